Background: an optimization exercise with open tools, aiming at small area. Do not read the settings as production practice.
Only simulation tests tie the RTL to the original design; equivalence was not proved.
Runs are listed by start time; runs that overlapped did not see each other's results, and the first one shown may already differ from the original design.
Some runs may be left out. An edit can pass the tests and still lose a function that they never use.
Power figures rest on the tool's default switching activity, not on a simulated workload.

$ cat design/flow/run.sh
#!/bin/bash
# synth_recipe.tcl (not shown) runs the flow's synth.tcl, then flattens the netlist and writes it again
# the make line also repeats each setting of config.mk as NAME=value (left out here)
make -C /OpenROAD-flow-scripts/flow DESIGN_CONFIG=/design/flow/config.mk WORK_HOME=/design/flow/orfs CLKGATE_MAP_FILE= SYNTH_SCRIPT=/design/flow/synth_recipe.tcl finish
$ cat design/flow/config.mk
export PLATFORM = sky130hd
export DESIGN_NAME = reorder_buffer_commit_retire_unit
export DESIGN_NICKNAME = reorder_buffer_commit_retire_unit
export VERILOG_FILES = /design/flow/design.v
export SDC_FILE = /design/flow/constraint.sdc
export NUM_CORES = 4
export LEC_CHECK = 0
export CAP_MARGIN = 20
export CORE_MARGIN = 2
export CORE_UTILIZATION = 40
export SLEW_MARGIN = 20
$ cat design/flow/constraint.sdc
create_clock -name core_clock -period 5.0 [get_ports {i_clk}]
set_input_delay 1.0000 -clock core_clock [delete_from_list [all_inputs] [get_ports {i_clk}]]
set_output_delay 1.0000 -clock core_clock [all_outputs]
set_load 0.01 [all_outputs]
$ cat design/flow/design.v
`timescale 1ns / 1ps
package rbcr_pkg;
    localparam logic [2:0] MODE_ALLOC  = 3'd0;
    localparam logic [2:0] MODE_POP    = 3'd1;
    localparam logic [2:0] MODE_COMMIT = 3'd2;
    localparam logic [2:0] MODE_RETIRE = 3'd3;
    localparam logic [2:0] MODE_FLUSH  = 3'd4;
    localparam logic [2:0] MODE_QUERY  = 3'd5;
endpackage
`timescale 1ns / 1ps
module reorder_buffer_commit_retire_unit (
    input  wire          i_clk,
    input  wire          i_rst_n,
    input  wire          start,
    output wire          busy,
    input  wire [35:0]   i_cmd,
    output wire          o_done,
    output wire [101:0]  o_result,
    input  wire          i_cfg_we,
    input  wire [1:0]    i_cfg_index,
    input  wire [6:0]    i_cfg_data
);
    localparam [2:0] S_IDLE = 3'd0;
    localparam [2:0] S_W    = 3'd1;
    localparam [2:0] S_2    = 3'd2;
    localparam [2:0] S_3    = 3'd3;
    localparam [2:0] S_FIN  = 3'd4;
    wire [2:0] mode  = i_cmd[35:33];
    wire [5:0] slot  = i_cmd[32:27];
    wire       uopz  = (i_cmd[10:7] == 4'd0);
    wire [6:0] req   = i_cmd[6:0];
    wire m_alloc  = (mode == 3'd0);
    wire m_pop    = (mode == 3'd1);
    wire m_commit = (mode == 3'd2);
    wire m_retire = (mode == 3'd3);
    wire m_flush  = (mode == 3'd4);
    wire m_query  = (mode == 3'd5);
    reg  [5:0]  rot;
    reg  [63:0] mk;           
    reg  [63:0] uz;           
    reg  [31:0] ops, ins;     
    reg         c_ops, c_ins, p_ops, p_ins, clr;
    reg  [5:0]  head, commit, tail;
    reg         cf, uf;       
    reg  [6:0]  cap;
    reg         roc, sim;
    reg  [2:0]  st;
    reg         fs, fd;       
    reg  [6:0]  cnt;
    reg  [1:0]  status;
    reg  [1:0]  kd;           
    reg         can;
    reg         done;
    wire [5:0] rot_n  = rot + 6'd1;
    wire       k0     = (rot[4:0] == 5'd0);
    wire       k31    = (rot[4:0] == 5'd31);
    wire       eqS    = (rot == slot);
    wire       eqH    = (rot == head);
    wire       eqC    = (rot == commit);
    wire       eqT    = (rot == tail);
    wire [5:0] tail_m1 = tail - 6'd1;
    wire [5:0] unc_lo  = tail - commit;
    wire [5:0] com_lo  = commit - head;
    wire       unc_zero  = !uf && (unc_lo == 6'd0);
    wire       all_empty = unc_zero && !cf && (com_lo == 6'd0);
    wire       full      = eqH && !all_empty;           
    wire       ready  = (st == S_FIN) && k31 && !p_ops && !p_ins;
    wire       acc    = start && ready;
    assign busy   = !ready;
    assign o_done = done;
    reg        mk_in, uz_in;
    reg [2:0]  st_n;
    reg [5:0]  head_n, commit_n, tail_n;
    reg        cf_n, uf_n, fs_n, fd_n, p_ops_set, p_ins_set;
    reg [6:0]  cnt_n;
    reg [1:0]  status_n, kd_n;
    reg        can_n;
    reg        cnt_inc, drain;
    always @* begin
        mk_in     = mk[0];
        uz_in     = uz[0];
        st_n      = st;
        head_n    = head;
        commit_n  = commit;
        tail_n    = tail;
        cf_n      = cf;
        uf_n      = uf;
        fs_n      = fs;
        fd_n      = fd;
        p_ops_set = 1'b0;
        p_ins_set = 1'b0;
        status_n  = status;
        kd_n      = kd;
        can_n     = can;
        cnt_inc   = 1'b0;
        drain     = 1'b0;
        cnt_n     = cnt;
        case (st)
            S_IDLE: begin
                if (start) begin
                    st_n     = S_W;
                    status_n = 2'd0;
                    kd_n     = m_flush ? 2'd2 : m_retire ? 2'd3 : 2'd0;
                    can_n    = m_query;
                    cnt_n    = m_query ? req : 7'd0;
                    fs_n     = 1'b0;
                    fd_n     = !sim;
                    p_ops_set = m_retire;
                end
            end
            S_W: begin
                if (m_alloc) begin
                    if (eqT) begin
                        if (full) begin
                            status_n = 2'd1;
                            st_n     = S_FIN;
                        end else begin
                            uz_in  = uopz;
                            tail_n = rot_n;
                            kd_n   = 2'd1;
                            st_n   = S_2;
                        end
                    end
                end else if (m_pop) begin
                    if (unc_zero) begin
                        status_n = 2'd2;
                    end else begin
                        tail_n = tail_m1;
                        uf_n   = 1'b0;
                    end
                    st_n = S_FIN;
                end else if (m_commit) begin
                    if (!sim) begin
                        st_n = S_FIN;
                    end else if (unc_zero) begin
                        status_n = 2'd2;
                        st_n     = S_FIN;
                    end else if (eqC) begin
                        mk_in    = 1'b0;
                        status_n = eqS ? 2'd0 : 2'd3;
                        commit_n = rot_n;
                        uf_n     = 1'b0;
                        st_n     = S_2;
                    end
                end else if (m_retire) begin
                    if (eqS && !fs) begin
                        fs_n      = 1'b1;
                        p_ins_set = uz[0];
                        if (sim) mk_in = 1'b1;
                    end
                    if (!fd && eqH) begin
                        if ((cf || !eqC) && (mk[0] || eqS)) begin
                            drain   = 1'b1;
                            head_n  = rot_n;
                            cf_n    = 1'b0;
                            cnt_inc = 1'b1;
                        end else begin
                            fd_n = 1'b1;
                        end
                    end
                    if (fs_n && fd_n) st_n = S_FIN;
                end else if (m_flush) begin
                    if (unc_zero) begin
                        st_n = S_FIN;
                    end else if (eqC) begin
                        if (eqS) begin
                            cnt_inc = 1'b1;
                            st_n    = S_3;
                        end else begin
                            st_n = S_2;
                        end
                    end
                end else if (m_query) begin
                    if (roc ? unc_zero : all_empty) begin
                        st_n = S_FIN;
                    end else if (roc ? eqC : eqH) begin
                        cnt_inc = 1'b1;
                        st_n    = S_2;
                    end
                end else begin
                    st_n = S_FIN;
                end
            end
            S_2: begin
                if (m_alloc) begin
                    if (eqC) uf_n = 1'b1;
                    st_n = S_FIN;
                end else if (m_commit) begin
                    if (eqH) cf_n = 1'b1;
                    st_n = S_FIN;
                end else if (m_flush) begin
                    if (eqT) begin
                        st_n = S_FIN;
                    end else if (eqS) begin
                        cnt_inc = 1'b1;
                        st_n    = S_3;
                    end
                end else begin
                    if (eqT) begin
                        st_n = S_FIN;
                    end else begin
                        cnt_inc = 1'b1;
                    end
                end
            end
            S_3: begin
                if (eqT) begin
                    tail_n = slot;
                    uf_n   = 1'b0;
                    st_n   = S_FIN;
                end else begin
                    cnt_inc = 1'b1;
                end
            end
            default: begin
                if (m_query) can_n = can && (cnt <= cap);
                if (acc) st_n = S_IDLE;
            end
        endcase
        if (cnt_inc) begin
            cnt_n = cnt + 7'd1;
            if (cnt == 7'd127) can_n = 1'b0;
        end
    end
    wire v_ops   = ops[0] & !clr;
    wire v_ins   = ins[0] & !clr;
    wire ci_ops  = k0 ? p_ops : c_ops;
    wire ci_ins  = k0 ? p_ins : c_ins;
    always @(posedge i_clk) begin
        mk  <= {mk_in, mk[63:1]};
        uz  <= {uz_in, uz[63:1]};
        ops <= {v_ops ^ ci_ops, ops[31:1]};
        ins <= {v_ins ^ ci_ins, ins[31:1]};
        c_ops <= v_ops & ci_ops;
        c_ins <= v_ins & ci_ins;
        cnt    <= cnt_n;
        status <= status_n;
        kd     <= kd_n;
        can    <= can_n;
        fs     <= fs_n;
        fd     <= fd_n;
        if (!i_rst_n) begin
            rot    <= 6'd0;
            clr    <= 1'b1;
            p_ops  <= 1'b0;
            p_ins  <= 1'b0;
            head   <= 6'd0;
            commit <= 6'd0;
            tail   <= 6'd0;
            cf     <= 1'b0;
            uf     <= 1'b0;
            cap    <= 7'd64;
            roc    <= 1'b0;
            sim    <= 1'b1;
            st     <= S_IDLE;
            done   <= 1'b0;
        end else begin
            rot    <= rot_n;
            if (k31) clr <= 1'b0;
            p_ops  <= p_ops_set | (p_ops & !k0);
            p_ins  <= p_ins_set | (p_ins & !k0);
            head   <= head_n;
            commit <= commit_n;
            tail   <= tail_n;
            cf     <= cf_n;
            uf     <= uf_n;
            if (i_cfg_we) begin
                case (i_cfg_index)
                    2'd0: cap <= i_cfg_data;
                    2'd1: roc <= i_cfg_data[0];
                    2'd2: sim <= i_cfg_data[0];
                    default: ;
                endcase
            end
            st     <= st_n;
            done   <= acc;
        end
    end
    assign o_result[101:100] = status;
    assign o_result[99:94]   = (kd == 2'd1) ? tail_m1 : 6'd0;
    assign o_result[93]      = can;
    assign o_result[92:86]   = (kd == 2'd2) ? cnt : 7'd0;
    assign o_result[85:79]   = (kd == 2'd3) ? cnt : 7'd0;
    assign o_result[78:47]   = ops;
    assign o_result[46:15]   = ins;
    assign o_result[14:8]    = {uf, unc_lo};
    assign o_result[7:1]     = {cf, com_lo};
    assign o_result[0]       = all_empty;
endmodule
==> out/metrics.yaml, run 1 <==
drt-vias-per-instance: 4.74
grt_max_degree: 26
drt-pass1-iter-count: 5
hold_viol: 0
yosysSeqAreaShare: 0.619
num_antenna_cells: 0
drcViolationCount: 0
ys.flop_type: "dfxtp_1"
cts_buffers: 24
yosys_warnings: 1
io_pins: 153
endpoint_kind: "output port"
synthCells: 733
die_y_um: 148
via_count: 5499
max_cap_violations: 0
post_cts_resized: 0
cts_setup_buffers: 0
rsz0062_at_grt: "false"
cts-root-buf: "clkbuf_16"
synth_top_area_frac: 0.572
power.leakage_nw: 4.25
clock-sinks: 250
crit_arrival_ns: 3.59
clk_latency_ns: 0.52
p_comb_frac: 0.305
start_util: 0.409
cts_buffer_depth: 3
path_class: "flip-flop to output port"
gp_congestion: 0.874
powerDensity_mw_per_mm2: 555
synth_cell_types: 62
outcome: "no timing/DRC/antenna violations"
dp_cells: 1118
drt-total-wl_um: 18000
syn2layout_area_growth_pct: 29.2
place_ws_ns: 0.948
slew_violations: 0
swShare: 0.312
switching_power_w: 0.00186
hold_buffers: 0
synthArstFlopShare: 0
worst_pin_slew_ns: 0.828
gr-total-overflow: 0
hold_path_startpoint: "uz[57]"
fin_setup_tns_ns: 0
finalClockSkew_ns: 0.00925
grt_pass1_wl_um: 29100
syn_nets: 808
core_area_mm2: 0.0203
hold_class: "flip-flop to flip-flop"
n_fill_cell: 1821
drive_gt1_frac: 0.0787
wl_per_cell_um: 15.5
period_share: 0.919
p_int_w: 0.00409
fmax_mhz: 218
crit_fanout: 7
whs_ns: 0.322
critPathLaunchType: "flip-flop"
reg2reg_depth: 13
clk_pin_slew_ns: 0.07
stdcell_count: 1160
final-seq-area_mm2: 0.00513
grt_usage: 0.166
r2r_setup_slack_ns: 1.02
worstHoldEndpoint: "uz[56]"
multi_input_area_mm2: 0.00288
critPathRequiredTime_ns: 4.00
rr_endpoint: "cnt[4]"
min_path_cells: 0
first_global_vias: 5502
setup_slack_ns: 0.405
cts_tree: "done"
final_antenna_net_count: 0
layout.nets: 949
rows: 52
cts_htree_levels: 1
seqPwrFrac: 0.387
die-area_mm2: 0.0219
dp_hpwl_um: 12400
antenna_found_initial: 0
io_buffers: 136
period_minus_slack_ns: 4.59
syn_area_mm2: 0.00830
ys_seq_elements: 250
vdd_drop_max_uv: 296
fp.dieW_um: 148
syn_avg_cell_area_um2: 11.3
synth_area_leader_cell: "dfxtp_1"
r2r_start: "tail[0]"
ys_top_cells_by_area: "dfxtp_1 (57%), edfxtp_1 (4.7%), ha_1 (3.6%)"
drtIter0Drc: 286
pwr-share-clk: 0.308
synth_edf_count: 13
finalSetupViolCount: 0
slew_headroom: 0.447
==> kinds of logic (layout without fill, tap and decap cells) <==
family,count (synthesis),count (layout),share of synthesized area
flops,250,250,0.619
simple gates,226,226,0.140
compound gates,97,97,0.0834
buf+inv,62,219,0.0342
xor+xnor,44,44,0.0492
mux,28,28,0.0338
fa+ha+maj,26,26,0.0410
==> flip-flops by register name, indices dropped and copies added (netlist names), 2 cells and up <==
signal / flops
mk: 64
uz: 64
ins: 32
ops: 32
cap: 7
cnt: 7
commit: 6
head: 6
rot: 6
tail: 6
st: 3
kd: 2
status: 2
==> power groups by stage <==
stage | Sequential, W | Combinational (W) | Clock, W
floorplan | 0.00228 | 0.00127 | 0
global placement | 0.00235 | 0.00180 | 0
detailed placement | 0.00235 | 0.00180 | 0
CTS | 0.00230 | 0.00182 | 0.00188
global route | 0.00232 | 0.00201 | 0.00196
finish | 0.00230 | 0.00182 | 0.00184
==> cells in the mapped netlist, types with 3 or more instances <==
master,n
dfxtp_1,237
nor2_1,70
nand2_1,52
inv_1,35
mux2i_1,28
xnor2_1,27
a21oi_1,25
ha_1,24
o21ai_0,19
and2_1,17
clkbuf_1,16
and3_1,14
xor2_1,14
edfxtp_1,13
nand2b_1,11
nand3_1,11
o21a_1,10
o211ai_1,9
nor3_1,7
a211oi_1,6
nor2b_1,6
or3_1,6
buf_4,5
nand4_1,5
or2_2,5
buf_6,4
a22oi_1,3
a31oi_1,3
nor4_1,3
xnor2_2,3
==> final cells by class <==
type                       instances  area share
inverter                          35      0.0123
clock buffer                      35      0.0694
multi-input combinational        421       0.269
sequential                       250       0.479
clock inverter                     7     0.00817
tap                              270      0.0315
timing repair buffer             142       0.131
==> per-layer routing <==
layer	routed length [um]	up-vias	GRT usage	share of wire
li1	-	2758	-	-
met5	0	-	0	0
met2	7200	191	0.239	0.40
met1	8660	2519	0.231	0.48
met4	453	0	0.0481	0.025
met3	1710	31	0.0664	0.095
==> worst max-delay path, stage by stage, from the launching register on <==
cell	delay, ns
dfxtp_1	0.43
inv_1	0.12
ha_1	0.22
fa_1	0.39
xnor2_1	0.17
nor4_1	0.24
mux2i_1	0.12
nor4_2	0.58
and2_1	0.26
clkdlybuf4s50_1	0.54
==> how the worst max path moves through the flow <==
stage	from	end	slack [ns]	depth (start not counted)
6_report	tail[0]	o_result[0]	0.41	9
5_1_grt	tail[0]	o_result[0]	0.17	9
4_1_cts	tail[0]	o_result[0]	0.37	9
3_5_place_dp	tail[0]	o_result[0]	0.95	9
3_3_place_gp	i_cmd[30]	cnt[5]	0.95	10
2_1_floorplan	tail[0]	o_result[0]	1.76	10
==> metrics by stage <==
stage	power (W)	instance area, um2	util
after detailed placement	0.00415	9890	0.487
after CTS	0.00600	10700	0.528
after global placement	0.00415	9890	0.487
after floorplan	0.00354	8300	-
after global routing	0.00630	10700	0.528
final	0.00595	10700	0.528
==> layout by cell type, fill, tap and decap left out, types with 3 or more instances in the layout <==
cell / n
a211oi_1: 6
a21oi_1: 25
a22oi_1: 3
a31oi_1: 3
and2_1: 17
and3_1: 14
buf_4: 6
clkbuf_1: 3
clkbuf_16: 26
clkbuf_8: 6
clkdlybuf4s50_1: 136
clkinv_2: 4
dfxtp_1: 237
edfxtp_1: 13
ha_1: 24
inv_1: 35
mux2i_1: 28
nand2_1: 52
nand2b_1: 11
nand3_1: 11
nand4_1: 5
nor2_1: 70
nor2b_1: 6
nor3_1: 7
nor4_1: 3
o211ai_1: 9
o21a_1: 10
o21ai_0: 19
or2_2: 5
or3_1: 6
xnor2_1: 27
xnor2_2: 3
xor2_1: 14
==> inputs of run 2 (changes only) <==
--- a/design/flow/config.mk
+++ b/design/flow/config.mk
@@ -8,4 +8,6 @@
 export CAP_MARGIN = 20
 export CORE_MARGIN = 2
 export CORE_UTILIZATION = 40
+export CTS_BUF_LIST = sky130_fd_sc_hd__clkbuf_2
+export CTS_CLUSTER_SIZE = 30
 export SLEW_MARGIN = 20
==> run 2 against run 1 <==
  * Wire length increased by 1.1%
  * Cell count increased by 5.5%
  * Synthesized area unchanged
  * Sequential share of layout area increased by 1.3 points
  * First-iteration DRC count decreased by 21%
  * Clock skew increased by 0.040 ns
  * Via count increased by 3.4%
  * Critical path depth unchanged
  * Sequential power about the same
  * Count of clock-buffer cells in the layout increased by 50
  * Sequential cell count unchanged
  * Largest power group unchanged
  * Highest routed layer unchanged
==> out/metrics.yaml, run 2 <==
die_y_um: 148  # unchanged
finalClockSkew_ns: 0.0495  # +0.0403 ns
synthCells: 733  # unchanged
power.leakage_nw: 4.25  # about the same
endpoint_kind: "output port"
start_util: 0.409  # unchanged
gp_congestion: 0.874  # unchanged
drcViolationCount: 0  # unchanged
r2r_start: "tail[0]"
period_share: 0.934  # +0.0150
max_cap_violations: 0  # unchanged
drt-vias-per-instance: 4.65  # -2.0%
io_buffers: 136  # unchanged
crit_fanout: 7  # unchanged
ys.flop_type: "dfxtp_1"
clk_latency_ns: 0.79  # +0.27 ns
multi_input_area_mm2: 0.00289  # +0.30%
critPathRequiredTime_ns: 4.00  # about the same
gr-total-overflow: 0  # unchanged
fin_setup_tns_ns: 0  # unchanged
first_global_vias: 5834  # +6.0%
via_count: 5687  # +3.4%
min_path_cells: 0  # unchanged
syn_avg_cell_area_um2: 11.3  # unchanged
synthArstFlopShare: 0  # unchanged
drive_gt1_frac: 0.127  # +0.0483
crit_path_start: "tail[0]"
path_class: "flip-flop to output port"
syn_nets: 808  # unchanged
core_area_mm2: 0.0203  # unchanged
cts_tree: "done"
period_minus_slack_ns: 4.67  # +0.0751 ns
stdcell_count: 1224  # +5.5%
io_pins: 153  # unchanged
die-area_mm2: 0.0219  # unchanged
yosysMostFrequentCell: "dfxtp_1"
ys_seq_elements: 250  # unchanged
yosys_warnings: 1  # unchanged
cts-root-buf: "clkbuf_2"
worst_pin_slew_ns: 0.844  # +0.0152 ns
ys_top_cells_by_area: "dfxtp_1 (57%), edfxtp_1 (4.7%), ha_1 (3.6%)"
synthTopCellsByCount: "dfxtp_1 (237), nor2_1 (70), nand2_1 (52)"
cts_htree_levels: 2  # +1
layout.nets: 984  # +3.7%
drtIter0Drc: 226  # -21%
hold_class: "flip-flop to flip-flop"
drt-pass1-iter-count: 5  # unchanged
top_regs: "mk x64, uz x64"
grt_max_degree: 26  # unchanged
syn2layout_area_growth_pct: 25.8
powerDensity_mw_per_mm2: 518  # -6.7%
placed_area_mm2: 0.00989  # unchanged
whs_ns: 0.305  # -0.0173 ns
final_antenna_net_count: 0  # unchanged
slew_headroom: 0.437  # -0.0101
yosysSeqAreaShare: 0.619  # unchanged
clk_pin_slew_ns: 0.10  # +0.03 ns
setup_slack_ns: 0.330  # -0.0751 ns
final-seq-area_mm2: 0.00513  # unchanged
cts_setup_buffers: 0  # unchanged
wl_per_cell_um: 14.9  # -4.2%
cts_buffer_depth: 3  # unchanged
finalSetupViolCount: 0  # unchanged
antenna_found_initial: 1  # +1
grt_usage: 0.171  # +0.00450
rsz0062_at_grt: "false"
fmax_mhz: 214  # -1.6%
r2r_setup_slack_ns: 1.22  # +0.20 ns
critPathLaunchType: "flip-flop"
layout_common_cells: "dfxtp_1 (237), clkdlybuf4s50_1 (136), clkbuf_2 (85)"
outcome: "no timing/DRC/antenna violations"
synth_edf_count: 13  # unchanged
syn_area_mm2: 0.00830  # unchanged
synth_cell_types: 62  # unchanged
slew_violations: 0  # unchanged
post_cts_resized: 0  # unchanged
dp_cells: 1118  # unchanged
hold_viol: 0  # unchanged
crit_arrival_ns: 3.67  # +0.08 ns
rows: 52  # unchanged
drt-total-wl_um: 18200  # +1.1%
synth_area_leader_cell: "dfxtp_1"
grt_pass1_wl_um: 29800  # +2.2%
hold_path_startpoint: "mk[8]"
fp.dieW_um: 148  # unchanged
n_fill_cell: 1894  # +4.0%
reg2reg_depth: 13  # unchanged
synth_top_area_frac: 0.572  # unchanged
place_ws_ns: 0.948  # unchanged
finalInstanceArea_mm2: 0.0104  # -2.7%
hold_buffers: 0  # unchanged
dp_hpwl_um: 12400  # unchanged
clock-sinks: 250  # unchanged
cts_buffers: 59  # +150%
vdd_drop_max_uv: 268  # -9.5%
final_common_cell: "dfxtp_1"
run 2: cell counts after synthesis:
Identical to the previous run, type by type.
run 2: cell type report:
cell class / count / area share
diodes: 1 / 0.000240
clock buffers: 85 / 0.0408
clock inverters: 20 / 0.0106
inverters: 35 / 0.0126
multi-input cells: 421 / 0.277
flip-flops and latches: 250 / 0.492
well taps: 270 / 0.0324
repair buffers: 142 / 0.135
run 2: worst paths after layout:
| check | endpoint |
|---|---|
| max reg2reg | cnt[5] |
| max | o_result[0] |
| min | mk[7] |
| min reg2reg | mk[7] |
run 2: cells by family (layout without fill, tap and decap cells):
| kind of cell | after synthesis | count (layout) | synth area share |
|---|---|---|---|
| flip-flops | 250 | 250 | 0.619 |
| AND/OR/NAND/NOR | 226 | 226 | 0.140 |
| AO/OA/AOI/OAI | 97 | 97 | 0.0834 |
| buffers and inverters | 62 | 282 | 0.0342 |
| XOR/XNOR | 44 | 44 | 0.0492 |
| multiplexers | 28 | 28 | 0.0338 |
| adder cells (fa/ha/maj) | 26 | 26 | 0.0410 |
| other | 0 | 1 | 0 |
run 2: where the power goes:
| part | leakage [nW] | total [W] | internal, W | switching [W] |
|---|---|---|---|---|
| clock | 0.407 | 0.00127 | 0.000511 | 0.000758 |
| combinational | 1.81 | 0.00184 | 0.000871 | 0.000965 |
| sequential | 2.04 | 0.00230 | 0.00214 | 0.000157 |
| total | 4.25 | 0.00541 | 0.00353 | 0.00188 |
run 2: metal layers:
| metal | wire [um] | vias up | global-route usage |
|---|---|---|---|
| met3 | 1850 | 35 | 0.0744 |
| met4 | 448 | 0 | 0.0700 |
| met2 | 7330 | 211 | 0.242 |
| li1 | - | 2860 | - |
| met5 | 0 | - | 0 |
| met1 | 8580 | 2581 | 0.228 |
run 2: worst max-delay path: stages, from the launching register on:
cell	delay [ns]
dfxtp_1	0.44
inv_1	0.12
ha_1	0.22
fa_1	0.39
xnor2_1	0.18
nor4_1	0.25
mux2i_1	0.15
nor4_4	0.38
and2_1	0.23
clkdlybuf4s50_1	0.54
run 2: stage by stage:
| step | power, W | util |
|---|---|---|
| after floorplan | 0.00354 | - |
| after global placement | 0.00415 | 0.487 |
| after detailed placement | 0.00415 | 0.487 |
| after CTS | 0.00545 | 0.514 |
| after global routing | 0.00581 | 0.514 |
| final | 0.00541 | 0.514 |
==> inputs of run 3 (changes only) <==
--- a/design/flow/config.mk
+++ b/design/flow/config.mk
@@ -8,6 +8,5 @@
 export CAP_MARGIN = 20
 export CORE_MARGIN = 2
 export CORE_UTILIZATION = 40
-export CTS_BUF_LIST = sky130_fd_sc_hd__clkbuf_2
-export CTS_CLUSTER_SIZE = 30
+export CTS_BUF_LIST = sky130_fd_sc_hd__clkbuf_4
 export SLEW_MARGIN = 20
==> run 3 against run 2 <==
  * First-iteration DRC count down 2.7%
  * Highest routed layer unchanged
  * Worst setup slack got worse by 0.072 ns
  * Sequential share of layout area is 1.1 points lower
  * Still clean
  * Largest power group unchanged
==> out/metrics.yaml, run 3 <==
outcome: "no timing/DRC/antenna violations"
cp_slowest_cell: "nor4_2"
clk_pin_slew_ns: 0.07  # -0.03 ns
core_area_mm2: 0.0203  # unchanged
powerDensity_mw_per_mm2: 537  # +3.6%
io_buffers: 136  # unchanged
gp_congestion: 0.874  # unchanged
yosysMostFrequentCell: "dfxtp_1"
clk_latency_ns: 0.68  # -0.11 ns
syn2layout_area_growth_pct: 28.5
via_count: 5686  # -0.018%
cts_htree_levels: 2  # unchanged
drtIter0Drc: 220  # -2.7%
post_cts_resized: 0  # unchanged
grt_usage: 0.171  # about the same
io_pins: 153  # unchanged
synth_cell_types: 62  # unchanged
drt-pass1-iter-count: 4  # -1
drt-vias-per-instance: 4.63  # -0.34%
rr_endpoint: "cnt[5]"
final_common_cell: "dfxtp_1"
crit_fanout: 7  # unchanged
dp_hpwl_um: 12400  # unchanged
critical_path.endpoint: "o_result[0]"
reg2reg_depth: 13  # unchanged
stdcell_count: 1228  # +0.33%
layout.nets: 985  # +0.10%
worst_pin_slew_ns: 0.821  # -0.0228 ns
fin_setup_tns_ns: 0  # unchanged
gr-total-overflow: 0  # unchanged
period_share: 0.948  # +0.0144
n_fill_cell: 1866  # -1.5%
endpoint_kind: "output port"
rows: 52  # unchanged
cts_buffers: 60  # +1.7%
start_util: 0.409  # unchanged
antenna_found_initial: 1  # unchanged
power.leakage_nw: 4.30  # +1.1%
layout_common_cells: "dfxtp_1 (237), clkdlybuf4s50_1 (136), clkbuf_4 (91)"
critPathLaunchType: "flip-flop"
first_global_vias: 5833  # -0.017%
syn_avg_cell_area_um2: 11.3  # unchanged
synthTopCellsByCount: "dfxtp_1 (237), nor2_1 (70), nand2_1 (52)"
hold_buffers: 0  # unchanged
period_minus_slack_ns: 4.74  # +0.0720 ns
wl_per_cell_um: 14.9  # +0.12%
synth_top_area_frac: 0.572  # unchanged
ys_top_cells_by_area: "dfxtp_1 (57%), edfxtp_1 (4.7%), ha_1 (3.6%)"
hold_class: "flip-flop to flip-flop"
final_antenna_net_count: 0  # unchanged
top_regs: "mk x64, uz x64"
die_y_um: 148  # unchanged
critPathRequiredTime_ns: 4.00  # about the same
ys.flop_type: "dfxtp_1"
path_cells: "inv_1, ha_1, fa_1, xnor2_1, nor4_1, mux2i_1, nor4_2, and2_1, clkdlybuf4s50_1"
die-area_mm2: 0.0219  # unchanged
cts-root-buf: "clkbuf_4"
cts_buffer_depth: 3  # unchanged
path_class: "flip-flop to output port"
max_cap_violations: 0  # unchanged
drive_gt1_frac: 0.131  # +0.00365
synthArstFlopShare: 0  # unchanged
clock-sinks: 250  # unchanged
slew_violations: 0  # unchanged
r2r_start: "tail[0]"
yosys_warnings: 1  # unchanged
crit_path_start: "tail[0]"
r2r_setup_slack_ns: 1.01  # -0.21 ns
hold_viol: 0  # unchanged
fp.dieW_um: 148  # unchanged
ys_seq_elements: 250  # unchanged
grt_pass1_wl_um: 29800  # +0.12%
syn_area_mm2: 0.00830  # unchanged
cts_tree: "done"
synth_edf_count: 13  # unchanged
finalSetupViolCount: 0  # unchanged
drt-total-wl_um: 18300  # +0.44%
grt_max_degree: 26  # unchanged
yosysSeqAreaShare: 0.619  # unchanged
rsz0062_at_grt: "false"
syn_nets: 808  # unchanged
dp_cells: 1118  # unchanged
synthCells: 733  # unchanged
drcViolationCount: 0  # unchanged
vdd_drop_max_uv: 261  # -2.6%
fmax_mhz: 211  # -1.5%
slowest_delay_ns: 0.58  # +0.04 ns
cts_setup_buffers: 0  # unchanged
crit_arrival_ns: 3.74  # +0.07 ns
synth_area_leader_cell: "dfxtp_1"
finalClockSkew_ns: 0.0401  # -0.00941 ns
slew_headroom: 0.450  # +0.0128
-- run 3: cell counts after synthesis --
Identical to the previous run, type by type.
-- run 3: worst min path at each step --
stage,start,to,slack [ns],depth (start not counted)
2_1_floorplan,mk[1],mk[0],0.31,0
3_3_place_gp,mk[24],mk[23],0.31,0
3_5_place_dp,mk[39],mk[38],0.31,0
4_1_cts,mk[5],mk[4],0.30,0
5_1_grt,mk[5],mk[4],0.30,0
6_report,mk[5],mk[4],0.29,0
-- run 3: kinds of logic after synthesis --
group,Yosys count,synth area share
AO/OA/AOI/OAI,97,0.0834
buffers and inverters,62,0.0342
AND/OR/NAND/NOR,226,0.140
flip-flops,250,0.619
XOR/XNOR,44,0.0492
multiplexers,28,0.0338
adder cells (fa/ha/maj),26,0.0410
-- run 3: per-layer routing --
metal / vias up / GRT usage / part of all wire
met5: - / 0 / 0
met4: 0 / 0.0671 / 0.019
met3: 25 / 0.0756 / 0.11
met2: 204 / 0.242 / 0.41
met1: 2600 / 0.229 / 0.47
li1: 2857 / - / -
-- run 3: worst max-delay path: cells and delay by family, from the launching register on --
| family | cells | cell delay (ns) |
|---|---|---|
| AND/OR/NAND/NOR | 3 | 1.08 |
| buffers and inverters | 2 | 0.67 |
| adder cells (fa/ha/maj) | 2 | 0.61 |
| flip-flops | 1 | 0.43 |
| XOR/XNOR | 1 | 0.17 |
| multiplexers | 1 | 0.12 |
-- run 3: cell type report --
| cell class | count | area [um2] | area share |
|---|---|---|---|
| clock buffer | 91 | 683 | 0.0641 |
| antenna | 1 | 2.50 | 0.000235 |
| inverter | 35 | 131 | 0.0123 |
| sequential | 250 | 5130 | 0.482 |
| tap | 270 | 338 | 0.0317 |
| clock inverter | 18 | 88.8 | 0.00833 |
| timing repair buffer | 142 | 1410 | 0.132 |
| multi-input combinational | 421 | 2880 | 0.270 |
-- run 3: power by group --
group,switching [W],internal [W]
Clock,0.000777,0.000835
Sequential,0.000157,0.00215
Combinational,0.000952,0.000859
Total,0.00189,0.00384
-- run 3: stage by stage --
stage / setup WS, ns / cell area (um2) / total power (W) / hold WS, ns / util
floorplan: 1.76 / 8300 / 0.00354 / 0.310 / -
global placement: 0.950 / 9890 / 0.00415 / 0.311 / 0.487
detailed placement: 0.948 / 9890 / 0.00415 / 0.312 / 0.487
CTS: 0.214 / 10700 / 0.00579 / 0.297 / 0.525
global route: 0.0270 / 10700 / 0.00612 / 0.299 / 0.525
finish: 0.258 / 10700 / 0.00572 / 0.295 / 0.525
==> inputs of run 4 (changes only) <==
==> design/flow/flow/run.sh (new file) <==
#!/bin/bash
# Standard layout, with the ports buffered by the smallest buffer and a leaner clock tree.
set -euo pipefail
export BUFFER_PORTS_ARGS="-buffer_cell sky130_fd_sc_hd__buf_1"
export CTS_ARGS="-sink_clustering_enable -repair_clock_nets -dont_use_dummy_load -buf_list sky130_fd_sc_hd__clkbuf_8"
bash standard.sh > standard.log 2>&1
==> design/flow/standard.sh (new file) <==
#!/bin/bash
# synth_recipe.tcl (not shown) runs the flow's synth.tcl, then flattens the netlist and writes it again
# the make line also repeats each setting of config.mk as NAME=value (left out here)
make -C /OpenROAD-flow-scripts/flow DESIGN_CONFIG=/design/flow/config.mk WORK_HOME=/design/flow/orfs CLKGATE_MAP_FILE= SYNTH_SCRIPT=/design/flow/synth_recipe.tcl "${@:-finish}"
--- a/design/flow/config.mk
+++ b/design/flow/config.mk
@@ -8,5 +8,4 @@
 export CAP_MARGIN = 20
 export CORE_MARGIN = 2
 export CORE_UTILIZATION = 40
-export CTS_BUF_LIST = sky130_fd_sc_hd__clkbuf_4
 export SLEW_MARGIN = 20
removed: design/flow/run.sh
==> run 4 against run 3 <==
  * Worst hold slack got worse by 0.0055 ns
  * Sequential share of layout area up 5.7 points
  * Via count shrank 3.8%
  * Wire length decreased by 4.0%
  * Core utilization decreased by 5.5 points
  * Cell count fell by 6.1%
  * Clock skew grew 0.0062 ns
  * Critical path depth grew 1
  * Die area unchanged
  * Synthesized cell count unchanged
==> out/metrics.yaml, run 4 <==
fin_setup_tns_ns: 0  # unchanged
syn_nets: 808  # unchanged
worst_pin_slew_ns: 0.895  # +0.0742 ns
num_antenna_cells: 0  # -1
path_cells: "inv_1, ha_1, fa_1, xnor2_1, nor4_1, mux2i_1, nor4_2, buf_4, and2_1, buf_1"
p_int_w: 0.00347  # -9.5%
clock-sinks: 250  # unchanged
ys.flop_type: "dfxtp_1"
powerDensity_mw_per_mm2: 547  # +1.8%
multi_input_area_mm2: 0.00288  # unchanged
path_class: "flip-flop to output port"
dp_hpwl_um: 12300  # -0.88%
yosysSeqAreaShare: 0.619  # unchanged
drt-pass1-iter-count: 4  # unchanged
setup_slack_ns: 0.659  # +0.401 ns
drive_gt1_frac: 0.0747  # -0.0559
gp_congestion: 0.802  # -8.2%
finalClockSkew_ns: 0.0464  # +0.00625 ns
wl_per_cell_um: 15.2  # +2.3%
via_count: 5471  # -3.8%
critPathRequiredTime_ns: 4.00  # about the same
crit_arrival_ns: 3.34  # -0.40 ns
place_ws_ns: 1.14  # +0.187 ns
post_cts_resized: 0  # unchanged
die-area_mm2: 0.0219  # unchanged
drtIter0Drc: 261  # +19%
n_fill_cell: 1955  # +4.8%
final-seq-area_mm2: 0.00513  # unchanged
hold_viol: 0  # unchanged
grt_usage: 0.160  # -0.0105
outcome: "no timing/DRC/antenna violations"
power.leakage_nw: 3.78  # -12%
vdd_drop_max_uv: 262  # +0.33%
r2r_start: "tail[0]"
synthArstFlopShare: 0  # unchanged
syn_avg_cell_area_um2: 11.3  # unchanged
period_minus_slack_ns: 4.34  # -0.401 ns
pwr-share-clk: 0.254  # -0.028
layout.nets: 960  # -2.5%
yosys_warnings: 1  # unchanged
cts_setup_buffers: 0  # unchanged
clk_pin_slew_ns: 0.05  # -0.02 ns
io_buffers: 136  # unchanged
slowest_delay_ns: 0.57  # about the same
yosysMostFrequentCell: "dfxtp_1"
finalInstanceArea_mm2: 0.00954  # -11%
crit_path_start: "tail[0]"
hold_class: "flip-flop to flip-flop"
max_cap_violations: 0  # unchanged
seqPwrFrac: 0.442  # +0.040
synth_area_leader_cell: "dfxtp_1"
cts_buffers: 38  # -37%
synthCells: 733  # unchanged
clk_latency_ns: 0.52  # -0.16 ns
period_share: 0.868  # -0.0802
grt_pass1_wl_um: 27900  # -6.4%
finalSetupViolCount: 0  # unchanged
slew_headroom: 0.399  # -0.0511
io_pins: 153  # unchanged
final_common_cell: "dfxtp_1"
crit_fanout: 7  # unchanged
core_area_mm2: 0.0203  # unchanged
syn_area_mm2: 0.00830  # unchanged
endpoint_kind: "output port"
synth_edf_count: 13  # unchanged
placed_area_mm2: 0.00902  # -8.8%
ys_top_cells_by_area: "dfxtp_1 (57%), edfxtp_1 (4.7%), ha_1 (3.6%)"
p_comb_frac: 0.304  # -0.012
start_util: 0.409  # unchanged
antenna_found_initial: 0  # -1
ys_seq_elements: 250  # unchanged
rr_endpoint: "cnt[0]"
hold_buffers: 0  # unchanged
die_y_um: 148  # unchanged
critical_path.endpoint: "o_result[0]"
synth_cell_types: 62  # unchanged
drt-total-wl_um: 17600  # -4.0%
slew_violations: 0  # unchanged
fmax_mhz: 230  # +9.2%
fp.dieW_um: 148  # unchanged
cts_tree: "done"
top_regs: "mk x64, uz x64"
syn2layout_area_growth_pct: 15.0
rsz0062_at_grt: "false"
grt_max_degree: 26  # unchanged
swShare: 0.334  # +0.00463
gr-total-overflow: 0  # unchanged
final_util: 0.470  # -0.0554
reg2reg_depth: 11  # -2
switching_power_w: 0.00174  # -7.6%
cts-root-buf: "clkbuf_8"
critPathLaunchType: "flip-flop"
final_antenna_net_count: 0  # unchanged
cts_htree_levels: 2  # unchanged
drt-vias-per-instance: 4.75  # +2.5%
first_global_vias: 5380  # -7.8%
synth_top_area_frac: 0.572  # unchanged
cts_buffer_depth: 3  # unchanged
drcViolationCount: 0  # unchanged
whs_ns: 0.289  # -0.00553 ns
r2r_setup_slack_ns: 1.19  # +0.18 ns
cp_slowest_cell: "nor4_2"
layout_common_cells: "dfxtp_1 (237), buf_1 (136), nor2_1 (70)"
rows: 52  # unchanged
synthTopCellsByCount: "dfxtp_1 (237), nor2_1 (70), nand2_1 (52)"
-- run 4: cell count changes in the layout (fill, tap and decap cells not counted), sizes merged --
cell	change
diode	-1
buf	+133
clkbuf	-53
clkinv	-16
clkinvlp	-1
inv	-1
clkdlybuf4s50	-136
-- run 4: cells by family (layout without fill, tap and decap cells) --
| logic type | count (synthesis) | after routing | share of synthesized area |
|---|---|---|---|
| and+or+nand+nor | 226 | 226 | 0.140 |
| adders and majority gates | 26 | 26 | 0.0410 |
| muxes | 28 | 28 | 0.0338 |
| DFF | 250 | 250 | 0.619 |
| AOI/OAI and AO/OA | 97 | 97 | 0.0834 |
| buffers and inverters | 62 | 212 | 0.0342 |
| xor gates and xnor gates | 44 | 44 | 0.0492 |
-- run 4: worst max-delay path, delay by kind of cell, from the launching register on --
family                     cells  cell delay [ns]
adders and majority gates      2             0.65
and+or+nand+nor                3             0.94
muxes                          1             0.12
xor gates and xnor gates       1             0.18
buffers and inverters          3             0.55
DFF                            1             0.43
-- run 4: final cells by class --
cell class / count / share of cell area
Timing Repair Buffer: 139 / 0.0559
Multi-Input combinational cell: 421 / 0.302
Sequential cell: 250 / 0.538
Tap cell: 270 / 0.0354
Inverter: 35 / 0.0138
Clock buffer: 38 / 0.0548
-- run 4: through the flow --
step / instances / total power [W]
5_1_grt: 1153 / 0.00555
3_3_place_gp: 1115 / 0.00393
4_1_cts: 1153 / 0.00528
6_report: 1153 / 0.00521
3_5_place_dp: 1115 / 0.00393
2_1_floorplan: 733 / 0.00354
-- run 4: per-layer routing --
layer | global-route usage | share of wire | wire (um) | up-vias
li1 | - | - | - | 2754
met1 | 0.223 | 0.49 | 8560 | 2499
met2 | 0.232 | 0.42 | 7310 | 195
met3 | 0.0596 | 0.082 | 1440 | 23
met4 | 0.0486 | 0.015 | 264 | 0
met5 | 0 | 0 | 0 | -
-- run 4: worst min path at each step --
stage / startpoint / slack (ns) / cells past startpoint / end
after global routing: uz[54] / 0.30 / 0 / uz[53]
after detailed placement: uz[46] / 0.31 / 0 / uz[45]
after CTS: uz[54] / 0.29 / 0 / uz[53]
after global placement: uz[1] / 0.31 / 0 / uz[0]
after floorplan: mk[1] / 0.31 / 0 / mk[0]
final: uz[54] / 0.29 / 0 / uz[53]
-- run 4: power groups by stage --
stage | Sequential, W | Clock, W | Combinational [W]
floorplan | 0.00228 | 0 | 0.00127
global placement | 0.00234 | 0 | 0.00159
detailed placement | 0.00235 | 0 | 0.00159
CTS | 0.00230 | 0.00138 | 0.00160
global route | 0.00232 | 0.00147 | 0.00176
finish | 0.00231 | 0.00132 | 0.00159
==> inputs of run 5 (changes only) <==
--- a/design/flow/design.v
+++ b/design/flow/design.v
@@ -24,7 +24,10 @@
     localparam [2:0] S_W    = 3'd1;
     localparam [2:0] S_2    = 3'd2;
     localparam [2:0] S_3    = 3'd3;
-    localparam [2:0] S_FIN  = 3'd4;
+    localparam [2:0] S_4    = 3'd4;
+    localparam [2:0] S_FIN  = 3'd5;
+    localparam [2:0] S_DONE = 3'd6;    
+    localparam [2:0] S_CLR  = 3'd7;    
     wire [2:0] mode  = i_cmd[35:33];
     wire [5:0] slot  = i_cmd[32:27];
     wire       uopz  = (i_cmd[10:7] == 4'd0);
@@ -39,19 +42,17 @@
     reg  [63:0] mk;           
     reg  [63:0] uz;           
     reg  [31:0] ops, ins;     
-    reg         c_ops, c_ins, p_ops, p_ins, clr;
+    reg         c_ops, c_ins;
     reg  [5:0]  head, commit, tail;
     reg         cf, uf;       
     reg  [6:0]  cap;
     reg         roc, sim;
     reg  [2:0]  st;
-    reg         fs, fd;       
+    reg         fs, pz;       
     reg  [6:0]  cnt;
     reg  [1:0]  status;
     reg  [1:0]  kd;           
     reg         can;
-    reg         done;
-    wire [5:0] rot_n  = rot + 6'd1;
     wire       k0     = (rot[4:0] == 5'd0);
     wire       k31    = (rot[4:0] == 5'd31);
     wire       eqS    = (rot == slot);
@@ -59,44 +60,60 @@
     wire       eqC    = (rot == commit);
     wire       eqT    = (rot == tail);
     wire [5:0] tail_m1 = tail - 6'd1;
-    wire [5:0] unc_lo  = tail - commit;
-    wire [5:0] com_lo  = commit - head;
+    wire [5:0] unc_lo, com_lo;
+    wire [6:0] ub, cb;        
+    assign ub[0] = 1'b0;
+    assign cb[0] = 1'b0;
+    genvar gi;
+    generate
+        for (gi = 0; gi < 6; gi = gi + 1) begin : g_sub
+            assign unc_lo[gi] = tail[gi] ^ commit[gi] ^ ub[gi];
+            assign ub[gi+1]   = (~tail[gi] & commit[gi]) | (~(tail[gi] ^ commit[gi]) & ub[gi]);
+            assign com_lo[gi] = commit[gi] ^ head[gi] ^ cb[gi];
+            assign cb[gi+1]   = (~commit[gi] & head[gi]) | (~(commit[gi] ^ head[gi]) & cb[gi]);
+        end
+    endgenerate
     wire       unc_zero  = !uf && (unc_lo == 6'd0);
     wire       all_empty = unc_zero && !cf && (com_lo == 6'd0);
-    wire       full      = eqH && !all_empty;           
-    wire       ready  = (st == S_FIN) && k31 && !p_ops && !p_ins;
+    wire       ready  = (st == S_FIN) && k31;
     wire       acc    = start && ready;
     assign busy   = !ready;
-    assign o_done = done;
-    reg        mk_in, uz_in;
+    assign o_done = (st == S_DONE);
+    reg        mk_in, uz_in, inj;
     reg [2:0]  st_n;
-    reg [5:0]  head_n, commit_n, tail_n;
-    reg        cf_n, uf_n, fs_n, fd_n, p_ops_set, p_ins_set;
+    reg        head_ld, commit_ld, tail_ld, tail_dec, tail_slot;
+    reg        cf_n, uf_n, fs_n, pz_n;
     reg [6:0]  cnt_n;
     reg [1:0]  status_n, kd_n;
     reg        can_n;
-    reg        cnt_inc, drain;
+    reg        cnt_inc;
     always @* begin
         mk_in     = mk[0];
         uz_in     = uz[0];
+        inj       = 1'b0;
         st_n      = st;
-        head_n    = head;
-        commit_n  = commit;
-        tail_n    = tail;
+        head_ld   = 1'b0;
+        commit_ld = 1'b0;
+        tail_ld   = 1'b0;
+        tail_dec  = 1'b0;
+        tail_slot = 1'b0;
         cf_n      = cf;
         uf_n      = uf;
         fs_n      = fs;
-        fd_n      = fd;
-        p_ops_set = 1'b0;
-        p_ins_set = 1'b0;
+        pz_n      = pz;
         status_n  = status;
         kd_n      = kd;
         can_n     = can;
         cnt_inc   = 1'b0;
-        drain     = 1'b0;
         cnt_n     = cnt;
+        if (m_retire && eqS && !fs && st != S_IDLE) begin
+            fs_n = 1'b1;
+            pz_n = uz[0];
+            if (sim) mk_in = 1'b1;
+        end
         case (st)
-            S_IDLE: begin
+            S_IDLE, S_DONE: begin
+                st_n = S_IDLE;
                 if (start) begin
                     st_n     = S_W;
                     status_n = 2'd0;
@@ -104,19 +121,16 @@
                     can_n    = m_query;
                     cnt_n    = m_query ? req : 7'd0;
                     fs_n     = 1'b0;
-                    fd_n     = !sim;
-                    p_ops_set = m_retire;
                 end
             end
             S_W: begin
                 if (m_alloc) begin
                     if (eqT) begin
-                        if (full) begin
+                        if (eqH && !all_empty) begin
                             status_n = 2'd1;
                             st_n     = S_FIN;
                         end else begin
                             uz_in  = uopz;
-                            tail_n = rot_n;
                             kd_n   = 2'd1;
                             st_n   = S_2;
                         end
@@ -125,8 +139,8 @@
                     if (unc_zero) begin
                         status_n = 2'd2;
                     end else begin
-                        tail_n = tail_m1;
-                        uf_n   = 1'b0;
+                        tail_dec = 1'b1;
+                        uf_n     = 1'b0;
                     end
                     st_n = S_FIN;
                 end else if (m_commit) begin
@@ -138,27 +152,20 @@
                     end else if (eqC) begin
                         mk_in    = 1'b0;
                         status_n = eqS ? 2'd0 : 2'd3;
-                        commit_n = rot_n;
                         uf_n     = 1'b0;
                         st_n     = S_2;
                     end
                 end else if (m_retire) begin
-                    if (eqS && !fs) begin
-                        fs_n      = 1'b1;
-                        p_ins_set = uz[0];
-                        if (sim) mk_in = 1'b1;
-                    end
-                    if (!fd && eqH) begin
+                    if (!sim) begin
+                        st_n = S_3;
+                    end else if (eqH) begin
                         if ((cf || !eqC) && (mk[0] || eqS)) begin
-                            drain   = 1'b1;
-                            head_n  = rot_n;
-                            cf_n    = 1'b0;
                             cnt_inc = 1'b1;
+                            st_n    = S_2;
                         end else begin
-                            fd_n = 1'b1;
+                            st_n = S_3;
                         end
                     end
-                    if (fs_n && fd_n) st_n = S_FIN;
                 end else if (m_flush) begin
                     if (unc_zero) begin
                         st_n = S_FIN;
@@ -183,11 +190,21 @@
             end
             S_2: begin
                 if (m_alloc) begin
+                    tail_ld = 1'b1;
                     if (eqC) uf_n = 1'b1;
                     st_n = S_FIN;
                 end else if (m_commit) begin
+                    commit_ld = 1'b1;
                     if (eqH) cf_n = 1'b1;
                     st_n = S_FIN;
+                end else if (m_retire) begin
+                    if (!eqC && (mk[0] || eqS)) begin
+                        cnt_inc = 1'b1;
+                    end else begin
+                        head_ld = 1'b1;
+                        cf_n    = 1'b0;
+                        st_n    = S_3;
+                    end
                 end else if (m_flush) begin
                     if (eqT) begin
                         st_n = S_FIN;
@@ -204,17 +221,30 @@
                 end
             end
             S_3: begin
-                if (eqT) begin
-                    tail_n = slot;
-                    uf_n   = 1'b0;
-                    st_n   = S_FIN;
+                if (m_retire) begin
+                    if (fs_n) st_n = S_4;
                 end else begin
-                    cnt_inc = 1'b1;
+                    if (eqT) begin
+                        tail_slot = 1'b1;
+                        uf_n      = 1'b0;
+                        st_n      = S_FIN;
+                    end else begin
+                        cnt_inc = 1'b1;
+                    end
                 end
             end
-            default: begin
+            S_4: begin
+                if (k0) begin
+                    inj  = 1'b1;
+                    st_n = S_FIN;
+                end
+            end
+            S_FIN: begin
                 if (m_query) can_n = can && (cnt <= cap);
-                if (acc) st_n = S_IDLE;
+                if (acc) st_n = S_DONE;
+            end
+            default: begin
+                if (k31) st_n = S_IDLE;
             end
         endcase
         if (cnt_inc) begin
@@ -222,10 +252,11 @@
             if (cnt == 7'd127) can_n = 1'b0;
         end
     end
+    wire clr     = (st == S_CLR);
     wire v_ops   = ops[0] & !clr;
     wire v_ins   = ins[0] & !clr;
-    wire ci_ops  = k0 ? p_ops : c_ops;
-    wire ci_ins  = k0 ? p_ins : c_ins;
+    wire ci_ops  = k0 ? inj : c_ops;
+    wire ci_ins  = k0 ? (inj & pz) : c_ins;
     always @(posedge i_clk) begin
         mk  <= {mk_in, mk[63:1]};
         uz  <= {uz_in, uz[63:1]};
@@ -238,12 +269,9 @@
         kd     <= kd_n;
         can    <= can_n;
         fs     <= fs_n;
-        fd     <= fd_n;
+        pz     <= pz_n;
         if (!i_rst_n) begin
             rot    <= 6'd0;
-            clr    <= 1'b1;
-            p_ops  <= 1'b0;
-            p_ins  <= 1'b0;
             head   <= 6'd0;
             commit <= 6'd0;
             tail   <= 6'd0;
@@ -252,16 +280,14 @@
             cap    <= 7'd64;
             roc    <= 1'b0;
             sim    <= 1'b1;
-            st     <= S_IDLE;
-            done   <= 1'b0;
+            st     <= S_CLR;
         end else begin
-            rot    <= rot_n;
-            if (k31) clr <= 1'b0;
-            p_ops  <= p_ops_set | (p_ops & !k0);
-            p_ins  <= p_ins_set | (p_ins & !k0);
-            head   <= head_n;
-            commit <= commit_n;
-            tail   <= tail_n;
+            rot    <= rot + 6'd1;
+            if (head_ld)   head   <= rot;
+            if (commit_ld) commit <= rot;
+            if (tail_ld)   tail   <= rot;
+            if (tail_dec)  tail   <= tail_m1;
+            if (tail_slot) tail   <= slot;
             cf     <= cf_n;
             uf     <= uf_n;
             if (i_cfg_we) begin
@@ -273,7 +299,6 @@
                 endcase
             end
             st     <= st_n;
-            done   <= acc;
         end
     end
     assign o_result[101:100] = status;
==> design/flow/flow/run.sh (replaced) <==
#!/bin/bash
# Standard layout, with the ports buffered by the smallest buffer and a leaner clock tree.
set -euo pipefail
export BUFFER_PORTS_ARGS="-buffer_cell sky130_fd_sc_hd__buf_1"
export CTS_ARGS="-sink_clustering_enable -repair_clock_nets -dont_use_dummy_load -buf_list {sky130_fd_sc_hd__clkbuf_8 sky130_fd_sc_hd__clkbuf_16} -sink_clustering_size 20 -sink_clustering_max_diameter 100"
bash standard.sh > standard.log 2>&1
==> run 5 against run 4 <==
  * Clock skew down 0.025 ns
  * Design area down 4.4%
  * Worst setup slack lost 0.41 ns
  * Clock power down 12%
  * Die area shrank 3.6%
  * Cell count decreased by 5.0%
  * Register-to-register slack worse by 0.58 ns
  * Synthesized area fell by 3.7%
  * Largest cell class unchanged
  * Highest routed layer unchanged
  * Sequential share of layout area grew 1.5 points
  * Worst hold slack better by 0.033 ns
  * Sequential cell count down 4
  * Critical path type unchanged
==> out/metrics.yaml, run 5 <==
post_cts_resized: 0  # unchanged
crit_path_start: "commit[0]"
yosysMostFrequentCell: "dfxtp_1"
vdd_drop_max_uv: 195  # -26%
layout.nets: 907  # -5.5%
io_buffers: 136  # unchanged
ys_top_cells_by_area: "dfxtp_1 (59%), edfxtp_1 (4.5%), xnor2_1 (3.6%)"
cts_buffers: 16  # -58%
finalClockSkew_ns: 0.0216  # -0.0248 ns
synthCells: 706  # -3.7%
ys_seq_elements: 246  # -1.6%
place_ws_ns: 0.614  # -0.521 ns
die-area_mm2: 0.0211  # -3.6%
num_antenna_cells: 0  # unchanged
path_class: "flip-flop to output port"
r2r_setup_slack_ns: 0.61  # -0.58 ns
wl_per_cell_um: 15.1  # -0.63%
core_area_mm2: 0.0195  # -3.8%
hold_buffers: 0  # unchanged
final_antenna_net_count: 0  # unchanged
slew_headroom: 0.504  # +0.106
drive_gt1_frac: 0.0373  # -0.0374
drcViolationCount: 0  # unchanged
final-seq-area_mm2: 0.00504  # -1.8%
n_fill_cell: 1878  # -3.9%
yosys_warnings: 1  # unchanged
syn_avg_cell_area_um2: 11.3  # about the same
synth_edf_count: 12  # -1
cts_htree_levels: 1  # -1
syn_area_mm2: 0.00799  # -3.7%
slew_violations: 0  # unchanged
first_global_vias: 4952  # -8.0%
synth_area_leader_cell: "dfxtp_1"
period_share: 0.950  # +0.0814
powerDensity_mw_per_mm2: 452  # -17%
synthTopCellsByCount: "dfxtp_1 (234), nor2_1 (66), nand2_1 (42)"
syn_nets: 781  # -3.3%
hold_class: "flip-flop to flip-flop"
fin_setup_tns_ns: 0  # unchanged
die_y_um: 145  # -1.8%
drt-total-wl_um: 16600  # -5.6%
io_pins: 153  # unchanged
gp_congestion: 0.920  # +15%
cts_buffer_depth: 3  # unchanged
rsz0062_at_grt: "false"
syn2layout_area_growth_pct: 14.0
clk_latency_ns: 0.47  # -0.05 ns
power.leakage_nw: 3.64  # -3.8%
dp_hpwl_um: 11800  # -4.2%
period_minus_slack_ns: 4.75  # +0.407 ns
yosysSeqAreaShare: 0.631  # +0.0124
finalInstanceArea_mm2: 0.00911  # -4.4%
cts_tree: "done"
setup_slack_ns: 0.252  # -0.407 ns
ys.flop_type: "dfxtp_1"
synth_top_area_frac: 0.586  # +0.0143
critPathRequiredTime_ns: 4.00  # about the same
rows: 51  # -1.9%
start_util: 0.409  # +0.000553
crit_fanout: 4  # -3
layout_common_cells: "dfxtp_1 (234), buf_1 (136), nor2_1 (66)"
fp.dieW_um: 145  # -1.8%
max_cap_violations: 0  # unchanged
clk_pin_slew_ns: 0.08  # +0.03 ns
finalPower_w: 0.00412  # -21%
cts_setup_buffers: 0  # unchanged
worst_pin_slew_ns: 0.744  # -0.151 ns
final_common_cell: "dfxtp_1"
synth_cell_types: 68  # +9.7%
placed_area_mm2: 0.00871  # -3.3%
grt_usage: 0.154  # -0.00619
clock-sinks: 246  # -1.6%
via_count: 5278  # -3.5%
drtIter0Drc: 434  # +66%
top_regs: "mk x64, uz x64"
crit_arrival_ns: 3.75  # +0.41 ns
multi_input_area_mm2: 0.00264  # -8.2%
r2r_start: "commit[0]"
grt_pass1_wl_um: 26500  # -4.8%
rr_endpoint: "cnt[2]"
drt-vias-per-instance: 4.82  # +1.6%
drt-pass1-iter-count: 5  # +1
synthArstFlopShare: 0  # unchanged
outcome: "no timing/DRC/antenna violations"
antenna_found_initial: 0  # unchanged
critical_path.endpoint: "o_result[0]"
finalSetupViolCount: 0  # unchanged
cts-root-buf: "clkbuf_16"
gr-total-overflow: 0  # unchanged
hold_viol: 0  # unchanged
grt_max_degree: 30  # +15%
fmax_mhz: 211  # -8.6%
critPathLaunchType: "flip-flop"
endpoint_kind: "output port"
reg2reg_depth: 14  # +3
==> run 5: cell types whose count changed after synthesis, sizes merged, moves of 5 or more <==
cell    delta
inv        +6
o21a       -7
nand2     -10
xor2      -11
nand2b     -5
mux2i     -10
fa         +6
or2        -5
ha         -6
==> run 5: power breakdown <==
part           switching [W]  internal (W)  total [W]
combinational       0.000455      0.000282   0.000737
clock               0.000586      0.000570    0.00116
sequential          0.000133       0.00209    0.00222
total                0.00117       0.00294    0.00412
==> run 5: layout make-up <==
| type | count | area share |
|---|---|---|
| multi-input combinational | 387 | 0.290 |
| inverter | 41 | 0.0169 |
| tap | 265 | 0.0364 |
| timing repair buffer | 140 | 0.0593 |
| clock buffer | 16 | 0.0439 |
| sequential | 246 | 0.553 |
==> run 5: per-layer routing <==
layer	share of wire	wire length [um]	GRT usage	vias to the layer above
met3	0.069	1140	0.0345	34
met5	0	0	0	-
met2	0.43	7090	0.238	185
met1	0.48	7910	0.214	2445
li1	-	-	-	2614
met4	0.026	438	0.0534	0
==> run 5: worst min path at each step <==
| stage | start | cells after the start | to | slack [ns] |
|---|---|---|---|---|
| 3_5_place_dp | mk[2] | 0 | mk[1] | 0.31 |
| 6_report | uz[25] | 0 | uz[24] | 0.32 |
| 5_1_grt | mk[51] | 0 | mk[50] | 0.33 |
| 2_1_floorplan | mk[1] | 0 | mk[0] | 0.31 |
| 4_1_cts | mk[51] | 0 | mk[50] | 0.33 |
| 3_3_place_gp | mk[19] | 0 | mk[18] | 0.31 |
==> run 5: logic make-up after synthesis <==
| logic type | count (synthesis) | share of synthesized area |
|---|---|---|
| buffers and inverters | 73 | 0.0380 |
| adders and majority gates | 26 | 0.0482 |
| xor gates and xnor gates | 38 | 0.0452 |
| AOI/OAI and AO/OA | 97 | 0.0839 |
| muxes | 18 | 0.0225 |
| and+or+nand+nor | 208 | 0.131 |
| DFF | 246 | 0.631 |
==> run 5: critical path, stage by stage, from the launching register on <==
cell and delay [ns]:
dfxtp_1 0.41, inv_1 0.06, ha_1 0.17, inv_1 0.06, fa_1 0.15, inv_1 0.05, fa_1 0.38, fa_1 0.40
fa_1 0.38, xor3_1 0.24, nor4_1 0.53, nand2_1 0.18, inv_1 0.09, buf_1 0.17
==> run 5: through the flow <==
step | utilization | instances | hold slack [ns]
2_1_floorplan | - | 706 | 0.310
3_3_place_gp | 0.446 | 1079 | 0.311
3_5_place_dp | 0.446 | 1079 | 0.312
4_1_cts | 0.467 | 1095 | 0.326
5_1_grt | 0.467 | 1095 | 0.332
6_report | 0.467 | 1095 | 0.322
==> inputs of run 6 (changes only) <==
==> design/flow/flow/run.sh (replaced) <==
#!/bin/bash
# Standard layout, with the ports buffered by the smallest buffer and a leaner clock tree.
set -euo pipefail
export BUFFER_PORTS_ARGS="-buffer_cell sky130_fd_sc_hd__buf_1"
export CTS_ARGS="-sink_clustering_enable -repair_clock_nets -dont_use_dummy_load -buf_list sky130_fd_sc_hd__clkbuf_8 -sink_clustering_size 16 -sink_clustering_max_diameter 100"
bash standard.sh > standard.log 2>&1
==> run 6 against run 5 <==
  * Worst setup slack improved by 0.093 ns
  * Synthesized cell count unchanged
  * Global-route usage is 0.071 points lower
  * Worst hold slack improved by 0.0051 ns
  * Sequential power is essentially flat
  * Clock skew rose by 0.022 ns
  * Clock power down 23%
  * Critical endpoint unchanged
  * Largest cell class unchanged
==> out/metrics.yaml, run 6 <==
place_ws_ns: 0.614  # unchanged
crit_fanout: 7  # +3
finalSetupViolCount: 0  # unchanged
fin_setup_tns_ns: 0  # unchanged
power.leakage_nw: 3.58  # -1.6%
via_count: 5305  # +0.51%
layout_common_cells: "dfxtp_1 (234), buf_1 (136), nor2_1 (66)"
worst_pin_slew_ns: 0.733  # -0.0107 ns
slowest_delay_ns: 0.50  # -0.03 ns
hold_viol: 0  # unchanged
ys.flop_type: "dfxtp_1"
cts_tree: "done"
synthCells: 706  # unchanged
ys_top_cells_by_area: "dfxtp_1 (59%), edfxtp_1 (4.5%), xnor2_1 (3.6%)"
crit_arrival_ns: 3.66  # -0.09 ns
path_class: "flip-flop to output port"
syn_area_mm2: 0.00799  # unchanged
setup_slack_ns: 0.345  # +0.0926 ns
finalClockSkew_ns: 0.0439  # +0.0223 ns
grt_pass1_wl_um: 26600  # about the same
first_global_vias: 4991  # +0.79%
gp_congestion: 0.920  # unchanged
synthArstFlopShare: 0  # unchanged
fp.dieW_um: 145  # unchanged
syn2layout_area_growth_pct: 12.4
final_util: 0.460  # -0.00679
clock-sinks: 246  # unchanged
hold_path_startpoint: "uz[25]"
cts_setup_buffers: 0  # unchanged
cts_buffer_depth: 3  # unchanged
grt_max_degree: 30  # unchanged
use_met3: 0.0335  # -0.000940
die-area_mm2: 0.0211  # unchanged
ys_seq_elements: 246  # unchanged
synth_edf_count: 12  # unchanged
drt-total-wl_um: 16500  # -0.24%
drtIter0Drc: 475  # +9.4%
slew_headroom: 0.511  # +0.00711
clk_latency_ns: 0.51  # +0.04 ns
hold_class: "flip-flop to flip-flop"
crit_path_start: "tail[0]"
core_area_mm2: 0.0195  # unchanged
synth_area_leader_cell: "dfxtp_1"
rows: 51  # unchanged
drt-vias-per-instance: 4.83  # +0.24%
wl_per_cell_um: 15.1  # -0.51%
synthTopCellsByCount: "dfxtp_1 (234), nor2_1 (66), nand2_1 (42)"
critPathRequiredTime_ns: 4.00  # about the same
die_y_um: 145  # unchanged
use_met1: 0.213  # -0.000874
whs_ns: 0.327  # +0.00515 ns
powerDensity_mw_per_mm2: 430  # -4.9%
layout.nets: 910  # +0.33%
multi_input_area_mm2: 0.00265  # +0.24%
cts_buffers: 19  # +3
final-seq-area_mm2: 0.00504  # unchanged
yosysMostFrequentCell: "dfxtp_1"
synth_cell_types: 68  # unchanged
num_antenna_cells: 0  # unchanged
met2_usage: 0.240  # +0.00118
antenna_found_initial: 0  # unchanged
n_fill_cell: 1899  # +1.1%
rsz0062_at_grt: "false"
path_cells: "inv_1, ha_1, inv_1, fa_1, inv_1, fa_1, fa_1, fa_1, and2_1, and3_1, buf_4, nand2_1, inv_1, buf_1"
cp_slowest_cell: "fa_1"
syn_nets: 781  # unchanged
synth_top_area_frac: 0.586  # unchanged
outcome: "no timing/DRC/antenna violations"
dp_hpwl_um: 11800  # unchanged
period_share: 0.931  # -0.0185
endpoint_kind: "output port"
critPathLaunchType: "flip-flop"
vdd_drop_max_uv: 244  # +25%
start_util: 0.409  # unchanged
io_pins: 153  # unchanged
yosys_warnings: 1  # unchanged
grt_usage: 0.153  # -0.000708
period_minus_slack_ns: 4.66  # -0.0926 ns
yosysSeqAreaShare: 0.631  # unchanged
final_antenna_net_count: 0  # unchanged
slew_violations: 0  # unchanged
gr-total-overflow: 0  # unchanged
max_cap_violations: 0  # unchanged
finalPower_w: 0.00386  # -6.3%
top_regs: "mk x64, uz x64"
clk_pin_slew_ns: 0.10  # +0.02 ns
cts-root-buf: "clkbuf_8"
syn_avg_cell_area_um2: 11.3  # unchanged
final_common_cell: "dfxtp_1"
io_buffers: 136  # unchanged
grt_busiest_layer: "met2"
fmax_mhz: 215  # +2.0%
cts_htree_levels: 1  # unchanged
r2r_start: "commit[0]"
drcViolationCount: 0  # unchanged
drive_gt1_frac: 0.0420  # +0.00467
drt-pass1-iter-count: 5  # unchanged
[run 6: cell counts after synthesis]
Identical to the previous run, type by type.
[run 6: worst paths after layout]
| path | endpoint | slack, ns | depth (start not counted) |
|---|---|---|---|
| worst max-delay path | o_result[0] | 0.34 | 14 |
| worst min-delay path | uz[24] | 0.33 | 0 |
| worst max register to register | cnt[6] | 0.53 | 14 |
| worst min register to register | uz[24] | 0.33 | 0 |
[run 6: cell type report]
cell class | count | share of cell area
tap | 265 | 0.0369
sequential | 246 | 0.562
clock buffer | 19 | 0.0291
multi-input combinational | 387 | 0.295
timing repair buffer | 140 | 0.0602
inverter | 41 | 0.0171
[run 6: worst max-delay path: cells and delay by family, from the launching register on]
family                     cells  cell delay (ns)
buffers and inverters          6             0.64
DFF                            1             0.44
and+or+nand+nor                3             0.47
adders and majority gates      5             1.60
[run 6: where the power goes]
group | total [W] | leakage (nW) | internal, W | switching (W)
combinational | 0.000738 | 1.44 | 0.000283 | 0.000456
sequential | 0.00222 | 2.00 | 0.00209 | 0.000133
clock | 0.000897 | 0.137 | 0.000342 | 0.000555
[run 6: routing by layer]
| layer | wire [um] | part of all wire |
|---|---|---|
| met1 | 7760 | 0.47 |
| met2 | 7190 | 0.43 |
| met3 | 1100 | 0.067 |
| met4 | 486 | 0.029 |
| met5 | 0 | 0 |
[run 6: timing repair]
| action | in CTS | in global routing |
|---|---|---|
| resized for setup | 0 | 1 |
| setup endpoints to repair | 0 | 1 |
| hold buffers | 0 | 0 |
[run 6: kinds of logic after synthesis]
kind of cell / share of synthesized area
xor+xnor: 0.0452
compound gates: 0.0839
buf+inv: 0.0380
simple gates: 0.131
flops: 0.631
fa+ha+maj: 0.0482
mux: 0.0225
[run 6: through the flow]
| stage | instances | cell area, um2 |
|---|---|---|
| after floorplan | 706 | 7990 |
| after global placement | 1079 | 8710 |
| after detailed placement | 1079 | 8710 |
| after CTS | 1098 | 8980 |
| after global routing | 1098 | 8980 |
| final | 1098 | 8980 |
==> inputs of run 7 (changes only) <==
==> design/flow/flow/run.sh (replaced) <==
#!/bin/bash
# Standard synthesis, then its combinational logic re-mapped for area (registers
# untouched), then the standard layout with the ports buffered by the smallest
# buffer and a leaner clock tree. Each tool's output goes to a log here.
set -euo pipefail
here=$(pwd)
export BUFFER_PORTS_ARGS="-buffer_cell sky130_fd_sc_hd__buf_1"
export CTS_ARGS="-sink_clustering_enable -repair_clock_nets -dont_use_dummy_load -buf_list sky130_fd_sc_hd__clkbuf_8 -sink_clustering_size 16 -sink_clustering_max_diameter 100"
bash standard.sh synth > synth.log 2>&1
export RES=$here/orfs/results/$FLOW_PLATFORM/reorder_buffer_commit_retire_unit/base
export ABC_SCRIPT=$here/flow/area.abc
YOSYS=$FLOW_HOME/../tools/install/yosys/bin/yosys
[[ -x $YOSYS ]] || YOSYS=yosys
cp $RES/1_2_yosys.v $RES/1_2_yosys.std.v
$YOSYS -c $here/flow/remap.tcl > remap.log 2>&1
rm -f $RES/1_synth.odb $RES/1_synth.sdc
bash standard.sh > standard.log 2>&1
==> design/flow/flow/area.abc (new file) <==
strash
&get -n
&st
&deepsyn -T 30
&nf -R 1000
&put
==> design/flow/flow/remap.tcl (new file) <==
# Re-map the combinational logic of the standard synthesis netlist for area.
# The registers are kept as they are: same cells, same instance names.
set lib $::env(FLOW_HOME)/platforms/sky130hd/lib/sky130_fd_sc_hd__tt_025C_1v80.lib
set res $::env(RES)
set dont_use {sky130_fd_sc_hd__probe_p_8 sky130_fd_sc_hd__probec_p_8 sky130_fd_sc_hd__lpflow_bleeder_1 sky130_fd_sc_hd__lpflow_clkbufkapwr_1 sky130_fd_sc_hd__lpflow_clkbufkapwr_16 sky130_fd_sc_hd__lpflow_clkbufkapwr_2 sky130_fd_sc_hd__lpflow_clkbufkapwr_4 sky130_fd_sc_hd__lpflow_clkbufkapwr_8 sky130_fd_sc_hd__lpflow_clkinvkapwr_1 sky130_fd_sc_hd__lpflow_clkinvkapwr_16 sky130_fd_sc_hd__lpflow_clkinvkapwr_2 sky130_fd_sc_hd__lpflow_clkinvkapwr_4 sky130_fd_sc_hd__lpflow_clkinvkapwr_8 sky130_fd_sc_hd__lpflow_decapkapwr_12 sky130_fd_sc_hd__lpflow_decapkapwr_3 sky130_fd_sc_hd__lpflow_decapkapwr_4 sky130_fd_sc_hd__lpflow_decapkapwr_6 sky130_fd_sc_hd__lpflow_decapkapwr_8 sky130_fd_sc_hd__lpflow_inputiso0n_1 sky130_fd_sc_hd__lpflow_inputiso0p_1 sky130_fd_sc_hd__lpflow_inputiso1n_1 sky130_fd_sc_hd__lpflow_inputiso1p_1 sky130_fd_sc_hd__lpflow_inputisolatch_1 sky130_fd_sc_hd__lpflow_isobufsrc_1 sky130_fd_sc_hd__lpflow_isobufsrc_16 sky130_fd_sc_hd__lpflow_isobufsrc_2 sky130_fd_sc_hd__lpflow_isobufsrc_4 sky130_fd_sc_hd__lpflow_isobufsrc_8 sky130_fd_sc_hd__lpflow_isobufsrckapwr_16 sky130_fd_sc_hd__lpflow_lsbuf_lh_hl_isowell_tap_1 sky130_fd_sc_hd__lpflow_lsbuf_lh_hl_isowell_tap_2 sky130_fd_sc_hd__lpflow_lsbuf_lh_hl_isowell_tap_4 sky130_fd_sc_hd__lpflow_lsbuf_lh_isowell_4 sky130_fd_sc_hd__lpflow_lsbuf_lh_isowell_tap_1 sky130_fd_sc_hd__lpflow_lsbuf_lh_isowell_tap_2 sky130_fd_sc_hd__lpflow_lsbuf_lh_isowell_tap_4 }
set du_args {}
foreach c $dont_use { lappend du_args -dont_use $c }
yosys read_liberty -ignore_miss_func $lib
yosys read_verilog $res/1_2_yosys.std.v
yosys hierarchy -top $::env(FLOW_TOP)
yosys setattr -mod -set keep_hierarchy 1 sky130_fd_sc_hd__*df* sky130_fd_sc_hd__*dl*
yosys flatten
yosys rename -hide w:*.*
yosys opt_clean -purge
yosys abc -liberty $lib {*}$du_args -script $::env(ABC_SCRIPT) -D 5000 $::env(FLOW_TOP)
yosys opt_clean -purge
yosys hilomap -singleton -hicell sky130_fd_sc_hd__conb_1 HI -locell sky130_fd_sc_hd__conb_1 LO $::env(FLOW_TOP)
yosys splitnets
yosys opt_clean -purge
yosys insbuf -buf sky130_fd_sc_hd__buf_1 A X
yosys opt_clean
yosys tee -o $res/remap_stat.txt stat
yosys select -module $::env(FLOW_TOP)
yosys write_verilog -noattr -nohex -nodec -selected $res/1_2_yosys.v
==> run 7 against run 6 <==
  * Wire length shrank 8.3%
  * Worst setup slack gained 0.31 ns
  * Clock power is essentially flat
  * Sequential power shrank 4%
  * Cell count shrank 9.1%
  * Design area shrank 8.0%
  * Worst hold slack lost 0.045 ns
  * Sequential share of layout area grew 4.9 points
  * Via count shrank 6.1%
  * Synthesized area shrank 9.9%
  * Combinational power shrank 47%
  * Synthesized cell count shrank 13%
  * Critical path type is now flip-flop to flip-flop
  * Critical endpoint is now st[0]
==> out/metrics.yaml, run 7 <==
cp_slowest_cell: "or4_1"
drt-vias-per-instance: 4.99  # +3.4%
layout_common_cells: "dfxtp_1 (234), buf_1 (136), nand2_1 (48)"
io_buffers: 136  # unchanged
p_comb_frac: 0.114  # -0.077
final_antenna_net_count: 0  # unchanged
hold_class: "flip-flop to flip-flop"
powerDensity_mw_per_mm2: 415  # -3.4%
yosys_warnings: 1  # unchanged
die_y_um: 138  # -5.0%
cts_htree_levels: 1  # unchanged
syn2layout_area_growth_pct: 14.9
slowest_delay_ns: 0.62  # +0.12 ns
antenna_found_initial: 0  # unchanged
cts_buffers: 19  # unchanged
gr-total-overflow: 0  # unchanged
period_minus_slack_ns: 4.34  # -0.312 ns
critPathLaunchType: "flip-flop"
syn_nets: 663  # -15%
cp_num_buf_inv: 1  # -5
stdcell_count: 998  # -9.1%
post_cts_resized: 0  # unchanged
rows: 49  # -3.9%
drtIter0Drc: 241  # -49%
hold_viol: 0  # unchanged
path_cells: "xor2_1, nor2_1, a21oi_1, nor2_1, a21oi_1, nor2_1, a21oi_1, nor2_1, a21oi_1, xnor2_1, nor4_1, and2_0, or3_1, nand2_1, clkinv_1, o21ai_0, a21oi_1, or4_1, a2111oi_0, o31ai_1"
crit_fanout: 6  # -1
drt-total-wl_um: 15200  # -8.3%
path_class: "flip-flop to flip-flop"
start_util: 0.405  # -0.00447
drcViolationCount: 0  # unchanged
fmax_mhz: 230  # +7.2%
slew_headroom: 0.336  # -0.176
gp_congestion: 0.882  # -4.1%
cp_top_family: "simple AND/OR/NAND/NOR gates"
grt_usage: 0.156  # +0.00270
layout.nets: 820  # -9.9%
cts_buffer_depth: 3  # unchanged
drt-pass1-iter-count: 5  # unchanged
core_area_mm2: 0.0178  # -8.9%
switching_power_w: 0.000887  # -22%
pwr-share-clk: 0.262  # +0.030
top_regs: "mk x64, uz x64"
slew_violations: 0  # unchanged
clk_pin_slew_ns: 0.10  # about the same
worst_pin_slew_ns: 0.987  # +0.254 ns
max_cap_violations: 0  # unchanged
cts_tree: "done"
io_pins: 153  # unchanged
finalClockSkew_ns: 0.0542  # +0.0103 ns
dp_cells: 979  # -9.3%
syn_area_mm2: 0.00720  # -9.9%
grt_pass1_wl_um: 25000  # -6.0%
fin_setup_tns_ns: 0  # unchanged
final_common_cell: "dfxtp_1"
crit_top_cell: "a21oi_1"
rsz0062_at_grt: "false"
first_global_vias: 4982  # -0.18%
drive_gt1_frac: 0.0286  # -0.0134
vdd_drop_max_uv: 206  # -16%
seqPwrFrac: 0.624  # +0.048
outcome: "no timing/DRC/antenna violations"
dp_hpwl_um: 10900  # -7.7%
crit_arrival_ns: 4.72  # +1.06 ns
period_share: 0.869  # -0.0623
synthCells: 614  # -13%
swShare: 0.259  # -0.0377
clock-sinks: 246  # unchanged
clk_latency_ns: 0.50  # about the same
finalSetupViolCount: 0  # unchanged
num_antenna_cells: 0  # unchanged
wl_per_cell_um: 15.2  # +0.93%
endpoint_kind: "flip-flop"
fp.dieW_um: 138  # -5.0%
hold_buffers: 0  # unchanged
syn_avg_cell_area_um2: 11.7  # +3.6%
p_int_w: 0.00254  # -6.3%
via_count: 4984  # -6.1%
grt_max_degree: 17  # -43%
die-area_mm2: 0.0191  # -9.7%
critPathRequiredTime_ns: 5.38  # +1.38 ns
power.leakage_nw: 3.11  # -13%
cts-root-buf: "clkbuf_8"
cts_setup_buffers: 0  # unchanged
-- run 7: cell type report --
type / count / area [um2]
flip-flops and latches: 246 / 5040
well taps: 229 / 287
fillers: 1681 / 9510
clock buffers: 19 / 262
multi-input cells: 334 / 2030
repair buffers: 139 / 533
inverters: 31 / 116
-- run 7: power by group through the flow --
| stage | logic (W) | registers, W | clock network (W) |
|---|---|---|---|
| 6_report | 0.000393 | 0.00214 | 0.000898 |
| 5_1_grt | 0.000437 | 0.00215 | 0.00101 |
| 4_1_cts | 0.000394 | 0.00214 | 0.000934 |
| 3_5_place_dp | 0.000392 | 0.00218 | 0 |
| 3_3_place_gp | 0.000388 | 0.00218 | 0 |
| 2_1_floorplan | 0.000252 | 0.00217 | 0 |
-- run 7: per-stage QoR --
stage                     hold slack, ns  power, W  instance area, um2  utilization  worst slack [ns]
after global placement             0.310   0.00257                8010        0.450             0.804
after global routing               0.287   0.00360                8270        0.465             0.110
after detailed placement           0.312   0.00258                8010        0.450             0.745
final                              0.283   0.00343                8270        0.465             0.656
after CTS                          0.287   0.00347                8270        0.465             0.734
after floorplan                    0.310   0.00242                7200            -              1.03
-- run 7: per-layer routing --
metal	up-vias	GRT usage	part of all wire
met3	24	0.0242	0.048
met5	-	0	0
met4	0	0.0489	0.020
li1	2444	-	-
met2	137	0.257	0.46
met1	2379	0.213	0.47
-- run 7: worst paths after layout --
| check | start | endpoint | slack, ns | cells past startpoint |
|---|---|---|---|---|
| max | commit[1] | st[0] | 0.66 | 20 |
| min | uz[41] | uz[40] | 0.28 | 0 |
| max reg2reg | commit[1] | st[0] | 0.66 | 20 |
| min reg2reg | uz[41] | uz[40] | 0.28 | 0 |
-- run 7: worst register-to-register path, stage by stage (launching register included) --
cell and delay (ns):
dfxtp_1 0.50, xor2_1 0.29, nor2_1 0.07, a21oi_1 0.19
nor2_1 0.07, a21oi_1 0.20, nor2_1 0.07, a21oi_1 0.20
nor2_1 0.06, a21oi_1 0.15, xnor2_1 0.15, nor4_1 0.09
and2_0 0.22, or3_1 0.41, nand2_1 0.08, clkinv_1 0.07
o21ai_0 0.16, a21oi_1 0.06, or4_1 0.62, a2111oi_0 0.45
o31ai_1 0.12
==> inputs of run 8 (changes only) <==
--- a/design/flow/design.v
+++ b/design/flow/design.v
@@ -50,16 +50,13 @@
     reg  [2:0]  st;
     reg         fs, pz;       
     reg  [6:0]  cnt;
-    reg  [1:0]  status;
-    reg  [1:0]  kd;           
-    reg         can;
+    reg  [2:0]  rk;
     wire       k0     = (rot[4:0] == 5'd0);
     wire       k31    = (rot[4:0] == 5'd31);
     wire       eqS    = (rot == slot);
     wire       eqH    = (rot == head);
     wire       eqC    = (rot == commit);
     wire       eqT    = (rot == tail);
-    wire [5:0] tail_m1 = tail - 6'd1;
     wire [5:0] unc_lo, com_lo;
     wire [6:0] ub, cb;        
     assign ub[0] = 1'b0;
@@ -81,12 +78,11 @@
     assign o_done = (st == S_DONE);
     reg        mk_in, uz_in, inj;
     reg [2:0]  st_n;
-    reg        head_ld, commit_ld, tail_ld, tail_dec, tail_slot;
+    reg        head_ld, commit_ld, tail_ld;
     reg        cf_n, uf_n, fs_n, pz_n;
     reg [6:0]  cnt_n;
-    reg [1:0]  status_n, kd_n;
-    reg        can_n;
-    reg        cnt_inc;
+    reg [2:0]  rk_n;
+    reg        cnt_inc, cnt_ld;
     always @* begin
         mk_in     = mk[0];
         uz_in     = uz[0];
@@ -95,16 +91,13 @@
         head_ld   = 1'b0;
         commit_ld = 1'b0;
         tail_ld   = 1'b0;
-        tail_dec  = 1'b0;
-        tail_slot = 1'b0;
         cf_n      = cf;
         uf_n      = uf;
         fs_n      = fs;
         pz_n      = pz;
-        status_n  = status;
-        kd_n      = kd;
-        can_n     = can;
+        rk_n      = rk;
         cnt_inc   = 1'b0;
+        cnt_ld    = 1'b0;
         cnt_n     = cnt;
         if (m_retire && eqS && !fs && st != S_IDLE) begin
             fs_n = 1'b1;
@@ -116,9 +109,7 @@
                 st_n = S_IDLE;
                 if (start) begin
                     st_n     = S_W;
-                    status_n = 2'd0;
-                    kd_n     = m_flush ? 2'd2 : m_retire ? 2'd3 : 2'd0;
-                    can_n    = m_query;
+                    rk_n     = m_flush ? 3'd5 : m_retire ? 3'd6 : m_query ? 3'd7 : 3'd0;
                     cnt_n    = m_query ? req : 7'd0;
                     fs_n     = 1'b0;
                 end
@@ -127,31 +118,32 @@
                 if (m_alloc) begin
                     if (eqT) begin
                         if (eqH && !all_empty) begin
-                            status_n = 2'd1;
+                            rk_n = 3'd1;
                             st_n     = S_FIN;
                         end else begin
                             uz_in  = uopz;
-                            kd_n   = 2'd1;
+                            rk_n   = 3'd4;
+                            cnt_ld = 1'b1;
                             st_n   = S_2;
                         end
                     end
                 end else if (m_pop) begin
                     if (unc_zero) begin
-                        status_n = 2'd2;
-                    end else begin
-                        tail_dec = 1'b1;
-                        uf_n     = 1'b0;
+                        rk_n = 3'd2;
+                        st_n = S_FIN;
+                    end else if (eqT) begin
+                        cnt_inc = 1'b1;
+                        st_n    = S_2;
                     end
-                    st_n = S_FIN;
                 end else if (m_commit) begin
                     if (!sim) begin
                         st_n = S_FIN;
                     end else if (unc_zero) begin
-                        status_n = 2'd2;
+                        rk_n = 3'd2;
                         st_n     = S_FIN;
                     end else if (eqC) begin
                         mk_in    = 1'b0;
-                        status_n = eqS ? 2'd0 : 2'd3;
+                        rk_n = eqS ? 3'd0 : 3'd3;
                         uf_n     = 1'b0;
                         st_n     = S_2;
                     end
@@ -193,6 +185,14 @@
                     tail_ld = 1'b1;
                     if (eqC) uf_n = 1'b1;
                     st_n = S_FIN;
+                end else if (m_pop) begin
+                    if (cnt[5:0] == 6'd63) begin
+                        tail_ld = 1'b1;
+                        uf_n    = 1'b0;
+                        st_n    = S_FIN;
+                    end else begin
+                        cnt_inc = 1'b1;
+                    end
                 end else if (m_commit) begin
                     commit_ld = 1'b1;
                     if (eqH) cf_n = 1'b1;
@@ -225,31 +225,36 @@
                     if (fs_n) st_n = S_4;
                 end else begin
                     if (eqT) begin
-                        tail_slot = 1'b1;
-                        uf_n      = 1'b0;
-                        st_n      = S_FIN;
+                        uf_n = 1'b0;
+                        st_n = S_4;
                     end else begin
                         cnt_inc = 1'b1;
                     end
                 end
             end
             S_4: begin
-                if (k0) begin
+                if (m_flush) begin
+                    if (eqS) begin
+                        tail_ld = 1'b1;
+                        st_n    = S_FIN;
+                    end
+                end else if (k0) begin
                     inj  = 1'b1;
                     st_n = S_FIN;
                 end
             end
             S_FIN: begin
-                if (m_query) can_n = can && (cnt <= cap);
+                if (m_query && !(cnt <= cap)) rk_n = 3'd0;
                 if (acc) st_n = S_DONE;
             end
             default: begin
                 if (k31) st_n = S_IDLE;
             end
         endcase
+        if (cnt_ld) cnt_n = {1'b0, rot};
         if (cnt_inc) begin
             cnt_n = cnt + 7'd1;
-            if (cnt == 7'd127) can_n = 1'b0;
+            if (m_query && cnt == 7'd127) rk_n = 3'd0;
         end
     end
     wire clr     = (st == S_CLR);
@@ -265,9 +270,7 @@
         c_ops <= v_ops & ci_ops;
         c_ins <= v_ins & ci_ins;
         cnt    <= cnt_n;
-        status <= status_n;
-        kd     <= kd_n;
-        can    <= can_n;
+        rk     <= rk_n;
         fs     <= fs_n;
         pz     <= pz_n;
         if (!i_rst_n) begin
@@ -286,8 +289,6 @@
             if (head_ld)   head   <= rot;
             if (commit_ld) commit <= rot;
             if (tail_ld)   tail   <= rot;
-            if (tail_dec)  tail   <= tail_m1;
-            if (tail_slot) tail   <= slot;
             cf     <= cf_n;
             uf     <= uf_n;
             if (i_cfg_we) begin
@@ -301,11 +302,11 @@
             st     <= st_n;
         end
     end
-    assign o_result[101:100] = status;
-    assign o_result[99:94]   = (kd == 2'd1) ? tail_m1 : 6'd0;
-    assign o_result[93]      = can;
-    assign o_result[92:86]   = (kd == 2'd2) ? cnt : 7'd0;
-    assign o_result[85:79]   = (kd == 2'd3) ? cnt : 7'd0;
+    assign o_result[101:100] = rk[2] ? 2'd0 : rk[1:0];
+    assign o_result[99:94]   = (rk == 3'd4) ? cnt[5:0] : 6'd0;
+    assign o_result[93]      = (rk == 3'd7);
+    assign o_result[92:86]   = (rk == 3'd5) ? cnt : 7'd0;
+    assign o_result[85:79]   = (rk == 3'd6) ? cnt : 7'd0;
     assign o_result[78:47]   = ops;
     assign o_result[46:15]   = ins;
     assign o_result[14:8]    = {uf, unc_lo};
==> run 8 against run 7 <==
  * Sequential power is 3% lower
  * Worst setup slack worse by 0.34 ns
  * Critical path depth down 9
  * Sequential share of layout area is 0.083 points lower
  * Synthesized area is 1.7% lower
  * Non-clock buffer count is the same
  * Critical path type is now flip-flop to output port
  * Critical endpoint is now o_result[0]
==> out/metrics.yaml, run 8 <==
outcome: "no timing/DRC/antenna violations"
powerDensity_mw_per_mm2: 391  # -5.9%
vdd_drop_max_uv: 219  # +6.5%
yosys_warnings: 1  # unchanged
p_comb_frac: 0.070  # -0.044
final_util: 0.471  # +0.00604
slowest_delay_ns: 0.73  # +0.11 ns
clock-sinks: 244  # -0.81%
dp_hpwl_um: 11000  # +1.0%
io_buffers: 136  # unchanged
hold_buffers: 0  # unchanged
pwr-share-clk: 0.281  # +0.019
layout_common_cells: "dfxtp_1 (236), buf_1 (136), nand2_1 (42)"
syn_avg_cell_area_um2: 11.8  # +1.1%
cts_tree: "done"
period_share: 0.938  # +0.0688
critPathRequiredTime_ns: 4.00  # -1.38 ns
cts-root-buf: "clkbuf_8"
path_cells: "xor2_1, nor2_1, o21ai_0, a21oi_1, a21oi_1, maj3_1, xnor2_1, or4_1, nor2_1, buf_4, buf_1"
clk_pin_slew_ns: 0.10  # about the same
slew_headroom: 0.320  # -0.0153
post_cts_resized: 0  # unchanged
synthCells: 597  # -2.8%
power.leakage_nw: 3.06  # -1.8%
whs_ns: 0.283  # +0.000301 ns
die-area_mm2: 0.0188  # -1.7%
start_util: 0.409  # +0.00407
switching_power_w: 0.000746  # -16%
grt_pass1_wl_um: 23500  # -5.7%
fmax_mhz: 213  # -7.3%
cp_num_buf_inv: 2  # +1
swShare: 0.234  # -0.0243
syn2layout_area_growth_pct: 15.2
n_fill_cell: 1641  # -2.4%
gp_congestion: 0.864  # -2.1%
grt_max_degree: 17  # unchanged
fin_setup_tns_ns: 0  # unchanged
cp_top_family: "simple AND/OR/NAND/NOR gates"
endpoint_kind: "output port"
seqPwrFrac: 0.649  # +0.025
final_antenna_net_count: 0  # unchanged
grt_usage: 0.158  # +0.00233
top_regs: "mk x64, uz x64"
first_global_vias: 4522  # -9.2%
finalClockSkew_ns: 0.0487  # -0.00547 ns
fp.dieW_um: 137  # -0.85%
final_common_cell: "dfxtp_1"
gr-total-overflow: 0  # unchanged
rows: 48  # -2.0%
wl_per_cell_um: 15.5  # +2.3%
via_count: 4864  # -2.4%
drtIter0Drc: 235  # -2.5%
hold_class: "flip-flop to flip-flop"
multi_input_area_mm2: 0.00198  # -2.3%
finalSetupViolCount: 0  # unchanged
cts_setup_buffers: 0  # unchanged
drcViolationCount: 0  # unchanged
cts_buffers: 19  # unchanged
antenna_found_initial: 0  # unchanged
worst_pin_slew_ns: 1.01  # +0.0259 ns
clk_latency_ns: 0.52  # +0.02 ns
syn_nets: 646  # -2.6%
syn_area_mm2: 0.00707  # -1.7%
setup_slack_ns: 0.312  # -0.344 ns
die_y_um: 137  # -0.85%
place_ws_ns: 0.531  # -0.214 ns
p_int_w: 0.00244  # -4.2%
cts_htree_levels: 1  # unchanged
final-seq-area_mm2: 0.00496  # -1.6%
slew_violations: 0  # unchanged
path_class: "flip-flop to output port"
drt-vias-per-instance: 4.97  # -0.41%
layout.nets: 804  # -2.0%
core_area_mm2: 0.0173  # -2.7%
dp_cells: 959  # -2.0%
max_cap_violations: 0  # unchanged
hold_viol: 0  # unchanged
io_pins: 153  # unchanged
crit_fanout: 8  # +2
drt-total-wl_um: 15200  # +0.21%
rsz0062_at_grt: "false"
drive_gt1_frac: 0.0305  # +0.00194
critPathLaunchType: "flip-flop"
cts_buffer_depth: 3  # unchanged
stdcell_count: 978  # -2.0%
crit_arrival_ns: 3.69  # -1.03 ns
num_antenna_cells: 0  # unchanged
drt-pass1-iter-count: 5  # unchanged
period_minus_slack_ns: 4.69  # +0.344 ns
cp_slowest_cell: "or4_1"
[run 8: path summary, 6_finish.rpt]
kind | startpoint | to | slack [ns] | cells past startpoint
max reg2reg | commit[1] | cnt[1] | 0.44 | 18
min | mk[56] | mk[55] | 0.28 | 0
max | commit[1] | o_result[0] | 0.31 | 11
min reg2reg | mk[56] | mk[55] | 0.28 | 0
[run 8: cell type report]
class | instances | share of cell area
sequential | 244 | 0.609
clock buffer | 19 | 0.0321
inverter | 34 | 0.0157
tap | 225 | 0.0346
timing repair buffer | 139 | 0.0654
multi-input combinational | 317 | 0.243
[run 8: worst reg2reg max path, delay by kind of cell (launching register included)]
kind / cells / cell delay [ns]
buffers and inverters: 2 / 0.29
flip-flops: 1 / 0.52
adder cells (fa/ha/maj): 1 / 0.23
AO/OA/AOI/OAI: 7 / 1.22
AND/OR/NAND/NOR: 6 / 1.77
XOR/XNOR: 2 / 0.38
[run 8: per-layer routing]
| layer | global-route usage | part of all wire | vias up |
|---|---|---|---|
| li1 | - | - | 2387 |
| met1 | 0.219 | 0.46 | 2311 |
| met2 | 0.250 | 0.45 | 133 |
| met3 | 0.0307 | 0.058 | 33 |
| met4 | 0.0498 | 0.029 | 0 |
| met5 | 0 | 0 | - |
[run 8: power groups by stage]
| stage | Clock (W) | Sequential, W | Combinational (W) |
|---|---|---|---|
| finish | 0.000893 | 0.00207 | 0.000224 |
| global route | 0.00100 | 0.00208 | 0.000250 |
| CTS | 0.000933 | 0.00207 | 0.000226 |
| detailed placement | 0 | 0.00211 | 0.000225 |
| global placement | 0 | 0.00211 | 0.000222 |
| floorplan | 0 | 0.00210 | 0.000144 |
[run 8: stage by stage]
stage               total power [W]  instance area, um2
floorplan                   0.00224                7070
global placement            0.00233                7880
detailed placement          0.00233                7880
CTS                         0.00322                8140
global route                0.00333                8150
finish                      0.00318                8150
==> inputs of run 9 (changes only) <==
--- a/design/flow/flow/run.sh
+++ b/design/flow/flow/run.sh
@@ -5,7 +5,7 @@
 set -euo pipefail
 here=$(pwd)
 export BUFFER_PORTS_ARGS="-buffer_cell sky130_fd_sc_hd__buf_1"
-export CTS_ARGS="-sink_clustering_enable -repair_clock_nets -dont_use_dummy_load -buf_list sky130_fd_sc_hd__clkbuf_8 -sink_clustering_size 16 -sink_clustering_max_diameter 100"
+export CTS_ARGS="-sink_clustering_enable -repair_clock_nets -dont_use_dummy_load -buf_list sky130_fd_sc_hd__clkbuf_16 -sink_clustering_size 32 -sink_clustering_max_diameter 60"
 bash standard.sh synth > synth.log 2>&1
 export RES=$here/orfs/results/$FLOW_PLATFORM/reorder_buffer_commit_retire_unit/base
 export ABC_SCRIPT=$here/flow/area.abc
==> run 9 against run 8 <==
  * Register-to-register slack is essentially flat
  * Clock power is 19% higher
  * Global-route usage fell by 0.22 points
  * Sequential share of layout area fell by 0.66 points
  * Cell count down 0.51%
  * Worst hold slack better by 0.034 ns
  * Still clean on timing, DRC and antenna
  * Die area unchanged
  * Synthesized area did not move
  * Highest routed layer unchanged
  * First-iteration DRC count fell by 8.1%
  * Non-clock buffer count unchanged
==> out/metrics.yaml, run 9 <==
dp_hpwl_um: 11000  # unchanged
p_int_w: 0.00260  # +6.5%
die_y_um: 137  # unchanged
antenna_found_initial: 0  # unchanged
cts_buffers: 14  # -5
hold_buffers: 0  # unchanged
clock-sinks: 244  # unchanged
switching_power_w: 0.000750  # +0.58%
syn_area_mm2: 0.00707  # unchanged
cts_tree: "done"
clk_pin_slew_ns: 0.11  # about the same
path_class: "flip-flop to output port"
vdd_drop_max_uv: 347  # +58%
io_pins: 153  # unchanged
cts-root-buf: "clkbuf_16"
drive_gt1_frac: 0.0241  # -0.00648
dp_cells: 959  # unchanged
syn_avg_cell_area_um2: 11.8  # unchanged
crit_fanout: 8  # unchanged
critical_path.endpoint: "o_result[0]"
grt_usage: 0.156  # -0.00224
reg2reg_depth: 17  # -1
endpoint_kind: "output port"
clk_latency_ns: 0.48  # -0.04 ns
slowest_delay_ns: 0.73  # about the same
finalInstanceArea_mm2: 0.00824  # +1.1%
cp_top_family: "simple AND/OR/NAND/NOR gates"
rsz0062_at_grt: "false"
swShare: 0.224  # -0.0101
hold_class: "flip-flop to flip-flop"
grt_max_degree: 33  # +16
layout_common_cells: "dfxtp_1 (236), buf_1 (136), nand2_1 (42)"
drtIter0Drc: 216  # -8.1%
drcViolationCount: 0  # unchanged
r2r_start: "commit[1]"
cp_num_buf_inv: 2  # unchanged
drt-pass1-iter-count: 4  # -1
syn2layout_area_growth_pct: 16.5
num_antenna_cells: 0  # unchanged
stdcell_count: 973  # -0.51%
placed_area_mm2: 0.00788  # unchanged
n_fill_cell: 1615  # -1.6%
drt-total-wl_um: 15100  # -0.36%
max_cap_violations: 0  # unchanged
seqPwrFrac: 0.617  # -0.032
setup_slack_ns: 0.369  # +0.0565 ns
r2r_setup_slack_ns: 0.43  # about the same
cts_buffer_depth: 3  # unchanged
finalSetupViolCount: 0  # unchanged
worst_pin_slew_ns: 0.978  # -0.0348 ns
hold_viol: 0  # unchanged
critPathLaunchType: "flip-flop"
critPathRequiredTime_ns: 4.00  # about the same
min_path_cells: 0  # unchanged
powerDensity_mw_per_mm2: 406  # +4.0%
crit_path_start: "commit[1]"
rr_endpoint: "cnt[2]"
final_antenna_net_count: 0  # unchanged
first_global_vias: 4428  # -2.1%
top_regs: "mk x64, uz x64"
cts_htree_levels: 1  # unchanged
start_util: 0.409  # unchanged
syn_nets: 646  # unchanged
cts_setup_buffers: 0  # unchanged
cp_slowest_cell: "or4_1"
gp_congestion: 0.864  # unchanged
final_common_cell: "dfxtp_1"
place_ws_ns: 0.531  # unchanged
synthCells: 597  # unchanged
gr-total-overflow: 0  # unchanged
finalClockSkew_ns: 0.0561  # +0.00740 ns
core_area_mm2: 0.0173  # unchanged
p_comb_frac: 0.067  # -0.003
outcome: "no timing/DRC/antenna violations"
pwr-share-clk: 0.315  # +0.034
slew_violations: 0  # unchanged
period_minus_slack_ns: 4.63  # -0.0565 ns
via_count: 4834  # -0.62%
slew_headroom: 0.344  # +0.0233
wl_per_cell_um: 15.6  # +0.15%
io_buffers: 136  # unchanged
die-area_mm2: 0.0188  # unchanged
path_cells: "xor2_1, nor2_1, o21ai_0, a21oi_1, a21oi_1, maj3_1, xnor2_1, or4_1, nor2_1, buf_4, buf_1"
layout.nets: 799  # -0.62%
fmax_mhz: 216  # +1.2%
yosys_warnings: 1  # unchanged
period_share: 0.926  # -0.0113
rows: 48  # unchanged
fin_setup_tns_ns: 0  # unchanged
post_cts_resized: 0  # unchanged
grt_pass1_wl_um: 23200  # -1.3%
path_depth: 11  # unchanged
fp.dieW_um: 137  # unchanged
power.leakage_nw: 3.09  # +1.2%
crit_arrival_ns: 3.63  # -0.06 ns
drt-vias-per-instance: 4.97  # -0.11%
[run 9: metrics by stage]
| step | hold slack (ns) | total power (W) | util |
|---|---|---|---|
| after floorplan | 0.310 | 0.00224 | - |
| final | 0.317 | 0.00335 | 0.476 |
| after global placement | 0.313 | 0.00233 | 0.456 |
| after global routing | 0.328 | 0.00348 | 0.476 |
| after CTS | 0.319 | 0.00338 | 0.476 |
| after detailed placement | 0.312 | 0.00233 | 0.456 |
[run 9: power by group through the flow]
stage	clock, W	combinational [W]	sequential [W]
after detailed placement	0	0.000225	0.00211
after floorplan	0	0.000144	0.00210
final	0.00106	0.000225	0.00207
after global routing	0.00116	0.000250	0.00208
after CTS	0.00109	0.000226	0.00207
after global placement	0	0.000222	0.00211
[run 9: layout make-up]
cell class                      count  area [um2]  area share
Sequential cell                   244        4960       0.603
Timing Repair Buffer              139         533      0.0647
Inverter                           34         128      0.0155
Tap cell                          225         282      0.0342
Multi-Input combinational cell    317        1980       0.240
Clock buffer                       14         350      0.0425
[run 9: how the worst min path moves through the flow]
stage                     startpoint  endpoint  slack [ns]
after CTS                     mk[45]    mk[44]        0.32
after global routing          mk[45]    mk[44]        0.33
after detailed placement      uz[59]    uz[58]        0.31
after floorplan                mk[1]     mk[0]        0.31
final                         mk[45]    mk[44]        0.32
after global placement        uz[28]    uz[27]        0.31
[run 9: layer usage]
metal	vias up	global-route usage	part of all wire
met1	2316	0.221	0.46
met3	22	0.0307	0.060
met2	115	0.245	0.46
met4	0	0.0401	0.023
li1	2381	-	-
met5	-	0	0
[run 9: worst register-to-register path, delay by kind of cell (launching register included)]
family | cells | cell delay [ns]
flops | 1 | 0.51
buf+inv | 2 | 0.30
compound gates | 7 | 1.38
fa+ha+maj | 1 | 0.23
xor+xnor | 2 | 0.38
simple gates | 5 | 1.67
==> inputs of run 10 (changes only) <==
--- a/design/flow/flow/run.sh
+++ b/design/flow/flow/run.sh
@@ -5,7 +5,7 @@
 set -euo pipefail
 here=$(pwd)
 export BUFFER_PORTS_ARGS="-buffer_cell sky130_fd_sc_hd__buf_1"
-export CTS_ARGS="-sink_clustering_enable -repair_clock_nets -dont_use_dummy_load -buf_list sky130_fd_sc_hd__clkbuf_16 -sink_clustering_size 32 -sink_clustering_max_diameter 60"
+export CTS_ARGS="-sink_clustering_enable -repair_clock_nets -dont_use_dummy_load -buf_list sky130_fd_sc_hd__clkbuf_8 -sink_clustering_size 16 -sink_clustering_max_diameter 100"
 bash standard.sh synth > synth.log 2>&1
 export RES=$here/orfs/results/$FLOW_PLATFORM/reorder_buffer_commit_retire_unit/base
 export ABC_SCRIPT=$here/flow/area.abc
==> design/flow/flow/area.abc (replaced) <==
strash
&get -n
&st
&deepsyn -T 60
&put
dch -f
amap
==> run 10 against run 9 <==
  * Register-to-register slack gained 0.02 ns
  * Design area shrank 2.7%
  * Largest power group unchanged
  * Non-clock buffer count grew 2
  * Core utilization shrank 0.81 points
  * Critical path type is now flip-flop to flip-flop
  * Die area shrank 2.1%
  * Sequential cell count is the same
  * Critical path depth grew 12
  * Synthesized cell count grew 4.4%
  * Worst hold slack lost 0.035 ns
  * Fmax grew 1.7%
==> out/metrics.yaml, run 10 <==
power.leakage_nw: 2.89  # -6.6%
cts_buffer_depth: 3  # unchanged
cts_htree_levels: 1  # unchanged
dp_hpwl_um: 11600  # +5.6%
p_comb_frac: 0.081  # +0.014
reg2reg_depth: 23  # +6
dr_wl_met2_um: 7320  # +6.1%
via_count: 5147  # +6.5%
final_util: 0.468  # -0.00814
io_pins: 153  # unchanged
critPathRequiredTime_ns: 5.16  # +1.16 ns
finalClockSkew_ns: 0.0409  # -0.0152 ns
r2r_setup_slack_ns: 0.45  # +0.02 ns
final_antenna_net_count: 0  # unchanged
crit_arrival_ns: 4.72  # +1.09 ns
top_regs: "mk x64, uz x64"
grt_usage: 0.168  # +0.0120
synthCells: 623  # +4.4%
path_class: "flip-flop to flip-flop"
gp_congestion: 0.905  # +4.7%
drcViolationCount: 0  # unchanged
hold_path_startpoint: "uz[20]"
drtIter0Drc: 365  # +69%
cp_num_buf_inv: 4  # +2
clk_pin_slew_ns: 0.10  # about the same
rr_endpoint: "cnt[3]"
antenna_found_initial: 0  # unchanged
met3_length_um: 1030  # +13%
drt-pass1-iter-count: 9  # +5
syn_avg_cell_area_um2: 11.1  # -6.2%
yosys_warnings: 1  # unchanged
layout_common_cells: "dfxtp_1 (236), buf_1 (136), clkinv_1 (67), nor2_1 (67), o21ai_0 (43)"
cts-root-buf: "clkbuf_8"
clk_latency_ns: 0.50  # +0.02 ns
worstHoldEndpoint: "uz[19]"
cts_buffers: 19  # +5
crit_fanout: 7  # -1
finalInstanceArea_mm2: 0.00801  # -2.7%
finalSetupViolCount: 0  # unchanged
critPathLaunchType: "flip-flop"
period_share: 0.911  # -0.0152
rsz0062_at_grt: "true"
hold_viol: 0  # unchanged
dr.max_layer_used: "met4"
r2r_start: "commit[1]"
drt-total-wl_um: 15800  # +4.4%
path_cells: "clkinv_1, o22ai_1, clkinv_1, nand2_1, o21ai_0, nand2_1, o21ai_0, nand2_1, o21ai_0, nand2_1, o21ai_0, nor2_1, a21oi_1, nor4_2, clkinv_1, nor2_1, nor3_1, a31oi_1, o22a_1, o22a_1, o21ai_0, clkinv_1, nand3_1"
m1WireLength_um: 7080  # +1.3%
hold_buffers: 0  # unchanged
layout.nets: 832  # +4.1%
powerDensity_mw_per_mm2: 399  # -1.8%
cp_top_family: "simple AND/OR/NAND/NOR gates"
cts_tree: "done"
hold_class: "flip-flop to flip-flop"
cp_slowest_cell: "dfxtp_1"
die-area_mm2: 0.0184  # -2.1%
swShare: 0.238  # +0.0139
rows: 48  # unchanged
first_global_vias: 4931  # +11%
clock-sinks: 244  # unchanged
grt_max_degree: 17  # -48%
seqPwrFrac: 0.643  # +0.026
slew_violations: 0  # unchanged
grt_pass1_wl_um: 24800  # +6.8%
dp_cells: 987  # +2.9%
crit_top_cell: "o21ai_0"
path_depth: 23  # +12
vdd_drop_max_uv: 300  # -13%
syn_area_mm2: 0.00692  # -2.1%
fmax_mhz: 220  # +1.7%
p_int_w: 0.00244  # -6.2%
min_path_cells: 0  # unchanged
slew_headroom: 0.397  # +0.0536
core_area_mm2: 0.0171  # -1.0%
fp.dieW_um: 136  # -1.0%
num_antenna_cells: 0  # unchanged
switching_power_w: 0.000761  # +1.5%
endpoint_kind: "flip-flop"
period_minus_slack_ns: 4.55  # -0.0762 ns
outcome: "no timing/DRC/antenna violations"
slowest_delay_ns: 0.42  # -0.31 ns
pwr-share-clk: 0.276  # -0.039
io_buffers: 136  # unchanged
drive_gt1_frac: 0.0320  # +0.00795
start_util: 0.404  # -0.00454
syn2layout_area_growth_pct: 15.7
wl_per_cell_um: 15.7  # +0.98%
placed_area_mm2: 0.00774  # -1.7%
whs_ns: 0.282  # -0.0347 ns
die_y_um: 136  # -1.0%
stdcell_count: 1006  # +3.4%
max_cap_violations: 0  # unchanged
drt-vias-per-instance: 5.12  # +3.0%
syn_nets: 672  # +4.0%
worst_pin_slew_ns: 0.894  # -0.0840 ns
gr-total-overflow: 0  # unchanged
final_common_cell: "dfxtp_1"
fin_setup_tns_ns: 0  # unchanged
[run 10: worst max-delay path by stage]
stage               slack [ns]           to  startpoint
detailed placement        0.34       cnt[0]   commit[1]
CTS                       0.28  o_result[0]   commit[1]
floorplan                 0.95       cnt[5]   commit[1]
finish                    0.45       cnt[3]   commit[1]
global placement          0.46       cnt[0]   commit[1]
global route             -0.05       cnt[4]   commit[1]
[run 10: what timing repair did]
| item | 4_1_cts | 5_1_grt |
|---|---|---|
| endpoints found under the setup margin | 0 | 17 |
| hold endpoints to repair | 0 | 0 |
| setup buffers | 0 | 0 |
| resized for setup | 0 | 1 |
[run 10: through the flow]
step | setup WS (ns) | total power, W
2_1_floorplan | 0.947 | 0.00225
3_3_place_gp | 0.456 | 0.00235
3_5_place_dp | 0.337 | 0.00235
4_1_cts | 0.277 | 0.00324
5_1_grt | -0.0549 | 0.00335
6_report | 0.445 | 0.00320
[run 10: area by class of cell]
cell class	instances	area [um2]
Clock buffer	19	262
Fill cell	1653	9100
Inverter	67	251
Multi-Input combinational cell	310	1700
Sequential cell	244	4960
Tap cell	225	282
Timing Repair Buffer	141	548
[run 10: power by group through the flow]
stage / clock [W] / sequential, W / combinational [W]
floorplan: 0 / 0.00209 / 0.000161
detailed placement: 0 / 0.00210 / 0.000256
global route: 0.000997 / 0.00206 / 0.000289
global placement: 0 / 0.00210 / 0.000253
CTS: 0.000925 / 0.00205 / 0.000257
finish: 0.000884 / 0.00205 / 0.000259
[run 10: layer usage]
metal | global-route usage | vias to the layer above
li1 | - | 2501
met1 | 0.225 | 2400
met2 | 0.275 | 207
met3 | 0.0299 | 39
met4 | 0.0608 | 0
met5 | 0 | -
==> inputs of run 11 (changes only) <==
--- a/design/flow/flow/run.sh
+++ b/design/flow/flow/run.sh
@@ -5,7 +5,7 @@
 set -euo pipefail
 here=$(pwd)
 export BUFFER_PORTS_ARGS="-buffer_cell sky130_fd_sc_hd__buf_1"
-export CTS_ARGS="-sink_clustering_enable -repair_clock_nets -dont_use_dummy_load -buf_list sky130_fd_sc_hd__clkbuf_8 -sink_clustering_size 16 -sink_clustering_max_diameter 100"
+export CTS_ARGS="-sink_clustering_enable -repair_clock_nets -dont_use_dummy_load -buf_list sky130_fd_sc_hd__clkbuf_8 -sink_clustering_size 20 -sink_clustering_max_diameter 60"
 bash standard.sh synth > synth.log 2>&1
 export RES=$here/orfs/results/$FLOW_PLATFORM/reorder_buffer_commit_retire_unit/base
 export ABC_SCRIPT=$here/flow/area.abc
--- a/design/flow/config.mk
+++ b/design/flow/config.mk
@@ -7,5 +7,6 @@
 export LEC_CHECK = 0
 export CAP_MARGIN = 20
 export CORE_MARGIN = 2
-export CORE_UTILIZATION = 40
+export CORE_UTILIZATION = 65
+export PLACE_DENSITY = 0.75
 export SLEW_MARGIN = 20
==> run 11 against run 10 <==
  * Worst hold slack gained 0.031 ns
  * Cell count shrank 9.2%
  * Wire length up 3.7%
  * Count of clock-buffer cells in the layout decreased by 3
  * Synthesized cell count unchanged
  * Largest cell class unchanged
  * Combinational power rose by 3%
  * Worst setup slack improved by 0.025 ns
  * First-iteration DRC count up 64%
  * Still clean
  * Via count increased by 1.3%
==> out/metrics.yaml, run 11 <==
outcome: "no timing/DRC/antenna violations"
dp_hpwl_um: 12100  # +4.1%
crit_top_cell: "o21ai_0"
clock-sinks: 244  # unchanged
slew_headroom: 0.467  # +0.0695
drive_gt1_frac: 0.0296  # -0.00241
first_global_vias: 4925  # -0.12%
antenna_found_initial: 0  # unchanged
rows: 37  # -23%
num_antenna_cells: 0  # unchanged
period_minus_slack_ns: 4.53  # -0.0248 ns
cts-root-buf: "clkbuf_8"
rr_endpoint: "cnt[4]"
r2r_setup_slack_ns: 0.47  # +0.02 ns
core_area_mm2: 0.0103  # -40%
drcViolationCount: 0  # unchanged
syn_avg_cell_area_um2: 11.1  # unchanged
r2r_start: "commit[1]"
critPathLaunchType: "flip-flop"
critPathRequiredTime_ns: 5.15  # about the same
whs_ns: 0.313  # +0.0310 ns
period_share: 0.906  # -0.00495
io_buffers: 136  # unchanged
crit_fanout: 7  # unchanged
hold_class: "flip-flop to flip-flop"
grt_usage: 0.276  # +0.108
fin_setup_tns_ns: 0  # unchanged
fmax_mhz: 221  # +0.55%
layout_common_cells: "dfxtp_1 (236), buf_1 (136), clkinv_1 (67)"
final_antenna_net_count: 0  # unchanged
die_y_um: 107  # -21%
die-area_mm2: 0.0115  # -37%
syn_area_mm2: 0.00692  # unchanged
reg2reg_depth: 21  # -8.7%
worst_pin_slew_ns: 0.791  # -0.103 ns
power.leakage_nw: 2.86  # -0.93%
max_cap_violations: 0  # unchanged
drtIter0Drc: 597  # +64%
drt-total-wl_um: 16400  # +3.7%
via_count: 5213  # +1.3%
cts_htree_levels: 1  # unchanged
finalClockSkew_ns: 0.0399  # -0.00101 ns
fp.dieW_um: 107  # -21%
path_cells: "clkinv_1, o22ai_1, clkinv_1, nand2_1, o21ai_0, nand2_1, o21ai_0, nand2_1, o21ai_0, nand2_1, o21ai_0, o21ai_0, or3_1, nor2_2, nor3_1, a31oi_1, o22a_1, o22a_1, o21ai_0, clkinv_1, nand3_1"
io_pins: 153  # unchanged
grt_pass1_wl_um: 24900  # +0.47%
wl_per_cell_um: 18.0  # +14%
grt_max_degree: 21  # +4
syn_nets: 672  # unchanged
powerDensity_mw_per_mm2: 401  # +0.42%
rsz0062_at_grt: "false"
finalSetupViolCount: 0  # unchanged
yosys_warnings: 1  # unchanged
cp_slowest_cell: "dfxtp_1"
clk_latency_ns: 0.51  # about the same
top_regs: "mk x64, uz x64"
start_util: 0.670  # +0.266
synthCells: 623  # unchanged
cts_tree: "done"
slowest_delay_ns: 0.43  # about the same
drt-vias-per-instance: 5.71  # +12%
clk_pin_slew_ns: 0.10  # about the same
endpoint_kind: "flip-flop"
final_common_cell: "dfxtp_1"
gp_congestion: 0.990  # +9.4%
crit_arrival_ns: 4.68  # -0.04 ns
gr-total-overflow: 0  # unchanged
cts_buffers: 16  # -3
hold_viol: 0  # unchanged
syn2layout_area_growth_pct: 13.5
slew_violations: 0  # unchanged
layout.nets: 828  # -0.48%
crit_path_start: "commit[1]"
critical_path.endpoint: "cnt[4]"
vdd_drop_max_uv: 473  # +58%
path_class: "flip-flop to flip-flop"
cts_buffer_depth: 3  # unchanged
drt-pass1-iter-count: 7  # -2
==> run 11: stage by stage <==
step	setup WS, ns	utilization	power, W	area, um2	std cells
floorplan	0.947	-	0.00225	6920	623
global placement	0.621	0.739	0.00234	7620	897
detailed placement	0.460	0.739	0.00235	7620	897
CTS	0.431	0.760	0.00314	7850	913
global route	0.0278	0.761	0.00324	7860	913
finish	0.470	0.761	0.00315	7860	913
==> run 11: cell type report <==
class,count,area [um2]
multi-input cells,310,1710
inverters,67,251
clock buffers,16,220
fillers,653,2470
flip-flops and latches,244,4960
well taps,136,170
repair buffers,140,541
==> run 11: worst max-delay path, delay by kind of cell, from the launching register on <==
family | cells | cell delay (ns)
AO/OA/AOI/OAI | 10 | 1.67
buffers and inverters | 3 | 0.68
flip-flops | 1 | 0.43
AND/OR/NAND/NOR | 8 | 1.42
==> run 11: worst min-delay path by stage <==
stage	startpoint	end	slack (ns)	cells after the start
after floorplan	mk[1]	mk[0]	0.31	0
after detailed placement	uz[22]	uz[21]	0.31	0
final	mk[5]	mk[4]	0.31	0
after global routing	mk[57]	mk[56]	0.32	0
after CTS	mk[5]	mk[4]	0.32	0
after global placement	uz[39]	uz[38]	0.31	0
==> run 11: routing by layer <==
layer | track usage | vias to the layer above | wire [um]
li1 | - | 2483 | -
met1 | 0.367 | 2425 | 6840
met2 | 0.472 | 261 | 7960
met3 | 0.0389 | 44 | 1140
met4 | 0.0853 | 0 | 457
met5 | 0 | - | 0
==> run 11: timing repair <==
action	4_1_cts	5_1_grt
hold buffers	0	0
gates resized for setup	0	3
setup endpoints to repair	0	16
setup buffers	0	0
==> run 11: where the power goes <==
group	internal (W)	leakage [nW]	switching, W
Clock	0.000291	0.115	0.000536
Combinational	0.0000838	0.768	0.000183
Sequential	0.00201	1.98	0.0000438
==> inputs of run 12 (changes only) <==
==> design/flow/flow/run.sh (replaced) <==
#!/bin/bash
# Standard synthesis, then its combinational logic re-mapped for area (registers
# untouched; the smallest of a few ABC runs is kept), then the standard layout
# with the ports buffered by the smallest buffer and a leaner clock tree.
# Each tool's output goes to a log here.
set -euo pipefail
here=$(pwd)
export BUFFER_PORTS_ARGS="-buffer_cell sky130_fd_sc_hd__buf_1"
export CTS_ARGS="-sink_clustering_enable -repair_clock_nets -dont_use_dummy_load -buf_list sky130_fd_sc_hd__clkbuf_8 -sink_clustering_size 20 -sink_clustering_max_diameter 60"
bash standard.sh synth > synth.log 2>&1
export RES=$here/orfs/results/$FLOW_PLATFORM/reorder_buffer_commit_retire_unit/base
YOSYS=$FLOW_HOME/../tools/install/yosys/bin/yosys
[[ -x $YOSYS ]] || YOSYS=yosys
LIB=$FLOW_HOME/platforms/$FLOW_PLATFORM/lib/sky130_fd_sc_hd__tt_025C_1v80.lib
cp $RES/1_2_yosys.v $RES/1_2_yosys.std.v
for s in 1 2 3 4; do
  printf 'strash\n&get -n\n&st\n&deepsyn -T 45 -S %s\n&put\ndch -f\namap\n' $s > $here/area_$s.abc
  ABC_SCRIPT=$here/area_$s.abc OUT_V=$RES/remap_$s.v $YOSYS -c $here/flow/remap.tcl > remap_$s.log 2>&1 &
done
wait
best=""; best_area=""
for s in 1 2 3 4; do
  [[ -s $RES/remap_$s.v ]] || continue
  $YOSYS -p "read_liberty -lib $LIB; read_verilog $RES/remap_$s.v; tee -o $RES/remap_$s.area stat -liberty $LIB" > area_$s.log 2>&1 || continue
  a=$(grep "Chip area" $RES/remap_$s.area | awk '{print $NF}')
  echo "seed $s: $a" >> remap_choice.log
  if [[ -z "$best" ]] || awk -v a="$a" -v b="$best_area" 'BEGIN{exit !(a<b)}'; then best=$s; best_area=$a; fi
done
echo "kept seed $best: $best_area" >> remap_choice.log
cp $RES/remap_$best.v $RES/1_2_yosys.v
rm -f $RES/1_synth.odb $RES/1_synth.sdc
bash standard.sh > standard.log 2>&1
--- a/design/flow/flow/remap.tcl
+++ b/design/flow/flow/remap.tcl
@@ -19,6 +19,6 @@
 yosys opt_clean -purge
 yosys insbuf -buf sky130_fd_sc_hd__buf_1 A X
 yosys opt_clean
-yosys tee -o $res/remap_stat.txt stat
+yosys tee -o $::env(OUT_V).stat stat
 yosys select -module $::env(FLOW_TOP)
-yosys write_verilog -noattr -nohex -nodec -selected $res/1_2_yosys.v
+yosys write_verilog -noattr -nohex -nodec -selected $::env(OUT_V)
removed: design/flow/flow/area.abc
==> run 12 against run 11 <==
  * Still clean on timing, DRC and antenna
  * Die area up 0.37%
  * Core utilization down 0.050 points
  * Design area up 0.38%
  * Synthesized area up 0.38%
  * Via count up 1.2%
==> out/metrics.yaml, run 12 <==
syn_area_mm2: 0.00695  # +0.38%
top_regs: "mk x64, uz x64"
final_antenna_net_count: 0  # unchanged
io_buffers: 136  # unchanged
die-area_mm2: 0.0115  # +0.37%
hold_buffers: 0  # unchanged
powerDensity_mw_per_mm2: 393  # -1.8%
cts_buffers: 16  # unchanged
cts_buffer_depth: 3  # unchanged
hold_class: "flip-flop to flip-flop"
slowest_delay_ns: 0.60  # +0.17 ns
synthCells: 636  # +2.1%
use_met1: 0.363  # -0.00364
gp_congestion: 0.904  # -8.7%
endpoint_kind: "output port"
pwr-share-clk: 0.268  # +0.005
drt-total-wl_um: 15900  # -2.8%
syn_nets: 685  # +1.9%
worstHoldEndpoint: "mk[61]"
gr-total-overflow: 0  # unchanged
path_class: "flip-flop to output port"
r2r_start: "commit[1]"
crit_fanout: 5  # -2
path_cells: "clkinv_1, o22ai_1, clkinv_1, nand2_1, o21ai_0, nand2_1, o21ai_0, nand2_1, o21ai_0, nand2_1, o21ai_0, nor2_1, a21oi_1, nor4_1, nor2b_1, buf_1"
place_ws_ns: 0.533  # +0.0726 ns
n_fill_cell: 734  # +12%
grt_busiest_layer: "met2"
final_util: 0.760  # about the same
fmax_mhz: 219  # -0.65%
period_minus_slack_ns: 4.56  # +0.0295 ns
met2_usage: 0.467  # -0.00452
p_comb_frac: 0.074  # -0.011
clk_pin_slew_ns: 0.12  # +0.02 ns
vdd_drop_max_uv: 372  # -21%
setup_slack_ns: 0.440  # -0.0295 ns
worst_pin_slew_ns: 1.02  # +0.228 ns
min_path_cells: 0  # unchanged
seqPwrFrac: 0.659  # +0.006
rows: 37  # unchanged
critPathRequiredTime_ns: 4.00  # -1.15 ns
r2r_setup_slack_ns: 0.48  # about the same
swShare: 0.236  # -0.00563
syn2layout_area_growth_pct: 13.5  # about the same
layout_common_cells: "dfxtp_1 (236), buf_1 (136), nor2_1 (82)"
syn_avg_cell_area_um2: 10.9  # -1.7%
first_global_vias: 4868  # -1.2%
final_common_cell: "dfxtp_1"
power.leakage_nw: 2.88  # +0.71%
core_area_mm2: 0.0104  # +0.45%
grt_usage: 0.273  # -0.00364
slew_violations: 0  # unchanged
cts_htree_levels: 1  # unchanged
reg2reg_depth: 25  # +19%
whs_ns: 0.332  # +0.0190 ns
fp.dieW_um: 107  # +0.19%
drt-pass1-iter-count: 5  # -2
p_int_w: 0.00237  # -0.73%
wl_per_cell_um: 17.2  # -4.3%
via_count: 5278  # +1.2%
start_util: 0.670  # about the same
crit_arrival_ns: 3.56  # -1.12 ns
drcViolationCount: 0  # unchanged
hold_viol: 0  # unchanged
grt_pass1_wl_um: 24500  # -1.5%
layout.nets: 843  # +1.8%
grt_max_degree: 21  # unchanged
dp_hpwl_um: 11700  # -3.1%
slew_headroom: 0.315  # -0.152
rr_endpoint: "cnt[3]"
use_met3: 0.0393  # +0.000440
io_pins: 153  # unchanged
critPathLaunchType: "flip-flop"
yosys_warnings: 1  # unchanged
finalClockSkew_ns: 0.0224  # -0.0175 ns
drive_gt1_frac: 0.0278  # -0.00182
antenna_found_initial: 0  # unchanged
finalSetupViolCount: 0  # unchanged
hold_path_startpoint: "mk[62]"
fin_setup_tns_ns: 0  # unchanged
die_y_um: 107  # +0.19%
finalPower_w: 0.00310  # -1.5%
rsz0062_at_grt: "false"
outcome: "no timing/DRC/antenna violations"
max_cap_violations: 0  # unchanged
drtIter0Drc: 407  # -32%
period_share: 0.912  # +0.00590
switching_power_w: 0.000734  # -3.8%
cp_slowest_cell: "nor4_1"
clk_latency_ns: 0.49  # -0.02 ns
cts-root-buf: "clkbuf_8"
cts_tree: "done"
clock-sinks: 244  # unchanged
drt-vias-per-instance: 5.69  # -0.39%
num_antenna_cells: 0  # unchanged
-- run 12: cell count changes in the layout (fill, tap and decap cells not counted), moves of 4 or more --
cell	before	now
o211ai_1	2	8
or2_0	7	2
or3_1	5	1
nor2_1	65	82
o21ai_0	43	36
clkinv_1	67	78
-- run 12: worst max-delay path by stage --
stage	from	slack, ns	to
floorplan	i_cmd[31]	0.95	cnt[0]
global placement	i_cmd[31]	0.61	cnt[3]
detailed placement	commit[1]	0.53	cnt[2]
CTS	commit[1]	0.50	o_result[0]
global route	commit[1]	0.05	cnt[2]
finish	commit[1]	0.44	o_result[0]
-- run 12: worst max-delay path: cells and delay by family, from the launching register on --
family	cells	cell delay, ns
flops	1	0.43
buf+inv	3	0.52
compound gates	6	0.72
simple gates	7	1.43
-- run 12: per-layer routing --
layer  vias to the layer above  share of wire
met3                        49          0.076
li1                       2518              -
met1                      2447           0.42
met2                       264           0.47
met4                         0          0.027
met5                         -              0
-- run 12: what timing repair did --
action,4_1_cts,5_1_grt
gates resized for setup,0,1
setup endpoints to repair,0,6
setup buffers,0,0
-- run 12: power by group through the flow --
stage,combinational (W),sequential [W],clock (W)
6_report,0.000228,0.00204,0.000830
5_1_grt,0.000254,0.00205,0.000900
4_1_cts,0.000224,0.00204,0.000842
3_5_place_dp,0.000222,0.00209,0
3_3_place_gp,0.000216,0.00208,0
2_1_floorplan,0.000139,0.00208,0
-- run 12: through the flow --
stage,instance area [um2],std cells
finish,7890,928
global route,7890,928
CTS,7890,928
detailed placement,7670,912
global placement,7670,912
floorplan,6950,636
-- run 12: cell type report --
cell class	instances	area (um2)	area share
clock buffers	16	220	0.0279
repair buffers	142	556	0.0704
inverters	78	293	0.0371
well taps	136	170	0.0216
multi-input cells	312	1680	0.213
flip-flops and latches	244	4960	0.630
==> inputs of run 13 (changes only) <==
--- a/design/flow/flow/run.sh
+++ b/design/flow/flow/run.sh
@@ -6,7 +6,7 @@
 set -euo pipefail
 here=$(pwd)
 export BUFFER_PORTS_ARGS="-buffer_cell sky130_fd_sc_hd__buf_1"
-export CTS_ARGS="-sink_clustering_enable -repair_clock_nets -dont_use_dummy_load -buf_list sky130_fd_sc_hd__clkbuf_8 -sink_clustering_size 20 -sink_clustering_max_diameter 60"
+export CTS_ARGS="-sink_clustering_enable -repair_clock_nets -dont_use_dummy_load -buf_list sky130_fd_sc_hd__clkbuf_8 -sink_clustering_size 20 -sink_clustering_max_diameter 50"
 bash standard.sh synth > synth.log 2>&1
 export RES=$here/orfs/results/$FLOW_PLATFORM/reorder_buffer_commit_retire_unit/base
 YOSYS=$FLOW_HOME/../tools/install/yosys/bin/yosys
--- a/design/flow/config.mk
+++ b/design/flow/config.mk
@@ -7,6 +7,6 @@
 export LEC_CHECK = 0
 export CAP_MARGIN = 20
 export CORE_MARGIN = 2
-export CORE_UTILIZATION = 65
-export PLACE_DENSITY = 0.75
+export CORE_UTILIZATION = 75
+export PLACE_DENSITY = 0.85
 export SLEW_MARGIN = 20
==> run 13 against run 12 <==
  * Still clean
  * Core utilization is 10 points higher
  * Die area is 13% lower
  * Design area is 0.43% lower
  * Clock power is 2% higher
  * Worst setup slack better by 0.048 ns
  * Wire length is 15% higher
  * First-iteration DRC count is 50% higher
  * Synthesized cell count is 0.63% lower
  * Synthesized area hardly changed
  * Power is 2.0% higher
  * Critical endpoint is now cnt[2]
  * Highest routed layer unchanged
==> out/metrics.yaml, run 13 <==
outcome: "no timing/DRC/antenna violations"
critPathLaunchType: "flip-flop"
start_util: 0.763  # +0.0926
drt-vias-per-instance: 6.33  # +11%
cts_tree: "done"
synthCells: 632  # -0.63%
fin_setup_tns_ns: 0  # unchanged
endpoint_kind: "flip-flop"
max_cap_violations: 0  # unchanged
cts_setup_buffers: 0  # unchanged
hold_viol: 0  # unchanged
crit_fanout: 8  # +3
via_count: 5688  # +7.8%
whs_ns: 0.323  # -0.00946 ns
drtIter0Drc: 612  # +50%
hold_buffers: 0  # unchanged
worst_pin_slew_ns: 0.935  # -0.0841 ns
post_cts_resized: 0  # unchanged
crit_path_start: "commit[1]"
die_y_um: 100  # -6.7%
hold_class: "flip-flop to flip-flop"
io_pins: 153  # unchanged
drt-total-wl_um: 18300  # +15%
drcViolationCount: 0  # unchanged
grt_max_degree: 21  # unchanged
period_share: 0.902  # -0.00959
num_antenna_cells: 0  # unchanged
syn_avg_cell_area_um2: 11.0  # +0.61%
p_int_w: 0.00239  # +1.0%
path_class: "flip-flop to flip-flop"
slew_violations: 0  # unchanged
first_global_vias: 5468  # +12%
cp_num_buf_inv: 5  # +2
p_comb_frac: 0.083  # +0.009
finalSetupViolCount: 0  # unchanged
r2r_start: "commit[1]"
swShare: 0.244  # +0.00722
cts-root-buf: "clkbuf_8"
clk_latency_ns: 0.51  # +0.02 ns
syn_area_mm2: 0.00695  # about the same
powerDensity_mw_per_mm2: 403  # +2.4%
top_regs: "mk x64, uz x64"
drt-pass1-iter-count: 6  # +1
finalPower_w: 0.00316  # +2.0%
yosys_warnings: 1  # unchanged
gp_congestion: 0.956  # +5.8%
vdd_drop_max_uv: 340  # -8.7%
switching_power_w: 0.000771  # +5.1%
dp_hpwl_um: 13200  # +13%
seqPwrFrac: 0.649  # -0.010
finalClockSkew_ns: 0.0561  # +0.0337 ns
final_antenna_net_count: 0  # unchanged
die-area_mm2: 0.0100  # -13%
place_ws_ns: 0.593  # +0.0609 ns
clock-sinks: 244  # unchanged
syn2layout_area_growth_pct: 13.0
wl_per_cell_um: 20.4  # +19%
cts_buffers: 17  # +1
syn_nets: 681  # -0.58%
slowest_delay_ns: 0.42  # -0.18 ns
hold_path_startpoint: "mk[24]"
cts_htree_levels: 1  # unchanged
final_common_cell: "dfxtp_1"
fp.dieW_um: 100  # -6.7%
power.leakage_nw: 2.86  # -0.72%
cp_top_family: "compound AO/OA/AOI/OAI gates"
drive_gt1_frac: 0.0267  # -0.00109
io_buffers: 136  # unchanged
critPathRequiredTime_ns: 5.19  # +1.19 ns
rsz0062_at_grt: "false"
n_fill_cell: 441  # -40%
period_minus_slack_ns: 4.51  # -0.0480 ns
gr-total-overflow: 0  # unchanged
rows: 35  # -5.4%
crit_arrival_ns: 4.70  # +1.14 ns
core_area_mm2: 0.00911  # -12%
fmax_mhz: 222  # +1.1%
grt_pass1_wl_um: 28400  # +16%
pwr-share-clk: 0.268  # about the same
cts_buffer_depth: 3  # unchanged
slew_headroom: 0.370  # +0.0553
grt_usage: 0.367  # +0.0943
antenna_found_initial: 0  # unchanged
setup_slack_ns: 0.488  # +0.0480 ns
layout.nets: 838  # -0.59%
clk_pin_slew_ns: 0.11  # about the same
cp_slowest_cell: "dfxtp_1"
layout_common_cells: "dfxtp_1 (236), buf_1 (136), nor2_1 (88)"
run 13: final timing paths:
| kind | endpoint | slack [ns] | depth (start not counted) |
|---|---|---|---|
| min reg2reg | mk[23] | 0.32 | 0 |
| max | cnt[2] | 0.49 | 25 |
| min | mk[23] | 0.32 | 0 |
| max reg2reg | cnt[2] | 0.49 | 25 |
run 13: area by class of cell:
cell class              instances  area [um2]  share of cell area
clock buffers                  17         234              0.0298
well taps                     111         139              0.0177
repair buffers                140         541              0.0688
multi-input cells             312        1700               0.216
flip-flops and latches        244        4960               0.632
inverters                      74         278              0.0354
run 13: power groups by stage:
stage	logic (W)	registers (W)	clock network, W
floorplan	0.000148	0.00208	0
global placement	0.000227	0.00209	0
detailed placement	0.000245	0.00209	0
CTS	0.000252	0.00205	0.000854
global route	0.000277	0.00206	0.000916
finish	0.000264	0.00205	0.000848
run 13: routing by layer:
layer  vias up  GRT usage  share of wire
met5         -          0              0
met4         0      0.184          0.059
met3       126     0.0870           0.11
met2       487      0.625           0.48
met1      2563      0.437           0.35
li1       2512          -              -
run 13: through the flow:
stage / utilization / std cells / cell area (um2)
floorplan: - / 632 / 6950
global placement: 0.836 / 881 / 7620
detailed placement: 0.836 / 881 / 7620
CTS: 0.862 / 898 / 7850
global route: 0.862 / 898 / 7850
finish: 0.862 / 898 / 7850
run 13: worst reg2reg max path: cells and delay by family, from the launching register on:
| kind | cells | cell delay, ns |
|---|---|---|
| AO/OA/AOI/OAI | 9 | 1.66 |
| AND/OR/NAND/NOR | 11 | 1.26 |
| buffers and inverters | 5 | 0.90 |
| flip-flops | 1 | 0.42 |
==> inputs of run 14 (changes only) <==
--- a/design/flow/flow/run.sh
+++ b/design/flow/flow/run.sh
@@ -6,7 +6,7 @@
 set -euo pipefail
 here=$(pwd)
 export BUFFER_PORTS_ARGS="-buffer_cell sky130_fd_sc_hd__buf_1"
-export CTS_ARGS="-sink_clustering_enable -repair_clock_nets -dont_use_dummy_load -buf_list sky130_fd_sc_hd__clkbuf_8 -sink_clustering_size 20 -sink_clustering_max_diameter 50"
+export CTS_ARGS="-sink_clustering_enable -repair_clock_nets -dont_use_dummy_load -buf_list sky130_fd_sc_hd__clkbuf_8 -sink_clustering_size 20 -sink_clustering_max_diameter 60"
 bash standard.sh synth > synth.log 2>&1
 export RES=$here/orfs/results/$FLOW_PLATFORM/reorder_buffer_commit_retire_unit/base
 YOSYS=$FLOW_HOME/../tools/install/yosys/bin/yosys
==> design/flow/config.mk (replaced) <==
export PLATFORM = sky130hd
export DESIGN_NAME = reorder_buffer_commit_retire_unit
export DESIGN_NICKNAME = reorder_buffer_commit_retire_unit
export VERILOG_FILES = /design/flow/design.v
export SDC_FILE = /design/flow/constraint.sdc
export NUM_CORES = 4
export LEC_CHECK = 0
export CAP_MARGIN = 0
export CORE_MARGIN = 2
export CORE_UTILIZATION = 65
export GPL_TIMING_DRIVEN = 0
export PLACE_DENSITY = 0.75
export SLEW_MARGIN = 0
==> run 14 against run 13 <==
  * Wire length fell by 12%
  * Worst hold slack worse by 0.0088 ns
  * Clock power is 2.8% lower
  * Critical path depth shrank 14
  * Via count fell by 6.3%
  * Register-to-register slack worse by 0.04 ns
  * Critical endpoint is now o_result[0]
  * Global-route usage down 9.4 points
  * Combinational power fell by 13%
  * Clock skew shrank 0.028 ns
  * Largest cell class unchanged
  * Largest power group unchanged
==> out/metrics.yaml, run 14 <==
n_fill_cell: 728  # +65%
period_minus_slack_ns: 4.68  # +0.164 ns
cts_setup_buffers: 0  # unchanged
slew_headroom: 0.342  # -0.0280
p_int_w: 0.00237  # -1.1%
critPathLaunchType: "flip-flop"
r2r_setup_slack_ns: 0.45  # -0.04 ns
synthCells: 636  # +0.63%
final_util: 0.759  # -0.103
dp_hpwl_um: 11600  # -11%
gp_congestion: 0.913  # -4.5%
num_antenna_cells: 0  # unchanged
syn2layout_area_growth_pct: 13.3
swShare: 0.236  # -0.00802
drt-total-wl_um: 16000  # -12%
syn_nets: 685  # +0.59%
rows: 37  # +5.7%
outcome: "no timing/DRC/antenna violations"
cts_buffer_depth: 3  # unchanged
rr_endpoint: "cnt[2]"
vdd_drop_max_uv: 426  # +26%
cts-root-buf: "clkbuf_8"
power.leakage_nw: 2.87  # +0.20%
drt-pass1-iter-count: 5  # -1
antenna_found_initial: 0  # unchanged
cts_htree_levels: 1  # unchanged
cts_buffers: 16  # -1
io_buffers: 136  # unchanged
drtIter0Drc: 428  # -30%
finalClockSkew_ns: 0.0279  # -0.0283 ns
first_global_vias: 4933  # -9.8%
powerDensity_mw_per_mm2: 393  # -2.4%
final_antenna_net_count: 0  # unchanged
start_util: 0.670  # -0.0926
io_pins: 153  # unchanged
hold_class: "flip-flop to flip-flop"
syn_avg_cell_area_um2: 10.9  # -0.61%
crit_arrival_ns: 3.68  # -1.02 ns
r2r_start: "commit[1]"
grt_max_degree: 21  # unchanged
final_common_cell: "dfxtp_1"
hold_buffers: 0  # unchanged
switching_power_w: 0.000730  # -5.3%
drive_gt1_frac: 0.0228  # -0.00387
seqPwrFrac: 0.660  # +0.011
die_y_um: 107  # +7.1%
period_share: 0.935  # +0.0327
pwr-share-clk: 0.266  # -0.002
syn_area_mm2: 0.00695  # about the same
die-area_mm2: 0.0115  # +15%
core_area_mm2: 0.0104  # +14%
p_comb_frac: 0.074  # -0.009
clk_latency_ns: 0.50  # about the same
hold_viol: 0  # unchanged
crit_fanout: 5  # -3
layout.nets: 840  # +0.24%
clk_pin_slew_ns: 0.11  # about the same
slew_violations: 0  # unchanged
cts_tree: "done"
critical_path.endpoint: "o_result[0]"
layout_common_cells: "dfxtp_1 (236), buf_1 (138), nor2_1 (82)"
yosys_warnings: 1  # unchanged
crit_path_start: "commit[1]"
wl_per_cell_um: 17.3  # -15%
top_regs: "mk x64, uz x64"
via_count: 5332  # -6.3%
path_class: "flip-flop to output port"
drcViolationCount: 0  # unchanged
fp.dieW_um: 107  # +7.1%
worst_pin_slew_ns: 0.978  # +0.0435 ns
reg2reg_depth: 18  # -28%
grt_pass1_wl_um: 24700  # -13%
endpoint_kind: "output port"
post_cts_resized: 1  # +1
clock-sinks: 244  # unchanged
drt-vias-per-instance: 5.76  # -9.0%
finalSetupViolCount: 0  # unchanged
critPathRequiredTime_ns: 4.00  # -1.19 ns
gr-total-overflow: 0  # unchanged
fmax_mhz: 214  # -3.5%
grt_usage: 0.274  # -0.0935
rsz0062_at_grt: "false"
max_cap_violations: 0  # unchanged
whs_ns: 0.314  # -0.00881 ns
==> run 14: cell types whose count changed in the layout (fill, tap and decap cells not counted), moves of 2 or more <==
cell | previous run | this run
a2111oi_0 | 4 | 1
a221o_1 | 2 | 0
buf_1 | 136 | 138
buf_4 | 4 | 0
clkinv_1 | 74 | 78
nand2_1 | 34 | 32
nor2_1 | 88 | 82
nor3_1 | 10 | 15
o21a_1 | 5 | 2
o21ai_0 | 30 | 34
o21ai_1 | 1 | 3
o221ai_1 | 8 | 10
o22ai_1 | 39 | 37
==> run 14: area by class of cell <==
class                      count  area [um2]  share of cell area
tap                          136         170              0.0216
buffer                         2        7.51            0.000953
timing repair buffer         137         520              0.0661
sequential                   244        4960               0.630
clock buffer                  16         220              0.0280
multi-input combinational    312        1700               0.216
inverter                      78         293              0.0372
==> run 14: worst min-delay path by stage <==
stage          cells past startpoint     end   start
3_5_place_dp                       0  mk[50]  mk[51]
2_1_floorplan                      0   mk[0]   mk[1]
3_3_place_gp                       0  uz[26]  uz[27]
5_1_grt                            0  mk[24]  mk[25]
4_1_cts                            0  mk[24]  mk[25]
6_report                           0  mk[24]  mk[25]
==> run 14: critical path, cell delays in order, from the launching register on <==
cell and delay [ns]:
dfxtp_1 0.44, clkinv_1 0.20, o22ai_1 0.26, clkinv_1 0.13
nand2_1 0.09, o21ai_0 0.10, nand2_1 0.10, o21ai_0 0.12
or4_1 0.52, nor4_1 0.67, nor2b_1 0.34, buf_1 0.22
==> run 14: power by group through the flow <==
stage          clock network [W]  registers (W)  logic, W
6_report                0.000824        0.00204  0.000230
5_1_grt                 0.000898        0.00205  0.000251
4_1_cts                 0.000831        0.00204  0.000223
3_5_place_dp                   0        0.00209  0.000220
3_3_place_gp                   0        0.00208  0.000213
2_1_floorplan                  0        0.00208  0.000139
==> run 14: routing by layer <==
layer  wire, um  part of all wire  track usage  vias to the layer above
met2       7470              0.47        0.469                      276
li1           -                 -            -                     2513
met3       1130             0.071       0.0400                       67
met5          0                 0            0                        -
met4        572             0.036       0.0897                        0
met1       6840              0.43        0.359                     2476
==> run 14: stage by stage <==
| stage | total power, W | area, um2 | setup slack (ns) | TNS [ns] | std cells |
|---|---|---|---|---|---|
| after floorplan | 0.00222 | 6950 | 0.952 | 0 | 636 |
| after global placement | 0.00229 | 7630 | -0.648 | -10.07 | 908 |
| after detailed placement | 0.00231 | 7640 | -0.0286 | -0.200 | 909 |
| after CTS | 0.00310 | 7870 | 0.188 | 0 | 925 |
| after global routing | 0.00320 | 7880 | 0.0765 | 0 | 925 |
| final | 0.00310 | 7880 | 0.325 | 0 | 925 |
==> inputs of run 15 (changes only) <==
--- a/design/flow/config.mk
+++ b/design/flow/config.mk
@@ -5,9 +5,9 @@
 export SDC_FILE = /design/flow/constraint.sdc
 export NUM_CORES = 4
 export LEC_CHECK = 0
-export CAP_MARGIN = 0
+export CAP_MARGIN = 20
 export CORE_MARGIN = 2
 export CORE_UTILIZATION = 65
 export GPL_TIMING_DRIVEN = 0
 export PLACE_DENSITY = 0.75
-export SLEW_MARGIN = 0
+export SLEW_MARGIN = 20
==> run 15 against run 14 <==
  * Critical path depth up 1
  * Worst hold slack improved by 0.0062 ns
  * Power down 0.27%
  * Synthesized area is the same
  * Fmax is 1.0% lower
  * Register-to-register slack worse by 0.02 ns
  * Critical endpoint unchanged
==> out/metrics.yaml, run 15 <==
vdd_drop_max_uv: 309  # -28%
rr_endpoint: "cnt[3]"
syn_avg_cell_area_um2: 10.9  # unchanged
gr-total-overflow: 0  # unchanged
grt_max_degree: 21  # unchanged
clk_latency_ns: 0.49  # about the same
gp_congestion: 0.913  # unchanged
final_util: 0.759  # about the same
cts-root-buf: "clkbuf_8"
clock-sinks: 244  # unchanged
final_common_cell: "dfxtp_1"
max_cap_violations: 0  # unchanged
syn_nets: 685  # unchanged
io_buffers: 136  # unchanged
syn2layout_area_growth_pct: 13.3  # about the same
clk_pin_slew_ns: 0.11  # about the same
via_count: 5246  # -1.6%
grt_usage: 0.269  # -0.00496
syn_area_mm2: 0.00695  # unchanged
crit_arrival_ns: 3.72  # +0.04 ns
hold_viol: 0  # unchanged
fin_setup_tns_ns: 0  # unchanged
final_antenna_net_count: 0  # unchanged
slew_headroom: 0.325  # -0.0168
top_regs: "mk x64, uz x64"
crit_fanout: 5  # unchanged
io_pins: 153  # unchanged
layout.nets: 839  # -0.12%
rsz0062_at_grt: "false"
cts_htree_levels: 1  # unchanged
seqPwrFrac: 0.661  # about the same
grt_pass1_wl_um: 24400  # -1.5%
rows: 37  # unchanged
drtIter0Drc: 454  # +6.1%
crit_top_cell: "clkinv_1"
r2r_setup_slack_ns: 0.43  # -0.02 ns
critPathRequiredTime_ns: 4.00  # about the same
place_ws_ns: 0.00169  # +0.0303 ns
slew_violations: 0  # unchanged
first_global_vias: 4916  # -0.34%
cts_buffers: 16  # unchanged
p_comb_frac: 0.074  # about the same
endpoint_kind: "output port"
critical_path.endpoint: "o_result[0]"
die-area_mm2: 0.0115  # unchanged
r2r_start: "commit[1]"
hold_class: "flip-flop to flip-flop"
wl_per_cell_um: 17.0  # -1.7%
drt-vias-per-instance: 5.68  # -1.5%
cp_slowest_cell: "or4_1"
path_cells: "clkinv_1, o22ai_1, clkinv_1, nand2_1, o21ai_0, nand2_1, o21ai_0, or4_1, nor4_4, clkinv_1, nor2b_1, buf_1"
critPathLaunchType: "flip-flop"
cts_buffer_depth: 3  # unchanged
reg2reg_depth: 19  # +1
slowest_delay_ns: 0.56  # -0.11 ns
finalSetupViolCount: 0  # unchanged
crit_path_start: "commit[1]"
switching_power_w: 0.000722  # -1.1%
pwr-share-clk: 0.264  # -0.002
period_share: 0.945  # +0.00992
start_util: 0.670  # unchanged
layout_common_cells: "dfxtp_1 (236), buf_1 (138), nor2_1 (82)"
worst_pin_slew_ns: 1.00  # +0.0250 ns
path_class: "flip-flop to output port"
drt-total-wl_um: 15700  # -1.8%
drive_gt1_frac: 0.0228  # +0.0000290
drt-pass1-iter-count: 5  # unchanged
finalClockSkew_ns: 0.0268  # -0.00103 ns
fp.dieW_um: 107  # unchanged
p_int_w: 0.00237  # about the same
power.leakage_nw: 2.86  # -0.13%
num_antenna_cells: 0  # unchanged
core_area_mm2: 0.0104  # unchanged
yosys_warnings: 1  # unchanged
placed_area_mm2: 0.00763  # about the same
dp_hpwl_um: 11600  # -0.45%
drcViolationCount: 0  # unchanged
powerDensity_mw_per_mm2: 393  # -0.20%
fmax_mhz: 212  # -1.0%
antenna_found_initial: 0  # unchanged
period_minus_slack_ns: 4.72  # +0.0496 ns
cts_tree: "done"
setup_slack_ns: 0.275  # -0.0496 ns
cts_setup_buffers: 0  # unchanged
whs_ns: 0.320  # +0.00616 ns
synthCells: 636  # unchanged
finalInstanceArea_mm2: 0.00787  # about the same
outcome: "no timing/DRC/antenna violations"
swShare: 0.234  # -0.00202
n_fill_cell: 704  # -3.3%
die_y_um: 107  # unchanged
==> run 15: cell count changes in the layout (fill, tap and decap cells not counted), sizes merged <==
| cell | delta |
|---|---|
| clkdlybuf4s18 | -1 |
==> run 15: power by group through the flow <==
stage	clock [W]	combinational, W	sequential, W
global route	0.000895	0.000249	0.00205
detailed placement	0	0.000221	0.00209
CTS	0.000831	0.000224	0.00204
finish	0.000817	0.000229	0.00204
global placement	0	0.000213	0.00208
floorplan	0	0.000139	0.00208
==> run 15: worst min path at each step <==
stage / startpoint / endpoint / cells after the start
after global routing: mk[62] / mk[61] / 0
final: mk[24] / mk[23] / 0
after detailed placement: mk[51] / mk[50] / 0
after CTS: uz[57] / uz[56] / 0
after floorplan: mk[1] / mk[0] / 0
after global placement: uz[27] / uz[26] / 0
==> run 15: repair_timing <==
action	in CTS	in global routing
resized for setup	1	3
setup endpoints to repair	11	18
hold buffers	0	0
==> run 15: routing by layer <==
layer / share of wire / global-route usage
met1: 0.43 / 0.349
met2: 0.48 / 0.464
met5: 0 / 0
met4: 0.024 / 0.0897
met3: 0.065 / 0.0381
==> run 15: critical path, delay by kind of cell, from the launching register on <==
kind	cells	cell delay [ns]
compound gates	3	0.52
buf+inv	4	0.78
flops	1	0.42
simple gates	5	1.54
==> run 15: area by class of cell <==
cell class,instances,area [um2],share of cell area
buffer,2,7.51,0.000954
clock buffer,16,220,0.0280
inverter,78,293,0.0372
multi-input combinational,312,1700,0.217
sequential,244,4960,0.631
tap,136,170,0.0216
timing repair buffer,136,510,0.0649
==> run 15: stage by stage <==
step                      total power [W]  cells
after floorplan                   0.00222    636
after global placement            0.00229    908
after detailed placement          0.00231    908
after CTS                         0.00310    924
after global routing              0.00319    924
final                             0.00309    924
==> inputs of run 16 (changes only) <==
--- a/design/flow/flow/run.sh
+++ b/design/flow/flow/run.sh
@@ -6,7 +6,7 @@
 set -euo pipefail
 here=$(pwd)
 export BUFFER_PORTS_ARGS="-buffer_cell sky130_fd_sc_hd__buf_1"
-export CTS_ARGS="-sink_clustering_enable -repair_clock_nets -dont_use_dummy_load -buf_list sky130_fd_sc_hd__clkbuf_8 -sink_clustering_size 20 -sink_clustering_max_diameter 60"
+export CTS_ARGS="-sink_clustering_enable -dont_use_dummy_load -buf_list sky130_fd_sc_hd__clkbuf_8 -sink_clustering_size 20 -sink_clustering_max_diameter 60"
 bash standard.sh synth > synth.log 2>&1
 export RES=$here/orfs/results/$FLOW_PLATFORM/reorder_buffer_commit_retire_unit/base
 YOSYS=$FLOW_HOME/../tools/install/yosys/bin/yosys
==> run 16 against run 15 <==
  * Cell count unchanged
  * Worst hold slack unchanged
  * Register-to-register slack about the same
  * Synthesized area unchanged
  * Combinational power about the same
  * Clock skew unchanged
  * Worst setup slack unchanged
  * Power unchanged
==> out/metrics.yaml, run 16 <==
cts_buffer_depth: 3  # unchanged
period_minus_slack_ns: 4.72  # unchanged
drt-total-wl_um: 15700  # unchanged
yosys_warnings: 1  # unchanged
gr-total-overflow: 0  # unchanged
placed_area_mm2: 0.00763  # unchanged
r2r_setup_slack_ns: 0.43  # about the same
cts_buffers: 16  # unchanged
hold_buffers: 0  # unchanged
pwr-share-clk: 0.264  # about the same
drt-pass1-iter-count: 5  # unchanged
powerDensity_mw_per_mm2: 393  # unchanged
syn_nets: 685  # unchanged
synthCells: 636  # unchanged
syn_area_mm2: 0.00695  # unchanged
fmax_mhz: 212  # unchanged
antenna_found_initial: 0  # unchanged
finalInstanceArea_mm2: 0.00787  # unchanged
finalSetupViolCount: 0  # unchanged
die-area_mm2: 0.0115  # unchanged
num_antenna_cells: 0  # unchanged
layout.nets: 839  # unchanged
top_regs: "mk x64, uz x64"
critPathRequiredTime_ns: 4.00  # about the same
grt_pass1_wl_um: 24400  # unchanged
final_common_cell: "dfxtp_1"
fp.dieW_um: 107  # unchanged
layout_common_cells: "dfxtp_1 (236), buf_1 (138), nor2_1 (82)"
dp_hpwl_um: 11600  # unchanged
io_buffers: 136  # unchanged
rows: 37  # unchanged
core_area_mm2: 0.0104  # unchanged
crit_fanout: 5  # unchanged
syn2layout_area_growth_pct: 13.3  # unchanged
via_count: 5246  # unchanged
path_class: "flip-flop to output port"
cts_htree_levels: 1  # unchanged
switching_power_w: 0.000722  # unchanged
grt_usage: 0.269  # unchanged
critPathLaunchType: "flip-flop"
cts-root-buf: "clkbuf_8"
power.leakage_nw: 2.86  # unchanged
first_global_vias: 4916  # unchanged
finalClockSkew_ns: 0.0268  # unchanged
die_y_um: 107  # unchanged
vdd_drop_max_uv: 309  # unchanged
seqPwrFrac: 0.661  # about the same
dp_cells: 908  # unchanged
crit_arrival_ns: 3.72  # about the same
grt_max_degree: 21  # unchanged
syn_avg_cell_area_um2: 10.9  # unchanged
drcViolationCount: 0  # unchanged
gp_congestion: 0.913  # unchanged
p_comb_frac: 0.074  # about the same
drtIter0Drc: 454  # unchanged
stdcell_count: 924  # unchanged
clk_latency_ns: 0.49  # about the same
slew_headroom: 0.325  # unchanged
final_antenna_net_count: 0  # unchanged
p_int_w: 0.00237  # unchanged
period_share: 0.945  # unchanged
clk_pin_slew_ns: 0.11  # about the same
drt-vias-per-instance: 5.68  # unchanged
max_cap_violations: 0  # unchanged
worst_pin_slew_ns: 1.00  # unchanged
io_pins: 153  # unchanged
cts_tree: "done"
endpoint_kind: "output port"
swShare: 0.234  # unchanged
clock-sinks: 244  # unchanged
drive_gt1_frac: 0.0228  # unchanged
slew_violations: 0  # unchanged
start_util: 0.670  # unchanged
wl_per_cell_um: 17.0  # unchanged
hold_viol: 0  # unchanged
rsz0062_at_grt: "false"
setup_slack_ns: 0.275  # unchanged
outcome: "no timing/DRC/antenna violations"
place_ws_ns: 0.00169  # unchanged
hold_class: "flip-flop to flip-flop"
n_fill_cell: 704  # unchanged
[run 16: cell counts in the layout (fill, tap and decap cells not counted)]
Identical to the previous run, type by type.
[run 16: area by class of cell]
cell class                 count  area (um2)  share of cell area
tap                          136         170              0.0216
inverter                      78         293              0.0372
clock buffer                  16         220              0.0280
timing repair buffer         136         510              0.0649
buffer                         2        7.51            0.000954
sequential                   244        4960               0.631
multi-input combinational    312        1700               0.217
[run 16: repair_timing]
action	in CTS	in global routing
setup endpoints to repair	11	18
setup buffers	0	0
gates resized for setup	1	3
[run 16: stage by stage]
step / hold slack [ns] / TNS [ns] / utilization / power, W
5_1_grt: 0.322 / 0 / 0.759 / 0.00319
6_report: 0.320 / 0 / 0.759 / 0.00309
3_5_place_dp: 0.312 / 0 / 0.736 / 0.00231
4_1_cts: 0.322 / 0 / 0.758 / 0.00310
2_1_floorplan: 0.310 / 0 / - / 0.00222
3_3_place_gp: 0.313 / -10.07 / 0.736 / 0.00229
[run 16: worst max-delay path, stage by stage (launching register included)]
cell and delay [ns]:
dfxtp_1 0.42, clkinv_1 0.19, o22ai_1 0.27, clkinv_1 0.14
nand2_1 0.10, o21ai_0 0.12, nand2_1 0.11, o21ai_0 0.13
or4_1 0.56, nor4_4 0.50, clkinv_1 0.23, nor2b_1 0.27
buf_1 0.22
[run 16: path summary, 6_finish.rpt]
check | startpoint | cells after the start | end
max reg2reg | commit[1] | 19 | cnt[3]
max | commit[1] | 12 | o_result[0]
min | mk[24] | 0 | mk[23]
min reg2reg | mk[24] | 0 | mk[23]
[run 16: per-layer routing]
metal  part of all wire  GRT usage  routed length [um]  vias up
met5                  0          0                   0        -
met4              0.024     0.0897                 376        0
met3              0.065     0.0381                1020       35
met2               0.48      0.464                7590      239
met1               0.43      0.349                6740     2469
li1                   -          -                   -     2503
[run 16: power groups by stage]
stage          combinational (W)  sequential, W  clock, W
2_1_floorplan           0.000139        0.00208         0
3_3_place_gp            0.000213        0.00208         0
3_5_place_dp            0.000221        0.00209         0
5_1_grt                 0.000249        0.00205  0.000895
6_report                0.000229        0.00204  0.000817
4_1_cts                 0.000224        0.00204  0.000831
==> inputs of run 17 (changes only) <==
--- a/design/flow/flow/run.sh
+++ b/design/flow/flow/run.sh
@@ -6,20 +6,22 @@
 set -euo pipefail
 here=$(pwd)
 export BUFFER_PORTS_ARGS="-buffer_cell sky130_fd_sc_hd__buf_1"
-export CTS_ARGS="-sink_clustering_enable -dont_use_dummy_load -buf_list sky130_fd_sc_hd__clkbuf_8 -sink_clustering_size 20 -sink_clustering_max_diameter 60"
+export CTS_ARGS="-sink_clustering_enable -repair_clock_nets -dont_use_dummy_load -buf_list sky130_fd_sc_hd__clkbuf_8 -sink_clustering_size 20 -sink_clustering_max_diameter 60"
 bash standard.sh synth > synth.log 2>&1
 export RES=$here/orfs/results/$FLOW_PLATFORM/reorder_buffer_commit_retire_unit/base
 YOSYS=$FLOW_HOME/../tools/install/yosys/bin/yosys
 [[ -x $YOSYS ]] || YOSYS=yosys
 LIB=$FLOW_HOME/platforms/$FLOW_PLATFORM/lib/sky130_fd_sc_hd__tt_025C_1v80.lib
 cp $RES/1_2_yosys.v $RES/1_2_yosys.std.v
-for s in 1 2 3 4; do
-  printf 'strash\n&get -n\n&st\n&deepsyn -T 45 -S %s\n&put\ndch -f\namap\n' $s > $here/area_$s.abc
-  ABC_SCRIPT=$here/area_$s.abc OUT_V=$RES/remap_$s.v $YOSYS -c $here/flow/remap.tcl > remap_$s.log 2>&1 &
+for batch in "1 2 3 4" "5 6 7 8" "9 10 11 12" "13 14 15 16"; do
+  for s in $batch; do
+    printf 'strash\n&get -n\n&st\n&deepsyn -T 45 -S %s\n&put\ndch -f\namap\n' $s > $here/area_$s.abc
+    ABC_SCRIPT=$here/area_$s.abc OUT_V=$RES/remap_$s.v $YOSYS -c $here/flow/remap.tcl > remap_$s.log 2>&1 &
+  done
+  wait
 done
-wait
 best=""; best_area=""
-for s in 1 2 3 4; do
+for s in $(seq 1 16); do
   [[ -s $RES/remap_$s.v ]] || continue
   $YOSYS -p "read_liberty -lib $LIB; read_verilog $RES/remap_$s.v; tee -o $RES/remap_$s.area stat -liberty $LIB" > area_$s.log 2>&1 || continue
   a=$(grep "Chip area" $RES/remap_$s.area | awk '{print $NF}')
==> run 17 against run 16 <==
  * Power down 0.30%
  * Synthesized cell count down 2.4%
  * Fmax up 2.9%
  * Critical endpoint unchanged
  * Still clean
  * Synthesized area down 0.92%
==> out/metrics.yaml, run 17 <==
drive_gt1_frac: 0.0246  # +0.00174
grt_max_degree: 21  # unchanged
endpoint_kind: "output port"
layout.nets: 824  # -1.8%
syn_avg_cell_area_um2: 11.1  # +1.5%
outcome: "no timing/DRC/antenna violations"
cts-root-buf: "clkbuf_8"
cts_tree: "done"
final_antenna_net_count: 0  # unchanged
slew_violations: 0  # unchanged
clk_latency_ns: 0.49  # about the same
yosys_warnings: 1  # unchanged
wl_per_cell_um: 17.2  # +1.3%
clock-sinks: 244  # unchanged
die-area_mm2: 0.0114  # -0.89%
cts_buffers: 16  # unchanged
final_util: 0.756  # -0.00314
gr-total-overflow: 0  # unchanged
drt-vias-per-instance: 5.66  # -0.25%
start_util: 0.667  # -0.00318
worst_pin_slew_ns: 1.00  # -0.00189 ns
path_cells: "clkinv_1, o22ai_1, clkinv_1, nand2_1, o21ai_0, nand2_1, o21ai_0, nand2_1, o21ai_0, nand2_1, o21ai_0, nand2_1, o21ai_0, nor4_1, clkinv_1, nor2_1, buf_1"
cp_slowest_cell: "dfxtp_1"
critPathLaunchType: "flip-flop"
num_antenna_cells: 0  # unchanged
die_y_um: 107  # -0.45%
cts_buffer_depth: 3  # unchanged
dp_hpwl_um: 11600  # +0.17%
crit_fanout: 5  # unchanged
power.leakage_nw: 2.87  # about the same
fin_setup_tns_ns: 0  # unchanged
slowest_delay_ns: 0.43  # -0.13 ns
core_area_mm2: 0.0103  # -0.45%
critPathRequiredTime_ns: 4.00  # about the same
period_share: 0.919  # -0.0263
first_global_vias: 4863  # -1.1%
drtIter0Drc: 524  # +15%
rows: 37  # unchanged
finalClockSkew_ns: 0.0341  # +0.00732 ns
vdd_drop_max_uv: 331  # +7.3%
rsz0062_at_grt: "false"
fmax_mhz: 218  # +2.9%
crit_arrival_ns: 3.59  # -0.13 ns
io_pins: 153  # unchanged
placed_area_mm2: 0.00756  # -0.92%
gp_congestion: 0.991  # +8.5%
drcViolationCount: 0  # unchanged
syn_nets: 670  # -2.2%
path_class: "flip-flop to output port"
slew_headroom: 0.325  # about the same
n_fill_cell: 685  # -2.7%
final-seq-area_mm2: 0.00496  # unchanged
hold_class: "flip-flop to flip-flop"
cts_setup_buffers: 0  # unchanged
finalInstanceArea_mm2: 0.00780  # -0.86%
hold_viol: 0  # unchanged
place_ws_ns: 0.394  # +0.392 ns
layout_common_cells: "dfxtp_1 (236), buf_1 (138), nor2_1 (81)"
max_cap_violations: 0  # unchanged
syn2layout_area_growth_pct: 13.3  # about the same
synthCells: 621  # -2.4%
antenna_found_initial: 0  # unchanged
setup_slack_ns: 0.407  # +0.132 ns
clk_pin_slew_ns: 0.11  # about the same
stdcell_count: 909  # -1.6%
cp_top_family: "simple AND/OR/NAND/NOR gates"
powerDensity_mw_per_mm2: 395  # +0.56%
via_count: 5148  # -1.9%
finalSetupViolCount: 0  # unchanged
fp.dieW_um: 107  # -0.45%
cp_num_buf_inv: 4  # unchanged
grt_usage: 0.269  # +0.000481
final_common_cell: "dfxtp_1"
syn_area_mm2: 0.00688  # -0.92%
period_minus_slack_ns: 4.59  # -0.132 ns
top_regs: "mk x64, uz x64"
drt-total-wl_um: 15700  # -0.32%
drt-pass1-iter-count: 6  # +1
multi_input_area_mm2: 0.00168  # -1.3%
cts_htree_levels: 1  # unchanged
grt_pass1_wl_um: 24500  # +0.34%
io_buffers: 136  # unchanged
dp_cells: 893  # -1.7%
-- run 17: path summary, 6_finish.rpt --
| path | startpoint | to | slack, ns | cells past startpoint |
|---|---|---|---|---|
| worst min-delay path | uz[13] | uz[12] | 0.31 | 0 |
| worst max-delay path | commit[1] | o_result[0] | 0.41 | 17 |
| worst min register to register | uz[13] | uz[12] | 0.31 | 0 |
| worst max register to register | commit[1] | rk[0] | 0.51 | 23 |
-- run 17: repair_timing --
action	CTS	global route
resized for setup	0	2
setup endpoints to repair	0	11
hold buffers	0	0
-- run 17: per-layer routing --
| metal | up-vias | wire (um) | global-route usage |
|---|---|---|---|
| met4 | 0 | 316 | 0.0733 |
| met5 | - | 0 | 0 |
| met3 | 34 | 901 | 0.0334 |
| li1 | 2474 | - | - |
| met2 | 210 | 7600 | 0.455 |
| met1 | 2430 | 6850 | 0.369 |
-- run 17: metrics by stage --
step	hold WS, ns	power, W
detailed placement	0.312	0.00230
finish	0.315	0.00308
CTS	0.316	0.00308
floorplan	0.310	0.00221
global route	0.327	0.00318
global placement	0.311	0.00228
-- run 17: power breakdown --
part / internal, W / leakage [nW] / total (W) / switching, W
combinational: 0.0000725 / 0.776 / 0.000239 / 0.000167
sequential: 0.00199 / 1.97 / 0.00202 / 0.0000300
clock: 0.000291 / 0.115 / 0.000823 / 0.000532
-- run 17: cell type report --
class	count	share of cell area
repair buffers	136	0.0654
well taps	136	0.0218
clock buffers	16	0.0282
plain buffers	2	0.000962
inverters	66	0.0318
flip-flops and latches	244	0.636
multi-input cells	309	0.216

==> separate check: timing with driven ports <==
In the flow no input, the clock included, has a driving cell. The finished layouts below were timed again as built, in two steps. Step 1 sets driving cells, clkbuf_16 on the clock port and buf_2 on the other inputs (assumed; they add their load-dependent delay and slew). Step 2 times the ports against the registers' clock, not the clock port: input delays grow and output delays shrink by t, the midpoint of the rising clock arrivals with the driver on. Slacks: ideal / step 1 / step 2; pairs: ideal / step 1.
run	t (ns)	setup WS [ns]	hold WS [ns]	worst setup path after step 2
run 1	0.560	0.405 / 0.362 / 0.922	0.322 / 0.322 / 0.322	register to output
run 2	0.809	0.330 / 0.292 / 0.942	0.305 / 0.305 / 0.305	input to register
run 3	0.702	0.258 / 0.219 / 0.917	0.295 / 0.295 / 0.295	input to register
run 4	0.538	0.659 / 0.621 / 1.159	0.289 / 0.289 / 0.289	register to output
run 5	0.503	0.252 / 0.211 / 0.607	0.322 / 0.322 / 0.322	register to register
run 6	0.526	0.345 / 0.308 / 0.530	0.327 / 0.327 / 0.327	register to register
run 7	0.511	0.656 / 0.656 / 0.656	0.283 / 0.283 / 0.283	register to register
run 8	0.528	0.312 / 0.276 / 0.442	0.283 / 0.283 / 0.283	register to register
run 9	0.499	0.369 / 0.328 / 0.428	0.317 / 0.317 / 0.317	register to register
run 10	0.516	0.445 / 0.445 / 0.416	0.282 / 0.282 / 0.282	input to register
run 11	0.526	0.470 / 0.470 / 0.400	0.313 / 0.313 / 0.313	input to register
run 12	0.510	0.440 / 0.407 / 0.423	0.332 / 0.332 / 0.332	input to register
run 13	0.520	0.488 / 0.488 / 0.373	0.323 / 0.323 / 0.323	input to register
run 14	0.522	0.325 / 0.292 / 0.339	0.314 / 0.314 / 0.314	input to register
run 15	0.516	0.275 / 0.238 / 0.308	0.320 / 0.320 / 0.320	input to register
run 16	0.516	0.275 / 0.238 / 0.308	0.320 / 0.320 / 0.320	input to register
run 17	0.507	0.407 / 0.372 / 0.506	0.315 / 0.315 / 0.315	register to register
After both steps setup and hold are still met in every run listed. For run 13, which loses most, drivers alone change the setup slack by 0.000 ns; drivers and shift together by -0.115 ns.
